This design comes from an exercise in tuning for small area on the open sky130 flow, not from production work. Where RTL was checked, it was by simulation tests only, not by an equivalence proof against the original. Runs are listed by start time; runs that overlapped did not see each other's results, and the first one shown may already differ from the original design. Not every run is shown, and edits may drop behaviour that the tests do not exercise. Only the layout flow was run in run 1; the RTL was not checked for function there. Power figures rest on the tool's default switching activity, not on a simulated workload.

==> design/flow/design.v <==
`default_nettype none
package udp_regs_pkg;
    typedef logic [31:0] reg_data_t;
    typedef logic [5:0]  reg_addr_t;
    typedef enum logic [5:0] {
        REG_SENT_COUNT = 6'h00,   
        REG_TIMER      = 6'h04,   
        REG_DELAY      = 6'h08,
        REG_DST_MAC_LO = 6'h0C,   
        REG_DST_MAC_HI = 6'h10,
        REG_SRC_IP     = 6'h14,
        REG_DST_IP     = 6'h18,
        REG_SRC_PORT   = 6'h1C,
        REG_DST_PORT   = 6'h20
    } reg_addr_e;
    localparam reg_data_t   DEF_DELAY   = 32'd10_000_000;
    localparam logic [47:0] DEF_DST_MAC = 48'hFFFF_FFFF_FFFF;   
    localparam reg_data_t   DEF_SRC_IP  = 32'hC0A8_0463;         
    localparam reg_data_t   DEF_DST_IP  = 32'hC0A8_0401;         
    localparam logic [15:0] DEF_PORT    = 16'hEAE5;              
endpackage
`default_nettype wire
`default_nettype none
package udp_frame_pkg;
    localparam int PAYLOAD_WORDS = 64;
    localparam int HDR_BYTES     = 42;
    localparam int FRAME_BYTES   = HDR_BYTES + 2 * PAYLOAD_WORDS;
    localparam int BEAT_BYTES    = 8;
    localparam int NUM_BEATS     = (FRAME_BYTES + BEAT_BYTES - 1) / BEAT_BYTES;
    localparam int LAST_BYTES = FRAME_BYTES % BEAT_BYTES;
    typedef logic [63:0] axis_data_t;
    typedef logic [7:0]  axis_keep_t;
    typedef logic [4:0]  beat_idx_t;
    localparam axis_keep_t LAST_KEEP =
        (LAST_BYTES == 0) ? 8'hFF : 8'((1 << LAST_BYTES) - 1);
    typedef logic [0:HDR_BYTES-1][7:0] hdr_bytes_t;
    typedef logic [47:0] mac_t;
    typedef logic [31:0] ip_addr_t;
    typedef logic [15:0] udp_port_t;
    localparam mac_t        SRC_MAC       = 48'h001A_2B3C_4D5E;
    localparam logic [15:0] ETH_TYPE_IPV4 = 16'h0800;
    localparam logic [7:0]  IP_VER_IHL    = 8'h45;       
    localparam logic [15:0] IP_ID         = 16'd1;
    localparam logic [15:0] IP_FLAGS      = 16'h4000;    
    localparam logic [7:0]  IP_TTL        = 8'd255;
    localparam logic [7:0]  IP_PROTO_UDP  = 8'd17;
    localparam logic [15:0] IP_TOTAL_LEN = 16'(28 + 2 * PAYLOAD_WORDS);
    localparam logic [15:0] UDP_LEN      = 16'(8 + 2 * PAYLOAD_WORDS);
    typedef enum logic {
        TX_IDLE,
        TX_SEND
    } tx_state_e;
endpackage
`default_nettype wire
`timescale 1ns/1ps
`default_nettype none
module udp_stream_top
(
    input  wire logic      m00_axis_aclk,
    input  wire logic      m00_axis_aresetn,
    input  wire logic      wr_valid,
    input  udp_regs_pkg::reg_addr_t      wr_addr,
    input  udp_regs_pkg::reg_data_t      wr_data,
    output logic           wr_ready,
    input  wire logic      rd_valid,
    input  udp_regs_pkg::reg_addr_t      rd_addr,
    output logic           rd_ready,
    output logic           rdata_valid,
    output udp_regs_pkg::reg_data_t      rdata,
    input  wire logic      rdata_ready,
    output logic           m00_axis_tvalid,
    output udp_frame_pkg::axis_data_t     m00_axis_tdata,
    output udp_frame_pkg::axis_keep_t     m00_axis_tkeep,
    output logic           m00_axis_tlast,
    input  wire logic      m00_axis_tready
);
    logic [31:0] pkt_delay;
    logic [47:0] dst_mac;
    logic [31:0] mac_lo_stage;
    logic [31:0] src_ip, dst_ip;
    logic [15:0] src_port, dst_port;
    logic [31:0] sent_count, timer_count;
    assign wr_ready = 1'b1;
    assign rd_ready = ~rdata_valid;
    always_ff @(posedge m00_axis_aclk or negedge m00_axis_aresetn) begin
        if (!m00_axis_aresetn) begin
            pkt_delay    <= udp_regs_pkg::DEF_DELAY;
            dst_mac      <= udp_regs_pkg::DEF_DST_MAC;
            mac_lo_stage <= udp_regs_pkg::DEF_DST_MAC[31:0];
            src_ip       <= udp_regs_pkg::DEF_SRC_IP;
            dst_ip       <= udp_regs_pkg::DEF_DST_IP;
            src_port     <= udp_regs_pkg::DEF_PORT;
            dst_port     <= udp_regs_pkg::DEF_PORT;
        end else if (wr_valid) begin
            case (wr_addr)
                udp_regs_pkg::REG_DELAY:      pkt_delay    <= wr_data;
                udp_regs_pkg::REG_DST_MAC_LO: mac_lo_stage <= wr_data;
                udp_regs_pkg::REG_DST_MAC_HI: dst_mac      <= {wr_data[15:0], mac_lo_stage};
                udp_regs_pkg::REG_SRC_IP:     src_ip       <= wr_data;
                udp_regs_pkg::REG_DST_IP:     dst_ip       <= wr_data;
                udp_regs_pkg::REG_SRC_PORT:   src_port     <= wr_data[15:0];
                udp_regs_pkg::REG_DST_PORT:   dst_port     <= wr_data[15:0];
                default: ;
            endcase
        end
    end
    logic        rd_take;
    logic [31:0] rd_value;
    assign rd_take = rd_valid & ~rdata_valid;
    always_comb begin
        case (rd_addr)
            udp_regs_pkg::REG_SENT_COUNT: rd_value = sent_count;
            udp_regs_pkg::REG_TIMER:      rd_value = timer_count;
            udp_regs_pkg::REG_DELAY:      rd_value = pkt_delay;
            udp_regs_pkg::REG_DST_MAC_LO: rd_value = dst_mac[31:0];
            udp_regs_pkg::REG_DST_MAC_HI: rd_value = {16'h0000, dst_mac[47:32]};
            udp_regs_pkg::REG_SRC_IP:     rd_value = src_ip;
            udp_regs_pkg::REG_DST_IP:     rd_value = dst_ip;
            udp_regs_pkg::REG_SRC_PORT:   rd_value = {16'h0000, src_port};
            udp_regs_pkg::REG_DST_PORT:   rd_value = {16'h0000, dst_port};
            default:                      rd_value = '0;
        endcase
    end
    always_ff @(posedge m00_axis_aclk or negedge m00_axis_aresetn) begin
        if (!m00_axis_aresetn) begin
            rdata_valid <= 1'b0;
        end else if (rd_take) begin
            rdata_valid <= 1'b1;
        end else if (rdata_ready) begin
            rdata_valid <= 1'b0;
        end
    end
    always_ff @(posedge m00_axis_aclk) begin
        if (rd_take) begin
            rdata <= rd_value;
        end
    end
    logic       start_pend, sending, expire, frame_start, beat_ack, beat_last, first_beat;
    logic [4:0] beat_idx;
    localparam logic [4:0] BEAT_FIRST = 5'd27;
    assign expire      = (pkt_delay != '0) && (timer_count == pkt_delay);
    assign frame_start = start_pend & ~sending;
    assign beat_ack    = sending & m00_axis_tready;
    logic [31:0] timer_next, sent_next;
    always_comb begin
        logic c, s;
        c = 1'b1;
        for (int i = 0; i < 32; i++) begin
            timer_next[i] = (timer_count[i] ^ c) & ~expire;
            c = c & timer_count[i];
        end
        s = beat_ack & first_beat;
        for (int i = 0; i < 32; i++) begin
            sent_next[i] = sent_count[i] ^ s;
            s = s & sent_count[i];
        end
    end
    always_ff @(posedge m00_axis_aclk or negedge m00_axis_aresetn) begin
        if (!m00_axis_aresetn) begin
            timer_count <= '0;
            start_pend  <= 1'b0;
            sending     <= 1'b0;
            sent_count  <= '0;
        end else begin
            timer_count <= timer_next;
            start_pend  <= expire | (start_pend & ~frame_start);
            if (frame_start)
                sending <= 1'b1;
            else if (beat_ack && beat_last)
                sending <= 1'b0;
            sent_count  <= sent_next;
        end
    end
    always_ff @(posedge m00_axis_aclk) begin
        if (frame_start)
            beat_idx <= BEAT_FIRST;
        else if (beat_ack)
            beat_idx <= beat_idx + 5'd1;   
    end
    logic [47:0] h_mac;
    logic [31:0] h_sip, h_dip;
    logic [15:0] h_sport, h_dport;
    always_ff @(posedge m00_axis_aclk) begin
        if (frame_start) begin
            h_mac   <= dst_mac;
            h_sip   <= src_ip;
            h_dip   <= dst_ip;
            h_sport <= src_port;
            h_dport <= dst_port;
        end
    end
    localparam logic [15:0] CS_K = 16'h84AF;
    logic [15:0] cs_a, cs_b, cs_c, cs_d;
    logic [15:0] s1, c1, s2, c2, s3, c3, x, y, r;
    logic [15:0] ip_csum;
    always_comb begin
        logic cy, g;
        cs_a = h_sip[31:16]; cs_b = h_sip[15:0];
        cs_c = h_dip[31:16]; cs_d = h_dip[15:0];
        s1 = cs_a ^ cs_b ^ cs_c;
        c1 = (cs_a & cs_b) | (cs_a & cs_c) | (cs_b & cs_c);
        c1 = {c1[14:0], c1[15]};
        s2 = s1 ^ c1 ^ cs_d;
        c2 = (s1 & c1) | (s1 & cs_d) | (c1 & cs_d);
        c2 = {c2[14:0], c2[15]};
        s3 = s2 ^ c2 ^ CS_K;
        c3 = (s2 & c2) | (s2 & CS_K) | (c2 & CS_K);
        c3 = {c3[14:0], c3[15]};
        x = s3; y = c3;
        g = 1'b0;
        for (int i = 0; i < 16; i++) g = (x[i] & y[i]) | ((x[i] | y[i]) & g);
        cy = g;
        for (int i = 0; i < 16; i++) begin
            r[i] = x[i] ^ y[i] ^ cy;
            cy = (x[i] & y[i]) | ((x[i] ^ y[i]) & cy);
        end
        ip_csum = ~r;
    end
    logic [63:0] beat_data;
    logic bsel0, bsel3, bsel4;
    assign bsel0 = (beat_idx[4] & ~beat_idx[2] & beat_idx[1]);
    assign bsel3 = (beat_idx[4] & beat_idx[1] & ~beat_idx[0]);
    assign bsel4 = (beat_idx[4] & beat_idx[2] & beat_idx[1] & beat_idx[0]);
    assign beat_last = (beat_idx[4] & ~beat_idx[3]);
    assign beat_data[0] = (beat_idx[4] & beat_idx[3] & ~beat_idx[1] & ~beat_idx[0]) | (bsel0 & h_mac[40]) | (bsel3 & ip_csum[8]) | (bsel4 & h_dip[8]);
    assign beat_data[1] = (~beat_idx[4] & beat_idx[0]) | (beat_idx[4] & beat_idx[3] & ~beat_idx[1] & ~beat_idx[0]) | (bsel0 & h_mac[41]) | (bsel3 & ip_csum[9]) | (bsel4 & h_dip[9]);
    assign beat_data[2] = (~beat_idx[4] & ~beat_idx[1] & beat_idx[0]) | (~beat_idx[4] & beat_idx[1] & ~beat_idx[0]) | (bsel0 & h_mac[42]) | (bsel3 & ip_csum[10]) | (bsel4 & h_dip[10]);
    assign beat_data[3] = (beat_idx[2] & ~beat_idx[1] & ~beat_idx[0]) | (~beat_idx[4] & ~beat_idx[2] & beat_idx[1]) | (~beat_idx[2] & ~beat_idx[1] & beat_idx[0]) | (bsel0 & h_mac[43]) | (bsel3 & ip_csum[11]) | (bsel4 & h_dip[11]);
    assign beat_data[4] = (~beat_idx[3] & beat_idx[0]) | (beat_idx[3] & ~beat_idx[2] & ~beat_idx[1] & ~beat_idx[0]) | (~beat_idx[3] & beat_idx[1]) | (~beat_idx[3] & beat_idx[2]) | (bsel0 & h_mac[44]) | (bsel3 & ip_csum[12]) | (bsel4 & h_dip[12]);
    assign beat_data[5] = (~beat_idx[4] & beat_idx[2]) | (~beat_idx[4] & beat_idx[3]) | (~beat_idx[4] & beat_idx[0]) | (beat_idx[4] & ~beat_idx[1] & ~beat_idx[0]) | (~beat_idx[4] & beat_idx[1]) | (bsel0 & h_mac[45]) | (bsel3 & ip_csum[13]) | (bsel4 & h_dip[13]);
    assign beat_data[6] = (~beat_idx[4] & beat_idx[2]) | (~beat_idx[4] & beat_idx[3]) | (~beat_idx[4] & beat_idx[0]) | (beat_idx[4] & ~beat_idx[3]) | (~beat_idx[4] & beat_idx[1]) | (bsel0 & h_mac[46]) | (bsel3 & ip_csum[14]) | (bsel4 & h_dip[14]);
    assign beat_data[7] = (~beat_idx[4] & beat_idx[2]) | (~beat_idx[4] & beat_idx[3]) | (~beat_idx[4] & beat_idx[0]) | (beat_idx[4] & ~beat_idx[3]) | (~beat_idx[4] & beat_idx[1]) | (bsel0 & h_mac[47]) | (bsel3 & ip_csum[15]) | (bsel4 & h_dip[15]);
    assign beat_data[8] = (bsel0 & h_mac[32]) | (bsel3 & ip_csum[0]) | (bsel4 & h_dip[0]);
    assign beat_data[9] = (bsel0 & h_mac[33]) | (bsel3 & ip_csum[1]) | (bsel4 & h_dip[1]);
    assign beat_data[10] = (beat_idx[4] & beat_idx[2] & ~beat_idx[1]) | (bsel0 & h_mac[34]) | (bsel3 & ip_csum[2]) | (bsel4 & h_dip[2]);
    assign beat_data[11] = (beat_idx[4] & beat_idx[2] & ~beat_idx[1]) | (bsel0 & h_mac[35]) | (bsel3 & ip_csum[3]) | (bsel4 & h_dip[3]);
    assign beat_data[12] = (beat_idx[4] & beat_idx[2] & ~beat_idx[1]) | (bsel0 & h_mac[36]) | (bsel3 & ip_csum[4]) | (bsel4 & h_dip[4]);
    assign beat_data[13] = (beat_idx[4] & beat_idx[3] & ~beat_idx[1] & ~beat_idx[0]) | (bsel0 & h_mac[37]) | (bsel3 & ip_csum[5]) | (bsel4 & h_dip[5]);
    assign beat_data[14] = (bsel0 & h_mac[38]) | (bsel3 & ip_csum[6]) | (bsel4 & h_dip[6]);
    assign beat_data[15] = (beat_idx[4] & ~beat_idx[1] & beat_idx[0]) | (bsel0 & h_mac[39]) | (bsel3 & ip_csum[7]) | (bsel4 & h_dip[7]);
    assign beat_data[16] = (beat_idx[4] & beat_idx[3] & ~beat_idx[1] & ~beat_idx[0]) | (bsel0 & h_mac[24]) | (bsel3 & h_sip[24]) | (bsel4 & h_sport[8]);
    assign beat_data[17] = (~beat_idx[4] & beat_idx[0]) | (bsel0 & h_mac[25]) | (bsel3 & h_sip[25]) | (bsel4 & h_sport[9]);
    assign beat_data[18] = (~beat_idx[4] & beat_idx[1]) | (beat_idx[4] & beat_idx[3] & ~beat_idx[1] & ~beat_idx[0]) | (bsel0 & h_mac[26]) | (bsel3 & h_sip[26]) | (bsel4 & h_sport[10]);
    assign beat_data[19] = (~beat_idx[4] & beat_idx[2]) | (beat_idx[2] & ~beat_idx[1] & ~beat_idx[0]) | (bsel0 & h_mac[27]) | (bsel3 & h_sip[27]) | (bsel4 & h_sport[11]);
    assign beat_data[20] = (~beat_idx[4] & beat_idx[3]) | (bsel0 & h_mac[28]) | (bsel3 & h_sip[28]) | (bsel4 & h_sport[12]);
    assign beat_data[21] = (bsel0 & h_mac[29]) | (bsel3 & h_sip[29]) | (bsel4 & h_sport[13]);
    assign beat_data[22] = (beat_idx[4] & beat_idx[3] & ~beat_idx[1] & ~beat_idx[0]) | (bsel0 & h_mac[30]) | (bsel3 & h_sip[30]) | (bsel4 & h_sport[14]);
    assign beat_data[23] = (bsel0 & h_mac[31]) | (bsel3 & h_sip[31]) | (bsel4 & h_sport[15]);
    assign beat_data[24] = (beat_idx[4] & ~beat_idx[1] & beat_idx[0]) | (bsel0 & h_mac[16]) | (bsel3 & h_sip[16]) | (bsel4 & h_sport[0]);
    assign beat_data[25] = (beat_idx[4] & beat_idx[3] & ~beat_idx[1] & ~beat_idx[0]) | (bsel0 & h_mac[17]) | (bsel3 & h_sip[17]) | (bsel4 & h_sport[1]);
    assign beat_data[26] = (beat_idx[4] & beat_idx[3] & ~beat_idx[1] & ~beat_idx[0]) | (bsel0 & h_mac[18]) | (bsel3 & h_sip[18]) | (bsel4 & h_sport[2]);
    assign beat_data[27] = (beat_idx[4] & beat_idx[3] & ~beat_idx[1] & ~beat_idx[0]) | (bsel0 & h_mac[19]) | (bsel3 & h_sip[19]) | (bsel4 & h_sport[3]);
    assign beat_data[28] = (beat_idx[4] & beat_idx[3] & ~beat_idx[1] & ~beat_idx[0]) | (bsel0 & h_mac[20]) | (bsel3 & h_sip[20]) | (bsel4 & h_sport[4]);
    assign beat_data[29] = (bsel0 & h_mac[21]) | (bsel3 & h_sip[21]) | (bsel4 & h_sport[5]);
    assign beat_data[30] = (beat_idx[4] & beat_idx[3] & ~beat_idx[1] & ~beat_idx[0]) | (bsel0 & h_mac[22]) | (bsel3 & h_sip[22]) | (bsel4 & h_sport[6]);
    assign beat_data[31] = (bsel0 & h_mac[23]) | (bsel3 & h_sip[23]) | (bsel4 & h_sport[7]);
    assign beat_data[32] = (~beat_idx[4]) | (bsel0 & h_mac[8]) | (bsel3 & h_sip[8]) | (bsel4 & h_dport[8]);
    assign beat_data[33] = (~beat_idx[4] & ~beat_idx[0]) | (bsel0 & h_mac[9]) | (bsel3 & h_sip[9]) | (bsel4 & h_dport[9]);
    assign beat_data[34] = (~beat_idx[4] & ~beat_idx[1]) | (bsel0 & h_mac[10]) | (bsel3 & h_sip[10]) | (bsel4 & h_dport[10]);
    assign beat_data[35] = (~beat_idx[4] & ~beat_idx[2]) | (beat_idx[4] & beat_idx[3] & ~beat_idx[1] & ~beat_idx[0]) | (bsel0 & h_mac[11]) | (bsel3 & h_sip[11]) | (bsel4 & h_dport[11]);
    assign beat_data[36] = (~beat_idx[4] & ~beat_idx[3]) | (bsel0 & h_mac[12]) | (bsel3 & h_sip[12]) | (bsel4 & h_dport[12]);
    assign beat_data[37] = (~beat_idx[4]) | (bsel0 & h_mac[13]) | (bsel3 & h_sip[13]) | (bsel4 & h_dport[13]);
    assign beat_data[38] = (~beat_idx[4]) | (~beat_idx[1] & beat_idx[0]) | (bsel0 & h_mac[14]) | (bsel3 & h_sip[14]) | (bsel4 & h_dport[14]);
    assign beat_data[39] = (~beat_idx[4]) | (bsel0 & h_mac[15]) | (bsel3 & h_sip[15]) | (bsel4 & h_dport[15]);
    assign beat_data[40] = (bsel0 & h_mac[0]) | (bsel3 & h_sip[0]) | (bsel4 & h_dport[0]);
    assign beat_data[41] = (bsel0 & h_mac[1]) | (bsel3 & h_sip[1]) | (bsel4 & h_dport[1]);
    assign beat_data[42] = (bsel0 & h_mac[2]) | (bsel3 & h_sip[2]) | (bsel4 & h_dport[2]);
    assign beat_data[43] = (bsel0 & h_mac[3]) | (bsel3 & h_sip[3]) | (bsel4 & h_dport[3]);
    assign beat_data[44] = (bsel0 & h_mac[4]) | (bsel3 & h_sip[4]) | (bsel4 & h_dport[4]);
    assign beat_data[45] = (bsel0 & h_mac[5]) | (bsel3 & h_sip[5]) | (bsel4 & h_dport[5]);
    assign beat_data[46] = (bsel0 & h_mac[6]) | (bsel3 & h_sip[6]) | (bsel4 & h_dport[6]);
    assign beat_data[47] = (bsel0 & h_mac[7]) | (bsel3 & h_sip[7]) | (bsel4 & h_dport[7]);
    assign beat_data[48] = (~beat_idx[4]) | (beat_idx[2] & ~beat_idx[1]) | (bsel3 & h_dip[24]);
    assign beat_data[49] = (~beat_idx[4] & beat_idx[0]) | (~beat_idx[1] & beat_idx[0]) | (bsel3 & h_dip[25]);
    assign beat_data[50] = (~beat_idx[4] & beat_idx[1]) | (beat_idx[4] & beat_idx[2] & ~beat_idx[1]) | (bsel3 & h_dip[26]);
    assign beat_data[51] = (~beat_idx[4] & beat_idx[2]) | (beat_idx[2] & ~beat_idx[1] & beat_idx[0]) | (bsel3 & h_dip[27]);
    assign beat_data[52] = (~beat_idx[4] & beat_idx[3]) | (beat_idx[3] & ~beat_idx[1] & beat_idx[0]) | (bsel3 & h_dip[28]);
    assign beat_data[53] = (beat_idx[4] & ~beat_idx[1] & beat_idx[0]) | (bsel3 & h_dip[29]);
    assign beat_data[54] = (beat_idx[4] & beat_idx[2] & ~beat_idx[1]) | (bsel3 & h_dip[30]);
    assign beat_data[55] = (beat_idx[4] & ~beat_idx[1] & beat_idx[0]) | (bsel3 & h_dip[31]);
    assign beat_data[56] = (beat_idx[4] & ~beat_idx[1] & beat_idx[0]) | (bsel3 & h_dip[16]);
    assign beat_data[57] = (beat_idx[4] & ~beat_idx[2] & beat_idx[1]) | (bsel3 & h_dip[17]);
    assign beat_data[58] = (bsel3 & h_dip[18]);
    assign beat_data[59] = (beat_idx[4] & beat_idx[1] & beat_idx[0]) | (bsel3 & h_dip[19]);
    assign beat_data[60] = (beat_idx[4] & ~beat_idx[1] & beat_idx[0]) | (beat_idx[4] & ~beat_idx[2] & beat_idx[1]) | (bsel3 & h_dip[20]);
    assign beat_data[61] = (bsel3 & h_dip[21]);
    assign beat_data[62] = (bsel3 & h_dip[22]);
    assign beat_data[63] = (beat_idx[4] & beat_idx[2] & beat_idx[1] & beat_idx[0]) | (bsel3 & h_dip[23]);
    assign first_beat = bsel0;
    assign m00_axis_tvalid = sending;
    assign m00_axis_tdata  = beat_data;
    assign m00_axis_tkeep  = beat_last ? 8'h03 : 8'hFF;
    assign m00_axis_tlast  = beat_last;
endmodule
`default_nettype wire
==> design/flow/run.sh <==
#!/bin/bash
# synth_recipe.tcl (not shown) runs the flow's synth.tcl, then flattens the netlist and writes it again
# the make line also repeats each setting of config.mk as NAME=value (left out here)
make -C /OpenROAD-flow-scripts/flow DESIGN_CONFIG=/design/flow/config.mk WORK_HOME=/design/flow/orfs CLKGATE_MAP_FILE= SYNTH_SCRIPT=/design/flow/synth_recipe.tcl finish
==> design/flow/config.mk <==
export PLATFORM = sky130hd
export DESIGN_NAME = udp_stream_top
export DESIGN_NICKNAME = udp_stream_top
export VERILOG_FILES = /design/flow/design.v
export SDC_FILE = /design/flow/constraint.sdc
export NUM_CORES = 4
export LEC_CHECK = 0
export CAP_MARGIN = 20
export CORE_MARGIN = 2
export CORE_UTILIZATION = 40
export SLEW_MARGIN = 20
==> design/flow/constraint.sdc <==
create_clock -name core_clock -period 10.0 [get_ports {m00_axis_aclk}]
set_input_delay 2.0000 -clock core_clock [delete_from_list [all_inputs] [get_ports {m00_axis_aclk}]]
set_output_delay 2.0000 -clock core_clock [all_outputs]
set_load 0.01 [all_outputs]
==> impl.org, run 1 <==
** Clock network
- Buffers inserted during clock tree synthesis total 49.
- Deepest level of the CTS H-tree :: 2
- The clock passes through at most 3 buffers.
- Clock tree from TritonCTS :: done
- Clock Pin Slew Worst Setup and Hold Paths :: 0.06 ns
- Number of clock sinks :: 456
- Hold buffer count at CTS :: 0
- The root buffer cell chosen for the clock tree is sky130_fd_sc_hd__clkbuf_16.
- The clock reaches the later pin of the worst-skew pair after 0.59 ns.

** Synthesis
- Number of cells produced by synthesis :: 1,495
- In the synthesized netlist the dominant register cell turns out to be sky130_fd_sc_hd__edfxtp_1.
- After synthesis, the largest area contributor takes up 25.1% of total cell area.
- In the synthesized netlist the async set-or-reset flop fraction comes to 60.3%.
- After synthesis, the cell types taking the most area are sky130_fd_sc_hd__edfxtp_1 (25%), sky130_fd_sc_hd__dfrtp_1 (18%), sky130_fd_sc_hd__dfstp_2 (16%).
- Number of enable-type register cells in the synthesized netlist :: 176
- Yosys synthesis warning count :: 1
- Most frequent cell after synthesis :: sky130_fd_sc_hd__mux2_2
- In the synthesized netlist, the cells that appear most often are sky130_fd_sc_hd__mux2_2 (207), sky130_fd_sc_hd__edfxtp_1 (176), sky130_fd_sc_hd__dfrtp_1 (150), sky130_fd_sc_hd__dfstp_2 (125), sky130_fd_sc_hd__ha_1 (110).
- Mean area per synthesized cell :: 14.1 um2
- Synthesis inferred 456 register bits.
- After synthesis the cells add up to 21,100 um2.
- Unique cell type count in the Yosys netlist :: 53
- The share of the Yosys chip area taken by registers is 58.9%.
- Summed over all instances, the cell type with the most area after synthesis is sky130_fd_sc_hd__edfxtp_1.

** Critical path
- Maximum single-stage delay on the critical path :: 0.56 ns
- Kind of capture point of the worst setup path :: output pin
- The most critical setup path has its startpoint at h_sip[17].
- The startpoint identified for the worst register-to-register timing path is beat_idx[1].
- Gate family responsible for the most delay along the worst path :: adder cells
- Counting cells, the worst reg-to-reg path comes to 37.
- The worst register-to-register path has a setup slack of 1.98 ns.
- The worst setup path is launched from a register.
- Worst EP arrival :: 8.55 ns
- Data on the critical path is required at its endpoint by 8.00 ns.
- Worst Path Class, Setup :: register to output pin
- The largest individual stage delay along the critical path comes from the cell sky130_fd_sc_hd__fa_1.
- Capture point of the worst reg-to-reg path :: sent_count[31]
- Most common cell type on the critical path :: sky130_fd_sc_hd__fa_2
- Of all nets on the critical path, the largest fanout is 3.
- The number of buffers and inverters on the critical path is 8.

** Worst hold path
- Worst hold path cell count :: 0
- The path class of the tightest hold or removal check is register to register.
- Destination of the worst hold path :: h_dip[8]
- Hold wc startpoint :: dst_ip[8]

** Timing
- Final hold violation count :: 0
- Total of endpoints with negative setup slack in the final report :: 3
- Max-slew violation count :: 0
- Setup repair after global routing could not meet its margin everywhere.
- Fin crit period :: 10.55 ns
- Smallest setup slack after layout :: -0.554 ns
- Timing would allow up to 0.0948 GHz.
- Hold_ws :: 0.466 ns
- The final critical path takes up 106% of the cycle.
- Transition time at the pin with the least slew margin :: 1.04 ns
- The worst pin sits at a relative slew slack of 30.5%.
- Clock skew on the completed layout was measured at 0.0202 ns.

** GRT
- After global routing the overflow that remains totals 0.
- Across every metal layer, demand over resource in global routing totals 23.7%.
- Initial antenna violation count :: 0
- The number of global-route vias before repair came to 13,980.
- Pin count of the biggest net entering global routing :: 86
- First-pass GRT wire length :: 93,400 um

** Pwr
- VDD IR max :: 0.126 mV
- Total power divided by cell area :: 211 nW/um2
- Summed over all cells, the static leakage comes to 11.2 nW.

** Placed design
- During placement, the flow inserted port buffers numbering 155.
- Dpl cell area :: 24,100 um2
- Total half-perimeter wirelength after legalization and detailed placement :: 43,900 um
- Routability-driven placement finished with a final weighted congestion of 0.946.

** Floorplanning
- Chip Height :: 234 um
- The initial utilization of the core area, before any placement, comes to 40.3%.
- The die is 234 um wide.
- Overall die area :: 54,600 um2
- Placement row count :: 84
- Boundary Pins :: 159
- The floorplan step defined a core boundary enclosing 52,300 um2.

** Routing
- Routed via count :: 13,760
- Number of remaining DRC errors :: 0
- Router iterations before antenna repair :: 7
- After detailed routing, the total wire length is 64,200 um.
- Using the TritonRoute via totals, the vias-per-cell ratio works out to 5.58.
- Dividing the detail-routed wire length by the instance count gives 26.0 um.
- After the first detailed-routing iteration, the DRC count stood at 1,193.
- DRT antenna net count :: 0

** Layout
- Fraction of layout cells with a size suffix above 1 :: 32.8%
- Antenna Cells :: 0
- Once layout is done, the placed cells without fillers occupy 25,800 um2.
- Growth of design area from synthesis to finish :: 22.4%
- In the final design database the tool counted 1,946 nets.

** Flow run
- The tool flagged a number of max-cap violations equal to 0.

** Status
- Violated checks :: setup timing
- Outcome :: complete, but fails checks
[where the power goes]
group	leakage, nW	switching (mW)	total, mW	internal [mW]
Clock	0.733	0.730	1.72	0.992
Sequential	4.98	0.135	2.28	2.14
Combinational	5.49	0.812	1.45	0.642
Total	11.2	1.68	5.46	3.78
[registers in the layout (all words and copies together) (netlist names), 32 cells and up]
signal	cells
dst_mac	48
h_mac	48
dst_ip	32
h_dip	32
h_sip	32
mac_lo_stage	32
pkt_delay	32
rdata	32
sent_count	32
src_ip	32
timer_count	32
[metal layers]
layer,GRT usage (%),share of wire (%),vias to the layer above
met4,7.89,3.4,0
met3,4.04,7.0,97
met2,38.1,47,537
met1,32.6,43,7145
met5,0,0,-
li1,-,-,5981
[cells by family (layout without fill, tap and decap cells)]
| group | count (synthesis) | in the layout | share of synthesized area, % |
|---|---|---|---|
| fa+ha+maj | 157 | 157 | 11.0 |
| compound gates | 226 | 226 | 7.90 |
| flops | 456 | 456 | 58.9 |
| buf+inv | 172 | 454 | 3.45 |
| xor+xnor | 39 | 39 | 1.62 |
| other cells | 1 | 3 | 0.0178 |
| simple gates | 225 | 225 | 5.49 |
| mux | 219 | 219 | 11.6 |
[layout make-up]
cell class / count / area [um2]
Inverter: 89 / 339
Timing Repair Buffer: 274 / 2430
Sequential cell: 456 / 12400
Clock buffer: 83 / 1470
Tap cell: 688 / 861
Multi-Input combinational cell: 869 / 8260
Fill cell: 4598 / 26500
Clock inverter: 8 / 50.0
[stage by stage]
step / setup slack [ns] / setup TNS (ns) / std cells / total power, mW / utilization [%]
final: -0.554 / -1.24 / 2467 / 5.46 / 49.3
after CTS: -0.724 / -1.84 / 2465 / 5.50 / 49.1
after global routing: -0.816 / -2.04 / 2467 / 5.68 / 49.3
after detailed placement: -1.04 / -3.29 / 2372 / 3.78 / 46.0
after global placement: -0.929 / -2.77 / 2372 / 3.76 / 46.0
after floorplan: 0.000536 / 0 / 1497 / 2.94 / -
[cells in the final DEF (no fill, tap or decap), drive strengths merged, types with 25 or more instances in the layout]
master | synthesis | layout
nand3 | 40 | 40
xor2 | 33 | 33
a22oi | 101 | 101
mux2 | 208 | 208
edfxtp | 176 | 176
a21oi | 30 | 30
clkbuf | 42 | 83
dfstp | 125 | 125
dfrtp | 150 | 150
ha | 110 | 110
nor2b | 36 | 36
a222oi | 34 | 34
clkdlybuf4s50 | 0 | 148
o21ai | 25 | 25
inv | 89 | 89
buf | 41 | 125
nand2 | 67 | 67
fa | 47 | 47
[worst max path at each step]
| stage | endpoint | cells after the start | slack [ns] |
|---|---|---|---|
| global route | m00_axis_tdata[5] | 33 | -0.82 |
| global placement | m00_axis_tdata[7] | 32 | -0.93 |
| CTS | m00_axis_tdata[6] | 33 | -0.72 |
| floorplan | m00_axis_tdata[6] | 31 | 0.0005 |
| finish | m00_axis_tdata[6] | 33 | -0.55 |
| detailed placement | m00_axis_tdata[7] | 32 | -1.04 |
[what timing repair did]
action	in CTS	in global routing
gates resized for setup	35	25
cloned	0	0
pin swaps	28	8
setup buffers	2	3
setup endpoints to repair	7	7
==> run 2, diff against run 1 <==
--- a/design/flow/design.v
+++ b/design/flow/design.v
@@ -193,5 +193,5 @@
     logic [15:0] cs_a, cs_b, cs_c, cs_d;
     logic [15:0] s1, c1, s2, c2, s3, c3, x, y, r;
-    logic [15:0] ip_csum;
+    logic [15:0] ip_csum, csum_sum;
     always_comb begin
         logic cy, g;
@@ -215,5 +215,8 @@
             cy = (x[i] & y[i]) | ((x[i] ^ y[i]) & cy);
         end
-        ip_csum = ~r;
+        csum_sum = ~r;
+    end
+    always_ff @(posedge m00_axis_aclk) begin
+        ip_csum <= csum_sum;
     end
     logic [63:0] beat_data;
==> design/flow/flow/run.sh (new file) <==
#!/bin/bash
# Standard layout, with two changes: the port buffers are the smallest
# buffer cell, and the clock tree uses small clock buffers in larger
# sink clusters, without dummy loads.
set -euo pipefail
export BUFFER_PORTS_ARGS="-buffer_cell sky130_fd_sc_hd__buf_1"
export CTS_ARGS="-sink_clustering_enable -repair_clock_nets -buf_list sky130_fd_sc_hd__clkbuf_8 -sink_clustering_size 16 -sink_clustering_max_diameter 60 -dont_use_dummy_load"
bash standard.sh > standard_flow.log 2>&1
==> design/flow/standard.sh (new file) <==
#!/bin/bash
# synth_recipe.tcl (not shown) runs the flow's synth.tcl, then flattens the netlist and writes it again
# the make line also repeats each setting of config.mk as NAME=value (left out here)
make -C /OpenROAD-flow-scripts/flow DESIGN_CONFIG=/design/flow/config.mk WORK_HOME=/design/flow/orfs CLKGATE_MAP_FILE= SYNTH_SCRIPT=/design/flow/synth_recipe.tcl "${@:-finish}"
--- a/design/flow/config.mk
+++ b/design/flow/config.mk
@@ -8,4 +8,4 @@
 export CAP_MARGIN = 20
 export CORE_MARGIN = 2
-export CORE_UTILIZATION = 40
+export CORE_UTILIZATION = 60
 export SLEW_MARGIN = 20
removed: design/flow/run.sh
==> run 2 against run 1 <==
- sequential cell count is 16 higher
- combinational power is about 30% lower
- the run now finishes clean
- non-clock buffer count is 87 lower
- count of clock-buffer cells in the layout is 45 lower
- die area is 31% lower
- register-to-register slack worse by 1.3 ns
- critical path type is now register to register
==> impl.org, run 2 <==
** Timing
- Total of endpoints with negative setup slack in the final report :: 0 (was 3)
- The count of endpoints failing hold in the final timing report is 0 (unchanged).
- Maximum clock skew at final layout :: 0.105 ns (was 0.0202 ns)
- Unrepaired setup endpoints after global routing: no (was yes).
- The minimum clock period after layout is 9.27 ns (was 10.55 ns).
- The remaining max-slew budget at the tightest pin is 27.8% (was 30.5%).
- Final period utilization :: 92.7% (was 106%)
- Max-slew violation count :: 0 (unchanged)
- Final sum of negative setup slack :: 0 ns (was -1.24 ns)
- Max frequency :: 0.108 GHz (was 0.0948 GHz)
- The transition at the pin with the smallest max-transition slack came to 1.08 ns (was 1.04 ns).

** Floorplanning
- Overall die area :: 37,700 um2 (was 54,600 um2)
- The number of rows in the core area was 69 (was 84).
- Chip Height :: 194 um (was 234 um)
- Placeable core area :: 35,600 um2 (was 52,300 um2)
- Starting density of the core :: 61.0% (was 40.3%)
- Chip Width :: 194 um (was 234 um)
- Boundary Pins :: 159 (unchanged)

** Critical path
- Sort of element at the start of the critical path :: register (unchanged)
- The critical path depth was 29 (was 33).
- The required time at the endpoint of the critical path came to 10.51 ns (was 8.00 ns).
- Depth of the most critical reg-to-reg path :: 29 (was 37)
- The source of the critical timing path is h_sip[23] (was h_sip[17]).
- Most common cell type on the critical path :: sky130_fd_sc_hd__fa_1 (was sky130_fd_sc_hd__fa_2)
- The cell family with the largest share of critical-path delay was adder cells (unchanged).
- The delay of the slowest cell on the worst path came to 0.52 ns (was 0.56 ns).
- Library cell contributing the largest single delay on the critical path :: sky130_fd_sc_hd__fa_1 (unchanged)
- Worst EP arrival :: 9.78 ns (was 8.55 ns)
- Bufs and invs on worst path :: 6 (was 8)
- The largest fanout of any net on the critical path came to 3 (unchanged).
- The endpoint class of the critical path was a register (was output pin).
- Worst Path Class, Setup :: register to register (was register to output pin)
- Beginning of the worst register-to-register path :: h_sip[23] (was beat_idx[1])

** Pwr
- The ratio of total power to cell area is 186 nW/um2 (was 211 nW/um2).
- The total chip power was 4.32 mW (was 5.46 mW).
- The worst voltage drop across the vdd grid was 0.294 mV (was 0.126 mV).
- The leakage power total is 10.3 nW (was 11.2 nW).

** Synthesis
- The synthesis warning total is 1 (unchanged).
- Largest cells by area after synthesis: sky130_fd_sc_hd__edfxtp_1 (24%), sky130_fd_sc_hd__dfrtp_1 (17%), sky130_fd_sc_hd__dfstp_2 (15%) (was sky130_fd_sc_hd__edfxtp_1 (25%), sky130_fd_sc_hd__dfrtp_1 (18%), sky130_fd_sc_hd__dfstp_2 (16%)).
- The flop and latch count out of synthesis was 472 (was 456).
- The main combinational cell family by area after synthesis was multiplexers (unchanged).
- The xor/xnor cell area share of the yosys netlist was 1.53% (was 1.62%).
- Sequential area share after synthesis :: 58.7% (was 58.9%)
- Top cells by instance count after synthesis :: sky130_fd_sc_hd__edfxtp_1 (176), sky130_fd_sc_hd__mux2_2 (176), sky130_fd_sc_hd__dfrtp_1 (150), sky130_fd_sc_hd__inv_1 (132), sky130_fd_sc_hd__dfstp_2 (125) (was sky130_fd_sc_hd__mux2_2 (207), sky130_fd_sc_hd__edfxtp_1 (176), sky130_fd_sc_hd__dfrtp_1 (150), sky130_fd_sc_hd__dfstp_2 (125), sky130_fd_sc_hd__ha_1 (110))
- The cell type with the highest aggregate area in the netlist is sky130_fd_sc_hd__edfxtp_1 (unchanged).
- The number of enable flip-flop cells after synthesis was 176 (unchanged).
- The post-synthesis share of cell area spent on and, or, nand and nor gates is 5.72% (was 5.49%).
- The number of instances in the synthesized netlist came to 1,582 (was 1,495).
- The mean cell area of the mapped netlist is 13.7 um2 (was 14.1 um2).
- The async set-or-reset flop fraction in the synthesized netlist is 58.3% (was 60.3%).
- The synthesized-area fraction occupied by ao, oa, aoi and oai cells came to 7.83% (was 7.90%).
- Area fraction of the dominant cell type after synthesis :: 24.4% (was 25.1%)
- Post-Synthesis Cell Area :: 21,700 um2 (was 21,100 um2)
- The number of unique standard cell types used by synthesis was 58 (was 53).
- The synthesized-area fraction occupied by adder cells is 10.7% (was 11.0%).
- The fraction of synthesized area in multiplexers was 11.2% (was 11.6%).
- Primary FF master, synth :: sky130_fd_sc_hd__edfxtp_1 (unchanged)

** Routing
- Iteration-0 DRC count of the detailed router :: 1,278 (was 1,193)
- The detailed-route via count came to 13,739 (was 13,760).
- The routed wire length came to 63,700 um (was 64,200 um).
- The wire length per cell after detailed routing is 29.2 um (was 26.0 um).
- The number of detailed-routing iterations run before antenna repair was 8 (was 7).
- Number of vias per cell :: 6.30 (was 5.58)
- Number of remaining DRC errors :: 0 (unchanged)
- The remaining number of nets flagged by the antenna check after routing is 0 (unchanged).

** Clock network
- The number of buffers inserted for hold repair after clock tree synthesis came to 0 (unchanged).
- The clock tree root buffer cell is sky130_fd_sc_hd__clkbuf_8 (was sky130_fd_sc_hd__clkbuf_16).
- The post-cts sizing count came to 0 (was 35).
- Deepest clock path buffer count :: 3 (unchanged)
- The clock slew seen by the registers of the worst setup and hold paths was 0.10 ns (was 0.06 ns).
- The number of buffers created by CTS was 38 (was 49).
- Deepest level of the CTS H-tree :: 2 (unchanged)
- The total number of clock tree sinks was 472 (was 456).
- Source-to-sink clock delay at the later pin of the worst-skew pair :: 0.65 ns (was 0.59 ns)
- Clock tree from TritonCTS :: done (unchanged)
- The number of setup buffers added after CTS was 0 (was 2).

** Layout
- Most used cells in the layout excluding fill and tap cells: sky130_fd_sc_hd__mux2_2 (176), sky130_fd_sc_hd__edfxtp_1 (176), sky130_fd_sc_hd__buf_1 (154) (was sky130_fd_sc_hd__mux2_2 (207), sky130_fd_sc_hd__edfxtp_1 (176), sky130_fd_sc_hd__dfrtp_1 (150)).
- Antenna Cells :: 0 (unchanged)
- Core utilization of the finished layout :: 65.4% (was 49.3%)
- Fraction of layout cells with a size suffix above 1 :: 22.8% (was 32.8%)
- The number of nets in the finished design is 1,929 (was 1,946).
- Biggest regs :: dst_mac x48, h_mac x48 (unchanged)
- Growth of design area from synthesis to finish :: 7.20% (was 22.4%)

** GRT
- First-pass GRT wire length :: 93,200 um (was 93,400 um)
- The global routing met3 resource utilization is 7.53% (was 4.04%).
- M2 GR Usage :: 48.8% (was 38.1%)
- The met1 capacity usage during global routing is 51.2% (was 32.6%).
- Via count of the first global-routing pass :: 13,519 (was 13,980)
- The number of antenna violations at the first check in global routing came to 2 (was 0).
- Global routing's busiest layer :: met1 (was met2)
- The remaining global-route overflow came to 0 (unchanged).
- Pin count of the biggest net entering global routing :: 77 (was 86)
- GRT Overall Usage :: 34.3% (was 23.7%)

** Status
- Outcome :: finished clean (was complete, but fails checks)

** Worst hold path
- The startpoint of the tightest hold check path is src_port[12] (was dst_ip[8]).
- The worst min-delay path category is register to register (unchanged).
- Worst hold path cell count :: 0 (unchanged)

** Flow run
- The count of maximum capacitance violations came to 0 (unchanged).

** Placed design
- The placer's final routability congestion estimate was 0.942 (was 0.946).
- The number of input and output port buffers inserted was 155 (unchanged).
- Total half-perimeter wirelength after legalization and detailed placement :: 45,400 um (was 43,900 um)
[run 2: cell count changes after synthesis, sizes merged, moves of 7 or more]
| cell | previous run | this run |
|---|---|---|
| dfxtp | 5 | 21 |
| o22ai | 5 | 26 |
| buf | 41 | 53 |
| o21ai | 25 | 32 |
| a222oi | 34 | 21 |
| a21oi | 30 | 43 |
| nor2 | 23 | 37 |
| a22oi | 101 | 93 |
| nand2 | 67 | 48 |
| nand3 | 40 | 49 |
| inv | 89 | 132 |
[run 2: power breakdown]
group / total (mW) / internal (mW) / switching (mW)
Sequential: 2.37 / 2.21 / 0.157
Clock: 0.938 / 0.342 / 0.596
Combinational: 1.01 / 0.341 / 0.674
Total: 4.32 / 2.89 / 1.43
[run 2: logic make-up after synthesis]
group	after synthesis
flip-flops	472
AO/OA/AOI/OAI	242
AND/OR/NAND/NOR	234
buffers and inverters	221
multiplexers	217
adder cells (fa/ha/maj)	157
XOR/XNOR	38
other	1
[run 2: final timing paths]
check / slack, ns / end
max reg2reg: 0.73 / ip_csum[14]
max in group asynchronous: 6.95 / src_ip[18]
max: 0.73 / ip_csum[14]
min: 0.46 / h_sport[12]
min reg2reg: 0.46 / h_sport[12]
min in group asynchronous: 1.48 / timer_count[29]
[run 2: area by class of cell]
| class | instances | area, um2 |
|---|---|---|
| Sequential cell | 472 | 12700 |
| Fill cell | 2741 | 12300 |
| Multi-Input combinational cell | 891 | 8100 |
| Timing Repair Buffer | 187 | 826 |
| Tap cell | 461 | 577 |
| Clock buffer | 38 | 523 |
| Inverter | 132 | 495 |
[run 2: per-layer routing]
| layer | part of all wire [%] | wire length [um] |
|---|---|---|
| met1 | 44 | 28000 |
| met2 | 43 | 27300 |
| met3 | 8.4 | 5320 |
| met4 | 4.8 | 3030 |
| met5 | 0.020 | 13 |
[run 2: per-stage QoR]
stage	hold WS, ns	cell area [um2]	instances	setup slack (ns)
5_1_grt	0.475	23300	2181	0.215
3_3_place_gp	0.452	22700	2143	0.863
6_report	0.464	23300	2181	0.727
2_1_floorplan	0.440	21700	1584	1.21
3_5_place_dp	0.457	22700	2143	0.759
4_1_cts	0.448	23300	2181	0.623
[run 2: worst register-to-register path: cells and delay by family (launching register included)]
kind	cells	cell delay (ns)
AND/OR/NAND/NOR	1	0.35
flip-flops	1	0.44
adder cells (fa/ha/maj)	19	7.29
AO/OA/AOI/OAI	3	0.68
buffers and inverters	6	0.40
==> run 3, diff against run 2 <==
==> design/flow/flow/run.sh (replaced) <==
#!/bin/bash
# Standard layout, with two changes: the port buffers are the smallest
# buffer cell, and the clock tree uses small clock buffers in larger
# sink clusters, without dummy loads.
set -euo pipefail
export BUFFER_PORTS_ARGS="-buffer_cell sky130_fd_sc_hd__buf_1"
export CTS_ARGS="-sink_clustering_enable -repair_clock_nets -buf_list sky130_fd_sc_hd__clkbuf_4 -sink_clustering_size 10 -sink_clustering_max_diameter 50 -dont_use_dummy_load"
bash standard.sh > standard_flow.log 2>&1
==> run 3 against run 2 <==
- utilization decreased by 0.30 points
- worst hold slack got worse by 0.022 ns
- maximum frequency increased by 0.33%
- clock power decreased by 9.4%
- critical endpoint unchanged
- critical path depth unchanged
- via count increased by 0.89%
- cell area decreased by 0.45%
- cell count increased by 0.87%
==> impl.org, run 3 <==
** Critical path
- Max Fanout on Critical Path :: 3 (unchanged)
- Sort of element at the start of the critical path :: register (unchanged)
- Worst Path Class, Setup :: register to register (unchanged)
- Gate family responsible for the most delay along the worst path :: adder cells (unchanged)
- WP data required :: 10.74 ns (was 10.51 ns)
- Worst EP arrival :: 9.98 ns (was 9.78 ns)
- The critical register-to-register path startpoint is h_sip[23] (unchanged).
- Kind of capture point of the worst setup path :: register (unchanged)
- Library cell contributing the largest single delay on the critical path :: sky130_fd_sc_hd__fa_1 (unchanged)
- The critical path buffer and inverter count was 6 (unchanged).
- Most common cell type on the critical path :: sky130_fd_sc_hd__fa_1 (unchanged)
- Origin of the worst setup path :: h_sip[23] (unchanged)
- Maximum single-stage delay on the critical path :: 0.52 ns (about the same)

** Timing
- Max frequency :: 0.108 GHz (about the same)
- The setup-violating endpoint count in the final report came to 0 (unchanged).
- The number of max-slew violations in the final report was 0 (unchanged).
- Final hold violation count :: 0 (unchanged)
- Transition time at the pin with the least slew margin :: 1.06 ns (was 1.08 ns)
- Fin crit period :: 9.24 ns (was 9.27 ns)
- The remaining max-slew budget at the tightest pin came to 29.3% (was 27.8%).
- Final sum of negative setup slack :: 0 ns (unchanged)
- The share of the clock period used by the worst path came to 92.4% (was 92.7%).
- Unrepaired setup endpoints after global routing :: no (unchanged)
- Maximum clock skew at final layout :: 0.0878 ns (was 0.105 ns)

** Placed design
- The number of input and output port buffers inserted came to 155 (unchanged).
- Routability congestion estimate from global placement :: 0.942 (unchanged)
- The total half-perimeter wirelength after legalization and detailed placement was 45,400 um (unchanged).
- The placement-stage cell area came to 22,700 um2 (unchanged).

** Pwr
- Standby leakage power :: 10.3 nW (about the same)
- The worst voltage drop across the vdd grid came to 0.295 mV (was 0.294 mV).
- Total power divided by cell area :: 183 nW/um2 (was 186 nW/um2)
- The total chip power came to 4.23 mW (was 4.32 mW).

** Clock network
- The total number of clock tree sinks was 472 (unchanged).
- The source-to-sink clock delay at the later pin of the worst-skew pair is 0.84 ns (was 0.65 ns).
- The number of setup buffers added after CTS came to 0 (unchanged).
- Clock Pin Slew Worst Setup and Hold Paths :: 0.11 ns (was 0.10 ns)
- Hold buffer count at CTS :: 0 (unchanged)
- TritonCTS Buffers :: 55 (was 38)
- The TritonCTS clock tree was done (unchanged).
- The clock tree root buffer cell is sky130_fd_sc_hd__clkbuf_4 (was sky130_fd_sc_hd__clkbuf_8).
- Number of cells upsized or downsized after cts :: 0 (unchanged)
- Deepest clock path buffer count :: 3 (unchanged)
- The number of levels the H-tree was split into is 2 (unchanged).

** Routing
- The wire length per cell after detailed routing was 29.1 um (was 29.2 um).
- The wire length the detailed router placed on met1 is 27,500 um (was 28,000 um).
- The top routing layer in use is met5 (unchanged).
- Iteration-0 DRC count of the detailed router :: 1,251 (was 1,278)
- The met2 wire length came to 27,700 um (was 27,300 um).
- The remaining number of nets flagged by the antenna check after routing was 0 (unchanged).
- The final routed DRC violation total was 0 (unchanged).
- The routed wire length came to 64,000 um (was 63,700 um).
- Router iterations before antenna repair :: 6 (was 8)
- The post-detailed-route via-to-cell ratio was 6.30 (about the same).
- Total length of routed met3 wires :: 5920 um (was 5320 um)
- The detailed-route via count was 13,861 (was 13,739).

** Layout
- The core utilization of the finished layout came to 65.1% (was 65.4%).
- The area occupied by registers is 12,700 um2 (unchanged).
- The count of filler cells inserted in the layout was 2,775 (was 2,741).
- Net count of the finished layout :: 1,946 (was 1,929)
- Biggest regs: dst_mac x48, h_mac x48 (unchanged).
- The cell area after layout came to 23,200 um2 (was 23,300 um2).
- The multi-input gate area in the final layout is 8100 um2 (unchanged).
- The synthesis-to-layout area growth was 6.72% (was 7.20%).
- Most used cells in the layout excluding fill and tap cells :: sky130_fd_sc_hd__mux2_2 (176), sky130_fd_sc_hd__edfxtp_1 (176), sky130_fd_sc_hd__buf_1 (154) (unchanged)
- The fraction of final layout cells sized beyond drive strength 1 is 23.5% (was 22.8%).

** Floorplanning
- Boundary Pins :: 159 (unchanged)
- Placeable core area :: 35,600 um2 (unchanged)
- The number of rows in the core area was 69 (unchanged).
- The initial standard-cell utilization of the core is 61.0% (unchanged).
- The die span in x is 194 um (unchanged).
- Chip Height :: 194 um (unchanged)
- Overall die area :: 37,700 um2 (unchanged)

** GRT
- Grt ovf :: 0 (unchanged)
- GRT Overall Usage :: 34.6% (was 34.3%)
- First-pass GRT wire length :: 93,800 um (was 93,200 um)
- Via count of the first global-routing pass :: 13,653 (was 13,519)
- The number of antenna violations at the first check in global routing came to 3 (was 2).
- The maximum number of pins on one net before global-route repair was 77 (unchanged).

** Synthesis
- The flop and latch count out of synthesis came to 472 (unchanged).
- Post-Synthesis Cell Area :: 21,700 um2 (unchanged)
- The primary flip-flop cell chosen by synthesis mapping was sky130_fd_sc_hd__edfxtp_1 (unchanged).
- Sequential area share after synthesis :: 58.7% (unchanged)
- Multiplexer share of the synthesized area :: 11.2% (unchanged)
- The number of unique standard cell types used by synthesis was 58 (unchanged).
- The main combinational cell family by area after synthesis is multiplexers (unchanged).
- Post-synthesis cell type with the largest combined area :: sky130_fd_sc_hd__edfxtp_1 (unchanged)
- Area fraction of the dominant cell type after synthesis :: 24.4% (unchanged)
- The number of enable flip-flop cells after synthesis is 176 (unchanged).
- Area fraction in compound gates after synthesis :: 7.83% (unchanged)
- Share of synthesized cell area in and, or, nand and nor gates :: 5.72% (unchanged)
- The synthesis warning total was 1 (unchanged).
- The number of instances in the synthesized netlist is 1,582 (unchanged).
- Top cells by instance count after synthesis: sky130_fd_sc_hd__edfxtp_1 (176), sky130_fd_sc_hd__mux2_2 (176), sky130_fd_sc_hd__dfrtp_1 (150), sky130_fd_sc_hd__inv_1 (132), sky130_fd_sc_hd__dfstp_2 (125) (unchanged).
- Post-synthesis share of cell area spent on full adders, half adders and majority gates :: 10.7% (unchanged)
- Largest cells by area after synthesis: sky130_fd_sc_hd__edfxtp_1 (24%), sky130_fd_sc_hd__dfrtp_1 (17%), sky130_fd_sc_hd__dfstp_2 (15%) (unchanged).
- The mean cell area of the mapped netlist is 13.7 um2 (unchanged).
- Async set-reset flop share out of synthesis :: 58.3% (unchanged)
- Parity-gate share of the synthesized area counting xor and xnor cells :: 1.53% (unchanged)

** Status
- Outcome :: finished clean (unchanged)

** Worst hold path
- The worst min-delay path category was register to register (unchanged).
- The startpoint of the tightest hold check path is dst_port[1] (was src_port[12]).

** Flow run
- The count of maximum capacitance violations is 0 (unchanged).
==> run 3: changes by cell type in the layout (fill, tap and decap cells not counted), sizes merged <==
cell    change
clkbuf     +17
diode       +2
==> run 3: final timing paths <==
check,slack (ns),endpoint,depth (start not counted)
min in group asynchronous,1.30,dst_port[4],1
setup reg to reg,0.76,ip_csum[14],29
max in group asynchronous,7.18,sending,2
hold / removal,0.44,h_dport[1],0
setup / recovery,0.76,ip_csum[14],29
hold reg to reg,0.44,h_dport[1],0
==> run 3: power by group <==
part | leakage (nW) | internal, mW | switching, mW
sequential | 5.11 | 2.21 | 0.155
combinational | 4.93 | 0.341 | 0.676
clock | 0.253 | 0.251 | 0.599
total | 10.3 | 2.80 | 1.43
==> run 3: through the flow <==
step	std cells	hold WS [ns]	setup slack, ns
2_1_floorplan	1584	0.440	1.21
3_3_place_gp	2143	0.452	0.863
3_5_place_dp	2143	0.457	0.759
4_1_cts	2198	0.434	0.677
5_1_grt	2200	0.460	0.270
6_report	2200	0.442	0.758
==> run 3: final cells by class <==
class,instances,share of cell area [%]
Tap cell,461,2.49
Inverter,132,2.14
Sequential cell,472,55.0
Antenna cell,2,0.0216
Timing Repair Buffer,187,3.57
Clock buffer,55,1.78
Multi-Input combinational cell,891,35.0
==> run 3: kinds of logic after synthesis <==
kind of cell,count (synthesis)
DFF,472
AOI/OAI and AO/OA,242
and+or+nand+nor,234
buffers and inverters,221
muxes,217
adders and majority gates,157
xor gates and xnor gates,38
other,1
==> run 3: layer usage <==
metal	track usage, %	up-vias
li1	-	5987
met1	51.1	7024
met2	49.7	721
met3	8.05	127
met4	14.2	2
met5	0	-
==> run 4, diff against run 3 <==
--- a/design/flow/flow/run.sh
+++ b/design/flow/flow/run.sh
@@ -5,4 +5,5 @@
 set -euo pipefail
 export BUFFER_PORTS_ARGS="-buffer_cell sky130_fd_sc_hd__buf_1"
+export RECOVER_POWER=100
 export CTS_ARGS="-sink_clustering_enable -repair_clock_nets -buf_list sky130_fd_sc_hd__clkbuf_4 -sink_clustering_size 10 -sink_clustering_max_diameter 50 -dont_use_dummy_load"
 bash standard.sh > standard_flow.log 2>&1
==> run 4 against run 3 <==
- the layout now fails its checks (capacitance limit, slew limit)
- maximum frequency hardly changed
- non-clock buffer count stayed put
- clock skew is 0.0055 ns lower
- cell count stayed put
- critical endpoint unchanged
- largest power group unchanged
- highest routed layer unchanged
==> impl.org, run 4 <==
** Status
- Outcome: complete, but fails checks (was finished clean).
- Violated checks :: capacitance limit, slew limit

** Layout
- Most used cells in the layout excluding fill and tap cells :: sky130_fd_sc_hd__edfxtp_1 (176), sky130_fd_sc_hd__mux2_2 (175), sky130_fd_sc_hd__buf_1 (151) (was sky130_fd_sc_hd__mux2_2 (176), sky130_fd_sc_hd__edfxtp_1 (176), sky130_fd_sc_hd__buf_1 (154))
- The number of nets in the finished design is 1,946 (unchanged).
- Biggest regs :: dst_mac x48, h_mac x48 (unchanged)
- Filler cells :: 2,802 (was 2,775)
- The synthesis-to-layout area growth came to 6.08% (was 6.72%).
- Fraction of layout cells with a size suffix above 1 :: 16.9% (was 23.5%)
- The library cell used most frequently in the layout, excluding fill and tap cells, is sky130_fd_sc_hd__edfxtp_1.

** Clock network
- The clock tree root buffer cell is sky130_fd_sc_hd__clkbuf_4 (unchanged).
- Hold buffer count at CTS :: 0 (unchanged)
- The total number of clock tree sinks is 472 (unchanged).
- Deepest level of the CTS H-tree :: 2 (unchanged)
- The source-to-sink clock delay at the later pin of the worst-skew pair is 0.83 ns (was 0.84 ns).
- Clock tree from TritonCTS :: done (unchanged)
- The clock slew seen by the registers of the worst setup and hold paths was 0.11 ns (about the same).
- Number of cells upsized or downsized after cts :: 0 (unchanged)
- # Post-CTS Setup Buffers :: 0 (unchanged)
- The number of buffers created by CTS came to 55 (unchanged).
- The maximum count of clock buffers along a single path came to 3 (unchanged).

** Placed design
- Total half-perimeter wirelength after legalization and detailed placement :: 45,400 um (unchanged)
- Routability congestion estimate from global placement :: 0.942 (unchanged)
- Port bufs :: 155 (unchanged)

** Synthesis
- The synthesis warning total is 1 (unchanged).
- Largest cells by area after synthesis :: sky130_fd_sc_hd__edfxtp_1 (24%), sky130_fd_sc_hd__dfrtp_1 (17%), sky130_fd_sc_hd__dfstp_2 (15%) (unchanged)
- The cell type with the highest aggregate area in the netlist was sky130_fd_sc_hd__edfxtp_1 (unchanged).
- Number of enable-type register cells in the synthesized netlist :: 176 (unchanged)
- The top cell type's share of synthesized area was 24.4% (unchanged).
- The mean cell area of the mapped netlist is 13.7 um2 (unchanged).
- The netlist area before placement was 21,700 um2 (unchanged).
- Primary FF master, synth :: sky130_fd_sc_hd__edfxtp_1 (unchanged)
- The number of instances in the synthesized netlist is 1,582 (unchanged).
- Sequential area share after synthesis :: 58.7% (unchanged)
- Async set-reset flop share out of synthesis :: 58.3% (unchanged)
- The number of unique standard cell types used by synthesis came to 58 (unchanged).
- Top cells by instance count after synthesis :: sky130_fd_sc_hd__edfxtp_1 (176), sky130_fd_sc_hd__mux2_2 (176), sky130_fd_sc_hd__dfrtp_1 (150), sky130_fd_sc_hd__inv_1 (132), sky130_fd_sc_hd__dfstp_2 (125) (unchanged)
- The flop and latch count out of synthesis came to 472 (unchanged).

** Pwr
- Standby leakage power :: 10.2 nW (was 10.3 nW)
- The ratio of total power to cell area came to 183 nW/um2 (about the same).
- The total chip power is 4.22 mW (was 4.23 mW).
- VDD IR max :: 0.283 mV (was 0.295 mV)

** GRT
- Initial antenna violation count :: 3 (unchanged)
- The number of global-route vias before repair is 13,653 (unchanged).
- The maximum number of pins on one net before global-route repair was 77 (unchanged).
- The remaining global-route overflow is 0 (unchanged).
- GRT Overall Usage :: 34.6% (unchanged)
- The global-route wire length before repair came to 93,800 um (unchanged).

** Timing
- The final total negative setup slack was 0 ns (unchanged).
- The setup skew after layout is 0.0823 ns (was 0.0878 ns).
- Final hold violation count :: 0 (unchanged)
- Max frequency :: 0.108 GHz (about the same)
- Final period utilization :: 92.3% (was 92.4%)
- Total of endpoints with negative setup slack in the final report :: 0 (unchanged)
- The remaining max-slew budget at the tightest pin is -192% (was 29.3%).
- Transition time at the pin with the least slew margin :: 4.38 ns (was 1.06 ns)
- Unrepaired setup endpoints after global routing: no (unchanged).
- Fin crit period :: 9.23 ns (was 9.24 ns)
- Max-slew violation count :: 752 (was 0)

** Routing
- The wire length per cell after detailed routing is 29.1 um (about the same).
- The detailed-route via count was 13,854 (was 13,861).
- The remaining number of nets flagged by the antenna check after routing came to 0 (unchanged).
- The post-detailed-route via-to-cell ratio is 6.30 (about the same).
- The number of detailed-routing iterations run before antenna repair was 5 (was 6).
- Total wire length :: 64,100 um (was 64,000 um)
- Number of remaining DRC errors :: 0 (unchanged)
- The starting DRC count in detailed routing came to 1,278 (was 1,251).

** Critical path
- The endpoint class of the critical path is a register (unchanged).
- Max Fanout on Critical Path :: 3 (unchanged)
- Sort of element at the start of the critical path :: register (unchanged)
- The required time at the endpoint of the critical path came to 10.75 ns (was 10.74 ns).
- The slowest cell on the critical path is sky130_fd_sc_hd__fa_1 (unchanged).
- Most common cell type on the critical path :: sky130_fd_sc_hd__fa_1 (unchanged)
- The category of the most critical setup path is register to register (unchanged).
- The delay of the slowest cell on the worst path is 0.52 ns (about the same).
- The data arrival time of the critical path was 9.98 ns (about the same).

** Floorplanning
- The initial standard-cell utilization of the core was 61.0% (unchanged).
- Boundary Pins :: 159 (unchanged)
- Placeable core area :: 35,600 um2 (unchanged)
- The area of the die is 37,700 um2 (unchanged).
- The die height is 194 um (unchanged).
- The die span in x was 194 um (unchanged).
- Placement row count :: 69 (unchanged)

** Worst hold path
- Min-Delay Path Class :: register to register (unchanged)

** Flow run
- Number of maximum-capacitance violations :: 17 (was 0)
[run 4: cell counts after synthesis]
No cell type changed its count.
[run 4: layout make-up]
cell class / count / area [um2] / area share (%)
antenna: 2 / 5.00 / 0.0217
clock buffer: 55 / 413 / 1.79
multi-input combinational: 891 / 8050 / 34.9
timing repair buffer: 187 / 743 / 3.23
inverter: 132 / 495 / 2.15
sequential: 472 / 12700 / 55.4
tap: 461 / 577 / 2.51
[run 4: worst paths after layout]
| kind | slack (ns) | cells past startpoint | to | from |
|---|---|---|---|---|
| worst max register to register | 0.77 | 29 | ip_csum[14] | h_sip[23] |
| worst max-delay path | 0.77 | 29 | ip_csum[14] | h_sip[23] |
| worst min-delay path | 0.44 | 0 | h_dport[1] | dst_port[1] |
| max in group asynchronous | 2.65 | 2 | sending | m00_axis_aresetn |
| worst min register to register | 0.44 | 0 | h_dport[1] | dst_port[1] |
| min in group asynchronous | 2.23 | 1 | sent_count[5] | m00_axis_aresetn |
[run 4: logic make-up after synthesis]
group | after synthesis | synth area share [%]
flops | 472 | 58.7
compound gates | 242 | 7.83
simple gates | 234 | 5.72
buf+inv | 221 | 4.29
mux | 217 | 11.2
fa+ha+maj | 157 | 10.7
xor+xnor | 38 | 1.53
other cells | 1 | 0.0173
[run 4: critical path, delay by kind of cell, from the launching register on]
| family | cells | cell delay (ns) |
|---|---|---|
| compound gates | 3 | 0.68 |
| fa+ha+maj | 19 | 7.30 |
| flops | 1 | 0.45 |
| simple gates | 1 | 0.35 |
| buf+inv | 6 | 0.40 |
[run 4: power breakdown]
group	switching (mW)	total (mW)	leakage, nW	internal (mW)
Combinational	0.676	1.01	4.83	0.335
Clock	0.600	0.851	0.253	0.251
Sequential	0.154	2.35	5.12	2.20
Total	1.43	4.22	10.2	2.79
[run 4: layer usage]
metal | GRT usage (%) | vias up | part of all wire (%)
met5 | 0 | - | 0.020
met4 | 14.2 | 2 | 4.3
met3 | 8.05 | 118 | 9.2
met2 | 49.7 | 683 | 43
met1 | 51.1 | 7073 | 43
li1 | - | 5978 | -
[run 4: per-stage QoR]
step | setup WS, ns | std cells | utilization, % | hold slack, ns | instance area, um2
after global routing | 0.270 | 2200 | 64.7 | 0.460 | 23000
after detailed placement | 0.759 | 2143 | 63.9 | 0.457 | 22700
final | 0.767 | 2200 | 64.7 | 0.438 | 23000
after floorplan | 1.21 | 1584 | - | 0.440 | 21700
after CTS | 0.677 | 2198 | 65.1 | 0.434 | 23200
after global placement | 0.863 | 2143 | 63.9 | 0.452 | 22700
==> run 5, diff against run 4 <==
--- a/design/flow/design.v
+++ b/design/flow/design.v
@@ -193,7 +193,7 @@
     logic [15:0] cs_a, cs_b, cs_c, cs_d;
     logic [15:0] s1, c1, s2, c2, s3, c3, x, y, r;
-    logic [15:0] ip_csum, csum_sum;
+    logic [15:0] ip_csum, gk, pk;
     always_comb begin
-        logic cy, g;
+        logic gp, pp;
         cs_a = h_sip[31:16]; cs_b = h_sip[15:0];
         cs_c = h_dip[31:16]; cs_d = h_dip[15:0];
@@ -208,15 +208,15 @@
         c3 = {c3[14:0], c3[15]};
         x = s3; y = c3;
-        g = 1'b0;
-        for (int i = 0; i < 16; i++) g = (x[i] & y[i]) | ((x[i] | y[i]) & g);
-        cy = g;
+        gp = 1'b0;
+        pp = 1'b1;
         for (int i = 0; i < 16; i++) begin
-            r[i] = x[i] ^ y[i] ^ cy;
-            cy = (x[i] & y[i]) | ((x[i] ^ y[i]) & cy);
-        end
-        csum_sum = ~r;
-    end
-    always_ff @(posedge m00_axis_aclk) begin
-        ip_csum <= csum_sum;
+            gk[i] = gp;
+            pk[i] = pp;
+            gp = (x[i] & y[i]) | ((x[i] ^ y[i]) & gp);
+            pp = pp & (x[i] ^ y[i]);
+        end
+        for (int i = 0; i < 16; i++)
+            r[i] = x[i] ^ y[i] ^ (gk[i] | (pk[i] & gp));
+        ip_csum = ~r;
     end
     logic [63:0] beat_data;
--- a/design/flow/flow/run.sh
+++ b/design/flow/flow/run.sh
@@ -5,5 +5,4 @@
 set -euo pipefail
 export BUFFER_PORTS_ARGS="-buffer_cell sky130_fd_sc_hd__buf_1"
-export RECOVER_POWER=100
 export CTS_ARGS="-sink_clustering_enable -repair_clock_nets -buf_list sky130_fd_sc_hd__clkbuf_4 -sink_clustering_size 10 -sink_clustering_max_diameter 50 -dont_use_dummy_load"
 bash standard.sh > standard_flow.log 2>&1
==> run 5 against run 4 <==
- sequential cell count shrank 16
- register-to-register slack improved by 2.2 ns
- clock power decreased by 5.8%
- sequential share of layout area decreased by 0.13 points
- now clean on timing, DRC and antenna
- critical endpoint is now sent_count[31]
- maximum frequency up 20%
- clock skew down 0.019 ns
- count of clock-buffer cells in the layout shrank 3
- cell count decreased by 3.8%
- sequential power fell by 3%
- die area is 3.3% lower
- routed wire length is 3.0% lower
==> impl.org, run 5 <==
** Synthesis
- The netlist area before placement is 21,000 um2 (was 21,700 um2).
- The number of enable flip-flop cells after synthesis is 176 (unchanged).
- Unique cell type count in the Yosys netlist :: 63 (was 58)
- The synthesis warning total came to 1 (unchanged).
- Sequential area share after synthesis :: 59.2% (was 58.7%)
- The number of instances in the synthesized netlist was 1,507 (was 1,582).
- Post-synthesis cell type with the largest combined area :: sky130_fd_sc_hd__edfxtp_1 (unchanged)
- Mean area per synthesized cell :: 13.9 um2 (was 13.7 um2)
- The primary flip-flop cell chosen by synthesis mapping is sky130_fd_sc_hd__edfxtp_1 (unchanged).
- The flop and latch count out of synthesis was 456 (was 472).
- Top cells by instance count after synthesis :: sky130_fd_sc_hd__mux2_2 (209), sky130_fd_sc_hd__edfxtp_1 (176), sky130_fd_sc_hd__dfrtp_1 (150), sky130_fd_sc_hd__dfstp_2 (125), sky130_fd_sc_hd__ha_1 (95) (was sky130_fd_sc_hd__edfxtp_1 (176), sky130_fd_sc_hd__mux2_2 (176), sky130_fd_sc_hd__dfrtp_1 (150), sky130_fd_sc_hd__inv_1 (132), sky130_fd_sc_hd__dfstp_2 (125))
- The top cell type's share of synthesized area is 25.2% (was 24.4%).
- Largest cells by area after synthesis: sky130_fd_sc_hd__edfxtp_1 (25%), sky130_fd_sc_hd__dfrtp_1 (18%), sky130_fd_sc_hd__dfstp_2 (16%) (was sky130_fd_sc_hd__edfxtp_1 (24%), sky130_fd_sc_hd__dfrtp_1 (17%), sky130_fd_sc_hd__dfstp_2 (15%)).
- The most common cell in the synthesized netlist is sky130_fd_sc_hd__mux2_2.
- The async set-or-reset flop fraction in the synthesized netlist is 60.3% (was 58.3%).

** Pwr
- The ratio of total power to cell area was 192 nW/um2 (was 183 nW/um2).
- The net switching component of the power came to 1.51 mW (was 1.43 mW).
- Sw Ratio :: 35.0% (was 33.9%)
- The clock network fraction of design power was 18.6% (was 20.2%).
- Total power :: 4.31 mW (was 4.22 mW)
- The leakage power total was 9.71 nW (was 10.2 nW).
- Sequential cell fraction of total power :: 52.9% (was 55.8%)
- The power share of the combinational group is 28.5% (was 24.0%).
- Cell-internal power :: 2.81 mW (was 2.79 mW)
- VDD IR max :: 0.180 mV (was 0.283 mV)

** Routing
- The detailed-route via count was 14,136 (was 13,854).
- The remaining number of nets flagged by the antenna check after routing is 0 (unchanged).
- The number of detailed-routing iterations run before antenna repair came to 8 (was 5).
- The post-detailed-route via-to-cell ratio came to 6.68 (was 6.30).
- Iteration-0 DRC count of the detailed router :: 1,791 (was 1,278)
- The routed wire length is 62,200 um (was 64,100 um).
- The final routed DRC violation total came to 0 (unchanged).
- Wire per inst :: 29.4 um (was 29.1 um)

** Clock network
- Deepest level of the CTS H-tree :: 2 (unchanged)
- Source-to-sink clock delay at the later pin of the worst-skew pair :: 0.75 ns (was 0.83 ns)
- Clock Pin Slew Worst Setup and Hold Paths :: 0.11 ns (about the same)
- Root Driver :: sky130_fd_sc_hd__clkbuf_4 (unchanged)
- Hold buffer count at CTS :: 0 (unchanged)
- The post-cts sizing count is 0 (unchanged).
- The total number of clock tree sinks was 456 (was 472).
- TritonCTS Buffers :: 52 (was 55)
- The TritonCTS clock tree was done (unchanged).
- Deepest clock path buffer count :: 3 (unchanged)
- # Post-CTS Setup Buffers :: 0 (unchanged)

** Layout
- Most used cells in the layout excluding fill and tap cells: sky130_fd_sc_hd__mux2_2 (209), sky130_fd_sc_hd__edfxtp_1 (176), sky130_fd_sc_hd__buf_1 (154) (was sky130_fd_sc_hd__edfxtp_1 (176), sky130_fd_sc_hd__mux2_2 (175), sky130_fd_sc_hd__buf_1 (151)).
- The most frequent standard cell in the layout excluding fill and tap cells is sky130_fd_sc_hd__mux2_2 (was sky130_fd_sc_hd__edfxtp_1).
- Biggest regs: dst_mac x48, h_mac x48 (unchanged).
- Net count of the finished layout :: 1,840 (was 1,946)
- The synthesis-to-layout area growth is 7.27% (was 6.08%).
- Core utilization of the finished layout :: 65.3% (was 64.7%)
- Fraction of layout cells with a size suffix above 1 :: 26.6% (was 16.9%)
- The cell area after layout came to 22,500 um2 (was 23,000 um2).

** Critical path
- The required time at the endpoint of the critical path came to 10.64 ns (was 10.75 ns).
- The slowest cell on the critical path is sky130_fd_sc_hd__ha_1 (was sky130_fd_sc_hd__fa_1).
- Worst Path Class, Setup :: input port to register (was register to register)
- Kind of capture point of the worst setup path :: register (unchanged)
- Worst EP arrival :: 8.36 ns (was 9.98 ns)
- The slack of the worst reg-to-reg path is 2.98 ns (was 0.77 ns).
- The delay of the slowest cell on the worst path is 0.23 ns (was 0.52 ns).
- Capture point of the worst reg-to-reg path :: sent_count[31] (was ip_csum[14])
- The path depth of the worst reg2reg path came to 35 (was 29).
- Beginning of the worst register-to-register path :: beat_idx[4] (was h_sip[23])
- The startpoint class of the critical path is an input port (was register).
- The largest fanout of any net on the critical path is 7 (was 3).
- The most common cell type on the critical path was sky130_fd_sc_hd__ha_1 (was sky130_fd_sc_hd__fa_1).

** Status
- Outcome :: finished clean (was complete, but fails checks)

** GRT
- Grt ovf :: 0 (unchanged)
- Pin count of the biggest net entering global routing :: 93 (was 77)
- M2 GR Usage :: 51.8% (was 49.7%)
- The global-route wire length before repair is 90,700 um (was 93,800 um).
- The combined global-route utilization of all metal layers was 34.9% (was 34.6%).
- The number of global-route vias before repair is 13,498 (was 13,653).
- The global routing met3 resource utilization came to 6.10% (was 8.05%).
- The number of antenna violations at the first check in global routing is 2 (was 3).
- Global routing's busiest layer :: met1 (unchanged)
- The met1 capacity usage during global routing was 52.7% (was 51.1%).

** Timing
- The count of endpoints failing hold in the final timing report was 0 (unchanged).
- Maximum clock skew at final layout :: 0.0632 ns (was 0.0823 ns)
- Worst relative slew slack :: 33.0% (was -192%)
- Unrepaired setup endpoints after global routing: no (unchanged).
- The peak clock frequency supported by timing is 0.129 GHz (was 0.108 GHz).
- The minimum clock period after layout is 7.72 ns (was 9.23 ns).
- Total of endpoints with negative setup slack in the final report :: 0 (unchanged)
- Final period utilization :: 77.2% (was 92.3%)
- Smallest setup slack after layout :: 2.28 ns (was 0.767 ns)
- Max-slew violation count :: 0 (was 752)
- The transition at the pin with the smallest max-transition slack was 1.00 ns (was 4.38 ns).
- The final total negative setup slack is 0 ns (unchanged).

** Worst hold path
- Destination of the worst hold path :: h_dip[13] (was h_dport[1])
- The worst min-delay path category was register to register (unchanged).
- Worst hold path cell count :: 0 (unchanged)
- The startpoint of the tightest hold check path is dst_ip[13] (was dst_port[1]).

** Placed design
- The placement-stage cell area came to 22,100 um2 (was 22,700 um2).
- The number of input and output port buffers inserted is 155 (unchanged).
- Routability congestion estimate from global placement :: 0.939 (was 0.942)
- The total half-perimeter wirelength after legalization and detailed placement was 42,700 um (was 45,400 um).
- The worst slack at placement was 1.54 ns (was 0.759 ns).

** Floorplanning
- The die height came to 191 um (was 194 um).
- Chip Width :: 191 um (was 194 um)
- The core box area came to 34,500 um2 (was 35,600 um2).
- Overall die area :: 36,500 um2 (was 37,700 um2)
- The number of rows in the core area was 68 (was 69).
- The initial standard-cell utilization of the core came to 60.9% (was 61.0%).
- The top-level port count was 159 (unchanged).

** Flow run
- The count of maximum capacitance violations was 0 (was 17).
-- run 5: how the worst max path moves through the flow --
stage / slack [ns] / cells after the start / from / to
2_1_floorplan: 2.32 / 34 / m00_axis_tready / sent_count[31]
3_3_place_gp: 1.63 / 35 / m00_axis_tready / sent_count[31]
3_5_place_dp: 1.54 / 35 / m00_axis_tready / sent_count[31]
4_1_cts: 2.35 / 35 / m00_axis_tready / sent_count[31]
5_1_grt: 2.01 / 35 / m00_axis_tready / sent_count[31]
6_report: 2.28 / 35 / m00_axis_tready / sent_count[31]
-- run 5: cell families after synthesis --
kind of cell / count (synthesis) / share of synthesized area (%)
compound gates: 244 / 9.43
other cells: 1 / 0.0179
flops: 456 / 59.2
xor+xnor: 37 / 1.55
buf+inv: 154 / 2.94
fa+ha+maj: 128 / 8.82
simple gates: 272 / 6.51
mux: 215 / 11.5
-- run 5: final cells by class --
cell class / count / area, um2
clock buffer: 52 / 390
tap: 455 / 569
timing repair buffer: 185 / 831
antenna: 1 / 2.50
multi-input combinational: 899 / 8020
fill: 2645 / 12000
sequential: 456 / 12400
inverter: 68 / 260
-- run 5: stage by stage --
stage | hold slack (ns) | cells
final | 0.476 | 2116
after global routing | 0.491 | 2116
after CTS | 0.477 | 2114
after detailed placement | 0.455 | 2062
after global placement | 0.451 | 2062
after floorplan | 0.441 | 1509
-- run 5: power by group through the flow --
| stage | logic [mW] | clock network, mW | registers [mW] |
|---|---|---|---|
| detailed placement | 1.20 | 0 | 2.32 |
| CTS | 1.21 | 0.821 | 2.28 |
| floorplan | 0.750 | 0 | 2.26 |
| global placement | 1.19 | 0 | 2.31 |
| global route | 1.33 | 0.889 | 2.30 |
| finish | 1.23 | 0.802 | 2.28 |
-- run 5: worst max-delay path: cells and delay by family --
kind                     cells  cell delay [ns]
XOR/XNOR                     1             0.14
adder cells (fa/ha/maj)     31             5.81
buffers and inverters        1             0.15
AND/OR/NAND/NOR              2             0.25
-- run 5: routing by layer --
metal | vias up | wire length (um)
li1 | 5973 | -
met1 | 7228 | 26200
met2 | 825 | 27700
met3 | 108 | 6490
met4 | 2 | 1730
met5 | - | 14
==> run 6, diff against run 5 <==
==> design/flow/flow/run.sh (replaced) <==
#!/bin/bash
# Standard layout, with two changes: the port buffers are the smallest
# buffer cell, and the clock tree uses small clock buffers in larger
# sink clusters, without dummy loads.
set -euo pipefail
export BUFFER_PORTS_ARGS="-buffer_cell sky130_fd_sc_hd__buf_1"
export CTS_ARGS="-sink_clustering_enable -repair_clock_nets -buf_list sky130_fd_sc_hd__clkbuf_4 -sink_clustering_size 8 -sink_clustering_max_diameter 40 -dont_use_dummy_load"
bash standard.sh > standard_flow.log 2>&1
==> run 6 against run 5 <==
- synthesized cell count did not move
- count of clock-buffer cells in the layout rose by 18
- routed wire length rose by 0.48%
- die area did not move
- sequential share of layout area fell by 0.33 points
- area after synthesis did not move
- cell count rose by 0.85%
- cell area rose by 0.60%
- via count rose by 0.56%
- clock skew rose by 0.0011 ns
- sequential cell count did not move
- critical path type unchanged
==> impl.org, run 6 <==
** Status
- Outcome :: finished clean (unchanged)

** Routing
- Router iterations before antenna repair :: 7 (was 8)
- The routed wire length was 62,500 um (was 62,200 um).
- The final routed DRC violation total is 0 (unchanged).
- The remaining number of nets flagged by the antenna check after routing is 0 (unchanged).
- The starting DRC count in detailed routing was 1,793 (was 1,791).
- The wire length per cell after detailed routing came to 29.3 um (was 29.4 um).
- Number of vias per cell :: 6.66 (was 6.68)
- The detailed-route via count is 14,215 (was 14,136).

** GRT
- The maximum number of pins on one net before global-route repair came to 93 (unchanged).
- Via count of the first global-routing pass :: 13,668 (was 13,498)
- The remaining global-route overflow came to 0 (unchanged).
- The number of antenna violations at the first check in global routing came to 2 (unchanged).
- The global-route wire length before repair is 91,200 um (was 90,700 um).
- The combined global-route utilization of all metal layers came to 35.1% (was 34.9%).

** Synthesis
- The number of enable flip-flop cells after synthesis is 176 (unchanged).
- Flop and latch count out of synthesis :: 456 (unchanged)
- The async set-or-reset flop fraction in the synthesized netlist came to 60.3% (unchanged).
- Multiplexer share of the synthesized area :: 11.5% (unchanged)
- Yosys synthesis warning count :: 1 (unchanged)
- Post-synthesis share of cell area spent on full adders, half adders and majority gates :: 8.82% (unchanged)
- Area fraction in compound gates after synthesis :: 9.43% (unchanged)
- The cell type with the highest aggregate area in the netlist is sky130_fd_sc_hd__edfxtp_1 (unchanged).
- Largest family of logic cells by synthesized area :: multiplexers (unchanged)
- The most common cell in the netlist is sky130_fd_sc_hd__mux2_2 (unchanged).
- The primary flip-flop cell chosen by synthesis mapping is sky130_fd_sc_hd__edfxtp_1 (unchanged).
- Share of synthesized cell area in and, or, nand and nor gates :: 6.51% (unchanged)
- The number of unique standard cell types used by synthesis is 63 (unchanged).
- The xor/xnor cell area share of the yosys netlist came to 1.55% (unchanged).
- Sequential area share after synthesis :: 59.2% (unchanged)
- The mean cell area of the mapped netlist came to 13.9 um2 (unchanged).
- Largest cells by area after synthesis :: sky130_fd_sc_hd__edfxtp_1 (25%), sky130_fd_sc_hd__dfrtp_1 (18%), sky130_fd_sc_hd__dfstp_2 (16%) (unchanged)
- Area fraction of the dominant cell type after synthesis :: 25.2% (unchanged)
- Post-Synthesis Cell Area :: 21,000 um2 (unchanged)
- The number of instances in the synthesized netlist is 1,507 (unchanged).
- Top cells by instance count after synthesis: sky130_fd_sc_hd__mux2_2 (209), sky130_fd_sc_hd__edfxtp_1 (176), sky130_fd_sc_hd__dfrtp_1 (150), sky130_fd_sc_hd__dfstp_2 (125), sky130_fd_sc_hd__ha_1 (95) (unchanged).

** Timing
- The share of the clock period used by the worst path was 77.8% (was 77.2%).
- Fin crit period :: 7.78 ns (was 7.72 ns)
- The remaining max-slew budget at the tightest pin was 32.3% (was 33.0%).
- Maximum clock skew at final layout :: 0.0644 ns (was 0.0632 ns)
- The number of max-slew violations in the final report came to 0 (unchanged).
- The final total negative setup slack was 0 ns (unchanged).
- The setup-violating endpoint count in the final report was 0 (unchanged).
- The final worst hold slack came to 0.453 ns (was 0.476 ns).
- The transition at the pin with the smallest max-transition slack is 1.01 ns (was 1.00 ns).
- The peak clock frequency supported by timing is 0.129 GHz (about the same).
- The count of endpoints failing hold in the final timing report came to 0 (unchanged).
- Unrepaired setup endpoints after global routing: no (unchanged).

** Critical path
- The source of the critical timing path was m00_axis_tready (unchanged).
- Worst EP arrival :: 8.36 ns (about the same)
- Worst Path Class, Setup :: input port to register (unchanged)
- The critical register-to-register path startpoint was beat_idx[4] (unchanged).
- Sort of element at the start of the critical path :: input port (unchanged)
- Max Fanout on Critical Path :: 7 (unchanged)
- The most common cell type on the critical path was sky130_fd_sc_hd__ha_1 (unchanged).
- The endpoint class of the critical path is a register (unchanged).
- Library cell contributing the largest single delay on the critical path :: sky130_fd_sc_hd__ha_1 (unchanged)
- Maximum single-stage delay on the critical path :: 0.23 ns (about the same)
- WP data required :: 10.59 ns (was 10.64 ns)

** Placed design
- Port bufs :: 155 (unchanged)
- Routability congestion estimate from global placement :: 0.939 (unchanged)
- Total half-perimeter wirelength after legalization and detailed placement :: 42,700 um (unchanged)
- Dpl cell area :: 22,100 um2 (unchanged)

** Floorplanning
- The top-level port count is 159 (unchanged).
- Placement row count :: 68 (unchanged)
- The initial standard-cell utilization of the core was 60.9% (unchanged).
- The core box area came to 34,500 um2 (unchanged).
- The die span in x came to 191 um (unchanged).
- Overall die area :: 36,500 um2 (unchanged)
- The die height is 191 um (unchanged).

** Clock network
- # Post-CTS Setup Buffers :: 0 (unchanged)
- The number of buffers inserted for hold repair after clock tree synthesis was 0 (unchanged).
- The number of levels the H-tree was split into came to 3 (was 2).
- Clock Pin Slew Worst Setup and Hold Paths :: 0.09 ns (was 0.11 ns)
- The total number of clock tree sinks came to 456 (unchanged).
- Number of cells upsized or downsized after cts :: 0 (unchanged)
- TritonCTS Buffers :: 70 (was 52)
- The maximum count of clock buffers along a single path came to 3 (unchanged).
- The clock tree root buffer cell was sky130_fd_sc_hd__clkbuf_4 (unchanged).
- Clock tree from TritonCTS :: done (unchanged)
- Source-to-sink clock delay at the later pin of the worst-skew pair :: 0.71 ns (was 0.75 ns)

** Layout
- The count of filler cells inserted in the layout was 2,640 (was 2,645).
- Most common cell after layout, fill and taps aside :: sky130_fd_sc_hd__mux2_2 (unchanged)
- Growth of design area from synthesis to finish :: 7.92% (was 7.27%)
- Core utilization of the finished layout :: 65.7% (was 65.3%)
- The multi-input gate area in the final layout is 8020 um2 (unchanged).
- The number of nets in the finished design came to 1,858 (was 1,840).
- Fraction of layout cells with a size suffix above 1 :: 27.4% (was 26.6%)
- The area occupied by registers came to 12,400 um2 (unchanged).
- Finished layout cell area :: 22,600 um2 (was 22,500 um2)
- Biggest regs :: dst_mac x48, h_mac x48 (unchanged)
- Most used cells in the layout excluding fill and tap cells: sky130_fd_sc_hd__mux2_2 (209), sky130_fd_sc_hd__edfxtp_1 (176), sky130_fd_sc_hd__buf_1 (154) (unchanged).

** Flow run
- The count of maximum capacitance violations is 0 (unchanged).

** Pwr
- The worst voltage drop across the vdd grid is 0.177 mV (was 0.180 mV).
- The ratio of total power to cell area was 195 nW/um2 (was 192 nW/um2).
- Standby leakage power :: 9.79 nW (was 9.71 nW)

** Worst hold path
- The startpoint of the tightest hold check path is dst_ip[18] (was dst_ip[13]).
- Min-Delay Path Class :: register to register (unchanged)
run 6: power breakdown:
part           internal [mW]  switching (mW)
sequential              2.14           0.141
combinational          0.423           0.803
clock                  0.323           0.589
run 6: metal layers:
| layer | vias up | GRT usage, % | part of all wire, % |
|---|---|---|---|
| met2 | 816 | 52.3 | 45 |
| met4 | 2 | 10.6 | 2.7 |
| met1 | 7255 | 52.5 | 42 |
| met5 | - | 0 | 0.019 |
| met3 | 116 | 6.79 | 10 |
| li1 | 6026 | - | - |
run 6: final cells by class:
class,count,area share [%]
Tap cell,455,2.52
Sequential cell,456,54.9
Clock buffer,70,2.32
Multi-Input combinational cell,899,35.4
Inverter,68,1.15
Timing Repair Buffer,185,3.67
Antenna cell,1,0.0111
run 6: final timing paths:
kind	end	slack, ns	cells past startpoint
max	sent_count[31]	2.22	35
min in group asynchronous	dst_ip[8]	1.26	1
max in group asynchronous	src_ip[18]	6.61	3
max reg2reg	sent_count[31]	2.95	35
min	h_dip[18]	0.45	0
min reg2reg	h_dip[18]	0.45	0
run 6: kinds of logic (layout without fill, tap and decap cells):
logic type               Yosys count  after routing
AND/OR/NAND/NOR                  272            272
AO/OA/AOI/OAI                    244            244
other                              1              4
XOR/XNOR                          37             37
multiplexers                     215            215
buffers and inverters            154            323
adder cells (fa/ha/maj)          128            128
flip-flops                       456            456
run 6: metrics by stage:
stage	power, mW	worst slack [ns]	cells
after floorplan	3.01	2.32	1509
after global placement	3.50	1.63	2062
after detailed placement	3.52	1.54	2062
after CTS	4.43	2.29	2132
after global routing	4.64	1.98	2134
final	4.42	2.22	2134
run 6: critical path: cells and delay by family:
| kind | cells | cell delay [ns] |
|---|---|---|
| AND/OR/NAND/NOR | 2 | 0.25 |
| adder cells (fa/ha/maj) | 31 | 5.82 |
| XOR/XNOR | 1 | 0.14 |
| buffers and inverters | 1 | 0.15 |
==> run 7, diff against run 6 <==
==> design/flow/flow/run.sh (replaced) <==
#!/bin/bash
# Standard layout, with two changes: the port buffers are the smallest
# buffer cell, and the clock tree uses small clock buffers in larger
# sink clusters, without dummy loads.
set -euo pipefail
export BUFFER_PORTS_ARGS="-buffer_cell sky130_fd_sc_hd__buf_1"
export CTS_ARGS="-sink_clustering_enable -repair_clock_nets -buf_list sky130_fd_sc_hd__clkbuf_4 -sink_clustering_size 10 -sink_clustering_max_diameter 50 -dont_use_dummy_load"
bash standard.sh > standard_flow.log 2>&1
--- a/design/flow/config.mk
+++ b/design/flow/config.mk
@@ -8,4 +8,5 @@
 export CAP_MARGIN = 20
 export CORE_MARGIN = 2
-export CORE_UTILIZATION = 60
+export CORE_UTILIZATION = 72
+export GPL_TIMING_DRIVEN = 0
 export SLEW_MARGIN = 20
==> run 7 against run 6 <==
- clock power down 13%
- routed wire length up 3.8%
- area after synthesis is the same
- critical path depth up 1
- cell count is 1.0% lower
- via count is 4.8% higher
- critical endpoint unchanged
- sequential cell count stayed put
- sequential share of layout area down 0.21 points
==> impl.org, run 7 <==
** Pwr
- The worst voltage drop across the vdd grid came to 0.142 mV (was 0.177 mV).
- The net switching component of the power was 1.60 mW (was 1.53 mW).
- The register share of total power is 51.6% (was 51.7%).
- Share of total power in combinational logic :: 30.5% (was 27.7%)
- Standby leakage power :: 9.78 nW (was 9.79 nW)
- The ratio of total power to cell area was 195 nW/um2 (about the same).
- The clock network fraction of design power came to 17.9% (was 20.6%).
- The internal power component was 2.83 mW (was 2.89 mW).
- The switching part of the total power was 36.1% (was 34.7%).

** Timing
- Maximum clock skew at final layout :: 0.132 ns (was 0.0644 ns)
- Transition time at the pin with the least slew margin :: 1.11 ns (was 1.01 ns)
- Final period utilization :: 84.5% (was 77.8%)
- Smallest setup slack after layout :: 1.55 ns (was 2.22 ns)
- Unrepaired setup endpoints after global routing :: no (unchanged)
- Fin crit period :: 8.45 ns (was 7.78 ns)
- Final sum of negative setup slack :: 0 ns (unchanged)
- The setup-violating endpoint count in the final report came to 0 (unchanged).
- Max frequency :: 0.118 GHz (was 0.129 GHz)
- Worst relative slew slack :: 26.2% (was 32.3%)
- Hold_ws :: 0.483 ns (was 0.453 ns)
- The count of endpoints failing hold in the final timing report was 0 (unchanged).
- The number of max-slew violations in the final report came to 0 (unchanged).

** Synthesis
- Primary FF master, synth :: sky130_fd_sc_hd__edfxtp_1 (unchanged)
- Async set-reset flop share out of synthesis :: 60.3% (unchanged)
- Post-synthesis cell type with the largest combined area :: sky130_fd_sc_hd__edfxtp_1 (unchanged)
- Yosys synthesis warning count :: 1 (unchanged)
- Post-synthesis share of cell area spent on full adders, half adders and majority gates :: 8.82% (unchanged)
- Post-Synthesis Cell Area :: 21,000 um2 (unchanged)
- Multiplexer share of the synthesized area :: 11.5% (unchanged)
- Largest cells by area after synthesis :: sky130_fd_sc_hd__edfxtp_1 (25%), sky130_fd_sc_hd__dfrtp_1 (18%), sky130_fd_sc_hd__dfstp_2 (16%) (unchanged)
- Area fraction of the dominant cell type after synthesis :: 25.2% (unchanged)
- Most frequent cell after synthesis :: sky130_fd_sc_hd__mux2_2 (unchanged)
- Area fraction in compound gates after synthesis :: 9.43% (unchanged)
- Parity-gate share of the synthesized area counting xor and xnor cells :: 1.55% (unchanged)
- The sequential fraction of the synthesis area came to 59.2% (unchanged).
- The number of unique standard cell types used by synthesis came to 63 (unchanged).
- Number of cells produced by synthesis :: 1,507 (unchanged)
- The number of enable flip-flop cells after synthesis came to 176 (unchanged).
- The flop and latch count out of synthesis is 456 (unchanged).
- Largest family of logic cells by synthesized area :: multiplexers (unchanged)
- The post-synthesis share of cell area spent on and, or, nand and nor gates is 6.51% (unchanged).
- Mean area per synthesized cell :: 13.9 um2 (unchanged)
- Top cells by instance count after synthesis: sky130_fd_sc_hd__mux2_2 (209), sky130_fd_sc_hd__edfxtp_1 (176), sky130_fd_sc_hd__dfrtp_1 (150), sky130_fd_sc_hd__dfstp_2 (125), sky130_fd_sc_hd__ha_1 (95) (unchanged).

** Flow run
- Number of maximum-capacitance violations :: 0 (unchanged)

** Layout
- Growth of design area from synthesis to finish :: 8.32% (was 7.92%)
- Most common cell after layout, fill and taps aside :: sky130_fd_sc_hd__mux2_2 (unchanged)
- Biggest regs: dst_mac x48, h_mac x48 (unchanged).
- The number of nets in the finished design was 1,906 (was 1,858).
- The core utilization of the finished layout is 79.2% (was 65.7%).
- The fraction of final layout cells sized beyond drive strength 1 came to 24.3% (was 27.4%).
- Filler cells :: 1,632 (was 2,640)
- Most used cells in the layout excluding fill and tap cells: sky130_fd_sc_hd__mux2_2 (209), sky130_fd_sc_hd__edfxtp_1 (176), sky130_fd_sc_hd__buf_1 (164) (was sky130_fd_sc_hd__mux2_2 (209), sky130_fd_sc_hd__edfxtp_1 (176), sky130_fd_sc_hd__buf_1 (154)).

** Routing
- The post-detailed-route via-to-cell ratio came to 7.05 (was 6.66).
- The detailed-route via count was 14,900 (was 14,215).
- The remaining number of nets flagged by the antenna check after routing came to 0 (unchanged).
- The final routed DRC violation total is 0 (unchanged).
- The routed wire length came to 64,900 um (was 62,500 um).
- The starting DRC count in detailed routing is 2,181 (was 1,793).
- Router iterations before antenna repair :: 10 (was 7)
- The wire length per cell after detailed routing was 30.7 um (was 29.3 um).

** Floorplanning
- The initial standard-cell utilization of the core came to 73.1% (was 60.9%).
- Placeable core area :: 28,700 um2 (was 34,500 um2)
- The area of the die came to 30,500 um2 (was 36,500 um2).
- Chip Width :: 175 um (was 191 um)
- The number of rows in the core area came to 62 (was 68).
- The top-level port count came to 159 (unchanged).
- The die height was 175 um (was 191 um).

** Clock network
- Number of cells upsized or downsized after cts :: 0 (unchanged)
- The number of buffers inserted for hold repair after clock tree synthesis was 0 (unchanged).
- Number of clock sinks :: 456 (unchanged)
- The clock slew seen by the registers of the worst setup and hold paths is 0.10 ns (was 0.09 ns).
- The maximum count of clock buffers along a single path is 3 (unchanged).
- The number of buffers created by CTS was 52 (was 70).
- The TritonCTS clock tree was done (unchanged).
- Source-to-sink clock delay at the later pin of the worst-skew pair :: 0.74 ns (was 0.71 ns)
- # Post-CTS Setup Buffers :: 0 (unchanged)
- The number of levels the H-tree was split into was 2 (was 3).
- Root Driver :: sky130_fd_sc_hd__clkbuf_4 (unchanged)

** GRT
- Met1 track utilization from global routing :: 59.1% (was 52.5%)
- The global routing met3 resource utilization is 12.8% (was 6.79%).
- Via count of the first global-routing pass :: 14,527 (was 13,668)
- Global routing's busiest layer :: met2 (was met1)
- Grt ovf :: 0 (unchanged)
- The maximum number of pins on one net before global-route repair is 92 (was 93).
- GRT Overall Usage :: 42.9% (was 35.1%)
- First-pass GRT wire length :: 94,100 um (was 91,200 um)
- Initial antenna violation count :: 1 (was 2)
- M2 GR Usage :: 63.9% (was 52.3%)

** Critical path
- The slowest cell on the critical path was sky130_fd_sc_hd__buf_1 (was sky130_fd_sc_hd__ha_1).
- The critical path buffer and inverter count was 3 (was 1).
- Kind of capture point of the worst setup path :: register (unchanged)
- The most common cell type on the critical path is sky130_fd_sc_hd__ha_1 (unchanged).
- Depth of the most critical reg-to-reg path :: 36 (was 35)
- Sort of element at the start of the critical path :: register (was input port)
- Maximum single-stage delay on the critical path :: 0.54 ns (was 0.23 ns)
- The destination of the worst register-to-register timing path was sent_count[31] (unchanged).
- The data arrival time of the critical path is 9.08 ns (was 8.36 ns).
- The category of the most critical setup path is register to register (was input port to register).
- The required time at the endpoint of the critical path came to 10.63 ns (was 10.59 ns).
- The critical register-to-register path startpoint is beat_idx[2] (was beat_idx[4]).
- Max Fanout on Critical Path :: 10 (was 7)
- FF-to-FF setup slack :: 1.55 ns (was 2.95 ns)
- The cell family with the largest share of critical-path delay was adder cells (unchanged).

** Worst hold path
- The hold path endpoint is sent_count[31] (was h_dip[18]).
- Worst hold path cell count :: 1 (was 0)
- Hold wc startpoint :: sent_count[31] (was dst_ip[18])
- The worst min-delay path category is register to register (unchanged).

** Placed design
- Pre-CTS setup slack :: 1.12 ns (was 1.54 ns)
- Routability congestion estimate from global placement :: 0.984 (was 0.939)
- The number of input and output port buffers inserted is 154 (was 155).
- Total half-perimeter wirelength after legalization and detailed placement :: 49,200 um (was 42,700 um)

** Status
- Outcome: finished clean (unchanged).
==> run 7: worst max-delay path by stage <==
stage                     start              to  slack, ns  cells past startpoint
2_1_floorplan   m00_axis_tready  sent_count[31]       2.32                     34
3_3_place_gp   m00_axis_aresetn      dst_ip[20]      -6.35                      1
3_5_place_dp    m00_axis_tready  sent_count[31]       1.12                     35
4_1_cts             beat_idx[2]  sent_count[31]       1.66                     36
5_1_grt             beat_idx[2]  sent_count[31]       1.35                     36
6_report            beat_idx[2]  sent_count[31]       1.55                     36
==> run 7: stage by stage <==
step	power, mW	instance area [um2]	instances
2_1_floorplan	3.01	21000	1509
3_3_place_gp	3.55	22000	2047
3_5_place_dp	3.61	22300	2058
4_1_cts	4.38	22700	2110
5_1_grt	4.58	22700	2111
6_report	4.43	22700	2112
==> run 7: final cells by class <==
| type | count | area, um2 | share of cell area, % |
|---|---|---|---|
| well taps | 384 | 480 | 2.11 |
| clock buffers | 52 | 390 | 1.72 |
| repair buffers | 165 | 837 | 3.68 |
| plain buffers | 86 | 362 | 1.59 |
| diodes | 2 | 5.00 | 0.0220 |
| multi-input cells | 899 | 7960 | 35.0 |
| inverters | 68 | 263 | 1.16 |
| flip-flops and latches | 456 | 12400 | 54.7 |
==> run 7: routing by layer <==
metal	up-vias	routed length [um]
met5	-	0
met4	0	3380
met1	7323	23500
li1	6117	-
met2	1250	29000
met3	210	8910
==> run 7: cells by family (layout without fill, tap and decap cells) <==
kind of cell	count (synthesis)	count (layout)
AOI/OAI and AO/OA	244	244
adders and majority gates	128	128
muxes	215	215
other	1	5
and+or+nand+nor	272	272
DFF	456	456
xor gates and xnor gates	37	37
buffers and inverters	154	371
==> run 7: power by group through the flow <==
stage               combinational, mW  sequential [mW]  clock (mW)
finish                           1.35             2.28       0.794
global placement                 1.26             2.30           0
global route                     1.42             2.29       0.866
CTS                              1.31             2.27       0.792
detailed placement               1.30             2.31           0
floorplan                       0.750             2.26           0
==> run 7: worst reg2reg max path, delay by kind of cell, from the launching register on <==
kind / cells / cell delay [ns]
XOR/XNOR: 1 / 0.14
adder cells (fa/ha/maj): 31 / 6.19
buffers and inverters: 3 / 1.46
flip-flops: 1 / 0.31
AND/OR/NAND/NOR: 1 / 0.33
==> run 8, diff against run 7 <==
--- a/design/flow/config.mk
+++ b/design/flow/config.mk
@@ -8,5 +8,5 @@
 export CAP_MARGIN = 20
 export CORE_MARGIN = 2
-export CORE_UTILIZATION = 72
+export CORE_UTILIZATION = 60
 export GPL_TIMING_DRIVEN = 0
 export SLEW_MARGIN = 20
==> run 8 against run 7 <==
- global-route usage shrank 6.3 points
- clock power grew 2%
- total power shrank 0.14%
- routed wire length grew 0.41%
- first-iteration DRC count shrank 20%
- highest routed layer is now met5
- combinational power is essentially flat
- worst hold slack lost 0.011 ns
- count of clock-buffer cells in the layout is the same
- critical endpoint unchanged
==> impl.org, run 8 <==
** Status
- Outcome :: finished clean (unchanged)

** Timing
- Max frequency :: 0.117 GHz (was 0.118 GHz)
- The number of max-slew violations in the final report came to 0 (unchanged).
- Transition time at the pin with the least slew margin :: 1.12 ns (was 1.11 ns)
- The share of the clock period used by the worst path is 85.5% (was 84.5%).
- Maximum clock skew at final layout :: 0.0449 ns (was 0.132 ns)
- Unrepaired setup endpoints after global routing: no (unchanged).
- Hold_ws :: 0.472 ns (was 0.483 ns)
- Fin crit period :: 8.55 ns (was 8.45 ns)
- Worst relative slew slack :: 25.4% (was 26.2%)
- The final worst-path setup slack is 1.45 ns (was 1.55 ns).
- The setup-violating endpoint count in the final report is 0 (unchanged).
- Final hold violation count :: 0 (unchanged)

** Layout
- The number of non-filler instances in the completed layout was 2,189 (was 2,112).
- Most used cells in the layout excluding fill and tap cells :: sky130_fd_sc_hd__mux2_2 (209), sky130_fd_sc_hd__edfxtp_1 (176), sky130_fd_sc_hd__buf_1 (164) (unchanged)
- The most frequent standard cell in the layout excluding fill and tap cells was sky130_fd_sc_hd__mux2_2 (unchanged).
- The fraction of final layout cells sized beyond drive strength 1 is 24.4% (was 24.3%).
- Core utilization of the finished layout :: 66.3% (was 79.2%)
- Biggest regs :: dst_mac x48, h_mac x48 (unchanged)
- The synthesis-to-layout area growth is 8.93% (was 8.32%).
- Net count of the finished layout :: 1,907 (was 1,906)

** Clock network
- The total number of clock tree sinks was 456 (unchanged).
- The clock tree root buffer cell is sky130_fd_sc_hd__clkbuf_4 (unchanged).
- Clock tree from TritonCTS :: done (unchanged)
- The number of setup buffers added after CTS was 0 (unchanged).
- Clock Pin Slew Worst Setup and Hold Paths :: 0.11 ns (was 0.10 ns)
- Deepest clock path buffer count :: 3 (unchanged)
- Number of cells upsized or downsized after cts :: 0 (unchanged)
- The source-to-sink clock delay at the later pin of the worst-skew pair came to 0.81 ns (was 0.74 ns).
- The number of levels the H-tree was split into came to 2 (unchanged).
- TritonCTS Buffers :: 52 (unchanged)
- Hold buffer count at CTS :: 0 (unchanged)

** Placed design
- Port bufs :: 154 (unchanged)
- Routability congestion estimate from global placement :: 0.969 (was 0.984)
- The worst slack at placement was 1.18 ns (was 1.12 ns).
- Cell count after placement :: 2,130 (was 2,058)
- Total half-perimeter wirelength after legalization and detailed placement :: 49,600 um (was 49,200 um)

** Floorplanning
- Chip Width :: 191 um (was 175 um)
- Placement row count :: 68 (was 62)
- Starting density of the core :: 60.9% (was 73.1%)
- Boundary Pins :: 159 (unchanged)
- Placeable core area :: 34,500 um2 (was 28,700 um2)
- The area of the die came to 36,500 um2 (was 30,500 um2).
- Chip Height :: 191 um (was 175 um)

** Critical path
- The largest fanout of any net on the critical path came to 10 (unchanged).
- The required time at the endpoint of the critical path came to 10.66 ns (was 10.63 ns).
- The startpoint class of the critical path was a register (unchanged).
- Beginning of the worst register-to-register path :: beat_idx[2] (unchanged)
- Library cell contributing the largest single delay on the critical path :: sky130_fd_sc_hd__buf_1 (unchanged)
- The most common cell type on the critical path was sky130_fd_sc_hd__ha_1 (unchanged).
- The delay of the slowest cell on the worst path is 0.54 ns (about the same).
- Origin of the worst setup path :: beat_idx[2] (unchanged)
- The end point of the critical path is sent_count[31] (unchanged).
- The destination of the worst register-to-register timing path is sent_count[31] (unchanged).
- FF-to-FF setup slack :: 1.45 ns (was 1.55 ns)
- Worst EP arrival :: 9.20 ns (was 9.08 ns)
- Kind of capture point of the worst setup path :: register (unchanged)
- Depth of the most critical reg-to-reg path :: 36 (unchanged)
- The category of the most critical setup path is register to register (unchanged).

** Pwr
- The worst voltage drop across the vdd grid is 0.129 mV (was 0.142 mV).
- The switching part of the total power is 36.0% (was 36.1%).
- The ratio of total power to cell area was 193 nW/um2 (was 195 nW/um2).
- Standby leakage power :: 9.79 nW (was 9.78 nW)
- The total chip power came to 4.42 mW (was 4.43 mW).
- Share of total power in combinational logic :: 30.1% (was 30.5%)
- The net switching component of the power was 1.59 mW (was 1.60 mW).
- The internal power component came to 2.83 mW (about the same).
- Clk network pwr share :: 18.3% (was 17.9%)
- Sequential cell fraction of total power :: 51.6% (about the same)

** GRT
- The global-route wire length before repair came to 94,700 um (was 94,100 um).
- The number of global-route vias before repair came to 14,196 (was 14,527).
- The combined global-route utilization of all metal layers was 36.6% (was 42.9%).
- The remaining global-route overflow came to 0 (unchanged).
- The number of antenna violations at the first check in global routing was 4 (was 1).
- Pin count of the biggest net entering global routing :: 74 (was 92)

** Flow run
- The count of maximum capacitance violations is 0 (unchanged).

** Routing
- The final routed DRC violation total came to 0 (unchanged).
- Router iterations before antenna repair :: 8 (was 10)
- The post-detailed-route via-to-cell ratio is 6.59 (was 7.05).
- Wire per inst :: 29.7 um (was 30.7 um)
- Iteration-0 DRC count of the detailed router :: 1,735 (was 2,181)
- DRT antenna net count :: 0 (unchanged)
- Total wire length :: 65,100 um (was 64,900 um)
- The detailed-route via count came to 14,432 (was 14,900).

** Synthesis
- The async set-or-reset flop fraction in the synthesized netlist came to 60.3% (unchanged).
- Primary FF master, synth :: sky130_fd_sc_hd__edfxtp_1 (unchanged)
- Mean area per synthesized cell :: 13.9 um2 (unchanged)
- Most frequent cell after synthesis :: sky130_fd_sc_hd__mux2_2 (unchanged)
- The number of unique standard cell types used by synthesis came to 63 (unchanged).
- Top cells by instance count after synthesis: sky130_fd_sc_hd__mux2_2 (209), sky130_fd_sc_hd__edfxtp_1 (176), sky130_fd_sc_hd__dfrtp_1 (150), sky130_fd_sc_hd__dfstp_2 (125), sky130_fd_sc_hd__ha_1 (95) (unchanged).
- The sequential fraction of the synthesis area is 59.2% (unchanged).
- The netlist area before placement is 21,000 um2 (unchanged).
- The top cell type's share of synthesized area is 25.2% (unchanged).
- Number of enable-type register cells in the synthesized netlist :: 176 (unchanged)
- Post-synthesis cell type with the largest combined area :: sky130_fd_sc_hd__edfxtp_1 (unchanged)
- Flop and latch count out of synthesis :: 456 (unchanged)
- Largest cells by area after synthesis: sky130_fd_sc_hd__edfxtp_1 (25%), sky130_fd_sc_hd__dfrtp_1 (18%), sky130_fd_sc_hd__dfstp_2 (16%) (unchanged).
- Yosys synthesis warning count :: 1 (unchanged)
- The number of instances in the synthesized netlist came to 1,507 (unchanged).

** Worst hold path
- The worst min-delay path category was register to register (unchanged).
-- run 8: logic make-up after synthesis --
group | synth area share (%)
adder cells (fa/ha/maj) | 8.82
AO/OA/AOI/OAI | 9.43
multiplexers | 11.5
buffers and inverters | 2.94
AND/OR/NAND/NOR | 6.51
flip-flops | 59.2
other | 0.0179
XOR/XNOR | 1.55
-- run 8: worst min path at each step --
stage,startpoint,endpoint,slack (ns),depth (start not counted)
after global placement,dst_ip[5],h_dip[5],0.45,0
final,dst_ip[25],h_dip[25],0.47,0
after detailed placement,dst_ip[7],h_dip[7],0.45,0
after CTS,dst_ip[25],h_dip[25],0.44,0
after floorplan,dst_port[1],h_dport[1],0.44,0
after global routing,dst_ip[25],h_dip[25],0.45,0
-- run 8: cell type report --
cell class	instances	area, um2
well taps	455	569
clock buffers	52	390
fillers	2610	11600
multi-input cells	899	7970
flip-flops and latches	456	12400
plain buffers	86	362
inverters	68	263
repair buffers	166	857
diodes	7	17.5
-- run 8: through the flow --
step           setup TNS [ns]  instance area (um2)
6_report                    0                22800
5_1_grt                     0                22800
4_1_cts                     0                22800
3_5_place_dp                0                22400
3_3_place_gp         -1332.60                22100
2_1_floorplan               0                21000
-- run 8: power by group through the flow --
stage | logic, mW | registers [mW] | clock network (mW)
2_1_floorplan | 0.750 | 2.26 | 0
3_3_place_gp | 1.27 | 2.30 | 0
3_5_place_dp | 1.30 | 2.31 | 0
4_1_cts | 1.31 | 2.27 | 0.821
5_1_grt | 1.42 | 2.29 | 0.893
6_report | 1.33 | 2.28 | 0.810
-- run 8: critical path, delay by kind of cell (launching register included) --
family        cells  cell delay [ns]
buf+inv           3             1.42
simple gates      1             0.34
fa+ha+maj        31             6.13
flops             1             0.32
xor+xnor          1             0.14
-- run 8: layer usage --
metal  wire length [um]  vias to the layer above  global-route usage, %
met5                 13                        -                      0
met4               2830                        2                   15.1
met3               6930                      151                   9.03
met2              28700                      866                   53.8
met1              26600                     7285                   52.3
li1                   -                     6128                      -
==> run 9, diff against run 8 <==
--- a/design/flow/design.v
+++ b/design/flow/design.v
@@ -138,6 +138,7 @@
     logic       start_pend, sending, expire, frame_start, beat_ack, beat_last, first_beat;
     logic [4:0] beat_idx;
+    logic       timer_zero, timer_wrap;
     localparam logic [4:0] BEAT_FIRST = 5'd27;
-    assign expire      = (pkt_delay != '0) && (timer_count == pkt_delay);
+    assign expire      = ~timer_zero && (timer_count == pkt_delay);
     assign frame_start = start_pend & ~sending;
     assign beat_ack    = sending & m00_axis_tready;
@@ -150,4 +151,5 @@
             c = c & timer_count[i];
         end
+        timer_wrap = c;
         s = beat_ack & first_beat;
         for (int i = 0; i < 32; i++) begin
@@ -159,4 +161,5 @@
         if (!m00_axis_aresetn) begin
             timer_count <= '0;
+            timer_zero  <= 1'b1;
             start_pend  <= 1'b0;
             sending     <= 1'b0;
@@ -164,4 +167,5 @@
         end else begin
             timer_count <= timer_next;
+            timer_zero  <= expire | timer_wrap;   
             start_pend  <= expire | (start_pend & ~frame_start);
             if (frame_start)
--- a/design/flow/config.mk
+++ b/design/flow/config.mk
@@ -9,4 +9,3 @@
 export CORE_MARGIN = 2
 export CORE_UTILIZATION = 60
-export GPL_TIMING_DRIVEN = 0
 export SLEW_MARGIN = 20
==> run 9 against run 8 <==
- synthesized cell count shrank 0.80%
- cell count decreased by 3.7%
- routed wire length shrank 5.6%
- count of clock-buffer cells in the layout rose by 1
- worst setup slack better by 1.0 ns
- clock skew up 0.027 ns
- non-clock buffer count shrank 71
- sequential cell count is 1 higher
- global-route usage is 1.8 points lower
- critical path type is now input port to register
- critical endpoint unchanged
- largest power group unchanged
==> impl.org, run 9 <==
** Synthesis
- Largest family of logic cells by synthesized area :: multiplexers (unchanged)
- The primary flip-flop cell chosen by synthesis mapping is sky130_fd_sc_hd__edfxtp_1 (unchanged).
- Flop and latch count out of synthesis :: 457 (was 456)
- The number of instances in the synthesized netlist came to 1,495 (was 1,507).
- The number of unique standard cell types used by synthesis came to 68 (was 63).
- Most frequent cell after synthesis :: sky130_fd_sc_hd__mux2_2 (unchanged)
- The cell type with the highest aggregate area in the netlist is sky130_fd_sc_hd__edfxtp_1 (unchanged).
- The number of enable flip-flop cells after synthesis came to 176 (unchanged).
- Area fraction in compound gates after synthesis :: 9.20% (was 9.43%)
- The synthesized-area fraction occupied by adder cells came to 8.92% (was 8.82%).
- The xor/xnor cell area share of the yosys netlist came to 1.85% (was 1.55%).
- The post-synthesis share of cell area spent on and, or, nand and nor gates was 6.05% (was 6.51%).
- The mean cell area of the mapped netlist was 14.0 um2 (was 13.9 um2).
- Multiplexer share of the synthesized area :: 11.6% (was 11.5%)
- The async set-or-reset flop fraction in the synthesized netlist was 60.4% (was 60.3%).
- Post-Synthesis Cell Area :: 20,900 um2 (was 21,000 um2)
- Area fraction of the dominant cell type after synthesis :: 25.3% (was 25.2%)
- Sequential area share after synthesis :: 59.6% (was 59.2%)
- The synthesis warning total is 1 (unchanged).
- Top cells by instance count after synthesis: sky130_fd_sc_hd__mux2_2 (209), sky130_fd_sc_hd__edfxtp_1 (176), sky130_fd_sc_hd__dfrtp_1 (150), sky130_fd_sc_hd__dfstp_2 (126), sky130_fd_sc_hd__a22oi_1 (102) (was sky130_fd_sc_hd__mux2_2 (209), sky130_fd_sc_hd__edfxtp_1 (176), sky130_fd_sc_hd__dfrtp_1 (150), sky130_fd_sc_hd__dfstp_2 (125), sky130_fd_sc_hd__ha_1 (95)).
- Largest cells by area after synthesis: sky130_fd_sc_hd__edfxtp_1 (25%), sky130_fd_sc_hd__dfrtp_1 (18%), sky130_fd_sc_hd__dfstp_2 (16%) (unchanged).

** Worst hold path
- The worst min-delay path category is register to register (unchanged).
- Worst hold path cell count :: 0 (unchanged)

** Clock network
- The number of levels the H-tree was split into is 2 (unchanged).
- The post-cts sizing count came to 0 (unchanged).
- Number of clock sinks :: 457 (was 456)
- The clock slew seen by the registers of the worst setup and hold paths came to 0.10 ns (was 0.11 ns).
- The TritonCTS clock tree was done (unchanged).
- The clock tree root buffer cell was sky130_fd_sc_hd__clkbuf_4 (unchanged).
- Source-to-sink clock delay at the later pin of the worst-skew pair :: 0.83 ns (was 0.81 ns)
- TritonCTS Buffers :: 53 (was 52)
- The number of buffers inserted for hold repair after clock tree synthesis was 0 (unchanged).
- Deepest clock path buffer count :: 3 (unchanged)
- # Post-CTS Setup Buffers :: 0 (unchanged)

** Layout
- The cell area after layout came to 22,400 um2 (was 22,800 um2).
- The most frequent standard cell in the layout excluding fill and tap cells was sky130_fd_sc_hd__mux2_2 (unchanged).
- The number of nets in the finished design was 1,832 (was 1,907).
- The synthesis-to-layout area growth is 7.42% (was 8.93%).
- Final Non-Filler Cells :: 2,108 (was 2,189)
- The multi-input gate area in the final layout came to 7950 um2 (was 7970 um2).
- FF+latch area :: 12,400 um2 (about the same)
- Most used cells in the layout excluding fill and tap cells: sky130_fd_sc_hd__mux2_2 (209), sky130_fd_sc_hd__edfxtp_1 (176), sky130_fd_sc_hd__buf_1 (154) (was sky130_fd_sc_hd__mux2_2 (209), sky130_fd_sc_hd__edfxtp_1 (176), sky130_fd_sc_hd__buf_1 (164)).
- The count of filler cells inserted in the layout is 2,634 (was 2,610).
- Biggest regs: dst_mac x48, h_mac x48 (unchanged).
- Fraction of layout cells with a size suffix above 1 :: 26.8% (was 24.4%)

** Critical path
- Worst EP arrival :: 8.23 ns (was 9.20 ns)
- Beginning of the worst register-to-register path :: beat_idx[4] (was beat_idx[2])
- Library cell contributing the largest single delay on the critical path :: sky130_fd_sc_hd__ha_1 (was sky130_fd_sc_hd__buf_1)
- The critical path buffer and inverter count is 1 (was 3).
- Max Fanout on Critical Path :: 7 (was 10)
- Origin of the worst setup path :: m00_axis_tready (was beat_idx[2])
- Worst Path Class, Setup :: input port to register (was register to register)
- Most common cell type on the critical path :: sky130_fd_sc_hd__ha_1 (unchanged)
- FF-to-FF setup slack :: 2.98 ns (was 1.45 ns)
- The endpoint class of the critical path was a register (unchanged).
- The startpoint class of the critical path is an input port (was register).
- The delay of the slowest cell on the worst path came to 0.26 ns (was 0.54 ns).
- The destination of the worst register-to-register timing path was sent_count[31] (unchanged).
- Gate family responsible for the most delay along the worst path :: adder cells (unchanged)
- Stages on worst setup path :: 35 (was 36)
- The path depth of the worst reg2reg path is 35 (was 36).
- The required time at the endpoint of the critical path came to 10.72 ns (was 10.66 ns).
- Worst setup path end :: sent_count[31] (unchanged)

** Floorplanning
- The number of rows in the core area was 68 (unchanged).
- The initial standard-cell utilization of the core came to 60.7% (was 60.9%).
- Boundary Pins :: 159 (unchanged)
- The die span in x came to 191 um (about the same).
- The core box area was 34,400 um2 (was 34,500 um2).
- Overall die area :: 36,300 um2 (was 36,500 um2)
- Chip Height :: 191 um (about the same)

** Routing
- The wire length per cell after detailed routing was 29.2 um (was 29.7 um).
- DRT antenna net count :: 0 (unchanged)
- Number of remaining DRC errors :: 0 (unchanged)
- The number of detailed-routing iterations run before antenna repair came to 6 (was 8).
- Routed via count :: 13,610 (was 14,432)
- The routed wire length is 61,500 um (was 65,100 um).
- The post-detailed-route via-to-cell ratio was 6.46 (was 6.59).
- Iteration-0 DRC count of the detailed router :: 1,563 (was 1,735)

** Placed design
- Routability congestion estimate from global placement :: 0.947 (was 0.969)
- Total half-perimeter wirelength after legalization and detailed placement :: 40,800 um (was 49,600 um)
- The number of input and output port buffers inserted was 155 (was 154).
- The cell count after placement is 2,051 (was 2,130).
- The placement-stage cell area came to 22,000 um2 (was 22,400 um2).

** Pwr
- The ratio of total power to cell area came to 194 nW/um2 (was 193 nW/um2).
- The worst voltage drop across the vdd grid is 0.184 mV (was 0.129 mV).
- The leakage power total was 9.58 nW (was 9.79 nW).

** Timing
- Worst relative slew slack :: 21.4% (was 25.4%)
- Final hold violation count :: 0 (unchanged)
- Fin crit period :: 7.50 ns (was 8.55 ns)
- Final period utilization :: 75.0% (was 85.5%)
- Maximum clock skew at final layout :: 0.0719 ns (was 0.0449 ns)
- Final sum of negative setup slack :: 0 ns (unchanged)
- Total of endpoints with negative setup slack in the final report :: 0 (unchanged)
- The final worst hold slack came to 0.461 ns (was 0.472 ns).
- Unrepaired setup endpoints after global routing: no (unchanged).
- Max frequency :: 0.133 GHz (was 0.117 GHz)
- Transition time at the pin with the least slew margin :: 1.18 ns (was 1.12 ns)
- The number of max-slew violations in the final report is 0 (unchanged).

** GRT
- First-pass GRT wire length :: 89,800 um (was 94,700 um)
- Grt ovf :: 0 (unchanged)
- Initial antenna violation count :: 4 (unchanged)
- The maximum number of pins on one net before global-route repair came to 141 (was 74).
- The combined global-route utilization of all metal layers was 34.8% (was 36.6%).
- The number of global-route vias before repair was 13,530 (was 14,196).

** Flow run
- Number of maximum-capacitance violations :: 0 (unchanged)

** Status
- Outcome: finished clean (unchanged).
-- run 9: through the flow --
stage	utilization [%]	total power [mW]	worst slack [ns]
global route	65.2	4.54	2.14
CTS	65.1	4.35	2.47
floorplan	-	3.00	2.32
detailed placement	64.0	3.53	1.62
global placement	63.9	3.52	1.70
finish	65.2	4.34	2.50
-- run 9: worst min-delay path by stage --
| stage | start | to | slack [ns] |
|---|---|---|---|
| global placement | src_ip[24] | h_sip[24] | 0.45 |
| global route | src_port[3] | h_sport[3] | 0.49 |
| CTS | src_port[8] | h_sport[8] | 0.46 |
| detailed placement | src_port[3] | h_sport[3] | 0.46 |
| finish | src_ip[14] | h_sip[14] | 0.46 |
| floorplan | src_ip[11] | h_sip[11] | 0.44 |
-- run 9: layer usage --
metal / track usage [%] / routed length [um] / up-vias
li1: - / - / 5867
met1: 51.5 / 26400 / 6915
met2: 51.4 / 27100 / 716
met3: 7.43 / 6210 / 108
met4: 11.6 / 1770 / 4
met5: 0 / 14 / -
-- run 9: cell families (layout without fill, tap and decap cells) --
logic type	after synthesis	after routing
xor gates and xnor gates	44	44
other	1	5
and+or+nand+nor	245	245
DFF	457	457
muxes	215	215
buffers and inverters	143	297
AOI/OAI and AO/OA	261	261
adders and majority gates	129	129
-- run 9: cell type report --
type                    count  area share, %
multi-input cells         897           35.5
repair buffers            181           3.61
clock buffers              53           1.77
well taps                 455           2.54
inverters                  63           1.08
diodes                      2         0.0223
flip-flops and latches    457           55.5
-- run 9: report_power, final --
part,switching (mW),internal [mW]
clock network,0.580,0.242
logic,0.833,0.409
registers,0.129,2.15
total,1.54,2.80
==> run 10, diff against run 9 <==
==> design/flow/flow/run.sh (replaced) <==
#!/bin/bash
# The standard layout (standard.sh, standard synthesis unchanged), with
# two changes:
# - every port still gets a buffer, but the smallest buffer cell (buf_1);
# - the clock tree uses clkbuf_4 buffers, sink clusters of up to 10 flops
#   within 50 um, and no dummy loads.
# The make output goes to standard_flow.log; ORFS keeps each step's log
# under orfs/logs/.
set -euo pipefail
export BUFFER_PORTS_ARGS="-buffer_cell sky130_fd_sc_hd__buf_1"
export CTS_ARGS="-sink_clustering_enable -repair_clock_nets -buf_list sky130_fd_sc_hd__clkbuf_4 -sink_clustering_size 10 -sink_clustering_max_diameter 50 -dont_use_dummy_load"
bash standard.sh > standard_flow.log 2>&1
==> run 10 against run 9 <==
- still clean on timing, DRC and antenna
- sequential cell count is the same
- worst hold slack unchanged
- register-to-register slack hardly changed
- critical path depth did not move
- clock skew did not move
- total power stayed put
- count of clock-buffer cells in the layout is the same
- first-iteration DRC count did not move
- sequential share of layout area unchanged
- global-route usage stayed put
- sequential power hardly changed
- critical endpoint unchanged
- largest power group unchanged
==> impl.org, run 10 <==
** GRT
- First-pass GRT wire length :: 89,800 um (unchanged)
- The number of global-route vias before repair was 13,530 (unchanged).
- Grt ovf :: 0 (unchanged)
- The combined global-route utilization of all metal layers is 34.8% (unchanged).
- Pin count of the biggest net entering global routing :: 141 (unchanged)
- Initial antenna violation count :: 4 (unchanged)

** Timing
- Total of endpoints with negative setup slack in the final report :: 0 (unchanged)
- Unrepaired setup endpoints after global routing: no (unchanged).
- The share of the clock period used by the worst path came to 75.0% (unchanged).
- Final hold violation count :: 0 (unchanged)
- Maximum clock skew at final layout :: 0.0719 ns (unchanged)
- The minimum clock period after layout is 7.50 ns (unchanged).
- Max frequency :: 0.133 GHz (unchanged)
- Final sum of negative setup slack :: 0 ns (unchanged)
- Transition time at the pin with the least slew margin :: 1.18 ns (unchanged)
- The number of max-slew violations in the final report is 0 (unchanged).
- Worst relative slew slack :: 21.4% (unchanged)
- The final worst hold slack was 0.461 ns (unchanged).
- The final worst-path setup slack was 2.50 ns (unchanged).

** Layout
- Most used cells in the layout excluding fill and tap cells: sky130_fd_sc_hd__mux2_2 (209), sky130_fd_sc_hd__edfxtp_1 (176), sky130_fd_sc_hd__buf_1 (154) (unchanged).
- The most frequent standard cell in the layout excluding fill and tap cells was sky130_fd_sc_hd__mux2_2 (unchanged).
- The core utilization of the finished layout came to 65.2% (unchanged).
- Fraction of layout cells with a size suffix above 1 :: 26.8% (unchanged)
- The synthesis-to-layout area growth is 7.42% (unchanged).
- Biggest regs: dst_mac x48, h_mac x48 (unchanged).
- The number of nets in the finished design is 1,832 (unchanged).

** Clock network
- Source-to-sink clock delay at the later pin of the worst-skew pair :: 0.83 ns (about the same)
- The post-cts sizing count came to 0 (unchanged).
- The number of setup buffers added after CTS is 0 (unchanged).
- Clock tree from TritonCTS :: done (unchanged)
- TritonCTS Buffers :: 53 (unchanged)
- Clock Pin Slew Worst Setup and Hold Paths :: 0.10 ns (about the same)
- Deepest level of the CTS H-tree :: 2 (unchanged)
- Number of clock sinks :: 457 (unchanged)
- Hold buffer count at CTS :: 0 (unchanged)
- The clock tree root buffer cell was sky130_fd_sc_hd__clkbuf_4 (unchanged).
- The maximum count of clock buffers along a single path came to 3 (unchanged).

** Synthesis
- Mean area per synthesized cell :: 14.0 um2 (unchanged)
- Sequential area share after synthesis :: 59.6% (unchanged)
- Async set-reset flop share out of synthesis :: 60.4% (unchanged)
- Top cells by instance count after synthesis :: sky130_fd_sc_hd__mux2_2 (209), sky130_fd_sc_hd__edfxtp_1 (176), sky130_fd_sc_hd__dfrtp_1 (150), sky130_fd_sc_hd__dfstp_2 (126), sky130_fd_sc_hd__a22oi_1 (102) (unchanged)
- The most common cell in the netlist is sky130_fd_sc_hd__mux2_2 (unchanged).
- The synthesis warning total is 1 (unchanged).
- The number of enable flip-flop cells after synthesis came to 176 (unchanged).
- The cell type with the highest aggregate area in the netlist is sky130_fd_sc_hd__edfxtp_1 (unchanged).
- The flop and latch count out of synthesis is 457 (unchanged).
- Primary FF master, synth :: sky130_fd_sc_hd__edfxtp_1 (unchanged)
- Largest cells by area after synthesis :: sky130_fd_sc_hd__edfxtp_1 (25%), sky130_fd_sc_hd__dfrtp_1 (18%), sky130_fd_sc_hd__dfstp_2 (16%) (unchanged)
- The netlist area before placement came to 20,900 um2 (unchanged).
- The number of unique standard cell types used by synthesis is 68 (unchanged).
- Area fraction of the dominant cell type after synthesis :: 25.3% (unchanged)
- Number of cells produced by synthesis :: 1,495 (unchanged)

** Worst hold path
- Min-Delay Path Class :: register to register (unchanged)

** Critical path
- Most common cell type on the critical path :: sky130_fd_sc_hd__ha_1 (unchanged)
- The required time at the endpoint of the critical path is 10.72 ns (about the same).
- The endpoint class of the critical path is a register (unchanged).
- Worst EP arrival :: 8.23 ns (about the same)
- Worst Path Class, Setup :: input port to register (unchanged)
- Library cell contributing the largest single delay on the critical path :: sky130_fd_sc_hd__ha_1 (unchanged)
- The startpoint class of the critical path is an input port (unchanged).
- Maximum single-stage delay on the critical path :: 0.26 ns (about the same)
- The largest fanout of any net on the critical path came to 7 (unchanged).
- The slack of the worst reg-to-reg path came to 2.98 ns (about the same).

** Routing
- The routed wire length was 61,500 um (unchanged).
- The post-detailed-route via-to-cell ratio was 6.46 (unchanged).
- Router iterations before antenna repair :: 6 (unchanged)
- The starting DRC count in detailed routing is 1,563 (unchanged).
- DRT antenna net count :: 0 (unchanged)
- Wire per inst :: 29.2 um (unchanged)
- The final routed DRC violation total is 0 (unchanged).
- Routed via count :: 13,610 (unchanged)

** Pwr
- The clock network fraction of design power was 18.9% (about the same).
- Total power divided by cell area :: 194 nW/um2 (unchanged)
- The register share of total power is 52.5% (about the same).
- Standby leakage power :: 9.58 nW (unchanged)
- Cell-internal power :: 2.80 mW (unchanged)
- The net switching component of the power is 1.54 mW (unchanged).
- The worst voltage drop across the vdd grid is 0.184 mV (unchanged).
- Share of total power in combinational logic :: 28.6% (about the same)
- The switching part of the total power came to 35.5% (unchanged).

** Floorplanning
- Chip Height :: 191 um (unchanged)
- The initial standard-cell utilization of the core is 60.7% (unchanged).
- Placeable core area :: 34,400 um2 (unchanged)
- Overall die area :: 36,300 um2 (unchanged)
- Boundary Pins :: 159 (unchanged)
- Chip Width :: 191 um (unchanged)
- The number of rows in the core area came to 68 (unchanged).

** Placed design
- Total half-perimeter wirelength after legalization and detailed placement :: 40,800 um (unchanged)
- Pre-CTS setup slack :: 1.62 ns (unchanged)
- Routability congestion estimate from global placement :: 0.947 (unchanged)
- The number of input and output port buffers inserted came to 155 (unchanged).

** Status
- Outcome: finished clean (unchanged).

** Flow run
- The count of maximum capacitance violations was 0 (unchanged).
-- run 10: power groups by stage --
stage,sequential [mW],combinational [mW],clock [mW]
after floorplan,2.27,0.730,0
after CTS,2.27,1.23,0.844
final,2.28,1.24,0.823
after detailed placement,2.31,1.22,0
after global placement,2.30,1.21,0
after global routing,2.30,1.34,0.908
-- run 10: per-stage QoR --
stage          std cells  total power, mW  area (um2)
3_3_place_gp        2051             3.52       22000
4_1_cts             2104             4.35       22400
3_5_place_dp        2051             3.53       22000
2_1_floorplan       1497             3.00       20900
6_report            2108             4.34       22400
5_1_grt             2107             4.54       22400
-- run 10: worst max-delay path: cells and delay by family --
kind	cells	cell delay [ns]
adders and majority gates	31	5.79
and+or+nand+nor	2	0.15
buffers and inverters	1	0.14
xor gates and xnor gates	1	0.14
-- run 10: cells by family after synthesis --
family | synth area share, %
adder cells (fa/ha/maj) | 8.92
AND/OR/NAND/NOR | 6.05
XOR/XNOR | 1.85
multiplexers | 11.6
flip-flops | 59.6
buffers and inverters | 2.76
AO/OA/AOI/OAI | 9.20
other | 0.0180
-- run 10: worst paths after layout --
path / from / endpoint / cells past startpoint
setup / recovery: m00_axis_tready / sent_count[31] / 35
setup reg to reg: beat_idx[4] / sent_count[31] / 35
hold reg to reg: src_ip[14] / h_sip[14] / 0
hold / removal: src_ip[14] / h_sip[14] / 0
max in group asynchronous: m00_axis_aresetn / rdata_valid / 2
min in group asynchronous: m00_axis_aresetn / src_ip[29] / 1
-- run 10: final cells by class --
| cell class | instances | area [um2] |
|---|---|---|
| Antenna cell | 2 | 5.00 |
| Clock buffer | 53 | 398 |
| Fill cell | 2634 | 12000 |
| Inverter | 63 | 241 |
| Multi-Input combinational cell | 897 | 7950 |
| Sequential cell | 457 | 12400 |
| Tap cell | 455 | 569 |
| Timing Repair Buffer | 181 | 808 |
-- run 10: per-layer routing --
| metal | part of all wire (%) | track usage (%) | routed length, um |
|---|---|---|---|
| met1 | 43 | 51.5 | 26400 |
| met2 | 44 | 51.4 | 27100 |
| met3 | 10 | 7.43 | 6210 |
| met4 | 2.9 | 11.6 | 1770 |
| met5 | 0.023 | 0 | 14 |
==> run 11, diff against run 10 <==
--- a/design/flow/config.mk
+++ b/design/flow/config.mk
@@ -8,4 +8,4 @@
 export CAP_MARGIN = 20
 export CORE_MARGIN = 2
-export CORE_UTILIZATION = 60
+export CORE_UTILIZATION = 70
 export SLEW_MARGIN = 20
==> run 11 against run 10 <==
- count of clock-buffer cells in the layout is the same
- total power down 0.26%
- critical endpoint unchanged
- sequential power is essentially flat
- cell count decreased by 3.2%
- clock skew grew 0.041 ns
- register-to-register slack got worse by 0.15 ns
- critical path depth unchanged
==> impl.org, run 11 <==
** Floorplanning
- Chip Height :: 177 um (was 191 um)
- The die span in x is 177 um (was 191 um).
- Placeable core area :: 29,500 um2 (was 34,400 um2)
- The number of rows in the core area was 63 (was 68).
- The top-level port count was 159 (unchanged).
- The initial standard-cell utilization of the core is 70.8% (was 60.7%).
- Overall die area :: 31,200 um2 (was 36,300 um2)

** Layout
- Biggest regs :: dst_mac x48, h_mac x48 (unchanged)
- The most frequent standard cell in the layout excluding fill and tap cells is sky130_fd_sc_hd__mux2_2 (unchanged).
- The cell area after layout is 22,300 um2 (was 22,400 um2).
- Net count of the finished layout :: 1,829 (was 1,832)
- Growth of design area from synthesis to finish :: 6.85% (was 7.42%)
- Core utilization of the finished layout :: 75.6% (was 65.2%)
- Fraction of layout cells with a size suffix above 1 :: 26.6% (was 26.8%)
- Most used cells in the layout excluding fill and tap cells: sky130_fd_sc_hd__mux2_2 (209), sky130_fd_sc_hd__edfxtp_1 (176), sky130_fd_sc_hd__buf_1 (154) (unchanged).

** Critical path
- The delay of the slowest cell on the worst path was 0.23 ns (was 0.26 ns).
- WP data required :: 10.59 ns (was 10.72 ns)
- Depth of the most critical reg-to-reg path :: 34 (was 35)
- Max Fanout on Critical Path :: 7 (unchanged)
- Worst Path Class, Setup :: input port to register (unchanged)
- Most common cell type on the critical path :: sky130_fd_sc_hd__ha_1 (unchanged)
- Worst EP arrival :: 8.30 ns (was 8.23 ns)
- The startpoint class of the critical path was an input port (unchanged).
- Kind of capture point of the worst setup path :: register (unchanged)
- The slowest cell on the critical path was sky130_fd_sc_hd__ha_1 (unchanged).

** Synthesis
- Primary FF master, synth :: sky130_fd_sc_hd__edfxtp_1 (unchanged)
- The most common cell in the netlist is sky130_fd_sc_hd__mux2_2 (unchanged).
- Post-synthesis cell type with the largest combined area :: sky130_fd_sc_hd__edfxtp_1 (unchanged)
- The number of enable flip-flop cells after synthesis was 176 (unchanged).
- The async set-or-reset flop fraction in the synthesized netlist came to 60.4% (unchanged).
- Top cells by instance count after synthesis :: sky130_fd_sc_hd__mux2_2 (209), sky130_fd_sc_hd__edfxtp_1 (176), sky130_fd_sc_hd__dfrtp_1 (150), sky130_fd_sc_hd__dfstp_2 (126), sky130_fd_sc_hd__a22oi_1 (102) (unchanged)
- The number of instances in the synthesized netlist was 1,495 (unchanged).
- The top cell type's share of synthesized area is 25.3% (unchanged).
- Largest cells by area after synthesis :: sky130_fd_sc_hd__edfxtp_1 (25%), sky130_fd_sc_hd__dfrtp_1 (18%), sky130_fd_sc_hd__dfstp_2 (16%) (unchanged)
- The netlist area before placement is 20,900 um2 (unchanged).
- The sequential fraction of the synthesis area was 59.6% (unchanged).
- The mean cell area of the mapped netlist is 14.0 um2 (unchanged).
- The flop and latch count out of synthesis came to 457 (unchanged).
- Yosys synthesis warning count :: 1 (unchanged)
- Unique cell type count in the Yosys netlist :: 68 (unchanged)

** Pwr
- Total power :: 4.33 mW (was 4.34 mW)
- Total power divided by cell area :: 194 nW/um2 (about the same)
- The worst voltage drop across the vdd grid came to 0.126 mV (was 0.184 mV).
- Standby leakage power :: 9.57 nW (was 9.58 nW)

** Clock network
- Deepest clock path buffer count :: 3 (unchanged)
- TritonCTS Buffers :: 53 (unchanged)
- Source-to-sink clock delay at the later pin of the worst-skew pair :: 0.76 ns (was 0.83 ns)
- The clock tree root buffer cell is sky130_fd_sc_hd__clkbuf_4 (unchanged).
- Number of cells upsized or downsized after cts :: 0 (unchanged)
- Clock Pin Slew Worst Setup and Hold Paths :: 0.12 ns (was 0.10 ns)
- The TritonCTS clock tree is done (unchanged).
- # Post-CTS Setup Buffers :: 0 (unchanged)
- The total number of clock tree sinks is 457 (unchanged).
- Deepest level of the CTS H-tree :: 2 (unchanged)
- The number of buffers inserted for hold repair after clock tree synthesis was 0 (unchanged).

** GRT
- GRT Overall Usage :: 38.9% (was 34.8%)
- The global-route wire length before repair was 86,900 um (was 89,800 um).
- Via count of the first global-routing pass :: 13,635 (was 13,530)
- Grt ovf :: 0 (unchanged)
- Initial antenna violation count :: 4 (unchanged)
- The maximum number of pins on one net before global-route repair came to 163 (was 141).

** Routing
- The routed wire length came to 59,800 um (was 61,500 um).
- Wire per inst :: 29.3 um (was 29.2 um)
- The detailed-route via count is 14,000 (was 13,610).
- The remaining number of nets flagged by the antenna check after routing was 0 (unchanged).
- Number of vias per cell :: 6.86 (was 6.46)
- Router iterations before antenna repair :: 6 (unchanged)
- The starting DRC count in detailed routing was 1,885 (was 1,563).
- The final routed DRC violation total was 0 (unchanged).

** Placed design
- The number of input and output port buffers inserted is 155 (unchanged).
- Dpl cell area :: 21,900 um2 (was 22,000 um2)
- The total half-perimeter wirelength after legalization and detailed placement is 39,900 um (was 40,800 um).
- The placer's final routability congestion estimate is 0.933 (was 0.947).

** Timing
- The peak clock frequency supported by timing came to 0.130 GHz (was 0.133 GHz).
- Fin crit period :: 7.71 ns (was 7.50 ns)
- Final sum of negative setup slack :: 0 ns (unchanged)
- Total of endpoints with negative setup slack in the final report :: 0 (unchanged)
- Maximum clock skew at final layout :: 0.113 ns (was 0.0719 ns)
- Max-slew violation count :: 0 (unchanged)
- Transition time at the pin with the least slew margin :: 1.23 ns (was 1.18 ns)
- Final period utilization :: 77.1% (was 75.0%)
- Unrepaired setup endpoints after global routing: no (unchanged).
- Final hold violation count :: 0 (unchanged)
- Worst relative slew slack :: 18.0% (was 21.4%)

** Worst hold path
- Worst hold path cell count :: 0 (unchanged)
- The worst min-delay path category is register to register (unchanged).

** Status
- Outcome :: finished clean (unchanged)

** Flow run
- The count of maximum capacitance violations is 0 (unchanged).
==> run 11: cell counts after synthesis <==
No cell type changed its count.
==> run 11: per-layer routing <==
| metal | share of wire (%) | up-vias | global-route usage, % |
|---|---|---|---|
| li1 | - | 5866 | - |
| met1 | 39 | 7042 | 56.1 |
| met2 | 45 | 941 | 58.1 |
| met3 | 13 | 149 | 9.69 |
| met4 | 3.9 | 2 | 14.4 |
| met5 | 0.022 | - | 0 |
==> run 11: cell families (layout without fill, tap and decap cells) <==
kind of cell               after synthesis  count (layout)  synth area share (%)
DFF                                    457             457                  59.6
AOI/OAI and AO/OA                      261             261                  9.20
and+or+nand+nor                        245             245                  6.05
muxes                                  215             215                  11.6
buffers and inverters                  143             294                  2.76
adders and majority gates              129             129                  8.92
xor gates and xnor gates                44              44                  1.85
other                                    1               5                0.0180
==> run 11: critical path, delay by kind of cell <==
kind          cells  cell delay, ns
buf+inv           1            0.14
xor+xnor          1            0.14
simple gates      2            0.17
fa+ha+maj        31            5.86
==> run 11: layout make-up <==
cell class / instances / area (um2)
Tap cell: 390 / 488
Fill cell: 1922 / 7180
Antenna cell: 2 / 5.00
Sequential cell: 457 / 12400
Inverter: 63 / 241
Clock buffer: 53 / 398
Multi-Input combinational cell: 897 / 7950
Timing Repair Buffer: 178 / 774
==> run 11: stage by stage <==
stage | std cells | setup WS, ns | hold WS (ns)
after floorplan | 1497 | 2.32 | 0.440
after global placement | 1984 | 1.70 | 0.448
after detailed placement | 1984 | 1.60 | 0.452
after CTS | 2037 | 2.31 | 0.476
after global routing | 2040 | 2.00 | 0.487
final | 2040 | 2.29 | 0.475
==> run 11: worst paths after layout <==
| kind | to | slack [ns] | from |
|---|---|---|---|
| max in group asynchronous | src_port[4] | 6.40 | m00_axis_aresetn |
| worst max register to register | sent_count[31] | 2.83 | beat_idx[1] |
| worst min register to register | h_dport[1] | 0.48 | dst_port[1] |
| worst min-delay path | h_dport[1] | 0.48 | dst_port[1] |
| min in group asynchronous | timer_count[22] | 1.41 | m00_axis_aresetn |
| worst max-delay path | sent_count[31] | 2.29 | m00_axis_tready |
==> run 11: report_power, final <==
part	switching, mW	internal (mW)	total [mW]
registers	0.141	2.15	2.29
clock network	0.568	0.243	0.811
logic	0.821	0.410	1.23
==> run 12, diff against run 11 <==
--- a/design/flow/design.v
+++ b/design/flow/design.v
@@ -139,5 +139,5 @@
     logic [4:0] beat_idx;
     logic       timer_zero, timer_wrap;
-    localparam logic [4:0] BEAT_FIRST = 5'd27;
+    localparam logic [4:0] BEAT_FIRST = 5'd3;
     assign expire      = ~timer_zero && (timer_count == pkt_delay);
     assign frame_start = start_pend & ~sending;
@@ -226,48 +226,48 @@
     logic [63:0] beat_data;
     logic bsel0, bsel3, bsel4;
-    assign bsel0 = (beat_idx[4] & ~beat_idx[2] & beat_idx[1]);
-    assign bsel3 = (beat_idx[4] & beat_idx[1] & ~beat_idx[0]);
-    assign bsel4 = (beat_idx[4] & beat_idx[2] & beat_idx[1] & beat_idx[0]);
-    assign beat_last = (beat_idx[4] & ~beat_idx[3]);
-    assign beat_data[0] = (beat_idx[4] & beat_idx[3] & ~beat_idx[1] & ~beat_idx[0]) | (bsel0 & h_mac[40]) | (bsel3 & ip_csum[8]) | (bsel4 & h_dip[8]);
-    assign beat_data[1] = (~beat_idx[4] & beat_idx[0]) | (beat_idx[4] & beat_idx[3] & ~beat_idx[1] & ~beat_idx[0]) | (bsel0 & h_mac[41]) | (bsel3 & ip_csum[9]) | (bsel4 & h_dip[9]);
-    assign beat_data[2] = (~beat_idx[4] & ~beat_idx[1] & beat_idx[0]) | (~beat_idx[4] & beat_idx[1] & ~beat_idx[0]) | (bsel0 & h_mac[42]) | (bsel3 & ip_csum[10]) | (bsel4 & h_dip[10]);
-    assign beat_data[3] = (beat_idx[2] & ~beat_idx[1] & ~beat_idx[0]) | (~beat_idx[4] & ~beat_idx[2] & beat_idx[1]) | (~beat_idx[2] & ~beat_idx[1] & beat_idx[0]) | (bsel0 & h_mac[43]) | (bsel3 & ip_csum[11]) | (bsel4 & h_dip[11]);
-    assign beat_data[4] = (~beat_idx[3] & beat_idx[0]) | (beat_idx[3] & ~beat_idx[2] & ~beat_idx[1] & ~beat_idx[0]) | (~beat_idx[3] & beat_idx[1]) | (~beat_idx[3] & beat_idx[2]) | (bsel0 & h_mac[44]) | (bsel3 & ip_csum[12]) | (bsel4 & h_dip[12]);
-    assign beat_data[5] = (~beat_idx[4] & beat_idx[2]) | (~beat_idx[4] & beat_idx[3]) | (~beat_idx[4] & beat_idx[0]) | (beat_idx[4] & ~beat_idx[1] & ~beat_idx[0]) | (~beat_idx[4] & beat_idx[1]) | (bsel0 & h_mac[45]) | (bsel3 & ip_csum[13]) | (bsel4 & h_dip[13]);
-    assign beat_data[6] = (~beat_idx[4] & beat_idx[2]) | (~beat_idx[4] & beat_idx[3]) | (~beat_idx[4] & beat_idx[0]) | (beat_idx[4] & ~beat_idx[3]) | (~beat_idx[4] & beat_idx[1]) | (bsel0 & h_mac[46]) | (bsel3 & ip_csum[14]) | (bsel4 & h_dip[14]);
-    assign beat_data[7] = (~beat_idx[4] & beat_idx[2]) | (~beat_idx[4] & beat_idx[3]) | (~beat_idx[4] & beat_idx[0]) | (beat_idx[4] & ~beat_idx[3]) | (~beat_idx[4] & beat_idx[1]) | (bsel0 & h_mac[47]) | (bsel3 & ip_csum[15]) | (bsel4 & h_dip[15]);
+    assign bsel0 = (~beat_idx[4] & ~beat_idx[3] & ~beat_idx[2]);
+    assign bsel3 = (~beat_idx[4] & ~beat_idx[3] & beat_idx[1] & ~beat_idx[0]);
+    assign bsel4 = (~beat_idx[4] & ~beat_idx[3] & beat_idx[2] & beat_idx[1] & beat_idx[0]);
+    assign beat_last = (beat_idx[4] & beat_idx[3]);
+    assign beat_data[0] = (~beat_idx[4] & ~beat_idx[3] & ~beat_idx[1] & ~beat_idx[0]) | (bsel0 & h_mac[40]) | (bsel3 & ip_csum[8]) | (bsel4 & h_dip[8]);
+    assign beat_data[1] = (~beat_idx[4] & ~beat_idx[3] & ~beat_idx[1] & ~beat_idx[0]) | (beat_idx[3] & beat_idx[0]) | (beat_idx[4] & beat_idx[0]) | (bsel0 & h_mac[41]) | (bsel3 & ip_csum[9]) | (bsel4 & h_dip[9]);
+    assign beat_data[2] = (beat_idx[3] & ~beat_idx[1] & beat_idx[0]) | (beat_idx[3] & beat_idx[1] & ~beat_idx[0]) | (beat_idx[4] & ~beat_idx[1] & beat_idx[0]) | (beat_idx[4] & beat_idx[1] & ~beat_idx[0]) | (bsel0 & h_mac[42]) | (bsel3 & ip_csum[10]) | (bsel4 & h_dip[10]);
+    assign beat_data[3] = (beat_idx[2] & ~beat_idx[1] & ~beat_idx[0]) | (beat_idx[4] & ~beat_idx[2] & beat_idx[0]) | (beat_idx[3] & ~beat_idx[2] & beat_idx[1]) | (~beat_idx[2] & ~beat_idx[1] & beat_idx[0]) | (beat_idx[4] & ~beat_idx[2] & beat_idx[1]) | (bsel0 & h_mac[43]) | (bsel3 & ip_csum[11]) | (bsel4 & h_dip[11]);
+    assign beat_data[4] = (beat_idx[3] & beat_idx[2]) | (~beat_idx[3] & ~beat_idx[2] & ~beat_idx[1] & ~beat_idx[0]) | (beat_idx[3] & beat_idx[1]) | (beat_idx[3] & beat_idx[0]) | (bsel0 & h_mac[44]) | (bsel3 & ip_csum[12]) | (bsel4 & h_dip[12]);
+    assign beat_data[5] = (beat_idx[4]) | (beat_idx[3] & beat_idx[1]) | (beat_idx[3] & beat_idx[0]) | (beat_idx[2] & ~beat_idx[1] & ~beat_idx[0]) | (bsel0 & h_mac[45]) | (bsel3 & ip_csum[13]) | (bsel4 & h_dip[13]);
+    assign beat_data[6] = (beat_idx[3] & beat_idx[2]) | (beat_idx[4]) | (beat_idx[3] & beat_idx[1]) | (beat_idx[3] & beat_idx[0]) | (bsel0 & h_mac[46]) | (bsel3 & ip_csum[14]) | (bsel4 & h_dip[14]);
+    assign beat_data[7] = (beat_idx[3] & beat_idx[2]) | (beat_idx[4]) | (beat_idx[3] & beat_idx[1]) | (beat_idx[3] & beat_idx[0]) | (bsel0 & h_mac[47]) | (bsel3 & ip_csum[15]) | (bsel4 & h_dip[15]);
     assign beat_data[8] = (bsel0 & h_mac[32]) | (bsel3 & ip_csum[0]) | (bsel4 & h_dip[0]);
     assign beat_data[9] = (bsel0 & h_mac[33]) | (bsel3 & ip_csum[1]) | (bsel4 & h_dip[1]);
-    assign beat_data[10] = (beat_idx[4] & beat_idx[2] & ~beat_idx[1]) | (bsel0 & h_mac[34]) | (bsel3 & ip_csum[2]) | (bsel4 & h_dip[2]);
-    assign beat_data[11] = (beat_idx[4] & beat_idx[2] & ~beat_idx[1]) | (bsel0 & h_mac[35]) | (bsel3 & ip_csum[3]) | (bsel4 & h_dip[3]);
-    assign beat_data[12] = (beat_idx[4] & beat_idx[2] & ~beat_idx[1]) | (bsel0 & h_mac[36]) | (bsel3 & ip_csum[4]) | (bsel4 & h_dip[4]);
-    assign beat_data[13] = (beat_idx[4] & beat_idx[3] & ~beat_idx[1] & ~beat_idx[0]) | (bsel0 & h_mac[37]) | (bsel3 & ip_csum[5]) | (bsel4 & h_dip[5]);
+    assign beat_data[10] = (~beat_idx[4] & ~beat_idx[3] & ~beat_idx[1]) | (bsel0 & h_mac[34]) | (bsel3 & ip_csum[2]) | (bsel4 & h_dip[2]);
+    assign beat_data[11] = (~beat_idx[4] & ~beat_idx[3] & ~beat_idx[1]) | (bsel0 & h_mac[35]) | (bsel3 & ip_csum[3]) | (bsel4 & h_dip[3]);
+    assign beat_data[12] = (~beat_idx[4] & ~beat_idx[3] & ~beat_idx[1]) | (bsel0 & h_mac[36]) | (bsel3 & ip_csum[4]) | (bsel4 & h_dip[4]);
+    assign beat_data[13] = (~beat_idx[4] & ~beat_idx[3] & ~beat_idx[1] & ~beat_idx[0]) | (bsel0 & h_mac[37]) | (bsel3 & ip_csum[5]) | (bsel4 & h_dip[5]);
     assign beat_data[14] = (bsel0 & h_mac[38]) | (bsel3 & ip_csum[6]) | (bsel4 & h_dip[6]);
-    assign beat_data[15] = (beat_idx[4] & ~beat_idx[1] & beat_idx[0]) | (bsel0 & h_mac[39]) | (bsel3 & ip_csum[7]) | (bsel4 & h_dip[7]);
-    assign beat_data[16] = (beat_idx[4] & beat_idx[3] & ~beat_idx[1] & ~beat_idx[0]) | (bsel0 & h_mac[24]) | (bsel3 & h_sip[24]) | (bsel4 & h_sport[8]);
-    assign beat_data[17] = (~beat_idx[4] & beat_idx[0]) | (bsel0 & h_mac[25]) | (bsel3 & h_sip[25]) | (bsel4 & h_sport[9]);
-    assign beat_data[18] = (~beat_idx[4] & beat_idx[1]) | (beat_idx[4] & beat_idx[3] & ~beat_idx[1] & ~beat_idx[0]) | (bsel0 & h_mac[26]) | (bsel3 & h_sip[26]) | (bsel4 & h_sport[10]);
-    assign beat_data[19] = (~beat_idx[4] & beat_idx[2]) | (beat_idx[2] & ~beat_idx[1] & ~beat_idx[0]) | (bsel0 & h_mac[27]) | (bsel3 & h_sip[27]) | (bsel4 & h_sport[11]);
-    assign beat_data[20] = (~beat_idx[4] & beat_idx[3]) | (bsel0 & h_mac[28]) | (bsel3 & h_sip[28]) | (bsel4 & h_sport[12]);
+    assign beat_data[15] = (~beat_idx[4] & ~beat_idx[3] & ~beat_idx[1] & beat_idx[0]) | (bsel0 & h_mac[39]) | (bsel3 & ip_csum[7]) | (bsel4 & h_dip[7]);
+    assign beat_data[16] = (~beat_idx[4] & ~beat_idx[3] & ~beat_idx[1] & ~beat_idx[0]) | (bsel0 & h_mac[24]) | (bsel3 & h_sip[24]) | (bsel4 & h_sport[8]);
+    assign beat_data[17] = (beat_idx[3] & beat_idx[0]) | (beat_idx[4] & beat_idx[0]) | (bsel0 & h_mac[25]) | (bsel3 & h_sip[25]) | (bsel4 & h_sport[9]);
+    assign beat_data[18] = (~beat_idx[4] & ~beat_idx[3] & ~beat_idx[1] & ~beat_idx[0]) | (beat_idx[3] & beat_idx[1]) | (beat_idx[4] & beat_idx[1]) | (bsel0 & h_mac[26]) | (bsel3 & h_sip[26]) | (bsel4 & h_sport[10]);
+    assign beat_data[19] = (beat_idx[3] & beat_idx[2]) | (beat_idx[4] & beat_idx[2]) | (beat_idx[2] & ~beat_idx[1] & ~beat_idx[0]) | (bsel0 & h_mac[27]) | (bsel3 & h_sip[27]) | (bsel4 & h_sport[11]);
+    assign beat_data[20] = (beat_idx[4] & ~beat_idx[3]) | (bsel0 & h_mac[28]) | (bsel3 & h_sip[28]) | (bsel4 & h_sport[12]);
     assign beat_data[21] = (bsel0 & h_mac[29]) | (bsel3 & h_sip[29]) | (bsel4 & h_sport[13]);
-    assign beat_data[22] = (beat_idx[4] & beat_idx[3] & ~beat_idx[1] & ~beat_idx[0]) | (bsel0 & h_mac[30]) | (bsel3 & h_sip[30]) | (bsel4 & h_sport[14]);
+    assign beat_data[22] = (~beat_idx[4] & ~beat_idx[3] & ~beat_idx[1] & ~beat_idx[0]) | (bsel0 & h_mac[30]) | (bsel3 & h_sip[30]) | (bsel4 & h_sport[14]);
     assign beat_data[23] = (bsel0 & h_mac[31]) | (bsel3 & h_sip[31]) | (bsel4 & h_sport[15]);
-    assign beat_data[24] = (beat_idx[4] & ~beat_idx[1] & beat_idx[0]) | (bsel0 & h_mac[16]) | (bsel3 & h_sip[16]) | (bsel4 & h_sport[0]);
-    assign beat_data[25] = (beat_idx[4] & beat_idx[3] & ~beat_idx[1] & ~beat_idx[0]) | (bsel0 & h_mac[17]) | (bsel3 & h_sip[17]) | (bsel4 & h_sport[1]);
-    assign beat_data[26] = (beat_idx[4] & beat_idx[3] & ~beat_idx[1] & ~beat_idx[0]) | (bsel0 & h_mac[18]) | (bsel3 & h_sip[18]) | (bsel4 & h_sport[2]);
-    assign beat_data[27] = (beat_idx[4] & beat_idx[3] & ~beat_idx[1] & ~beat_idx[0]) | (bsel0 & h_mac[19]) | (bsel3 & h_sip[19]) | (bsel4 & h_sport[3]);
-    assign beat_data[28] = (beat_idx[4] & beat_idx[3] & ~beat_idx[1] & ~beat_idx[0]) | (bsel0 & h_mac[20]) | (bsel3 & h_sip[20]) | (bsel4 & h_sport[4]);
+    assign beat_data[24] = (~beat_idx[4] & ~beat_idx[3] & ~beat_idx[1] & beat_idx[0]) | (bsel0 & h_mac[16]) | (bsel3 & h_sip[16]) | (bsel4 & h_sport[0]);
+    assign beat_data[25] = (~beat_idx[4] & ~beat_idx[3] & ~beat_idx[1] & ~beat_idx[0]) | (bsel0 & h_mac[17]) | (bsel3 & h_sip[17]) | (bsel4 & h_sport[1]);
+    assign beat_data[26] = (~beat_idx[4] & ~beat_idx[3] & ~beat_idx[1] & ~beat_idx[0]) | (bsel0 & h_mac[18]) | (bsel3 & h_sip[18]) | (bsel4 & h_sport[2]);
+    assign beat_data[27] = (~beat_idx[4] & ~beat_idx[3] & ~beat_idx[1] & ~beat_idx[0]) | (bsel0 & h_mac[19]) | (bsel3 & h_sip[19]) | (bsel4 & h_sport[3]);
+    assign beat_data[28] = (~beat_idx[4] & ~beat_idx[3] & ~beat_idx[1] & ~beat_idx[0]) | (bsel0 & h_mac[20]) | (bsel3 & h_sip[20]) | (bsel4 & h_sport[4]);
     assign beat_data[29] = (bsel0 & h_mac[21]) | (bsel3 & h_sip[21]) | (bsel4 & h_sport[5]);
-    assign beat_data[30] = (beat_idx[4] & beat_idx[3] & ~beat_idx[1] & ~beat_idx[0]) | (bsel0 & h_mac[22]) | (bsel3 & h_sip[22]) | (bsel4 & h_sport[6]);
+    assign beat_data[30] = (~beat_idx[4] & ~beat_idx[3] & ~beat_idx[1] & ~beat_idx[0]) | (bsel0 & h_mac[22]) | (bsel3 & h_sip[22]) | (bsel4 & h_sport[6]);
     assign beat_data[31] = (bsel0 & h_mac[23]) | (bsel3 & h_sip[23]) | (bsel4 & h_sport[7]);
-    assign beat_data[32] = (~beat_idx[4]) | (bsel0 & h_mac[8]) | (bsel3 & h_sip[8]) | (bsel4 & h_dport[8]);
-    assign beat_data[33] = (~beat_idx[4] & ~beat_idx[0]) | (bsel0 & h_mac[9]) | (bsel3 & h_sip[9]) | (bsel4 & h_dport[9]);
-    assign beat_data[34] = (~beat_idx[4] & ~beat_idx[1]) | (bsel0 & h_mac[10]) | (bsel3 & h_sip[10]) | (bsel4 & h_dport[10]);
-    assign beat_data[35] = (~beat_idx[4] & ~beat_idx[2]) | (beat_idx[4] & beat_idx[3] & ~beat_idx[1] & ~beat_idx[0]) | (bsel0 & h_mac[11]) | (bsel3 & h_sip[11]) | (bsel4 & h_dport[11]);
-    assign beat_data[36] = (~beat_idx[4] & ~beat_idx[3]) | (bsel0 & h_mac[12]) | (bsel3 & h_sip[12]) | (bsel4 & h_dport[12]);
-    assign beat_data[37] = (~beat_idx[4]) | (bsel0 & h_mac[13]) | (bsel3 & h_sip[13]) | (bsel4 & h_dport[13]);
-    assign beat_data[38] = (~beat_idx[4]) | (~beat_idx[1] & beat_idx[0]) | (bsel0 & h_mac[14]) | (bsel3 & h_sip[14]) | (bsel4 & h_dport[14]);
-    assign beat_data[39] = (~beat_idx[4]) | (bsel0 & h_mac[15]) | (bsel3 & h_sip[15]) | (bsel4 & h_dport[15]);
+    assign beat_data[32] = (beat_idx[4] & ~beat_idx[3]) | (~beat_idx[4] & beat_idx[3]) | (bsel0 & h_mac[8]) | (bsel3 & h_sip[8]) | (bsel4 & h_dport[8]);
+    assign beat_data[33] = (beat_idx[4] & ~beat_idx[3] & ~beat_idx[0]) | (~beat_idx[4] & beat_idx[3] & ~beat_idx[0]) | (bsel0 & h_mac[9]) | (bsel3 & h_sip[9]) | (bsel4 & h_dport[9]);
+    assign beat_data[34] = (beat_idx[4] & ~beat_idx[3] & ~beat_idx[1]) | (~beat_idx[4] & beat_idx[3] & ~beat_idx[1]) | (bsel0 & h_mac[10]) | (bsel3 & h_sip[10]) | (bsel4 & h_dport[10]);
+    assign beat_data[35] = (~beat_idx[4] & ~beat_idx[3] & ~beat_idx[1] & ~beat_idx[0]) | (beat_idx[4] & ~beat_idx[3] & ~beat_idx[2]) | (~beat_idx[4] & beat_idx[3] & ~beat_idx[2]) | (bsel0 & h_mac[11]) | (bsel3 & h_sip[11]) | (bsel4 & h_dport[11]);
+    assign beat_data[36] = (~beat_idx[4] & beat_idx[3]) | (bsel0 & h_mac[12]) | (bsel3 & h_sip[12]) | (bsel4 & h_dport[12]);
+    assign beat_data[37] = (beat_idx[4] & ~beat_idx[3]) | (~beat_idx[4] & beat_idx[3]) | (bsel0 & h_mac[13]) | (bsel3 & h_sip[13]) | (bsel4 & h_dport[13]);
+    assign beat_data[38] = (~beat_idx[1] & beat_idx[0]) | (beat_idx[4] & ~beat_idx[3]) | (~beat_idx[4] & beat_idx[3]) | (bsel0 & h_mac[14]) | (bsel3 & h_sip[14]) | (bsel4 & h_dport[14]);
+    assign beat_data[39] = (beat_idx[4] & ~beat_idx[3]) | (~beat_idx[4] & beat_idx[3]) | (bsel0 & h_mac[15]) | (bsel3 & h_sip[15]) | (bsel4 & h_dport[15]);
     assign beat_data[40] = (bsel0 & h_mac[0]) | (bsel3 & h_sip[0]) | (bsel4 & h_dport[0]);
     assign beat_data[41] = (bsel0 & h_mac[1]) | (bsel3 & h_sip[1]) | (bsel4 & h_dport[1]);
@@ -278,20 +278,20 @@
     assign beat_data[46] = (bsel0 & h_mac[6]) | (bsel3 & h_sip[6]) | (bsel4 & h_dport[6]);
     assign beat_data[47] = (bsel0 & h_mac[7]) | (bsel3 & h_sip[7]) | (bsel4 & h_dport[7]);
-    assign beat_data[48] = (~beat_idx[4]) | (beat_idx[2] & ~beat_idx[1]) | (bsel3 & h_dip[24]);
-    assign beat_data[49] = (~beat_idx[4] & beat_idx[0]) | (~beat_idx[1] & beat_idx[0]) | (bsel3 & h_dip[25]);
-    assign beat_data[50] = (~beat_idx[4] & beat_idx[1]) | (beat_idx[4] & beat_idx[2] & ~beat_idx[1]) | (bsel3 & h_dip[26]);
-    assign beat_data[51] = (~beat_idx[4] & beat_idx[2]) | (beat_idx[2] & ~beat_idx[1] & beat_idx[0]) | (bsel3 & h_dip[27]);
-    assign beat_data[52] = (~beat_idx[4] & beat_idx[3]) | (beat_idx[3] & ~beat_idx[1] & beat_idx[0]) | (bsel3 & h_dip[28]);
-    assign beat_data[53] = (beat_idx[4] & ~beat_idx[1] & beat_idx[0]) | (bsel3 & h_dip[29]);
-    assign beat_data[54] = (beat_idx[4] & beat_idx[2] & ~beat_idx[1]) | (bsel3 & h_dip[30]);
-    assign beat_data[55] = (beat_idx[4] & ~beat_idx[1] & beat_idx[0]) | (bsel3 & h_dip[31]);
-    assign beat_data[56] = (beat_idx[4] & ~beat_idx[1] & beat_idx[0]) | (bsel3 & h_dip[16]);
-    assign beat_data[57] = (beat_idx[4] & ~beat_idx[2] & beat_idx[1]) | (bsel3 & h_dip[17]);
+    assign beat_data[48] = (beat_idx[4] & ~beat_idx[3]) | (~beat_idx[4] & beat_idx[3]) | (~beat_idx[4] & ~beat_idx[1]) | (bsel3 & h_dip[24]);
+    assign beat_data[49] = (~beat_idx[1] & beat_idx[0]) | (beat_idx[4] & beat_idx[0]) | (beat_idx[3] & beat_idx[0]) | (bsel3 & h_dip[25]);
+    assign beat_data[50] = (~beat_idx[4] & ~beat_idx[3] & ~beat_idx[1]) | (beat_idx[3] & beat_idx[1]) | (beat_idx[4] & beat_idx[1]) | (bsel3 & h_dip[26]);
+    assign beat_data[51] = (beat_idx[3] & beat_idx[2]) | (beat_idx[4] & beat_idx[2]) | (beat_idx[2] & ~beat_idx[1] & beat_idx[0]) | (bsel3 & h_dip[27]);
+    assign beat_data[52] = (~beat_idx[3] & ~beat_idx[1] & beat_idx[0]) | (beat_idx[4] & ~beat_idx[3]) | (bsel3 & h_dip[28]);
+    assign beat_data[53] = (~beat_idx[4] & ~beat_idx[3] & ~beat_idx[1] & beat_idx[0]) | (bsel3 & h_dip[29]);
+    assign beat_data[54] = (~beat_idx[4] & ~beat_idx[3] & ~beat_idx[1]) | (bsel3 & h_dip[30]);
+    assign beat_data[55] = (~beat_idx[4] & ~beat_idx[3] & ~beat_idx[1] & beat_idx[0]) | (bsel3 & h_dip[31]);
+    assign beat_data[56] = (~beat_idx[4] & ~beat_idx[3] & ~beat_idx[1] & beat_idx[0]) | (bsel3 & h_dip[16]);
+    assign beat_data[57] = (~beat_idx[4] & ~beat_idx[3] & ~beat_idx[2]) | (bsel3 & h_dip[17]);
     assign beat_data[58] = (bsel3 & h_dip[18]);
-    assign beat_data[59] = (beat_idx[4] & beat_idx[1] & beat_idx[0]) | (bsel3 & h_dip[19]);
-    assign beat_data[60] = (beat_idx[4] & ~beat_idx[1] & beat_idx[0]) | (beat_idx[4] & ~beat_idx[2] & beat_idx[1]) | (bsel3 & h_dip[20]);
+    assign beat_data[59] = (~beat_idx[4] & ~beat_idx[3] & beat_idx[1] & beat_idx[0]) | (bsel3 & h_dip[19]);
+    assign beat_data[60] = (~beat_idx[4] & ~beat_idx[3] & ~beat_idx[2]) | (~beat_idx[4] & ~beat_idx[3] & ~beat_idx[1] & beat_idx[0]) | (bsel3 & h_dip[20]);
     assign beat_data[61] = (bsel3 & h_dip[21]);
     assign beat_data[62] = (bsel3 & h_dip[22]);
-    assign beat_data[63] = (beat_idx[4] & beat_idx[2] & beat_idx[1] & beat_idx[0]) | (bsel3 & h_dip[23]);
+    assign beat_data[63] = (~beat_idx[4] & ~beat_idx[3] & beat_idx[2] & beat_idx[1] & beat_idx[0]) | (bsel3 & h_dip[23]);
     assign first_beat = bsel0;
     assign m00_axis_tvalid = sending;
==> run 12 against run 11 <==
- still clean on timing, DRC and antenna
- register-to-register slack got worse by 0.83 ns
- via count fell by 2.2%
- worst hold slack worse by 0.029 ns
- clock skew grew 0.0040 ns
- area after synthesis down 0.52%
- synthesized cell count down 2.6%
- clock power is 0.5% lower
- combinational power about the same
- critical path depth grew 1
- non-clock buffer count rose by 6
- routed wire length fell by 1.5%
- critical endpoint unchanged
==> impl.org, run 12 <==
** Status
- Outcome: finished clean (unchanged).

** Pwr
- The register share of total power was 53.3% (was 52.9%).
- Cell-internal power :: 2.81 mW (was 2.80 mW)
- The power share of the combinational group is 27.9% (was 28.4%).
- Standby leakage power :: 9.63 nW (was 9.57 nW)
- The net switching component of the power was 1.48 mW (was 1.53 mW).
- Clk network pwr share :: 18.8% (was 18.7%)
- The ratio of total power to cell area is 193 nW/um2 (was 194 nW/um2).
- The switching part of the total power came to 34.5% (was 35.3%).
- VDD IR max :: 0.132 mV (was 0.126 mV)

** Clock network
- The source-to-sink clock delay at the later pin of the worst-skew pair was 0.75 ns (was 0.76 ns).
- Deepest level of the CTS H-tree :: 2 (unchanged)
- The number of buffers created by CTS was 53 (unchanged).
- Number of clock sinks :: 457 (unchanged)
- Clock Pin Slew Worst Setup and Hold Paths :: 0.11 ns (was 0.12 ns)
- The number of buffers inserted for hold repair after clock tree synthesis is 0 (unchanged).
- Root Driver :: sky130_fd_sc_hd__clkbuf_4 (unchanged)
- The TritonCTS clock tree is done (unchanged).
- The maximum count of clock buffers along a single path is 3 (unchanged).
- The number of setup buffers added after CTS came to 0 (unchanged).
- The post-cts sizing count was 0 (unchanged).

** Timing
- Max-slew violation count :: 0 (unchanged)
- Total of endpoints with negative setup slack in the final report :: 0 (unchanged)
- The count of endpoints failing hold in the final timing report was 0 (unchanged).
- Unrepaired setup endpoints after global routing :: no (unchanged)
- Worst relative slew slack :: 28.2% (was 18.0%)
- Final period utilization :: 80.0% (was 77.1%)
- Smallest setup slack after layout :: 2.00 ns (was 2.29 ns)
- The minimum clock period after layout came to 8.00 ns (was 7.71 ns).
- Transition time at the pin with the least slew margin :: 1.08 ns (was 1.23 ns)
- The peak clock frequency supported by timing came to 0.125 GHz (was 0.130 GHz).
- The setup skew after layout was 0.117 ns (was 0.113 ns).
- The final total negative setup slack was 0 ns (unchanged).

** Critical path
- The largest fanout of any net on the critical path is 13 (was 7).
- The data arrival time of the critical path came to 8.62 ns (was 8.30 ns).
- WP data required :: 10.62 ns (was 10.59 ns)
- The category of the most critical setup path is register to register (was input port to register).
- The slowest cell on the critical path is sky130_fd_sc_hd__dfxtp_1 (was sky130_fd_sc_hd__ha_1).
- Sort of element at the start of the critical path :: register (was input port)
- Depth of the most critical reg-to-reg path :: 36 (was 34)
- Most common cell type on the critical path :: sky130_fd_sc_hd__ha_1 (unchanged)
- The delay of the slowest cell on the worst path came to 0.54 ns (was 0.23 ns).
- The endpoint class of the critical path was a register (unchanged).

** GRT
- Pin count of the biggest net entering global routing :: 85 (was 163)
- The combined global-route utilization of all metal layers was 38.8% (was 38.9%).
- Initial antenna violation count :: 4 (unchanged)
- Via count of the first global-routing pass :: 13,626 (was 13,635)
- First-pass GRT wire length :: 87,200 um (was 86,900 um)
- The remaining global-route overflow was 0 (unchanged).

** Routing
- The final routed DRC violation total came to 0 (unchanged).
- The post-detailed-route via-to-cell ratio came to 6.83 (was 6.86).
- Router iterations before antenna repair :: 6 (unchanged)
- Iteration-0 DRC count of the detailed router :: 2,111 (was 1,885)
- Wire per inst :: 29.4 um (was 29.3 um)
- The detailed-route via count was 13,698 (was 14,000).
- The routed wire length was 58,900 um (was 59,800 um).
- The remaining number of nets flagged by the antenna check after routing is 0 (unchanged).

** Placed design
- The worst slack at placement was 1.46 ns (was 1.60 ns).
- The number of input and output port buffers inserted is 155 (unchanged).
- The placer's final routability congestion estimate is 0.954 (was 0.933).
- The total half-perimeter wirelength after legalization and detailed placement was 40,200 um (was 39,900 um).

** Synthesis
- Largest family of logic cells by synthesized area :: multiplexers (unchanged)
- Number of enable-type register cells in the synthesized netlist :: 176 (unchanged)
- Area fraction in compound gates after synthesis :: 9.10% (was 9.20%)
- Sequential area share after synthesis :: 60.0% (was 59.6%)
- The mean cell area of the mapped netlist came to 14.3 um2 (was 14.0 um2).
- Largest cells by area after synthesis: sky130_fd_sc_hd__edfxtp_1 (25%), sky130_fd_sc_hd__dfrtp_1 (18%), sky130_fd_sc_hd__dfstp_2 (16%) (unchanged).
- Post-Synthesis Cell Area :: 20,800 um2 (was 20,900 um2)
- The synthesized-area fraction occupied by adder cells was 9.21% (was 8.92%).
- The top cell type's share of synthesized area is 25.5% (was 25.3%).
- Async set-reset flop share out of synthesis :: 60.4% (unchanged)
- Top cells by instance count after synthesis: sky130_fd_sc_hd__mux2_2 (209), sky130_fd_sc_hd__edfxtp_1 (176), sky130_fd_sc_hd__dfrtp_1 (150), sky130_fd_sc_hd__dfstp_2 (126), sky130_fd_sc_hd__ha_1 (100) (was sky130_fd_sc_hd__mux2_2 (209), sky130_fd_sc_hd__edfxtp_1 (176), sky130_fd_sc_hd__dfrtp_1 (150), sky130_fd_sc_hd__dfstp_2 (126), sky130_fd_sc_hd__a22oi_1 (102)).
- Parity-gate share of the synthesized area counting xor and xnor cells :: 1.86% (was 1.85%)
- The post-synthesis share of cell area spent on and, or, nand and nor gates came to 5.54% (was 6.05%).
- Primary FF master, synth :: sky130_fd_sc_hd__edfxtp_1 (unchanged)
- Post-synthesis cell type with the largest combined area :: sky130_fd_sc_hd__edfxtp_1 (unchanged)
- Number of cells produced by synthesis :: 1,456 (was 1,495)
- The number of unique standard cell types used by synthesis is 65 (was 68).
- The flop and latch count out of synthesis was 457 (unchanged).
- The fraction of synthesized area in multiplexers is 11.5% (was 11.6%).
- The most common cell in the netlist is sky130_fd_sc_hd__mux2_2 (unchanged).
- The synthesis warning total is 1 (unchanged).

** Layout
- The synthesis-to-layout area growth was 7.15% (was 6.85%).
- Most used cells in the layout excluding fill and tap cells: sky130_fd_sc_hd__mux2_2 (209), sky130_fd_sc_hd__edfxtp_1 (176), sky130_fd_sc_hd__buf_1 (154) (unchanged).
- The fraction of final layout cells sized beyond drive strength 1 is 27.6% (was 26.6%).
- Filler cells :: 1,944 (was 1,922)
- Most common cell after layout, fill and taps aside :: sky130_fd_sc_hd__mux2_2 (unchanged)
- Biggest regs: dst_mac x48, h_mac x48 (unchanged).
- Net count of the finished layout :: 1,800 (was 1,829)

** Floorplanning
- The area of the die was 31,100 um2 (was 31,200 um2).
- The initial standard-cell utilization of the core was 70.6% (was 70.8%).
- Placement row count :: 63 (unchanged)
- Chip Height :: 176 um (was 177 um)
- The core box area is 29,400 um2 (was 29,500 um2).
- The die span in x is 176 um (was 177 um).
- The top-level port count came to 159 (unchanged).

** Worst hold path
- Worst hold path cell count :: 2 (was 0)
- The worst min-delay path category is register to register (unchanged).

** Flow run
- The count of maximum capacitance violations came to 0 (unchanged).
-- run 12: cell types whose count changed after synthesis, sizes merged, moves of 22 or more --
cell    delta
a22oi     -83
nand3     -22
nand2     +22
a221oi    +31
a222oi    +30
-- run 12: layout make-up --
cell class | instances | area, um2 | share of cell area [%]
antenna | 2 | 5.00 | 0.0225
clock buffer | 53 | 398 | 1.79
inverter | 65 | 244 | 1.10
multi-input combinational | 856 | 7840 | 35.2
sequential | 457 | 12400 | 56.0
tap | 390 | 488 | 2.19
timing repair buffer | 184 | 827 | 3.72
-- run 12: power groups by stage --
stage	registers, mW	clock network, mW	logic [mW]
final	2.28	0.807	1.20
after global routing	2.30	0.885	1.28
after CTS	2.28	0.815	1.18
after detailed placement	2.32	0	1.17
after global placement	2.31	0	1.16
after floorplan	2.27	0	0.710
-- run 12: critical path: cells and delay by family (launching register included) --
kind,cells,cell delay [ns]
buffers and inverters,2,0.64
AND/OR/NAND/NOR,1,0.21
XOR/XNOR,1,0.14
flip-flops,1,0.54
adder cells (fa/ha/maj),32,6.34
-- run 12: path summary, 6_finish.rpt --
check | slack [ns] | endpoint | from
worst max-delay path | 2.00 | sent_count[31] | beat_idx[3]
worst min-delay path | 0.45 | beat_idx[3] | beat_idx[0]
worst max register to register | 2.00 | sent_count[31] | beat_idx[3]
worst min register to register | 0.45 | beat_idx[3] | beat_idx[0]
max in group asynchronous | 6.61 | dst_ip[20] | m00_axis_aresetn
min in group asynchronous | 1.28 | dst_port[1] | m00_axis_aresetn
-- run 12: per-stage QoR --
stage / cells / total power [mW] / area, um2 / utilization [%] / hold WS, ns
2_1_floorplan: 1458 / 2.98 / 20800 / - / 0.440
3_3_place_gp: 1951 / 3.46 / 21800 / 74.2 / 0.451
3_5_place_dp: 1951 / 3.49 / 21800 / 74.2 / 0.454
4_1_cts: 2004 / 4.27 / 22200 / 75.5 / 0.415
5_1_grt: 2006 / 4.47 / 22200 / 75.7 / 0.442
6_report: 2007 / 4.29 / 22200 / 75.7 / 0.446
-- run 12: layer usage --
layer | routed length, um | track usage (%) | share of wire, % | up-vias
met5 | 13 | 0.641 | 0.022 | -
met4 | 2470 | 14.2 | 4.2 | 2
met3 | 6530 | 8.74 | 11 | 166
met2 | 26200 | 58.2 | 44 | 869
met1 | 23700 | 56.7 | 40 | 6894
li1 | - | - | - | 5767
-- run 12: kinds of logic (layout without fill, tap and decap cells) --
group	Yosys count	in the layout
compound gates	229	229
xor+xnor	44	44
fa+ha+maj	133	133
buf+inv	145	302
flops	457	457
mux	212	212
other cells	1	5
simple gates	235	235

## what the ideal ports hide
No port has a modelled driver above. Below, the same layouts with a new extraction and two added sets of constraints. Step 1 (the two cells are an assumption about what drives the block):
set clk [get_ports {m00_axis_aclk}]
set_driving_cell -lib_cell sky130_fd_sc_hd__clkbuf_16 $clk
set_driving_cell -lib_cell sky130_fd_sc_hd__buf_2 [delete_from_list [all_inputs] $clk]
Step 2 moves the port delays by t, midway between the first and last clock arrival at a register: inputs arrive t later, outputs are due t later. That takes back most of the time a late clock gives input paths. a / b / c = no drivers / after step 1 / after step 2; a / b = the first two.
run	t, ns	setup WS [ns]	worst setup path at the end	slew at the worst register clock pin (ns)	worst slew at a driven data input, ns
run 1	0.635	-0.554 / -0.611 / 0.023	register to output	0.06 / 0.06	0.07
run 2	0.650	0.727 / 0.727 / 0.727	register to register	0.10 / 0.10	0.06
run 3	0.847	0.758 / 0.758 / 0.758	register to register	0.11 / 0.11	0.06
run 4	0.845	0.767 / 0.767 / 0.767	register to register	0.11 / 0.11	0.06
run 5	0.774	2.276 / 2.305 / 1.531	input to register	0.12 / 0.12	0.07
run 6	0.726	2.225 / 2.254 / 1.528	input to register	0.09 / 0.09	0.07
run 7	0.726	1.547 / 1.547 / 1.123	input to register	0.12 / 0.12	0.07
run 8	0.836	1.454 / 1.454 / 1.093	input to register	0.12 / 0.12	0.11
run 9	0.845	2.497 / 2.492 / 1.682	input to register	0.11 / 0.11	0.10
run 10	0.845	2.497 / 2.492 / 1.682	input to register	0.11 / 0.11	0.10
run 11	0.759	2.294 / 2.322 / 1.562	input to register	0.12 / 0.12	0.07
run 12	0.745	2.000 / 2.000 / 1.454	input to register	0.11 / 0.11	0.10
